Background: an optimization exercise with open tools, aiming at small area and a short achievable clock period. Do not read the settings as production practice. At most, simulation tests tie the RTL to the original design; equivalence was not proved. The runs stand in the order in which they began. Some may have run side by side, so a run need not build on the results above it, and the first need not be the original design. Not every run is shown, and edits may drop behaviour that the tests do not exercise. No functional check of the RTL was part of runs 1 and 3 to 5. Power and IR drop assume default switching activity.

===== flow/run.sh =====
#!/bin/bash
# synth_recipe.tcl (not shown) runs the flow's synth.tcl, then flattens the netlist and writes it again
# the make line also repeats each setting of config.mk as NAME=value (left out here)
make -C /OpenROAD-flow-scripts/flow DESIGN_CONFIG=/design/flow/config.mk WORK_HOME=/design/flow/orfs CLKGATE_MAP_FILE= SYNTH_SCRIPT=/design/flow/synth_recipe.tcl finish

===== flow/config.mk =====
export PLATFORM = sky130hd
export DESIGN_NAME = hyctl_top
export DESIGN_NICKNAME = hyctl_top
export VERILOG_FILES = /design/flow/design.v
export SDC_FILE = /design/flow/constraint.sdc
export NUM_CORES = 4
export LEC_CHECK = 0
export CAP_MARGIN = 20
export CORE_MARGIN = 2
export CORE_UTILIZATION = 45
export PLACE_DENSITY = 0.6
export SLEW_MARGIN = 20

===== flow/constraint.sdc =====
create_clock -name core_clock -period 5.0 [get_ports {clk}]
set_input_delay 1.0000 -clock core_clock [delete_from_list [all_inputs] [get_ports {clk}]]
set_output_delay 1.0000 -clock core_clock [all_outputs]
set_load 0.01 [all_outputs]

===== flow/design.v =====
package hyctl_pkg;
    localparam int BYTE_W     = 8;
    localparam int IP_W       = 32;
    localparam int UDP_PORT_W = 16;
    localparam int BUF_ADDR_W = 7;
    localparam logic [BYTE_W-1:0] PORT_STREAM_LINK = 8'h00;
    localparam logic [BYTE_W-1:0] PORT_PKT_CTRL    = 8'h01;
    localparam logic [BYTE_W-1:0] PORT_IP_CTRL     = 8'h02;
    localparam logic [BYTE_W-1:0] PORT_TX_LEN      = 8'h03;
    localparam logic [BYTE_W-1:0] PORT_PKT_PORT    = 8'h04;
    localparam logic [BYTE_W-1:0] PORT_STREAM_IP   = 8'h10;
    localparam logic [BYTE_W-1:0] PORT_STREAM_UDP  = 8'h14;
    localparam logic [BYTE_W-1:0] PORT_MY_IP       = 8'h30;
    localparam logic [BYTE_W-1:0] PORT_BUF_BASE    = 8'h80;
    localparam int PKT_CTRL_ARM_BIT   = 0;
    localparam int PKT_CTRL_TX_BIT    = 4;
    localparam int IP_CTRL_STATIC_BIT = 0;
    localparam int IP_CTRL_VALID_BIT  = 1;
    localparam logic [1:0] UDP_RESULT_ACCEPTED = 2'b01;
    typedef struct packed {
        logic [BYTE_W-1:0] port_id;
        logic [BYTE_W-1:0] out_port;
        logic              write_strobe;
        logic              read_strobe;
    } io_bus_t;
    typedef struct packed {
        logic                  start;
        logic [BYTE_W-1:0]     data;
        logic                  valid;
        logic                  last;
        logic [IP_W-1:0]       src_ip;
        logic [UDP_PORT_W-1:0] src_port;
    } udp_rx_t;
    typedef struct packed {
        logic                  start;
        logic [BYTE_W-1:0]     data;
        logic                  valid;
        logic                  last;
        logic [BUF_ADDR_W-1:0] length;
        logic [IP_W-1:0]       dst_ip;
        logic [UDP_PORT_W-1:0] dst_port;
    } udp_tx_t;
    typedef struct packed {
        logic                  pkt_ctrl_wr;
        logic                  tx_len_wr;
        logic                  pkt_port_wr_hi;
        logic                  pkt_port_wr_lo;
        logic                  buf_wr;
        logic [BUF_ADDR_W-1:0] buf_addr;
        logic [BYTE_W-1:0]     data;
    } pkt_wr_t;
    typedef struct packed {
        logic                  arm;
        logic                  receiving;
        logic                  transmitting;
        logic [BUF_ADDR_W-1:0] tx_len;
        logic [IP_W-1:0]       pkt_ip;
    } pkt_status_t;
    typedef struct packed {
        logic            dhcp_reset;
        logic [IP_W-1:0] static_ip;
        logic            static_ip_valid;
    } ip_cfg_t;
    typedef struct packed {
        logic                  linked;
        logic [IP_W-1:0]       ip;
        logic [UDP_PORT_W-1:0] udp_port;
    } stream_cfg_t;
endpackage
`timescale 1ns/100ps
module hyctl_packet_buffer (
    input  logic                              clk,
    input  logic [hyctl_pkg::BUF_ADDR_W-1:0]  addr_i,
    input  logic [hyctl_pkg::BYTE_W-1:0]      wdata_i,
    input  logic                              we_i,
    output logic [hyctl_pkg::BYTE_W-1:0]      rdata_o
);
    localparam int DEPTH = 2 ** hyctl_pkg::BUF_ADDR_W;
    logic [hyctl_pkg::BYTE_W-1:0] mem [DEPTH];
    always_ff @(posedge clk) begin
        if (we_i) begin
            mem[addr_i] <= wdata_i;
        end
    end
    always_ff @(posedge clk) begin
        rdata_o <= mem[addr_i];
    end
endmodule
`timescale 1ns/100ps
module hyctl_packet_engine (
    input  logic                          clk,
    input  logic                          reset,
    input  hyctl_pkg::pkt_wr_t            pkt_wr_i,
    input  hyctl_pkg::udp_rx_t            udp_rx_i,
    input  logic                          udp_tx_ready_i,
    input  logic [1:0]                    udp_tx_result_i,
    output hyctl_pkg::pkt_status_t        pkt_status_o,
    output logic [hyctl_pkg::BYTE_W-1:0]  buf_rdata_o,
    output hyctl_pkg::udp_tx_t            udp_tx_o
);
    logic                             arm_q;
    logic                             receiving_q;
    logic                             transmitting_q;
    logic                             tx_start_q;
    logic                             tx_valid_q;
    logic                             rx_start_q;
    logic [hyctl_pkg::BUF_ADDR_W-1:0] addr_q;
    logic [hyctl_pkg::BUF_ADDR_W-1:0] tx_len_q;
    logic [hyctl_pkg::IP_W-1:0]       pkt_ip_q;
    logic [hyctl_pkg::UDP_PORT_W-1:0] pkt_port_q;
    logic                             rx_start_edge;
    logic                             capture_go;
    logic                             rx_active;
    logic                             rx_byte;
    logic                             rx_done;
    logic                             tx_fire;
    logic                             tx_last;
    logic                             tx_go;
    logic [hyctl_pkg::BUF_ADDR_W-1:0] buf_addr;
    logic [hyctl_pkg::BYTE_W-1:0]     buf_wdata;
    logic                             buf_we;
    logic [hyctl_pkg::BYTE_W-1:0]     buf_rdata;
    assign rx_start_edge = udp_rx_i.start && !rx_start_q;
    assign capture_go    = arm_q && rx_start_edge && !transmitting_q;
    assign rx_active     = receiving_q || capture_go;
    assign rx_byte       = rx_active && udp_rx_i.valid;
    assign rx_done       = rx_byte && udp_rx_i.last;
    assign tx_go   = pkt_wr_i.pkt_ctrl_wr && pkt_wr_i.data[hyctl_pkg::PKT_CTRL_TX_BIT];
    assign tx_fire = transmitting_q && tx_valid_q && udp_tx_ready_i;
    assign tx_last = transmitting_q && (addr_q == tx_len_q);
    always_ff @(posedge clk) begin
        if (reset) begin
            rx_start_q     <= 1'b0;
            arm_q          <= 1'b0;
            receiving_q    <= 1'b0;
            transmitting_q <= 1'b0;
            tx_start_q     <= 1'b0;
            tx_valid_q     <= 1'b0;
            addr_q         <= '0;
        end else begin
            rx_start_q <= udp_rx_i.start;
            if (pkt_wr_i.pkt_ctrl_wr && pkt_wr_i.data[hyctl_pkg::PKT_CTRL_ARM_BIT]) begin
                arm_q <= 1'b1;
            end else if (capture_go) begin
                arm_q <= 1'b0;
            end
            if (capture_go && !rx_done) begin
                receiving_q <= 1'b1;
            end else if (receiving_q && rx_done) begin
                receiving_q <= 1'b0;
            end
            if (tx_go) begin
                transmitting_q <= 1'b1;
            end else if (tx_fire && tx_last) begin
                transmitting_q <= 1'b0;
            end
            if (tx_go) begin
                tx_start_q <= 1'b1;
            end else if (tx_start_q && (udp_tx_result_i == hyctl_pkg::UDP_RESULT_ACCEPTED)) begin
                tx_start_q <= 1'b0;
            end
            if (!transmitting_q) begin
                tx_valid_q <= 1'b0;
            end else if (!tx_valid_q) begin
                tx_valid_q <= 1'b1;
            end else if (udp_tx_ready_i) begin
                tx_valid_q <= 1'b0;
            end
            if (!rx_active && !transmitting_q) begin
                addr_q <= '0;
            end else if (rx_done || (tx_fire && tx_last)) begin
                addr_q <= '0;
            end else if (rx_byte || tx_fire) begin
                addr_q <= addr_q + 1'b1;
            end
        end
    end
    always_ff @(posedge clk) begin
        if (rx_done) begin
            tx_len_q <= addr_q;
        end else if (pkt_wr_i.tx_len_wr) begin
            tx_len_q <= pkt_wr_i.data[hyctl_pkg::BUF_ADDR_W-1:0];
        end
        if (capture_go) begin
            pkt_ip_q <= udp_rx_i.src_ip;
        end
        if (capture_go) begin
            pkt_port_q <= udp_rx_i.src_port;
        end else if (pkt_wr_i.pkt_port_wr_hi) begin
            pkt_port_q[15:8] <= pkt_wr_i.data;
        end else if (pkt_wr_i.pkt_port_wr_lo) begin
            pkt_port_q[7:0] <= pkt_wr_i.data;
        end
    end
    assign buf_addr  = (rx_active || transmitting_q) ? addr_q : pkt_wr_i.buf_addr;
    assign buf_wdata = rx_active ? udp_rx_i.data : pkt_wr_i.data;
    assign buf_we    = rx_active ? udp_rx_i.valid : (!transmitting_q && pkt_wr_i.buf_wr);
    hyctl_packet_buffer hyctl_packet_buffer_i (
        .clk     (clk),
        .addr_i  (buf_addr),
        .wdata_i (buf_wdata),
        .we_i    (buf_we),
        .rdata_o (buf_rdata)
    );
    assign buf_rdata_o = buf_rdata;
    assign pkt_status_o.arm          = arm_q;
    assign pkt_status_o.receiving    = receiving_q;
    assign pkt_status_o.transmitting = transmitting_q;
    assign pkt_status_o.tx_len       = tx_len_q;
    assign pkt_status_o.pkt_ip       = pkt_ip_q;
    assign udp_tx_o.start    = tx_start_q;
    assign udp_tx_o.data     = buf_rdata;
    assign udp_tx_o.valid    = tx_valid_q;
    assign udp_tx_o.last     = tx_last;
    assign udp_tx_o.length   = tx_len_q + 1'b1;
    assign udp_tx_o.dst_ip   = pkt_ip_q;
    assign udp_tx_o.dst_port = pkt_port_q;
endmodule
`timescale 1ns/100ps
module hyctl_io_ports (
    input  logic                              clk,
    input  logic                              reset,
    input  hyctl_pkg::io_bus_t                io_bus_i,
    input  logic [hyctl_pkg::IP_W-1:0]        ext_ip_i,
    input  logic                              ext_ip_force_i,
    input  hyctl_pkg::pkt_status_t            pkt_status_i,
    input  logic [hyctl_pkg::BYTE_W-1:0]      buf_rdata_i,
    output hyctl_pkg::pkt_wr_t                pkt_wr_o,
    output logic [hyctl_pkg::BYTE_W-1:0]      in_port_o,
    output hyctl_pkg::ip_cfg_t                ip_cfg_o,
    output hyctl_pkg::stream_cfg_t            stream_cfg_o
);
    localparam int STAT_RX_BIT = 1;
    logic [hyctl_pkg::BYTE_W-1:0]     port_id;
    logic [hyctl_pkg::BYTE_W-1:0]     wdata;
    logic                             wr_en;
    logic [1:0]                       byte_sel;
    logic                             hit_my_ip;
    logic                             hit_stream_ip;
    logic                             hit_stream_udp;
    logic                             hit_pkt_port;
    logic                             linked_q;
    logic                             use_static_q;
    logic                             static_valid_q;
    logic [hyctl_pkg::IP_W-1:0]       my_ip_q;
    logic [hyctl_pkg::IP_W-1:0]       stream_ip_q;
    logic [hyctl_pkg::UDP_PORT_W-1:0] stream_udp_q;
    logic                             use_ext_ip;
    logic [hyctl_pkg::IP_W-1:0]       ip_src;
    logic [hyctl_pkg::BYTE_W-1:0]     ip_byte_q;
    logic [hyctl_pkg::BYTE_W-1:0]     status_byte;
    assign port_id  = io_bus_i.port_id;
    assign wdata    = io_bus_i.out_port;
    assign wr_en    = io_bus_i.write_strobe && !io_bus_i.read_strobe;
    assign byte_sel = 2'd3 - port_id[1:0];
    assign hit_my_ip      = port_id[7:2] == hyctl_pkg::PORT_MY_IP[7:2];
    assign hit_stream_ip  = port_id[7:2] == hyctl_pkg::PORT_STREAM_IP[7:2];
    assign hit_stream_udp = port_id[7:1] == hyctl_pkg::PORT_STREAM_UDP[7:1];
    assign hit_pkt_port   = port_id[7:1] == hyctl_pkg::PORT_PKT_PORT[7:1];
    assign pkt_wr_o.pkt_ctrl_wr    = wr_en && (port_id == hyctl_pkg::PORT_PKT_CTRL);
    assign pkt_wr_o.tx_len_wr      = wr_en && (port_id == hyctl_pkg::PORT_TX_LEN);
    assign pkt_wr_o.pkt_port_wr_hi = wr_en && hit_pkt_port && !port_id[0];
    assign pkt_wr_o.pkt_port_wr_lo = wr_en && hit_pkt_port && port_id[0];
    assign pkt_wr_o.buf_wr         = wr_en && port_id[7];
    assign pkt_wr_o.buf_addr       = port_id[hyctl_pkg::BUF_ADDR_W-1:0];
    assign pkt_wr_o.data           = wdata;
    always_ff @(posedge clk) begin
        if (reset) begin
            linked_q       <= 1'b0;
            use_static_q   <= 1'b0;
            static_valid_q <= 1'b0;
        end else if (wr_en) begin
            if (port_id == hyctl_pkg::PORT_STREAM_LINK) begin
                linked_q <= wdata[0];
            end
            if (port_id == hyctl_pkg::PORT_IP_CTRL) begin
                use_static_q   <= wdata[hyctl_pkg::IP_CTRL_STATIC_BIT];
                static_valid_q <= wdata[hyctl_pkg::IP_CTRL_VALID_BIT];
            end
        end
    end
    always_ff @(posedge clk) begin
        if (wr_en && hit_my_ip) begin
            my_ip_q[byte_sel*hyctl_pkg::BYTE_W +: hyctl_pkg::BYTE_W] <= wdata;
        end
        if (wr_en && hit_stream_ip) begin
            stream_ip_q <= pkt_status_i.pkt_ip;
        end
        if (wr_en && hit_stream_udp) begin
            if (port_id[0]) begin
                stream_udp_q[7:0] <= wdata;
            end else begin
                stream_udp_q[15:8] <= wdata;
            end
        end
    end
    assign use_ext_ip = !use_static_q || ext_ip_force_i;
    assign ip_src     = use_ext_ip ? ext_ip_i : my_ip_q;
    always_ff @(posedge clk) begin
        ip_byte_q <= ip_src[byte_sel*hyctl_pkg::BYTE_W +: hyctl_pkg::BYTE_W];
    end
    always_comb begin
        status_byte = '0;
        status_byte[hyctl_pkg::PKT_CTRL_TX_BIT]  = pkt_status_i.transmitting;
        status_byte[STAT_RX_BIT]                 = pkt_status_i.receiving;
        status_byte[hyctl_pkg::PKT_CTRL_ARM_BIT] = pkt_status_i.arm;
    end
    always_comb begin
        in_port_o = '0;
        if (port_id[7]) begin
            in_port_o = buf_rdata_i;
        end else if (hit_my_ip) begin
            in_port_o = ip_byte_q;
        end else if (port_id == hyctl_pkg::PORT_TX_LEN) begin
            in_port_o = {1'b0, pkt_status_i.tx_len};
        end else if (port_id == hyctl_pkg::PORT_PKT_CTRL) begin
            in_port_o = status_byte;
        end
    end
    assign ip_cfg_o.dhcp_reset      = use_static_q;
    assign ip_cfg_o.static_ip       = my_ip_q;
    assign ip_cfg_o.static_ip_valid = static_valid_q;
    assign stream_cfg_o.linked   = linked_q;
    assign stream_cfg_o.ip       = stream_ip_q;
    assign stream_cfg_o.udp_port = stream_udp_q;
endmodule
`timescale 1ns/100ps
module hyctl_top (
    input  logic                          clk,
    input  logic                          reset,
    input  logic [7:0]                    io_port_id,
    input  logic [7:0]                    io_out_port,
    input  logic                          io_write_strobe,
    input  logic                          io_read_strobe,
    output logic [7:0]                    in_port,
    input  logic                          udp_rx_start,
    input  logic [7:0]                    udp_rx_data,
    input  logic                          udp_rx_valid,
    input  logic                          udp_rx_last,
    input  logic [31:0]                   udp_rx_src_ip,
    input  logic [15:0]                   udp_rx_src_port,
    input  logic                          udp_tx_ready,
    input  logic [1:0]                    udp_tx_result,
    output logic                          udp_tx_start,
    output logic [7:0]                    udp_tx_data,
    output logic                          udp_tx_valid,
    output logic                          udp_tx_last,
    output logic [6:0]                    udp_tx_length,
    output logic [31:0]                   udp_tx_dst_ip,
    output logic [15:0]                   udp_tx_dst_port,
    input  logic [31:0]                   ext_ip,
    input  logic                          ext_ip_force,
    output logic                          ip_dhcp_reset,
    output logic [31:0]                   ip_static_ip,
    output logic                          ip_static_ip_valid,
    output logic                          stream_linked,
    output logic [31:0]                   stream_ip,
    output logic [15:0]                   stream_udp_port
);
    hyctl_pkg::io_bus_t           io_bus_i;
    hyctl_pkg::udp_rx_t           udp_rx_i;
    hyctl_pkg::udp_tx_t           udp_tx_o;
    hyctl_pkg::ip_cfg_t           ip_cfg_o;
    hyctl_pkg::stream_cfg_t       stream_cfg_o;
    assign io_bus_i.port_id      = io_port_id;
    assign io_bus_i.out_port     = io_out_port;
    assign io_bus_i.write_strobe = io_write_strobe;
    assign io_bus_i.read_strobe  = io_read_strobe;
    assign udp_rx_i.start    = udp_rx_start;
    assign udp_rx_i.data     = udp_rx_data;
    assign udp_rx_i.valid    = udp_rx_valid;
    assign udp_rx_i.last     = udp_rx_last;
    assign udp_rx_i.src_ip   = udp_rx_src_ip;
    assign udp_rx_i.src_port = udp_rx_src_port;
    assign udp_tx_start    = udp_tx_o.start;
    assign udp_tx_data     = udp_tx_o.data;
    assign udp_tx_valid    = udp_tx_o.valid;
    assign udp_tx_last     = udp_tx_o.last;
    assign udp_tx_length   = udp_tx_o.length;
    assign udp_tx_dst_ip   = udp_tx_o.dst_ip;
    assign udp_tx_dst_port = udp_tx_o.dst_port;
    assign ip_dhcp_reset      = ip_cfg_o.dhcp_reset;
    assign ip_static_ip       = ip_cfg_o.static_ip;
    assign ip_static_ip_valid = ip_cfg_o.static_ip_valid;
    assign stream_linked   = stream_cfg_o.linked;
    assign stream_ip       = stream_cfg_o.ip;
    assign stream_udp_port = stream_cfg_o.udp_port;
    hyctl_pkg::pkt_wr_t           pkt_wr;
    hyctl_pkg::pkt_status_t       pkt_status;
    logic [hyctl_pkg::BYTE_W-1:0] buf_rdata;
    hyctl_io_ports hyctl_io_ports_i (
        .clk            (clk),
        .reset          (reset),
        .io_bus_i       (io_bus_i),
        .ext_ip_i       (ext_ip),
        .ext_ip_force_i (ext_ip_force),
        .pkt_status_i   (pkt_status),
        .buf_rdata_i    (buf_rdata),
        .pkt_wr_o       (pkt_wr),
        .in_port_o      (in_port),
        .ip_cfg_o       (ip_cfg_o),
        .stream_cfg_o   (stream_cfg_o)
    );
    hyctl_packet_engine hyctl_packet_engine_i (
        .clk             (clk),
        .reset           (reset),
        .pkt_wr_i        (pkt_wr),
        .udp_rx_i        (udp_rx_i),
        .udp_tx_ready_i  (udp_tx_ready),
        .udp_tx_result_i (udp_tx_result),
        .pkt_status_o    (pkt_status),
        .buf_rdata_o     (buf_rdata),
        .udp_tx_o        (udp_tx_o)
    );
endmodule

==> results of run 1 <==
per-stage QoR:
stage	total power [mW]	cells	worst slack, ps	hold slack, ps	util (%)
floorplan	11.8	2863	41.6	428	-
global placement	12.3	4504	219	433	50.6
detailed placement	12.3	4504	88.4	435	50.6
CTS	21.2	4725	584	450	54.4
global route	21.7	4727	446	461	54.4
finish	21.1	4727	533	445	54.4
power groups by stage:
stage	Combinational, mW	Clock, mW	Sequential (mW)
2_1_floorplan	0.588	0	11.2
3_3_place_gp	1.11	0	11.2
3_5_place_dp	1.13	0	11.2
4_1_cts	1.13	9.08	11.0
5_1_grt	1.20	9.48	11.0
6_report	1.13	8.92	11.0
worst max-delay path: stages:
cell,delay [ps]
clkdlybuf4s50_1,570
inv_1,210
ha_1,210
nor2b_1,230
a22oi_1,90
o21ai_0,500
clkdlybuf4s50_1,650
cells in the final DEF, fill, tap and decap left out, types with 14 or more instances in the layout:
master	n
nor2_1	146
mux4_2	16
bufinv_16	15
o21ai_0	145
clkinv_2	18
xnor2_1	16
clkinv_1	14
buf_12	27
nand2_1	129
a41oi_1	32
nand3_1	16
clkdlybuf4s50_1	271
o22ai_1	256
inv_1	42
buf_4	175
clkbuf_16	119
dfxtp_1	32
o21ai_1	18
edfxtp_1	1159
clkbuf_1	34
mux2i_1	512
synthesized netlist by cell type, types with 12 or more instances:
library cell,n,area share (%)
buf_1,16,0.13
dfxtp_1,32,1.4
nand3_1,16,0.17
mux2_2,12,0.29
edfxtp_1,1159,74
inv_1,43,0.34
o21ai_0,145,1.5
o21ai_1,21,0.22
xnor2_1,16,0.30
nor2_1,146,1.2
a41oi_1,33,0.61
buf_2,76,0.81
mux4_2,16,0.76
o22ai_1,256,3.4
nand2_1,129,1.0
mux2i_1,514,11
clkbuf_1,56,0.45
buf_4,64,1.0
worst paths after layout:
check | endpoint | slack [ps] | depth (start not counted)
max | in_port[4] | 530 | 7
min | hyctl_io_ports_i.stream_ip_q[28] | 450 | 0
max reg2reg | flop | 1100 | 8
min reg2reg | hyctl_io_ports_i.stream_ip_q[28] | 450 | 0
registers in the layout, summed over array words and instances (netlist names):
register                                             flops
hyctl_packet_engine_i.rx_start_q                         1
hyctl_packet_engine_i.tx_start_q                         1
hyctl_packet_engine_i.tx_len_q                           7
hyctl_io_ports_i.ip_byte_q                               8
hyctl_packet_engine_i.arm_q                              1
hyctl_packet_engine_i.pkt_port_q                        16
hyctl_io_ports_i.linked_q                                1
hyctl_packet_engine_i.hyctl_packet_buffer_i.rdata_o      8
hyctl_io_ports_i.static_valid_q                          1
hyctl_io_ports_i.stream_udp_q                           16
hyctl_io_ports_i.use_static_q                            1
hyctl_packet_engine_i.addr_q                             7
hyctl_packet_engine_i.receiving_q                        1
hyctl_packet_engine_i.tx_valid_q                         1
hyctl_io_ports_i.my_ip_q                                32
hyctl_packet_engine_i.pkt_ip_q                          32
hyctl_packet_engine_i.hyctl_packet_buffer_i.mem       1024
hyctl_packet_engine_i.transmitting_q                     1
hyctl_io_ports_i.stream_ip_q                            32
per-layer routing:
layer	track usage [%]	up-vias	wire length [um]
met2	37.6	1141	59900
met4	8.26	0	3920
li1	-	12000	-
met3	5.02	198	10400
met1	31.1	13600	52000
met5	0	-	0
final cells by class:
cell class                      count  share of cell area, %
Sequential cell                  1191                   62.8
Multi-Input combinational cell   1417                   18.8
Timing Repair Buffer              473                   8.09
Clock buffer                      157                   5.60
Tap cell                         1380                   3.06
Clock inverter                     64                   1.34
Inverter                           43                  0.286
Antenna cell                        2                0.00887
cell families (layout without fill, tap and decap cells):
kind of cell	Yosys count	count (layout)	synth area share, %
XOR/XNOR	18	18	0.334
multiplexers	542	542	11.9
buffers and inverters	255	737	2.74
AND/OR/NAND/NOR	354	354	3.25
adder cells (fa/ha/maj)	9	9	0.239
AO/OA/AOI/OAI	494	494	6.41
flip-flops	1191	1191	75.1
other	0	2	0
==> results by group, run 1 <==
Clocking
  – Clock sinks: 1,191
  – Root Buffer: clkbuf_16
  – Clock Path Buffers: 3
  – Hold_buf cts: 0
  – CTS tree: built
  – Cts repair resizes: 0
  – H-tree Lvls: 3
  – Total CTS buffers: 119
  – Clock Latency Late Sink: 710 ps
  – Clock slew at reported path FFs: 60 ps
  – # Post-CTS Setup Buffers: 0

Yosys
  – Gate count of the mapped netlist: 2,863
  – Asr flop ratio synth: 0%
  – Net Count, Synth: 2,987
  – Primary FF master, synth: edfxtp_1
  – Cell variety after synth: 53
  – Syn Area/Cell: 16.5 um2
  – Seq/Total Area, Yosys: 75.1%
  – Seq cells post-synth: 1,191
  – Ys Warns: 3
  – Post-Synthesis Cell Area: 47,200 um2
  – Post-synth EDFFs: 1,159

Power and ir drop
  – P_leak: 19.4 nW
  – Psw: 4.44 mW
  – Flop pwr share: 52.2%
  – Int Pwr: 16.6 mW
  – Switching share of power: 21.1%
  – Comb power frac: 5.4%
  – Max VDD drop: 0.282 mV
  – Clock Power Share: 42.4%
  – Pwr/cell area: 373 nW/um2

Critical path
  – WP data arrival: 3470 ps
  – CP endpoint kind: output pin
  – Reg2Reg Launch Point: hyctl_packet_engine_i.transmitting_q
  – Crit path from: io_port_id[1]
  – Crit path kind: input pin to output pin
  – Startpoint types: input pin
  – Worst-path maximum fanout: 5
  – CP required: 4000 ps

Global route
  – Antenna violations before repair: 4
  – First-pass GRT wire length: about 180 mm
  – Pin count of the biggest net entering global routing: 97
  – Vias in the first global route: roughly 27,000
  – GR Overflow Total: 0
  – GR Util All Layers: 23.2%

Cells and area
  – Multi-input gate area: 10,600 um2
  – Area growth, synth to finish: 19.6%
  – Sequential cell area: 35,400 um2
  – Layout cell share with drive strength beyond 1: 12.6%
  – Nets: 3,369
  – Fill cells: between 8,000 and 9,000
  – Fin area: between 50,000 and 60,000 um2

Floorplan
  – Die height: roughly 330 um
  – IO Pins: approximately 270
  – Initial Util: 45.5%
  – Core area: 104,000 um2
  – Die width: 328 um
  – Row Count: 118
  – Die Area: 108,000 um2

Detailed routing
  – Routed via count: 26,900
  – Drt drc: 0
  – Via-per-instance ratio: 5.70
  – WL/cell: 26.7 um
  – Detailed Route WL: 126 mm
  – Drt pass-1 iters: 5
  – 1st-iter DRT viols: between 2,000 and 3,000
  – Post-route antenna net violation count: 0

Placed design
  – Dpl hpwl: 82.8 mm
  – Buffers on Ports: approximately 270
  – Cell Area, Placed: about 53,000 um2
  – Routability cong.: 0.919

Timing
  – Worst-Margin Slew: 1010 ps
  – Slew headroom: 32.7%
  – Fin. max-slew vios: 0
  – Max frequency: 224 MHz
  – Fin crit share: 89.3%
  – Hold violation count in the final report: 0
  – Min Tclk post-route: roughly 4500 ps
  – Setup Skew: around 24 ps
  – RSZ-0062 raised after global routing: false
  – Post-Route Setup TNS: 0 ps
  – Final Setup Violations: 0

Hold path
  – Hold Crit Start: hyctl_packet_engine_i.pkt_ip_q[28]
  – Worst min path class: flop to flop

Outcome
  – Status: no timing/DRC/antenna violations

Job
  – Number of max-cap violations: 0
==> run 2, diff against run 1 <==
--- a/flow/design.v
+++ b/flow/design.v
@@ -73,18 +73,31 @@
     input  logic [hyctl_pkg::BUF_ADDR_W-1:0]  addr_i,
     input  logic [hyctl_pkg::BYTE_W-1:0]      wdata_i,
     input  logic                              we_i,
-    output logic [hyctl_pkg::BYTE_W-1:0]      rdata_o
+    output logic [hyctl_pkg::BYTE_W-1:0]      rdata_o,
+    output logic [hyctl_pkg::BYTE_W-1:0]      first_o
 );
     localparam int DEPTH = 2 ** hyctl_pkg::BUF_ADDR_W;
-    logic [hyctl_pkg::BYTE_W-1:0] mem [DEPTH];
-    always_ff @(posedge clk) begin
-        if (we_i) begin
-            mem[addr_i] <= wdata_i;
+    logic [DEPTH-1:0]                 sel;
+    logic [DEPTH*hyctl_pkg::BYTE_W-1:0] mem_q;
+    always_comb begin
+        for (int r = 0; r < DEPTH; r++) begin
+            sel[r] = (addr_i == r[hyctl_pkg::BUF_ADDR_W-1:0]);
         end
     end
-    always_ff @(posedge clk) begin
-        rdata_o <= mem[addr_i];
+    for (genvar r = 0; r < DEPTH; r++) begin : g_row
+        always_ff @(posedge clk) begin
+            if (we_i && sel[r]) begin
+                mem_q[r*hyctl_pkg::BYTE_W +: hyctl_pkg::BYTE_W] <= wdata_i;
+            end
+        end
     end
+    always_comb begin
+        rdata_o = '0;
+        for (int r = 0; r < DEPTH; r++) begin
+            rdata_o = rdata_o | (mem_q[r*hyctl_pkg::BYTE_W +: hyctl_pkg::BYTE_W] & {hyctl_pkg::BYTE_W{sel[r]}});
+        end
+    end
+    assign first_o = mem_q[hyctl_pkg::BYTE_W-1:0];
 endmodule
 `timescale 1ns/100ps
 module hyctl_packet_engine (
@@ -95,39 +108,47 @@
     input  logic                          udp_tx_ready_i,
     input  logic [1:0]                    udp_tx_result_i,
     output hyctl_pkg::pkt_status_t        pkt_status_o,
+    output hyctl_pkg::pkt_status_t        pkt_status_next_o,
     output logic [hyctl_pkg::BYTE_W-1:0]  buf_rdata_o,
     output hyctl_pkg::udp_tx_t            udp_tx_o
 );
-    logic                             arm_q;
-    logic                             receiving_q;
-    logic                             transmitting_q;
-    logic                             tx_start_q;
-    logic                             tx_valid_q;
-    logic                             rx_start_q;
-    logic [hyctl_pkg::BUF_ADDR_W-1:0] addr_q;
-    logic [hyctl_pkg::BUF_ADDR_W-1:0] tx_len_q;
+    localparam int AW = hyctl_pkg::BUF_ADDR_W;
+    logic                  arm_q;
+    logic                  receiving_q;
+    logic                  transmitting_q;
+    logic                  tx_start_q;
+    logic                  rx_start_q;
+    logic                  tx_last_q;
+    logic [AW-1:0]         addr_q;
+    logic [AW-1:0]         addr_inc;
+    logic [AW-1:0]         tx_cnt_q;
+    logic [hyctl_pkg::BYTE_W-1:0] tx_data_q;
     logic [hyctl_pkg::IP_W-1:0]       pkt_ip_q;
     logic [hyctl_pkg::UDP_PORT_W-1:0] pkt_port_q;
-    logic                             rx_start_edge;
-    logic                             capture_go;
-    logic                             rx_active;
-    logic                             rx_byte;
-    logic                             rx_done;
-    logic                             tx_fire;
-    logic                             tx_last;
-    logic                             tx_go;
-    logic [hyctl_pkg::BUF_ADDR_W-1:0] buf_addr;
-    logic [hyctl_pkg::BYTE_W-1:0]     buf_wdata;
-    logic                             buf_we;
-    logic [hyctl_pkg::BYTE_W-1:0]     buf_rdata;
+    logic                  rx_start_edge;
+    logic                  capture_go;
+    logic                  rx_active;
+    logic                  rx_byte;
+    logic                  rx_done;
+    logic                  tx_fire;
+    logic                  tx_final;
+    logic                  tx_go;
+    logic                  arm_set;
+    logic [AW-1:0]         buf_addr;
+    logic [hyctl_pkg::BYTE_W-1:0] buf_wdata;
+    logic                  buf_we;
+    logic [hyctl_pkg::BYTE_W-1:0] buf_rdata;
+    logic [hyctl_pkg::BYTE_W-1:0] buf_first;
     assign rx_start_edge = udp_rx_i.start && !rx_start_q;
     assign capture_go    = arm_q && rx_start_edge && !transmitting_q;
     assign rx_active     = receiving_q || capture_go;
     assign rx_byte       = rx_active && udp_rx_i.valid;
     assign rx_done       = rx_byte && udp_rx_i.last;
-    assign tx_go   = pkt_wr_i.pkt_ctrl_wr && pkt_wr_i.data[hyctl_pkg::PKT_CTRL_TX_BIT];
-    assign tx_fire = transmitting_q && tx_valid_q && udp_tx_ready_i;
-    assign tx_last = transmitting_q && (addr_q == tx_len_q);
+    assign arm_set  = pkt_wr_i.pkt_ctrl_wr && pkt_wr_i.data[hyctl_pkg::PKT_CTRL_ARM_BIT];
+    assign tx_go    = pkt_wr_i.pkt_ctrl_wr && pkt_wr_i.data[hyctl_pkg::PKT_CTRL_TX_BIT];
+    assign tx_fire  = transmitting_q && udp_tx_ready_i;
+    assign tx_final = tx_fire && tx_last_q;
+    assign addr_inc = addr_q + 1'b1;
     always_ff @(posedge clk) begin
         if (reset) begin
             rx_start_q     <= 1'b0;
@@ -135,11 +156,10 @@
             receiving_q    <= 1'b0;
             transmitting_q <= 1'b0;
             tx_start_q     <= 1'b0;
-            tx_valid_q     <= 1'b0;
             addr_q         <= '0;
         end else begin
             rx_start_q <= udp_rx_i.start;
-            if (pkt_wr_i.pkt_ctrl_wr && pkt_wr_i.data[hyctl_pkg::PKT_CTRL_ARM_BIT]) begin
+            if (arm_set) begin
                 arm_q <= 1'b1;
             end else if (capture_go) begin
                 arm_q <= 1'b0;
@@ -151,7 +171,7 @@
             end
             if (tx_go) begin
                 transmitting_q <= 1'b1;
-            end else if (tx_fire && tx_last) begin
+            end else if (tx_final) begin
                 transmitting_q <= 1'b0;
             end
             if (tx_go) begin
@@ -159,27 +179,32 @@
             end else if (tx_start_q && (udp_tx_result_i == hyctl_pkg::UDP_RESULT_ACCEPTED)) begin
                 tx_start_q <= 1'b0;
             end
-            if (!transmitting_q) begin
-                tx_valid_q <= 1'b0;
-            end else if (!tx_valid_q) begin
-                tx_valid_q <= 1'b1;
-            end else if (udp_tx_ready_i) begin
-                tx_valid_q <= 1'b0;
-            end
-            if (!rx_active && !transmitting_q) begin
-                addr_q <= '0;
-            end else if (rx_done || (tx_fire && tx_last)) begin
+            if (rx_done || tx_final) begin
                 addr_q <= '0;
             end else if (rx_byte || tx_fire) begin
-                addr_q <= addr_q + 1'b1;
+                addr_q <= addr_inc;
+            end else if (tx_go) begin
+                addr_q <= 7'd1;
+            end else if (!receiving_q && !transmitting_q) begin
+                addr_q <= '0;
             end
         end
     end
     always_ff @(posedge clk) begin
+        if (tx_go) begin
+            tx_data_q <= buf_first;
+        end else if (tx_fire) begin
+            tx_data_q <= buf_rdata;
+        end
+        if (tx_go || tx_fire) begin
+            tx_last_q <= (addr_inc == tx_cnt_q);
+        end
+    end
+    always_ff @(posedge clk) begin
         if (rx_done) begin
-            tx_len_q <= addr_q;
+            tx_cnt_q <= addr_inc;
         end else if (pkt_wr_i.tx_len_wr) begin
-            tx_len_q <= pkt_wr_i.data[hyctl_pkg::BUF_ADDR_W-1:0];
+            tx_cnt_q <= pkt_wr_i.data[AW-1:0] + 1'b1;
         end
         if (capture_go) begin
             pkt_ip_q <= udp_rx_i.src_ip;
@@ -192,7 +217,7 @@
             pkt_port_q[7:0] <= pkt_wr_i.data;
         end
     end
-    assign buf_addr  = (rx_active || transmitting_q) ? addr_q : pkt_wr_i.buf_addr;
+    assign buf_addr  = addr_q | (rx_active || transmitting_q ? '0 : pkt_wr_i.buf_addr);
     assign buf_wdata = rx_active ? udp_rx_i.data : pkt_wr_i.data;
     assign buf_we    = rx_active ? udp_rx_i.valid : (!transmitting_q && pkt_wr_i.buf_wr);
     hyctl_packet_buffer hyctl_packet_buffer_i (
@@ -200,19 +225,25 @@
         .addr_i  (buf_addr),
         .wdata_i (buf_wdata),
         .we_i    (buf_we),
-        .rdata_o (buf_rdata)
+        .rdata_o (buf_rdata),
+        .first_o (buf_first)
     );
     assign buf_rdata_o = buf_rdata;
     assign pkt_status_o.arm          = arm_q;
     assign pkt_status_o.receiving    = receiving_q;
     assign pkt_status_o.transmitting = transmitting_q;
-    assign pkt_status_o.tx_len       = tx_len_q;
+    assign pkt_status_o.tx_len       = tx_cnt_q - 1'b1;
     assign pkt_status_o.pkt_ip       = pkt_ip_q;
+    assign pkt_status_next_o.arm          = arm_set || (arm_q && !capture_go);
+    assign pkt_status_next_o.receiving    = rx_active && !rx_done;
+    assign pkt_status_next_o.transmitting = tx_go || (transmitting_q && !tx_final);
+    assign pkt_status_next_o.tx_len       = rx_done ? addr_q : pkt_status_o.tx_len;
+    assign pkt_status_next_o.pkt_ip       = pkt_ip_q;
     assign udp_tx_o.start    = tx_start_q;
-    assign udp_tx_o.data     = buf_rdata;
-    assign udp_tx_o.valid    = tx_valid_q;
-    assign udp_tx_o.last     = tx_last;
-    assign udp_tx_o.length   = tx_len_q + 1'b1;
+    assign udp_tx_o.data     = tx_data_q;
+    assign udp_tx_o.valid    = transmitting_q;
+    assign udp_tx_o.last     = tx_last_q;
+    assign udp_tx_o.length   = tx_cnt_q;
     assign udp_tx_o.dst_ip   = pkt_ip_q;
     assign udp_tx_o.dst_port = pkt_port_q;
 endmodule
@@ -224,6 +255,7 @@
     input  logic [hyctl_pkg::IP_W-1:0]        ext_ip_i,
     input  logic                              ext_ip_force_i,
     input  hyctl_pkg::pkt_status_t            pkt_status_i,
+    input  hyctl_pkg::pkt_status_t            pkt_status_next_i,
     input  logic [hyctl_pkg::BYTE_W-1:0]      buf_rdata_i,
     output hyctl_pkg::pkt_wr_t                pkt_wr_o,
     output logic [hyctl_pkg::BYTE_W-1:0]      in_port_o,
@@ -247,8 +279,10 @@
     logic [hyctl_pkg::UDP_PORT_W-1:0] stream_udp_q;
     logic                             use_ext_ip;
     logic [hyctl_pkg::IP_W-1:0]       ip_src;
-    logic [hyctl_pkg::BYTE_W-1:0]     ip_byte_q;
+    logic [hyctl_pkg::BYTE_W-1:0]     ip_byte;
     logic [hyctl_pkg::BYTE_W-1:0]     status_byte;
+    logic [hyctl_pkg::BYTE_W-1:0]     rd_next;
+    logic [hyctl_pkg::BYTE_W-1:0]     rd_q;
     assign port_id  = io_bus_i.port_id;
     assign wdata    = io_bus_i.out_port;
     assign wr_en    = io_bus_i.write_strobe && !io_bus_i.read_strobe;
@@ -296,27 +330,29 @@
     end
     assign use_ext_ip = !use_static_q || ext_ip_force_i;
     assign ip_src     = use_ext_ip ? ext_ip_i : my_ip_q;
-    always_ff @(posedge clk) begin
-        ip_byte_q <= ip_src[byte_sel*hyctl_pkg::BYTE_W +: hyctl_pkg::BYTE_W];
-    end
+    assign ip_byte = ip_src[byte_sel*hyctl_pkg::BYTE_W +: hyctl_pkg::BYTE_W];
     always_comb begin
         status_byte = '0;
-        status_byte[hyctl_pkg::PKT_CTRL_TX_BIT]  = pkt_status_i.transmitting;
-        status_byte[STAT_RX_BIT]                 = pkt_status_i.receiving;
-        status_byte[hyctl_pkg::PKT_CTRL_ARM_BIT] = pkt_status_i.arm;
+        status_byte[hyctl_pkg::PKT_CTRL_TX_BIT]  = pkt_status_next_i.transmitting;
+        status_byte[STAT_RX_BIT]                 = pkt_status_next_i.receiving;
+        status_byte[hyctl_pkg::PKT_CTRL_ARM_BIT] = pkt_status_next_i.arm;
     end
     always_comb begin
-        in_port_o = '0;
+        rd_next = '0;
         if (port_id[7]) begin
-            in_port_o = buf_rdata_i;
+            rd_next = buf_rdata_i;
         end else if (hit_my_ip) begin
-            in_port_o = ip_byte_q;
+            rd_next = ip_byte;
         end else if (port_id == hyctl_pkg::PORT_TX_LEN) begin
-            in_port_o = {1'b0, pkt_status_i.tx_len};
+            rd_next = {1'b0, pkt_status_next_i.tx_len};
         end else if (port_id == hyctl_pkg::PORT_PKT_CTRL) begin
-            in_port_o = status_byte;
+            rd_next = status_byte;
         end
     end
+    always_ff @(posedge clk) begin
+        rd_q <= rd_next;
+    end
+    assign in_port_o = rd_q;
     assign ip_cfg_o.dhcp_reset      = use_static_q;
     assign ip_cfg_o.static_ip       = my_ip_q;
     assign ip_cfg_o.static_ip_valid = static_valid_q;
@@ -387,6 +423,7 @@
     assign stream_udp_port = stream_cfg_o.udp_port;
     hyctl_pkg::pkt_wr_t           pkt_wr;
     hyctl_pkg::pkt_status_t       pkt_status;
+    hyctl_pkg::pkt_status_t       pkt_status_next;
     logic [hyctl_pkg::BYTE_W-1:0] buf_rdata;
     hyctl_io_ports hyctl_io_ports_i (
         .clk            (clk),
@@ -395,6 +432,7 @@
         .ext_ip_i       (ext_ip),
         .ext_ip_force_i (ext_ip_force),
         .pkt_status_i   (pkt_status),
+        .pkt_status_next_i (pkt_status_next),
         .buf_rdata_i    (buf_rdata),
         .pkt_wr_o       (pkt_wr),
         .in_port_o      (in_port),
@@ -409,6 +447,7 @@
         .udp_tx_ready_i  (udp_tx_ready),
         .udp_tx_result_i (udp_tx_result),
         .pkt_status_o    (pkt_status),
+        .pkt_status_next_o (pkt_status_next),
         .buf_rdata_o     (buf_rdata),
         .udp_tx_o        (udp_tx_o)
     );
==> results by group, run 2 <==
Power and ir drop
  – Flop pwr share: 49.4%
  – Comb power frac: 7.0%
  – Switching share of power: roughly a quarter
  – P_leak: 21.3 nW
  – Pwr/cell area: 356 nW/um2
  – Psw: 5.19 mW
  – Int Pwr: 17.0 mW
  – Max VDD drop: 0.305 mV
  – Clock Power Share: roughly 44%
  – Final Total Pwr: between 20 and 25 mW

Timing
  – Slew headroom: a little under an eighth
  – Final Setup Violations: 2
  – Fin. max-slew vios: 0
  – Hold violation count in the final report: 0
  – Final worst setup slack: -19.3 ps
  – RSZ-0062 raised after global routing: false
  – Max frequency: 199 MHz
  – Fin crit share: 100%
  – Worst-Margin Slew: 1330 ps
  – Min Tclk post-route: around 5000 ps
  – Worst-case hold slack: 448 ps
  – Setup Skew: 21.6 ps

Critical path
  – Crit-path cells: clkdlybuf4s50_1 > nand3b_1 > buf_12 > a31oi_4 > buf_4 > buf_4 > nor3_1 > buf_4 > nand3_1 > nand4_1 > buf_4 > nor4_2 > nand4_1 > nor4_2 > buf_4 > a21oi_1
  – Cell mode on critical path: buf_4
  – Reg2Reg Depth: 14
  – Reg-to-Reg End: hyctl_packet_engine_i.tx_data_q[1]
  – Reg2Reg Launch Point: hyctl_packet_engine_i.transmitting_q
  – Crit path kind: input pin to flop
  – Crit path from: udp_rx_start
  – Flop2flop setup slack: about 20 ps
  – Worst setup path endpoint: hyctl_packet_engine_i.tx_data_q[6]
  – WP data arrival: 5530 ps
  – CP endpoint kind: flop
  – CP max stage delay: 620 ps
  – CP required: around 5500 ps
  – Critical path's slowest cell: nor4_2
  – Worst-path maximum fanout: 14
  – Startpoint types: input pin

Floorplan
  – Die width: 327 um
  – Die height: between 300 and 400 um
  – IO Pins: 272
  – Core area: 103,000 um2
  – Initial Util: 45.4%
  – Row Count: 118
  – Die Area: 107,000 um2

Yosys
  – Yosys top cell by area: edfxtp_1
  – Seq/Total Area, Yosys: between 70% and 80%
  – Ys Warns: 3
  – Gate count of the mapped netlist: around 3,000
  – Synth top cells by count: edfxtp_1, nand3_1, nor2_1
  – Post-Synthesis Cell Area: 47,000 um2
  – Seq cells post-synth: approximately 1,200
  – Top cell type's share of synthesized area: between 70% and 80%
  – Net Count, Synth: 3,172
  – Syn Area/Cell: 15.4 um2
  – Primary FF master, synth: edfxtp_1
  – Dominant cell by count in the synthesized netlist: edfxtp_1
  – Cell variety after synth: around 80
  – Area contributors post-synth: edfxtp_1, nand3_1, a22oi_1, a32oi_1, nor2_1
  – Asr flop ratio synth: 0%
  – Post-synth EDFFs: 1,168

Global route
  – Vias in the first global route: 37,200
  – GR Overflow Total: 0
  – Antenna violations before repair: 32
  – First-pass GRT wire length: roughly 350 mm
  – Pin count of the biggest net entering global routing: 99
  – GR Util All Layers: 50.3%

Placed design
  – Dpl hpwl: slightly below 200 mm
  – Routability cong.: between 1 and 1.5
  – Buffers on Ports: about 270

Cells and area
  – Area growth, synth to finish: 33.0%
  – Multi-input gate area: 10,800 um2
  – Reg with most FFs: hyctl_packet_engine_i.hyctl_packet_buffer_i.mem_q
  – Commonest non-fill, non-tap cells in the layout: edfxtp_1, buf_4, clkdlybuf4s50_1
  – Layout cell share with drive strength beyond 1: 26.6%
  – Nets: 4,182
  – Sequential cell area: ~36,000 um2
  – Commonest non-fill, non-tap cell in the layout: edfxtp_1
  – Fill cells: 7,966
  – Largest register FFs: 1,024

Hold path
  – Worst min path class: flop to flop
  – Hold Crit Start: hyctl_packet_engine_i.pkt_ip_q[19]

Job
  – Number of max-cap violations: 0

Clocking
  – Clock Latency Late Sink: about 770 ps
  – Root Buffer: clkbuf_16
  – H-tree Lvls: 4
  – Clock Path Buffers: 3
  – Clock slew at reported path FFs: roughly 60 ps
  – CTS tree: built
  – Clock sinks: 1,191
  – Total CTS buffers: 132

Detailed routing
  – Drt drc: 0
  – Post-route antenna net violation count: 0
  – Drt pass-1 iters: 9
  – Detailed Route WL: approximately 270 mm
  – WL/cell: 49.0 um
  – Routed via count: 40,100
  – Via-per-instance ratio: 7.22
  – 1st-iter DRT viols: 8,808

Outcome
  – Status: finished with violations
  – Fail Reasons: negative setup slack
[run 2: cell types whose count changed after synthesis, moves of 46 or more]
cell | before | now
nor3_1 | 5 | 120
mux2i_1 | 514 | 27
nor4_1 | 3 | 49
a22oi_1 | 6 | 141
o21ai_0 | 145 | 56
o22ai_1 | 256 | 35
clkbuf_1 | 56 | 131
a32oi_1 | 1 | 104
nand4_1 | 2 | 87
buf_4 | 64 | 5
nand3_1 | 16 | 247
[run 2: power by group through the flow]
stage               clock network [mW]  logic, mW  registers (mW)
detailed placement                   0       1.45            11.2
floorplan                            0      0.441            11.2
CTS                               9.64       1.46            11.0
global route                      10.0       1.52            11.0
global placement                     0       1.44            11.2
finish                            9.68       1.56            11.0
[run 2: how the worst min path moves through the flow]
stage / endpoint / depth (start not counted)
after floorplan: hyctl_io_ports_i.linked_q / 2
after global placement: hyctl_io_ports_i.stream_ip_q[14] / 0
after detailed placement: hyctl_io_ports_i.stream_ip_q[19] / 0
after CTS: hyctl_io_ports_i.stream_ip_q[19] / 0
after global routing: hyctl_io_ports_i.stream_ip_q[19] / 0
final: hyctl_io_ports_i.stream_ip_q[19] / 0
[run 2: final cells by class]
type                    count  area share [%]
diodes                     10          0.0401
multi-input cells        1607            17.4
repair buffers           1086            15.9
clock inverters            68           0.996
flip-flops and latches   1191            56.9
well taps                1380            2.77
inverters                  40           0.241
clock buffers             168            5.75
[run 2: critical path, delay by kind of cell]
kind | cells | cell delay (ps)
AOI/OAI and AO/OA | 2 | 380
and+or+nand+nor | 7 | 2250
buffers and inverters | 7 | 1860
[run 2: cell families after synthesis]
| group | after synthesis | share of synthesized area [%] |
|---|---|---|
| buffers and inverters | 250 | 2.18 |
| and+or+nand+nor | 908 | 9.63 |
| xor gates and xnor gates | 22 | 0.410 |
| adders and majority gates | 9 | 0.240 |
| AOI/OAI and AO/OA | 612 | 10.2 |
| muxes | 56 | 1.65 |
| DFF | 1191 | 75.7 |
[run 2: layer usage]
metal  track usage, %  vias to the layer above  wire length [um]
li1                 -                    14500                 -
met1             60.9                    19800             88400
met2             70.0                     4573            110000
met3             21.8                     1193             45600
met4             39.9                       30             27900
met5             1.38                        -               236
[run 2: per-stage QoR]
stage,instances,utilization (%),instance area [um2],setup TNS (ps),setup WS [ps]
final,5550,60.3,62400,-30.3,-19.3
after global routing,5543,60.3,62400,0,137
after CTS,5540,60.3,62400,0,48.6
after detailed placement,5304,56.2,58100,-6190,-989
after global placement,5302,56.1,58100,-6530,-1030
after floorplan,3048,-,47000,0,691
[run 2: repair_timing]
action,4_1_cts,5_1_grt
hold buffers,0,0
gates resized for setup,1,3
setup endpoints to repair,2,5
setup buffers,0,0
Testbench counts for the RTL of run 2, summed over its fixed seeds: tx cycles 5,394, tx bytes 3,981.
==> run 3, diff against run 2 <==
--- a/flow/design.v
+++ b/flow/design.v
@@ -68,36 +68,89 @@
     } stream_cfg_t;
 endpackage
 `timescale 1ns/100ps
+module hyctl_rd_pair (
+    input  logic a0,
+    input  logic s0_n,
+    input  logic a1,
+    input  logic s1_n,
+    output logic y_n
+);
+    assign y_n = !((a0 || s0_n) && (a1 || s1_n));
+endmodule
+module hyctl_nor4 (
+    input  logic [3:0] a,
+    output logic       y
+);
+    assign y = !(|a);
+endmodule
+module hyctl_nand4 (
+    input  logic [3:0] a,
+    output logic       y
+);
+    assign y = !(&a);
+endmodule
 module hyctl_packet_buffer (
     input  logic                              clk,
     input  logic [hyctl_pkg::BUF_ADDR_W-1:0]  addr_i,
     input  logic [hyctl_pkg::BYTE_W-1:0]      wdata_i,
     input  logic                              we_i,
+    input  logic                              we0_i,
     output logic [hyctl_pkg::BYTE_W-1:0]      rdata_o,
     output logic [hyctl_pkg::BYTE_W-1:0]      first_o
 );
     localparam int DEPTH = 2 ** hyctl_pkg::BUF_ADDR_W;
-    logic [DEPTH-1:0]                 sel;
-    logic [DEPTH*hyctl_pkg::BYTE_W-1:0] mem_q;
+    localparam int BW    = hyctl_pkg::BYTE_W;
+    logic [7:0]          dec_lo;
+    logic [7:0]          dec_lo_we_n;
+    logic [15:0]         dec_hi;
+    logic [15:0]         dec_hi_n;
+    logic [DEPTH-1:0]    sel_n;
+    logic [DEPTH-1:0]    row_we;
+    logic [DEPTH*BW-1:0] mem_q;
     always_comb begin
+        for (int i = 0; i < 8; i++) begin
+            dec_lo[i]      = (addr_i[2:0] == i[2:0]);
+            dec_lo_we_n[i] = !(dec_lo[i] && we_i);
+        end
+        for (int i = 0; i < 16; i++) begin
+            dec_hi[i]   = (addr_i[6:3] == i[3:0]);
+            dec_hi_n[i] = !dec_hi[i];
+        end
         for (int r = 0; r < DEPTH; r++) begin
-            sel[r] = (addr_i == r[hyctl_pkg::BUF_ADDR_W-1:0]);
+            sel_n[r]  = !(dec_lo[r % 8] && dec_hi[r / 8]);
+            row_we[r] = !(dec_lo_we_n[r % 8] || dec_hi_n[r / 8]);
         end
+        row_we[0] = row_we[0] || we0_i;
     end
     for (genvar r = 0; r < DEPTH; r++) begin : g_row
         always_ff @(posedge clk) begin
-            if (we_i && sel[r]) begin
-                mem_q[r*hyctl_pkg::BYTE_W +: hyctl_pkg::BYTE_W] <= wdata_i;
+            if (row_we[r]) begin
+                mem_q[r*BW +: BW] <= wdata_i;
             end
         end
     end
-    always_comb begin
-        rdata_o = '0;
-        for (int r = 0; r < DEPTH; r++) begin
-            rdata_o = rdata_o | (mem_q[r*hyctl_pkg::BYTE_W +: hyctl_pkg::BYTE_W] & {hyctl_pkg::BYTE_W{sel[r]}});
+    for (genvar b = 0; b < BW; b++) begin : g_bit
+        logic [DEPTH/2-1:0]  pair_n;
+        logic [DEPTH/8-1:0]  l1;
+        logic [DEPTH/32-1:0] l2_n;
+        for (genvar p = 0; p < DEPTH / 2; p++) begin : g_pair
+            hyctl_rd_pair u_pair (
+                .a0   (mem_q[(2*p)*BW + b]),
+                .s0_n (sel_n[2*p]),
+                .a1   (mem_q[(2*p+1)*BW + b]),
+                .s1_n (sel_n[2*p+1]),
+                .y_n  (pair_n[p])
+            );
+        end
+        for (genvar q = 0; q < DEPTH / 8; q++) begin : g_l1
+            hyctl_nor4 u_nor (.a(pair_n[4*q +: 4]), .y(l1[q]));
+        end
+        for (genvar q = 0; q < DEPTH / 32; q++) begin : g_l2
+            hyctl_nand4 u_nand (.a(l1[4*q +: 4]), .y(l2_n[q]));
         end
+        hyctl_nor4 u_out (.a(l2_n), .y(rdata_o[b]));
     end
-    assign first_o = mem_q[hyctl_pkg::BYTE_W-1:0];
+    assign first_o = mem_q[BW-1:0];
 endmodule
 `timescale 1ns/100ps
 module hyctl_packet_engine (
@@ -137,6 +190,7 @@
     logic [AW-1:0]         buf_addr;
     logic [hyctl_pkg::BYTE_W-1:0] buf_wdata;
     logic                  buf_we;
+    logic                  buf_we0;
     logic [hyctl_pkg::BYTE_W-1:0] buf_rdata;
     logic [hyctl_pkg::BYTE_W-1:0] buf_first;
     assign rx_start_edge = udp_rx_i.start && !rx_start_q;
@@ -217,14 +271,17 @@
             pkt_port_q[7:0] <= pkt_wr_i.data;
         end
     end
-    assign buf_addr  = addr_q | (rx_active || transmitting_q ? '0 : pkt_wr_i.buf_addr);
+    assign buf_addr  = (receiving_q || transmitting_q) ? addr_q : pkt_wr_i.buf_addr;
     assign buf_wdata = rx_active ? udp_rx_i.data : pkt_wr_i.data;
-    assign buf_we    = rx_active ? udp_rx_i.valid : (!transmitting_q && pkt_wr_i.buf_wr);
+    assign buf_we    = receiving_q ? udp_rx_i.valid
+                                   : (!transmitting_q && !capture_go && pkt_wr_i.buf_wr);
+    assign buf_we0   = capture_go && !receiving_q && udp_rx_i.valid;
     hyctl_packet_buffer hyctl_packet_buffer_i (
         .clk     (clk),
         .addr_i  (buf_addr),
         .wdata_i (buf_wdata),
         .we_i    (buf_we),
+        .we0_i   (buf_we0),
         .rdata_o (buf_rdata),
         .first_o (buf_first)
     );
--- a/flow/config.mk
+++ b/flow/config.mk
@@ -10,3 +10,5 @@
 export CORE_UTILIZATION = 45
 export PLACE_DENSITY = 0.6
 export SLEW_MARGIN = 20
+export SYNTH_HIERARCHICAL = 1
+export SYNTH_MINIMUM_KEEP_SIZE = 0
==> results by group, run 3 <==
Timing
  – Fin crit share: 90.1%
  – Setup Skew: 18.8 ps
  – Slew headroom: 31.7%
  – Min Tclk post-route: 4500 ps
  – Worst-case hold slack: 447 ps
  – Fin. max-slew vios: 0
  – Final Setup Violations: 0
  – Worst-Margin Slew: a little over 1000 ps
  – Max frequency: 222 MHz
  – RSZ-0062 raised after global routing: false
  – Hold violation count in the final report: 0

Critical path
  – CP max stage delay: 590 ps
  – Reg-to-Reg End: hyctl_io_ports_i.rd_q[5]
  – Cell mode on critical path: buf_4
  – Buffers and inverters on the worst path: 5
  – Critical path's top delay family: simple AND/OR/NAND/NOR gates
  – CP required: 5660 ps
  – Worst-path maximum fanout: 16
  – Flop2flop setup slack: 500 ps
  – Crit-path cells: buf_4 > nor2_1 > buf_4 > mux2_2 > and3b_1 > buf_4 > buf_4 > nand2_1 > o22ai_1 > nor4_2 > nand4_1 > nor4_2 > buf_4 > a22o_1 > a31o_2
  – Critical path's slowest cell: nor4_2
  – WP data arrival: around 5200 ps
  – Reg2Reg Depth: 15
  – Startpoint types: flop
  – Crit path kind: flop to flop
  – CP endpoint kind: flop
  – Reg2Reg Launch Point: hyctl_packet_engine_i.transmitting_q

Yosys
  – Gate count of the mapped netlist: 2,781
  – Net Count, Synth: approximately 2,900
  – Post-Synthesis Cell Area: 46,000 um2
  – Syn Area/Cell: 16.6 um2
  – Ys Warns: 9

Cells and area
  – Sequential cell area: approximately 36,000 um2
  – Fill cells: 8,085
  – Layout cell share with drive strength beyond 1: 15.6%
  – Commonest non-fill, non-tap cell in the layout: edfxtp_1
  – Largest register FFs: 1,024
  – Commonest non-fill, non-tap cells in the layout: edfxtp_1, o22ai_1, clkdlybuf4s50_1
  – Reg with most FFs: hyctl_packet_engine_i.hyctl_packet_buffer_i.mem_q
  – Area growth, synth to finish: 17.7%
  – Multi-input gate area: 9260 um2
  – # diodes: 0
  – Finished Layout Cells: between 4,000 and 5,000
  – Nets: 3,228

Clocking
  – H-tree Lvls: 3
  – Clock sinks: 1,191
  – CTS tree: built
  – Total CTS buffers: 116
  – Clock Path Buffers: 3
  – # Post-CTS Setup Buffers: 0
  – Root Buffer: clkbuf_16
  – Hold_buf cts: 0
  – Clock slew at reported path FFs: 60 ps
  – Cts repair resizes: 0
  – Clock Latency Late Sink: 710 ps

Power and ir drop
  – P_leak: between 15 and 20 nW
  – Pwr/cell area: 378 nW/um2
  – Max VDD drop: between 0.2 and 0.3 mV
  – Final Total Pwr: between 20 and 25 mW

Floorplan
  – Die width: 324 um
  – Core area: 102,000 um2
  – Die Area: between 100,000 and 150,000 um2
  – Row Count: approximately 120
  – Initial Util: roughly 45%
  – IO Pins: 272
  – Die height: 324 um

Global route
  – GR Util All Layers: 24.8%
  – First-pass GRT wire length: 188 mm
  – GR Overflow Total: 0
  – Pin count of the biggest net entering global routing: just over 70
  – Vias in the first global route: roughly 27,000
  – Antenna violations before repair: 1

Job
  – Number of max-cap violations: 0

Detailed routing
  – 1st-iter DRT viols: 3,140
  – Drt drc: 0
  – Detailed Route WL: 132 mm
  – Drt pass-1 iters: 6
  – Via-per-instance ratio: 6.11
  – Post-route antenna net violation count: 0
  – Routed via count: 27,900
  – WL/cell: 29.0 um

Hold path
  – Hold Crit Start: hyctl_packet_engine_i.pkt_ip_q[21]
  – Worst min path class: flop to flop
  – Worst Hold End: hyctl_io_ports_i.stream_ip_q[21]
  – Hold path depth: 0

Placed design
  – Buffers on Ports: 271
  – Routability cong.: about 1.0
  – Dpl hpwl: 88.7 mm
  – Dpl cells: around 4,400

Outcome
  – Status: no timing/DRC/antenna violations
run 3: metal layers:
layer  vias to the layer above  share of wire, %  track usage (%)  wire [um]
met5                         -            0.0098                0         13
met3                       287               9.8             4.60      12900
met4                         2               4.2             9.96       5490
li1                      11900                 -                -          -
met2                      1610                47             39.9      61800
met1                     14100                39             33.5      52000
run 3: power by group:
part	internal [mW]	switching, mW
Sequential	11.0	0.0158
Combinational	0.276	0.508
Clock	4.99	3.75
Total	16.2	4.27
run 3: through the flow:
stage | worst slack, ps | TNS (ps) | instance area, um2 | utilization, %
after floorplan | 1550 | 0 | 46000 | -
after global placement | -26.0 | -68.4 | 50400 | 49.6
after global routing | 315 | 0 | 54200 | 53.3
final | 495 | 0 | 54200 | 53.3
after CTS | 598 | 0 | 54200 | 53.3
after detailed placement | 44.6 | 0 | 50400 | 49.6
run 3: how the worst max path moves through the flow:
stage,from,to,slack (ps),cells after the start
after global placement,io_port_id[2],hyctl_io_ports_i.rd_q[5],-30,13
after global routing,hyctl_packet_engine_i.transmitting_q,hyctl_packet_engine_i.tx_data_q[0],320,13
after detailed placement,io_port_id[2],hyctl_io_ports_i.rd_q[3],40,13
after CTS,hyctl_packet_engine_i.transmitting_q,hyctl_io_ports_i.rd_q[2],600,14
after floorplan,io_port_id[3],hyctl_io_ports_i.stream_ip_q[0],1550,2
final,hyctl_packet_engine_i.transmitting_q,hyctl_io_ports_i.rd_q[5],500,15
run 3: final cells by class:
class / instances / share of cell area, %
clock inverters: 82 / 1.50
multi-input cells: 1372 / 17.1
well taps: 1368 / 3.16
inverters: 40 / 0.277
flip-flops and latches: 1191 / 65.6
repair buffers: 381 / 6.87
clock buffers: 132 / 5.55
run 3: worst reg2reg max path, cell delays in order, from the launching register on:
cell and delay (ps):
dfxtp_1 290, buf_4 180, nor2_1 350, buf_4 230
mux2_2 490, and3b_1 240, buf_4 250, buf_4 240
nand2_1 290, o22ai_1 200, nor4_2 590, nand4_1 350
nor4_2 290, buf_4 200, a22o_1 160, a31o_2 110
==> run 4, diff against run 3 <==
--- a/flow/design.v
+++ b/flow/design.v
@@ -92,6 +92,9 @@
 module hyctl_packet_buffer (
     input  logic                              clk,
     input  logic [hyctl_pkg::BUF_ADDR_W-1:0]  addr_i,
+    input  logic                              use_cnt_i,
+    input  logic [7:0]                        cnt_lo_i,
+    input  logic [15:0]                       cnt_hi_i,
     input  logic [hyctl_pkg::BYTE_W-1:0]      wdata_i,
     input  logic                              we_i,
     input  logic                              we0_i,
@@ -109,11 +112,11 @@
     logic [DEPTH*BW-1:0] mem_q;
     always_comb begin
         for (int i = 0; i < 8; i++) begin
-            dec_lo[i]      = (addr_i[2:0] == i[2:0]);
+            dec_lo[i]      = use_cnt_i ? cnt_lo_i[i] : (addr_i[2:0] == i[2:0]);
             dec_lo_we_n[i] = !(dec_lo[i] && we_i);
         end
         for (int i = 0; i < 16; i++) begin
-            dec_hi[i]   = (addr_i[6:3] == i[3:0]);
+            dec_hi[i]   = use_cnt_i ? cnt_hi_i[i] : (addr_i[6:3] == i[3:0]);
             dec_hi_n[i] = !dec_hi[i];
         end
         for (int r = 0; r < DEPTH; r++) begin
@@ -174,6 +177,13 @@
     logic                  tx_last_q;
     logic [AW-1:0]         addr_q;
     logic [AW-1:0]         addr_inc;
+    logic [AW-1:0]         addr_next;
+    logic                  rx_next;
+    logic                  tx_next;
+    logic                  arm_next;
+    logic                  use_cnt_q;
+    logic [7:0]            cnt_lo_q;
+    logic [15:0]           cnt_hi_q;
     logic [AW-1:0]         tx_cnt_q;
     logic [hyctl_pkg::BYTE_W-1:0] tx_data_q;
     logic [hyctl_pkg::IP_W-1:0]       pkt_ip_q;
@@ -187,7 +197,6 @@
     logic                  tx_final;
     logic                  tx_go;
     logic                  arm_set;
-    logic [AW-1:0]         buf_addr;
     logic [hyctl_pkg::BYTE_W-1:0] buf_wdata;
     logic                  buf_we;
     logic                  buf_we0;
@@ -203,45 +212,44 @@
     assign tx_fire  = transmitting_q && udp_tx_ready_i;
     assign tx_final = tx_fire && tx_last_q;
     assign addr_inc = addr_q + 1'b1;
+    always_comb begin
+        if (reset || rx_done || tx_final) begin
+            addr_next = '0;
+        end else if (rx_byte || tx_fire) begin
+            addr_next = addr_inc;
+        end else if (tx_go) begin
+            addr_next = 7'd1;
+        end else if (!receiving_q && !transmitting_q) begin
+            addr_next = '0;
+        end else begin
+            addr_next = addr_q;
+        end
+        rx_next  = !reset && rx_active && !rx_done;
+        tx_next  = !reset && (tx_go || (transmitting_q && !tx_final));
+        arm_next = !reset && (arm_set || (arm_q && !capture_go));
+    end
     always_ff @(posedge clk) begin
+        addr_q      <= addr_next;
+        receiving_q <= rx_next;
+        transmitting_q <= tx_next;
+        arm_q       <= arm_next;
+        use_cnt_q   <= rx_next || tx_next;
+        for (int i = 0; i < 8; i++) begin
+            cnt_lo_q[i] <= (addr_next[2:0] == i[2:0]);
+        end
+        for (int i = 0; i < 16; i++) begin
+            cnt_hi_q[i] <= (addr_next[6:3] == i[3:0]);
+        end
         if (reset) begin
-            rx_start_q     <= 1'b0;
-            arm_q          <= 1'b0;
-            receiving_q    <= 1'b0;
-            transmitting_q <= 1'b0;
-            tx_start_q     <= 1'b0;
-            addr_q         <= '0;
+            rx_start_q <= 1'b0;
+            tx_start_q <= 1'b0;
         end else begin
             rx_start_q <= udp_rx_i.start;
-            if (arm_set) begin
-                arm_q <= 1'b1;
-            end else if (capture_go) begin
-                arm_q <= 1'b0;
-            end
-            if (capture_go && !rx_done) begin
-                receiving_q <= 1'b1;
-            end else if (receiving_q && rx_done) begin
-                receiving_q <= 1'b0;
-            end
-            if (tx_go) begin
-                transmitting_q <= 1'b1;
-            end else if (tx_final) begin
-                transmitting_q <= 1'b0;
-            end
             if (tx_go) begin
                 tx_start_q <= 1'b1;
             end else if (tx_start_q && (udp_tx_result_i == hyctl_pkg::UDP_RESULT_ACCEPTED)) begin
                 tx_start_q <= 1'b0;
             end
-            if (rx_done || tx_final) begin
-                addr_q <= '0;
-            end else if (rx_byte || tx_fire) begin
-                addr_q <= addr_inc;
-            end else if (tx_go) begin
-                addr_q <= 7'd1;
-            end else if (!receiving_q && !transmitting_q) begin
-                addr_q <= '0;
-            end
         end
     end
     always_ff @(posedge clk) begin
@@ -271,14 +279,16 @@
             pkt_port_q[7:0] <= pkt_wr_i.data;
         end
     end
-    assign buf_addr  = (receiving_q || transmitting_q) ? addr_q : pkt_wr_i.buf_addr;
     assign buf_wdata = rx_active ? udp_rx_i.data : pkt_wr_i.data;
     assign buf_we    = receiving_q ? udp_rx_i.valid
                                    : (!transmitting_q && !capture_go && pkt_wr_i.buf_wr);
     assign buf_we0   = capture_go && !receiving_q && udp_rx_i.valid;
     hyctl_packet_buffer hyctl_packet_buffer_i (
         .clk     (clk),
-        .addr_i  (buf_addr),
+        .addr_i  (pkt_wr_i.buf_addr),
+        .use_cnt_i (use_cnt_q),
+        .cnt_lo_i  (cnt_lo_q),
+        .cnt_hi_i  (cnt_hi_q),
         .wdata_i (buf_wdata),
         .we_i    (buf_we),
         .we0_i   (buf_we0),
@@ -291,9 +301,9 @@
     assign pkt_status_o.transmitting = transmitting_q;
     assign pkt_status_o.tx_len       = tx_cnt_q - 1'b1;
     assign pkt_status_o.pkt_ip       = pkt_ip_q;
-    assign pkt_status_next_o.arm          = arm_set || (arm_q && !capture_go);
-    assign pkt_status_next_o.receiving    = rx_active && !rx_done;
-    assign pkt_status_next_o.transmitting = tx_go || (transmitting_q && !tx_final);
+    assign pkt_status_next_o.arm          = arm_next;
+    assign pkt_status_next_o.receiving    = rx_next;
+    assign pkt_status_next_o.transmitting = tx_next;
     assign pkt_status_next_o.tx_len       = rx_done ? addr_q : pkt_status_o.tx_len;
     assign pkt_status_next_o.pkt_ip       = pkt_ip_q;
     assign udp_tx_o.start    = tx_start_q;
--- a/flow/config.mk
+++ b/flow/config.mk
@@ -9,6 +9,7 @@
 export CORE_MARGIN = 2
 export CORE_UTILIZATION = 45
 export PLACE_DENSITY = 0.6
+export SETUP_SLACK_MARGIN = 1.5
 export SLEW_MARGIN = 20
 export SYNTH_HIERARCHICAL = 1
 export SYNTH_MINIMUM_KEEP_SIZE = 0
==> results by group, run 4 <==
Detailed routing
  – WL/cell: 29.6 um
  – Drt pass-1 iters: 6
  – Met2 routed WL: 67.0 mm
  – Met1 WL: 55.0 mm
  – Detailed Route WL: between 100 and 150 mm
  – 1st-iter DRT viols: around 3,300
  – Post-route antenna net violation count: 0
  – Drt drc: 0
  – Routed via count: 28,600
  – Max Used Layer: met4
  – Via-per-instance ratio: between 6 and 7
  – Metal3 WL: ~11 mm

Timing
  – Worst-Margin Slew: 1170 ps
  – Post-Route Setup TNS: 0 ps
  – Hold violation count in the final report: 0
  – Slew headroom: ~22%
  – Fin. max-slew vios: 0
  – Setup Skew: 42.1 ps
  – Min Tclk post-route: 3520 ps
  – Fin crit share: a little over two thirds
  – Final Setup Violations: 0
  – RSZ-0062 raised after global routing: false
  – Max frequency: 284 MHz

Yosys
  – Gate count of the mapped netlist: just under 3,000
  – Ys Warns: 9
  – Net Count, Synth: about 3,000
  – Syn Area/Cell: between 15 and 20 um2
  – Post-Synthesis Cell Area: 47,000 um2

Cells and area
  – Largest register FFs: about 1,000
  – Nets: 3,341
  – Layout cell share with drive strength beyond 1: 17.3%
  – Area growth, synth to finish: 18.3%
  – Fill cells: about 8,200
  – Utilization after layout: 53.7%
  – Commonest non-fill, non-tap cells in the layout: edfxtp_1, o22ai_1, clkdlybuf4s50_1
  – Commonest non-fill, non-tap cell in the layout: edfxtp_1
  – Reg with most FFs: hyctl_packet_engine_i.hyctl_packet_buffer_i.mem_q
  – Finished Layout Cells: 4,695

Critical path
  – CP required: 5610 ps
  – Reg2Reg Depth: 12
  – Flop2flop setup slack: 1600 ps
  – CP endpoint kind: flop
  – Crit path kind: input pin to flop
  – WP data arrival: between 4000 and 5000 ps
  – Worst-path maximum fanout: 8
  – Reg2Reg Launch Point: hyctl_packet_engine_i.use_cnt_q
  – Startpoint types: input pin
  – Reg-to-Reg End: hyctl_io_ports_i.rd_q[3]

Outcome
  – Status: no timing/DRC/antenna violations

Floorplan
  – Die height: 327 um
  – Initial Util: 45.4%
  – Row Count: 118
  – Die Area: 107,000 um2
  – Core area: 104,000 um2
  – IO Pins: 272
  – Die width: 327 um

Hold path
  – Worst Hold End: hyctl_io_ports_i.stream_ip_q[23]
  – Hold Crit Start: hyctl_packet_engine_i.pkt_ip_q[23]
  – Hold path depth: 0
  – Worst min path class: flop to flop

Global route
  – GR Util All Layers: 25.5%
  – Antenna violations before repair: 6
  – Pin count of the biggest net entering global routing: ~130
  – GR Overflow Total: 0
  – Vias in the first global route: 28,000
  – First-pass GRT wire length: 197 mm

Power and ir drop
  – Int Pwr: 16.5 mW
  – P_leak: 17.8 nW
  – Switching share of power: 21.0%
  – Max VDD drop: 0.305 mV
  – Final Total Pwr: approximately 21 mW
  – Psw: 4.38 mW
  – Clock Power Share: between 40% and 50%
  – Pwr/cell area: 374 nW/um2
  – Flop pwr share: 53.7%
  – Comb power frac: 3.8%

Clocking
  – Clock sinks: 1,216
  – Root Buffer: clkbuf_16
  – Clock Latency Late Sink: about 740 ps
  – CTS tree: built
  – H-tree Lvls: 3
  – Hold_buf cts: 0
  – Clock slew at reported path FFs: 60 ps
  – Total CTS buffers: about 120
  – Clock Path Buffers: 3

Placed design
  – Dpl hpwl: 92.2 mm
  – Dpl cells: 4,453
  – Routability cong.: 0.936
  – Buffers on Ports: 271

Job
  – Number of max-cap violations: 0
[run 4: cell type report]
class	instances	area (um2)	share of cell area, %
Antenna cell	5	12.5	0.0225
Clock buffer	140	3100	5.57
Clock inverter	78	771	1.38
Inverter	41	154	0.276
Multi-Input combinational cell	1469	10100	18.2
Sequential cell	1216	36000	64.7
Tap cell	1380	1730	3.10
Timing Repair Buffer	366	3720	6.69
[run 4: worst max-delay path: stages]
cell	delay, ps
clkdlybuf4s50_1	470
buf_4	200
nand2b_1	80
buf_4	230
o31ai_4	90
buf_12	150
nand2_1	230
o22ai_1	150
nor4_2	520
nand4_1	410
nor4_2	280
buf_4	160
mux2_2	130
[run 4: what timing repair did]
item                       CTS  global route
resized for setup           82            35
pin swaps                   28            20
setup endpoints to repair  427            19
setup buffers               16             3
[run 4: per-layer routing]
layer | GRT usage, % | up-vias
li1 | - | 12300
met1 | 34.0 | 14600
met2 | 41.6 | 1388
met3 | 4.80 | 297
met4 | 10.1 | 0
met5 | 0 | -
[run 4: worst max-delay path by stage]
stage | startpoint | slack [ps] | depth (start not counted) | endpoint
CTS | io_port_id[5] | 1470 | 13 | hyctl_io_ports_i.rd_q[7]
global route | io_port_id[3] | 1450 | 14 | hyctl_io_ports_i.rd_q[3]
detailed placement | io_port_id[4] | 180 | 11 | hyctl_io_ports_i.rd_q[2]
global placement | io_port_id[4] | 160 | 11 | hyctl_io_ports_i.rd_q[2]
floorplan | io_port_id[3] | 1550 | 2 | hyctl_io_ports_i.stream_ip_q[0]
finish | io_port_id[3] | 1480 | 13 | hyctl_packet_engine_i.tx_data_q[6]
[run 4: per-stage QoR]
step	hold slack, ps	setup WS [ps]	instance area (um2)
2_1_floorplan	448	1550	47000
3_3_place_gp	433	163	51100
3_5_place_dp	436	179	51100
4_1_cts	457	1470	55500
5_1_grt	463	1450	55700
6_report	455	1480	55700
[run 4: power groups by stage]
| stage | registers, mW | logic, mW | clock network, mW |
|---|---|---|---|
| after floorplan | 11.4 | 0.300 | 0 |
| after global placement | 11.4 | 0.742 | 0 |
| after detailed placement | 11.4 | 0.753 | 0 |
| after CTS | 11.2 | 0.777 | 8.98 |
| after global routing | 11.2 | 0.820 | 9.36 |
| final | 11.2 | 0.792 | 8.86 |
==> run 5, diff against run 4 <==
--- a/flow/config.mk
+++ b/flow/config.mk
@@ -9,7 +9,7 @@
 export CORE_MARGIN = 2
 export CORE_UTILIZATION = 45
 export PLACE_DENSITY = 0.6
-export SETUP_SLACK_MARGIN = 1.5
+export SETUP_SLACK_MARGIN = 2.5
 export SLEW_MARGIN = 20
 export SYNTH_HIERARCHICAL = 1
 export SYNTH_MINIMUM_KEEP_SIZE = 0
==> results by group, run 5 <==
Yosys
  – Ys Warns: 9
  – Syn Area/Cell: roughly 16 um2
  – Gate count of the mapped netlist: 2,886
  – Post-Synthesis Cell Area: around 47,000 um2
  – Net Count, Synth: 3,012

Critical path
  – Crit path kind: flop to flop
  – CP endpoint kind: flop
  – Crit path from: hyctl_packet_engine_i.use_cnt_q
  – WP data arrival: 3870 ps
  – Reg2Reg Launch Point: hyctl_packet_engine_i.use_cnt_q
  – CP required: 5660 ps
  – Worst-path maximum fanout: 8
  – Startpoint types: flop

Power and ir drop
  – Max VDD drop: 0.334 mV
  – Switching share of power: between 20% and 30%
  – Flop pwr share: between 50% and 60%
  – Pwr/cell area: 352 nW/um2
  – Comb power frac: 4.6%
  – Int Pwr: 16.8 mW
  – Psw: 4.54 mW
  – Clock Power Share: 43.0%
  – P_leak: between 15 and 20 nW

Detailed routing
  – 1st-iter DRT viols: 3,475
  – Routed via count: just under 30,000
  – Post-route antenna net violation count: 0
  – Detailed Route WL: between 100 and 150 mm
  – Drt drc: 0
  – Via-per-instance ratio: roughly 6
  – Drt pass-1 iters: 6
  – WL/cell: 30.6 um

Timing
  – Setup Skew: 35.2 ps
  – Final Setup Violations: 0
  – Post-Route Setup TNS: 0 ps
  – Hold violation count in the final report: 0
  – Worst-case hold slack: about 440 ps
  – Slew headroom: 25.8%
  – RSZ-0062 raised after global routing: true
  – Max frequency: 312 MHz
  – Min Tclk post-route: 3200 ps
  – Fin crit share: 64.0%
  – Fin. max-slew vios: 0
  – Worst-Margin Slew: about 1100 ps

Floorplan
  – Initial Util: a little under half
  – Die height: between 300 and 400 um
  – Row Count: 118
  – Die width: 327 um
  – Die Area: 107,000 um2
  – IO Pins: 272
  – Core area: 104,000 um2

Placed design
  – Dpl cells: roughly 4,500
  – Dpl hpwl: 89.6 mm
  – Cell Area, Placed: ~52,000 um2
  – Buffers on Ports: 271
  – Routability cong.: 0.936

Global route
  – GR Util All Layers: a little over a quarter
  – First-pass GRT wire length: 210 mm
  – Antenna violations before repair: 6
  – Pin count of the biggest net entering global routing: 85
  – GR Overflow Total: 0
  – Vias in the first global route: approximately 29,000

Clocking
  – Clock Latency Late Sink: 740 ps
  – Clock sinks: 1,216
  – H-tree Lvls: 3
  – Clock Path Buffers: 3
  – Root Buffer: clkbuf_16
  – CTS tree: built
  – Total CTS buffers: 118
  – Hold_buf cts: 0
  – Clock slew at reported path FFs: 70 ps

Cells and area
  – Commonest non-fill, non-tap cell in the layout: edfxtp_1
  – Largest register FFs: 1,024
  – Area growth, synth to finish: 28.8%
  – Fin area: about 60,000 um2
  – Nets: 3,473
  – Commonest non-fill, non-tap cells in the layout: edfxtp_1, o22ai_1, buf_4
  – Finished Layout Cells: 4,833
  – Layout cell share with drive strength beyond 1: 30.8%
  – Fill cells: 7,758
  – Reg with most FFs: hyctl_packet_engine_i.hyctl_packet_buffer_i.mem_q

Hold path
  – Hold Crit Start: hyctl_packet_engine_i.pkt_ip_q[17]
  – Worst min path class: flop to flop

Job
  – Number of max-cap violations: 0

Outcome
  – Status: no timing/DRC/antenna violations
[run 5: stage by stage]
stage | total power [mW] | worst slack [ps] | util, %
2_1_floorplan | 11.7 | 1950 | -
3_3_place_gp | 12.1 | 21.0 | 50.3
3_5_place_dp | 12.2 | -5.20 | 50.3
4_1_cts | 21.4 | 1900 | 57.6
5_1_grt | 21.8 | 1790 | 58.5
6_report | 21.3 | 1800 | 58.5
[run 5: layout make-up]
cell class                 count  area [um2]  share of cell area (%)
sequential                  1216       36000                    59.5
antenna                        3        7.51                  0.0124
timing repair buffer         491        5020                    8.28
clock buffer                 146        3130                    5.16
inverter                      41         161                   0.266
clock inverter                77         916                    1.51
multi-input combinational   1479       13600                    22.5
tap                         1380        1730                    2.85
[run 5: layer usage]
| metal | GRT usage, % | vias to the layer above | part of all wire, % | routed length [um] |
|---|---|---|---|---|
| met5 | 0 | - | 0.0061 | 9 |
| met4 | 9.49 | 2 | 3.8 | 5640 |
| met3 | 5.18 | 288 | 7.9 | 11700 |
| met2 | 43.9 | 1320 | 48 | 70700 |
| met1 | 37.1 | 15200 | 40 | 59700 |
| li1 | - | 12600 | - | - |
[run 5: path summary, 6_finish.rpt]
path	slack, ps	depth (start not counted)	endpoint
setup / recovery	1800	12	hyctl_io_ports_i.rd_q[4]
hold / removal	440	0	hyctl_io_ports_i.stream_ip_q[17]
setup reg to reg	1800	12	hyctl_io_ports_i.rd_q[4]
hold reg to reg	440	0	hyctl_io_ports_i.stream_ip_q[17]
[run 5: power by group through the flow]
stage	registers [mW]	clock network, mW	logic (mW)
floorplan	11.4	0	0.334
global placement	11.4	0	0.756
detailed placement	11.4	0	0.766
CTS	11.2	9.26	0.947
global route	11.2	9.66	1.02
finish	11.2	9.16	0.985
[run 5: critical path, stage by stage (launching register included)]
cell and delay (ps):
dfxtp_4 370, buf_12 140, and2_4 160, or2_4 270, buf_12 130, buf_12 170, nand2_8 90, o22ai_1 130
nor4_2 460, nand4_1 500, nor4_4 390, buf_4 180, a221o_1 130
[run 5: timing repair]
action,CTS,global route
cloned,13,2
resized for setup,677,119
setup endpoints to repair,2352,677
setup buffers,111,29
pin swaps,121,77
==> run 6, diff against run 5 <==
==> flow/design.v (replaced) <==
package hyctl_pkg;
    localparam int BYTE_W     = 8;
    localparam int IP_W       = 32;
    localparam int UDP_PORT_W = 16;
    localparam int BUF_ADDR_W = 7;
    localparam logic [BYTE_W-1:0] PORT_STREAM_LINK = 8'h00;
    localparam logic [BYTE_W-1:0] PORT_PKT_CTRL    = 8'h01;
    localparam logic [BYTE_W-1:0] PORT_IP_CTRL     = 8'h02;
    localparam logic [BYTE_W-1:0] PORT_TX_LEN      = 8'h03;
    localparam logic [BYTE_W-1:0] PORT_PKT_PORT    = 8'h04;
    localparam logic [BYTE_W-1:0] PORT_STREAM_IP   = 8'h10;
    localparam logic [BYTE_W-1:0] PORT_STREAM_UDP  = 8'h14;
    localparam logic [BYTE_W-1:0] PORT_MY_IP       = 8'h30;
    localparam logic [BYTE_W-1:0] PORT_BUF_BASE    = 8'h80;
    localparam int PKT_CTRL_ARM_BIT   = 0;
    localparam int PKT_CTRL_TX_BIT    = 4;
    localparam int IP_CTRL_STATIC_BIT = 0;
    localparam int IP_CTRL_VALID_BIT  = 1;
    localparam logic [1:0] UDP_RESULT_ACCEPTED = 2'b01;
    typedef struct packed {
        logic [BYTE_W-1:0] port_id;
        logic [BYTE_W-1:0] out_port;
        logic              write_strobe;
        logic              read_strobe;
    } io_bus_t;
    typedef struct packed {
        logic                  start;
        logic [BYTE_W-1:0]     data;
        logic                  valid;
        logic                  last;
        logic [IP_W-1:0]       src_ip;
        logic [UDP_PORT_W-1:0] src_port;
    } udp_rx_t;
    typedef struct packed {
        logic                  start;
        logic [BYTE_W-1:0]     data;
        logic                  valid;
        logic                  last;
        logic [BUF_ADDR_W-1:0] length;
        logic [IP_W-1:0]       dst_ip;
        logic [UDP_PORT_W-1:0] dst_port;
    } udp_tx_t;
    typedef struct packed {
        logic                  pkt_ctrl_wr;
        logic                  tx_len_wr;
        logic                  pkt_port_wr_hi;
        logic                  pkt_port_wr_lo;
        logic                  buf_wr;
        logic [BUF_ADDR_W-1:0] buf_addr;
        logic [BYTE_W-1:0]     data;
    } pkt_wr_t;
    typedef struct packed {
        logic                  arm;
        logic                  receiving;
        logic                  transmitting;
        logic [BUF_ADDR_W-1:0] tx_len;
        logic [IP_W-1:0]       pkt_ip;
    } pkt_status_t;
    typedef struct packed {
        logic            dhcp_reset;
        logic [IP_W-1:0] static_ip;
        logic            static_ip_valid;
    } ip_cfg_t;
    typedef struct packed {
        logic                  linked;
        logic [IP_W-1:0]       ip;
        logic [UDP_PORT_W-1:0] udp_port;
    } stream_cfg_t;
endpackage
`timescale 1ns/100ps
module hyctl_row_sel (
    input  logic lo_a,
    input  logic lo_b,
    input  logic hi_a,
    input  logic hi_b,
    output logic sel_n
);
    assign sel_n = !((lo_a || lo_b) && (hi_a || hi_b));
endmodule
module hyctl_rd_pair (
    input  logic a0,
    input  logic s0_n,
    input  logic a1,
    input  logic s1_n,
    output logic y_n
);
    assign y_n = !((a0 || s0_n) && (a1 || s1_n));
endmodule
module hyctl_nor2 (
    input  logic [1:0] a,
    output logic       y
);
    assign y = !(|a);
endmodule
module hyctl_nand4 (
    input  logic [3:0] a,
    output logic       y
);
    assign y = !(&a);
endmodule
`timescale 1ns/100ps
module hyctl_top (
    input  logic                          clk,
    input  logic                          reset,
    input  logic [7:0]                    io_port_id,
    input  logic [7:0]                    io_out_port,
    input  logic                          io_write_strobe,
    input  logic                          io_read_strobe,
    output logic [7:0]                    in_port,
    input  logic                          udp_rx_start,
    input  logic [7:0]                    udp_rx_data,
    input  logic                          udp_rx_valid,
    input  logic                          udp_rx_last,
    input  logic [31:0]                   udp_rx_src_ip,
    input  logic [15:0]                   udp_rx_src_port,
    input  logic                          udp_tx_ready,
    input  logic [1:0]                    udp_tx_result,
    output logic                          udp_tx_start,
    output logic [7:0]                    udp_tx_data,
    output logic                          udp_tx_valid,
    output logic                          udp_tx_last,
    output logic [6:0]                    udp_tx_length,
    output logic [31:0]                   udp_tx_dst_ip,
    output logic [15:0]                   udp_tx_dst_port,
    input  logic [31:0]                   ext_ip,
    input  logic                          ext_ip_force,
    output logic                          ip_dhcp_reset,
    output logic [31:0]                   ip_static_ip,
    output logic                          ip_static_ip_valid,
    output logic                          stream_linked,
    output logic [31:0]                   stream_ip,
    output logic [15:0]                   stream_udp_port
);
    localparam int AW    = hyctl_pkg::BUF_ADDR_W;
    localparam int BW    = hyctl_pkg::BYTE_W;
    localparam int DEPTH = 2 ** AW;
    localparam int STAT_RX_BIT = 1;
    logic          wr_en;
    logic          ctrl_wr;
    logic          arm_set;
    logic          tx_go;
    logic          tx_len_wr;
    logic          buf_wr;
    logic          hit_my_ip;
    logic [1:0]    byte_sel;
    assign wr_en     = io_write_strobe && !io_read_strobe;
    assign ctrl_wr   = wr_en && (io_port_id == hyctl_pkg::PORT_PKT_CTRL);
    assign arm_set   = ctrl_wr && io_out_port[hyctl_pkg::PKT_CTRL_ARM_BIT];
    assign tx_go     = ctrl_wr && io_out_port[hyctl_pkg::PKT_CTRL_TX_BIT];
    assign tx_len_wr = wr_en && (io_port_id == hyctl_pkg::PORT_TX_LEN);
    assign buf_wr    = wr_en && io_port_id[7];
    assign hit_my_ip = io_port_id[7:2] == hyctl_pkg::PORT_MY_IP[7:2];
    assign byte_sel  = 2'd3 - io_port_id[1:0];
    logic                  linked_q;
    logic                  use_static_q;
    logic                  static_valid_q;
    logic [31:0]           my_ip_q;
    logic [31:0]           stream_ip_q;
    logic [15:0]           stream_udp_q;
    always_ff @(posedge clk) begin
        if (reset) begin
            linked_q       <= 1'b0;
            use_static_q   <= 1'b0;
            static_valid_q <= 1'b0;
        end else if (wr_en) begin
            if (io_port_id == hyctl_pkg::PORT_STREAM_LINK) begin
                linked_q <= io_out_port[0];
            end
            if (io_port_id == hyctl_pkg::PORT_IP_CTRL) begin
                use_static_q   <= io_out_port[hyctl_pkg::IP_CTRL_STATIC_BIT];
                static_valid_q <= io_out_port[hyctl_pkg::IP_CTRL_VALID_BIT];
            end
        end
    end
    always_ff @(posedge clk) begin
        if (wr_en && hit_my_ip) begin
            my_ip_q[byte_sel*BW +: BW] <= io_out_port;
        end
        if (wr_en && io_port_id[7:2] == hyctl_pkg::PORT_STREAM_IP[7:2]) begin
            stream_ip_q <= pkt_ip_q;
        end
        if (wr_en && io_port_id[7:1] == hyctl_pkg::PORT_STREAM_UDP[7:1]) begin
            if (io_port_id[0]) begin
                stream_udp_q[7:0] <= io_out_port;
            end else begin
                stream_udp_q[15:8] <= io_out_port;
            end
        end
    end
    logic                  arm_q;
    logic                  receiving_q;
    logic                  transmitting_q;
    logic                  tx_start_q;
    logic                  rx_start_q;
    logic                  tx_last_q;
    logic [BW-1:0]         tx_data_q;
    logic [AW-1:0]         tx_cnt_q;
    logic [31:0]           pkt_ip_q;
    logic [15:0]           pkt_port_q;
    logic [AW-1:0]         addr_q;
    logic                  use_cnt_q;
    logic [7:0]            cnt_lo_q;
    logic [15:0]           cnt_hi_q;
    logic                  rx_start_edge;
    logic                  capture_go;
    logic                  rx_active;
    logic                  rx_byte;
    logic                  rx_done;
    logic                  tx_fire;
    logic                  tx_final;
    logic [AW-1:0]         addr_inc;
    logic [AW-1:0]         addr_next;
    logic                  rx_next;
    logic                  tx_next;
    logic                  arm_next;
    logic [BW-1:0]         buf_rdata;
    logic [BW-1:0]         buf_first;
    assign rx_start_edge = udp_rx_start && !rx_start_q;
    assign capture_go    = arm_q && rx_start_edge && !transmitting_q;
    assign rx_active     = receiving_q || capture_go;
    assign rx_byte       = rx_active && udp_rx_valid;
    assign rx_done       = rx_byte && udp_rx_last;
    assign tx_fire  = transmitting_q && udp_tx_ready;
    assign tx_final = tx_fire && tx_last_q;
    assign addr_inc = addr_q + 1'b1;
    always_comb begin
        if (reset || rx_done || tx_final) begin
            addr_next = '0;
        end else if (rx_byte || tx_fire) begin
            addr_next = addr_inc;
        end else if (tx_go) begin
            addr_next = 7'd1;
        end else if (!receiving_q && !transmitting_q) begin
            addr_next = '0;
        end else begin
            addr_next = addr_q;
        end
        rx_next  = !reset && rx_active && !rx_done;
        tx_next  = !reset && (tx_go || (transmitting_q && !tx_final));
        arm_next = !reset && (arm_set || (arm_q && !capture_go));
    end
    always_ff @(posedge clk) begin
        addr_q         <= addr_next;
        receiving_q    <= rx_next;
        transmitting_q <= tx_next;
        arm_q          <= arm_next;
        use_cnt_q      <= rx_next || tx_next;
        for (int i = 0; i < 8; i++) begin
            cnt_lo_q[i] <= (rx_next || tx_next) && (addr_next[2:0] == i[2:0]);
        end
        for (int i = 0; i < 16; i++) begin
            cnt_hi_q[i] <= (rx_next || tx_next) && (addr_next[6:3] == i[3:0]);
        end
        if (reset) begin
            rx_start_q <= 1'b0;
            tx_start_q <= 1'b0;
        end else begin
            rx_start_q <= udp_rx_start;
            if (tx_go) begin
                tx_start_q <= 1'b1;
            end else if (tx_start_q && (udp_tx_result == hyctl_pkg::UDP_RESULT_ACCEPTED)) begin
                tx_start_q <= 1'b0;
            end
        end
    end
    always_ff @(posedge clk) begin
        if (tx_go) begin
            tx_data_q <= buf_first;
        end else if (tx_fire) begin
            tx_data_q <= buf_rdata;
        end
        if (tx_go || tx_fire) begin
            tx_last_q <= (addr_inc == tx_cnt_q);
        end
    end
    always_ff @(posedge clk) begin
        if (rx_done) begin
            tx_cnt_q <= addr_inc;
        end else if (tx_len_wr) begin
            tx_cnt_q <= io_out_port[AW-1:0] + 1'b1;
        end
        if (capture_go) begin
            pkt_ip_q <= udp_rx_src_ip;
        end
        if (capture_go) begin
            pkt_port_q <= udp_rx_src_port;
        end else if (wr_en && io_port_id == hyctl_pkg::PORT_PKT_PORT) begin
            pkt_port_q[15:8] <= io_out_port;
        end else if (wr_en && io_port_id == hyctl_pkg::PORT_PKT_PORT + 8'd1) begin
            pkt_port_q[7:0] <= io_out_port;
        end
    end
    logic [BW-1:0]         buf_wdata;
    logic                  buf_we;
    logic                  buf_we0;
    logic [7:0]            dec_lo;
    logic [15:0]           dec_hi;
    logic [7:0]            bus_lo;
    logic [15:0]           bus_hi;
    logic [DEPTH-1:0]      sel_n;
    logic [DEPTH-1:0]      row_we;
    logic [DEPTH*BW-1:0]   mem_q;
    logic [BW-1:0]         rd_zero;
    assign buf_wdata = rx_active ? udp_rx_data : io_out_port;
    assign buf_we    = receiving_q ? udp_rx_valid : (!transmitting_q && !capture_go && buf_wr);
    assign buf_we0   = capture_go && !receiving_q && udp_rx_valid;
    always_comb begin
        for (int i = 0; i < 8; i++) begin
            bus_lo[i] = !use_cnt_q && (io_port_id[2:0] == i[2:0]);
            dec_lo[i] = cnt_lo_q[i] || bus_lo[i];
        end
        for (int i = 0; i < 16; i++) begin
            bus_hi[i] = !use_cnt_q && (io_port_id[6:3] == i[3:0]);
            dec_hi[i] = cnt_hi_q[i] || bus_hi[i];
        end
        for (int r = 0; r < DEPTH; r++) begin
            row_we[r] = buf_we && dec_lo[r % 8] && dec_hi[r / 8];
        end
        row_we[0] = row_we[0] || buf_we0;
    end
    for (genvar r = 0; r < DEPTH; r++) begin : g_sel
        hyctl_row_sel u_sel (
            .lo_a  (cnt_lo_q[r % 8]),
            .lo_b  (bus_lo[r % 8]),
            .hi_a  (cnt_hi_q[r / 8]),
            .hi_b  (bus_hi[r / 8]),
            .sel_n (sel_n[r])
        );
    end
    for (genvar r = 0; r < DEPTH; r++) begin : g_row
        always_ff @(posedge clk) begin
            if (row_we[r]) begin
                mem_q[r*BW +: BW] <= buf_wdata;
            end
        end
    end
    for (genvar b = 0; b < BW; b++) begin : g_bit
        logic [DEPTH/2-1:0]  pair_n;
        logic [DEPTH/4-1:0]  l1;
        logic [DEPTH/16-1:0] l2;
        logic [DEPTH/32-1:0] l3;
        for (genvar p = 0; p < DEPTH / 2; p++) begin : g_pair
            hyctl_rd_pair u_pair (
                .a0   (mem_q[(2*p)*BW + b]),
                .s0_n (sel_n[2*p]),
                .a1   (mem_q[(2*p+1)*BW + b]),
                .s1_n (sel_n[2*p+1]),
                .y_n  (pair_n[p])
            );
        end
        for (genvar q = 0; q < DEPTH / 4; q++) begin : g_l1
            hyctl_nor2 u_nor (.a(pair_n[2*q +: 2]), .y(l1[q]));
        end
        for (genvar q = 0; q < DEPTH / 16; q++) begin : g_l2
            hyctl_nand4 u_nand (.a(l1[4*q +: 4]), .y(l2[q]));
        end
        for (genvar q = 0; q < DEPTH / 32; q++) begin : g_l3
            hyctl_nor2 u_nor (.a(l2[2*q +: 2]), .y(l3[q]));
        end
        hyctl_nand4 u_out (.a(l3), .y(rd_zero[b]));
    end
    assign buf_rdata = ~rd_zero;
    assign buf_first = mem_q[BW-1:0];
    logic [31:0]           ip_src;
    logic [BW-1:0]         rd_next;
    logic [BW-1:0]         rd_q;
    assign ip_src = (!use_static_q || ext_ip_force) ? ext_ip : my_ip_q;
    always_comb begin
        rd_next = '0;
        if (io_port_id[7]) begin
            rd_next = buf_rdata;
        end else if (hit_my_ip) begin
            rd_next = ip_src[byte_sel*BW +: BW];
        end else if (io_port_id == hyctl_pkg::PORT_TX_LEN) begin
            rd_next = {1'b0, rx_done ? addr_q : tx_cnt_q - 1'b1};
        end else if (io_port_id == hyctl_pkg::PORT_PKT_CTRL) begin
            rd_next[hyctl_pkg::PKT_CTRL_TX_BIT]  = tx_next;
            rd_next[STAT_RX_BIT]                 = rx_next;
            rd_next[hyctl_pkg::PKT_CTRL_ARM_BIT] = arm_next;
        end
    end
    always_ff @(posedge clk) begin
        rd_q <= rd_next;
    end
    assign in_port            = rd_q;
    assign udp_tx_start       = tx_start_q;
    assign udp_tx_data        = tx_data_q;
    assign udp_tx_valid       = transmitting_q;
    assign udp_tx_last        = tx_last_q;
    assign udp_tx_length      = tx_cnt_q;
    assign udp_tx_dst_ip      = pkt_ip_q;
    assign udp_tx_dst_port    = pkt_port_q;
    assign ip_dhcp_reset      = use_static_q;
    assign ip_static_ip       = my_ip_q;
    assign ip_static_ip_valid = static_valid_q;
    assign stream_linked      = linked_q;
    assign stream_ip          = stream_ip_q;
    assign stream_udp_port    = stream_udp_q;
endmodule
==> flow/flow/run.sh (new file) <==
#!/bin/bash
# The standard layout (standard.sh), with one change: the port buffers
# that buffer_ports inserts are plain sky130_fd_sc_hd__buf_2 cells instead of
# the default cell it picks (a slow delay buffer). Every input and output
# port still gets its own buffer. The full make output goes to
# standard_make.log in the work folder.
set -euo pipefail
bash standard.sh "BUFFER_PORTS_ARGS=-buffer_cell sky130_fd_sc_hd__buf_2" finish > standard_make.log 2>&1
==> flow/standard.sh (new file) <==
#!/bin/bash
# synth_recipe.tcl (not shown) runs the flow's synth.tcl, then flattens the netlist and writes it again
# the make line also repeats each setting of config.mk as NAME=value (left out here)
make -C /OpenROAD-flow-scripts/flow DESIGN_CONFIG=/design/flow/config.mk WORK_HOME=/design/flow/orfs CLKGATE_MAP_FILE= SYNTH_SCRIPT=/design/flow/synth_recipe.tcl "${@:-finish}"
--- a/flow/config.mk
+++ b/flow/config.mk
@@ -8,8 +8,9 @@
 export CAP_MARGIN = 20
 export CORE_MARGIN = 2
 export CORE_UTILIZATION = 45
+export CTS_BUF_LIST = sky130_fd_sc_hd__clkbuf_8
 export PLACE_DENSITY = 0.6
-export SETUP_SLACK_MARGIN = 2.5
+export SETUP_SLACK_MARGIN = 2.0
 export SLEW_MARGIN = 20
 export SYNTH_HIERARCHICAL = 1
 export SYNTH_MINIMUM_KEEP_SIZE = 0
removed: flow/run.sh
==> results by group, run 6 <==
Yosys
  – Yosys top cell by area: edfxtp_1
  – Cell variety after synth: 71
  – Syn Area/Cell: 15.7 um2
  – Seq cells post-synth: 1,216
  – Synth top cells by count: edfxtp_1, o22ai_1, nor2_1
  – Dominant cell by count in the synthesized netlist: edfxtp_1
  – Area contributors post-synth: edfxtp_1, o22ai_1, nor2_1, dfxtp_1, nand4_1
  – Post-synth EDFFs: 1,168
  – Post-Synthesis Cell Area: approximately 45,000 um2
  – Ys Warns: 7
  – Gate count of the mapped netlist: around 2,900
  – Asr flop ratio synth: 0%
  – Primary FF master, synth: edfxtp_1
  – Top cell type's share of synthesized area: between 70 and 80%
  – Seq/Total Area, Yosys: 79.4%
  – Net Count, Synth: 3,011

Critical path
  – CP endpoint kind: flop
  – WP data arrival: roughly 3700 ps
  – Flop2flop setup slack: 2000 ps
  – Worst-path maximum fanout: 15
  – Reg2Reg Depth: 9
  – Startpoint types: input pin
  – Reg2Reg Launch Point: cnt_lo_q[5]
  – Crit path kind: input pin to flop
  – CP required: 5680 ps
  – Reg-to-Reg End: tx_data_q[2]

Timing
  – RSZ-0062 raised after global routing: true
  – Min Tclk post-route: 3030 ps
  – Hold violation count in the final report: 0
  – Fin crit share: 60.6%
  – Final Setup Violations: 0
  – Slew headroom: a little over a quarter
  – Post-Route Setup TNS: 0 ps
  – Fin. max-slew vios: 0
  – Setup Skew: 59.4 ps
  – Final worst setup slack: 1970 ps
  – Max frequency: 330 MHz
  – Worst-Margin Slew: 1090 ps

Power and ir drop
  – Max VDD drop: 0.273 mV
  – Final Total Pwr: 19.7 mW
  – P_leak: about 19 nW
  – Pwr/cell area: 361 nW/um2

Global route
  – GR Util All Layers: 27.1%
  – Vias in the first global route: 29,600
  – GR Overflow Total: 0
  – First-pass GRT wire length: 202 mm
  – Pin count of the biggest net entering global routing: 129
  – Antenna violations before repair: 9

Clocking
  – Clock Path Buffers: 3
  – H-tree Lvls: 4
  – Clock sinks: 1,216
  – CTS tree: built
  – Root Buffer: clkbuf_8
  – Total CTS buffers: 188
  – Clock slew at reported path FFs: 60 ps
  – Clock Latency Late Sink: 860 ps

Cells and area
  – Commonest non-fill, non-tap cells in the layout: edfxtp_1, o22ai_1, nor2_1
  – Commonest non-fill, non-tap cell in the layout: edfxtp_1
  – Largest register FFs: 1,024
  – Reg with most FFs: mem_q
  – Nets: 3,551
  – Finished Layout Cells: 4,884
  – Fill cells: around 8,000
  – Sequential cell area: between 30,000 and 40,000 um2
  – Layout cell share with drive strength beyond 1: 26.7%
  – Utilization after layout: 54.6%
  – Area growth, synth to finish: 20.4%
  – Multi-input gate area: between 10,000 and 15,000 um2

Detailed routing
  – Detailed Route WL: 142 mm
  – WL/cell: 29.2 um
  – Via-per-instance ratio: between 6 and 7
  – Drt drc: 0
  – Routed via count: ~30,000
  – 1st-iter DRT viols: between 4,000 and 5,000
  – Post-route antenna net violation count: 0
  – Drt pass-1 iters: 6

Placed design
  – Dpl cells: 4,498
  – Buffers on Ports: 271
  – Dpl ws: roughly 440 ps
  – Routability cong.: 0.920
  – Dpl hpwl: between 90 and 100 mm

Hold path
  – Worst Hold End: pkt_ip_q[18]
  – Worst min path class: input pin to flop
  – Hold path depth: 1
  – Hold Crit Start: udp_rx_src_ip[18]

Floorplan
  – IO Pins: 272
  – Die height: around 320 um
  – Die width: 322 um
  – Row Count: 116
  – Initial Util: roughly 45%
  – Die Area: slightly above 100,000 um2
  – Core area: 100,000 um2

Outcome
  – Status: no timing/DRC/antenna violations

Job
  – Number of max-cap violations: 0
[run 6: per-module statistics from Yosys (local to each module, per instance)]
module         cells inside  flops+latches  times used  area [um2]
hyctl_top              1886           1216           1       39800
hyctl_nand4               1              0          72        6.26
hyctl_rd_pair             1              0         512        6.26
hyctl_row_sel             1              0         128        6.26
hyctl_nor2                1              0         288        3.75
[run 6: layer usage]
metal / wire [um] / GRT usage (%) / vias up
li1: - / - / 12900
met1: 54200 / 34.9 / 15100
met2: 67600 / 44.0 / 1862
met3: 13500 / 5.78 / 356
met4: 7030 / 13.2 / 4
met5: 23 / 0 / -
[run 6: worst max-delay path by stage]
stage | startpoint | to | slack [ps] | cells past startpoint
after floorplan | io_port_id[3] | stream_udp_q[0] | 1800 | 4
after global placement | io_port_id[1] | rd_q[5] | 400 | 12
after CTS | use_cnt_q | mem_q[813] | 1960 | 6
after detailed placement | io_port_id[1] | rd_q[5] | 440 | 12
after global routing | transmitting_q | cnt_hi_q[7] | 1950 | 7
final | io_port_id[1] | tx_data_q[2] | 1970 | 12
[run 6: critical path, cell delays in order]
cell	delay (ps)
buf_4	170
ha_1	250
and2_4	310
buf_4	200
o22ai_4	280
o22ai_1	140
nor2_1	260
nand4_1	220
nor2_1	380
nand4_1	160
buf_4	180
a21oi_1	120
[run 6: logic make-up (layout without fill, tap and decap cells)]
group,Yosys count,in the layout,share of synthesized area [%]
AOI/OAI and AO/OA,759,759,10.6
xor gates and xnor gates,21,21,0.405
adders and majority gates,10,10,0.276
buffers and inverters,88,782,0.764
DFF,1216,1216,79.4
muxes,37,37,1.29
other,0,5,0
and+or+nand+nor,755,756,7.25
[run 6: what timing repair did]
action,in CTS,in global routing
setup endpoints to repair,90,206
gates cloned,1,0
pin swaps,23,38
gates resized for setup,160,78
hold buffers,0,0
setup buffers,22,13
[run 6: final cells by class]
cell class | count | share of cell area (%)
Antenna cell | 5 | 0.0229
Clock buffer | 202 | 5.09
Clock inverter | 143 | 1.40
Inverter | 44 | 0.307
Multi-Input combinational cell | 1583 | 19.4
Sequential cell | 1216 | 66.0
Tap cell | 1298 | 2.97
Timing Repair Buffer | 393 | 4.78
[run 6: per-stage QoR]
step | hold WS, ps | cell area [um2]
floorplan | 497 | 45700
global placement | 431 | 49400
detailed placement | 438 | 49400
CTS | 259 | 54100
global route | 292 | 54600
finish | 333 | 54600
[run 6: power breakdown]
part           internal (mW)  leakage, nW  switching [mW]
clock network           3.99         2.04            3.81
logic                  0.215         5.83           0.525
registers               11.2         10.9         0.00616
Testbench counts for the RTL of run 6, summed over its fixed seeds: tx cycles 5,394, tx bytes 3,981.
==> run 7, diff against run 6 <==
--- a/flow/config.mk
+++ b/flow/config.mk
@@ -8,7 +8,6 @@
 export CAP_MARGIN = 20
 export CORE_MARGIN = 2
 export CORE_UTILIZATION = 45
-export CTS_BUF_LIST = sky130_fd_sc_hd__clkbuf_8
 export PLACE_DENSITY = 0.6
 export SETUP_SLACK_MARGIN = 2.0
 export SLEW_MARGIN = 20
==> results by group, run 7 <==
Floorplan
  – Core area: 100,000 um2
  – Die Area: around 100,000 um2
  – Die height: 322 um
  – Initial Util: 45.4%
  – Die width: approximately 320 um
  – IO Pins: 272
  – Row Count: between 100 and 150

Detailed routing
  – Via-per-instance ratio: 6.26
  – Drt drc: 0
  – WL/cell: between 20 and 30 um
  – Detailed Route WL: 143 mm
  – Drt pass-1 iters: 6
  – Post-route antenna net violation count: 0
  – Routed via count: 30,000
  – 1st-iter DRT viols: a little under 4,000

Global route
  – Vias in the first global route: 29,000
  – GR Util All Layers: 27.0%
  – Pin count of the biggest net entering global routing: 129
  – GR Overflow Total: 0
  – Antenna violations before repair: 6
  – First-pass GRT wire length: 202 mm

Cells and area
  – Reg with most FFs: mem_q
  – Multi-input gate area: around 11,000 um2
  – Commonest non-fill, non-tap cells in the layout: edfxtp_1, o22ai_1, nor2_1
  – Area growth, synth to finish: 22.9%
  – Layout cell share with drive strength beyond 1: 28.1%
  – Fill cells: between 7,000 and 8,000
  – Largest register FFs: 1,024
  – Sequential cell area: 36,000 um2
  – Commonest non-fill, non-tap cell in the layout: edfxtp_1
  – Nets: 3,516

Placed design
  – Dpl hpwl: 93.0 mm
  – Buffers on Ports: 271
  – Routability cong.: 0.920

Outcome
  – Status: no timing/DRC/antenna violations

Timing
  – RSZ-0062 raised after global routing: true
  – Worst-Margin Slew: 1160 ps
  – Worst-case hold slack: 450 ps
  – Hold violation count in the final report: 0
  – Post-Route Setup TNS: 0 ps
  – Slew headroom: 22.5%
  – Min Tclk post-route: 3130 ps
  – Fin. max-slew vios: 0
  – Fin crit share: between 60% and 70%
  – Setup Skew: 13.4 ps
  – Max frequency: 319 MHz
  – Final Setup Violations: 0

Clocking
  – Clock slew at reported path FFs: roughly 60 ps
  – H-tree Lvls: 3
  – Hold_buf cts: 0
  – Clock Path Buffers: 3
  – Clock Latency Late Sink: around 700 ps
  – Root Buffer: clkbuf_16
  – Clock sinks: 1,216
  – Total CTS buffers: 119
  – CTS tree: built

Critical path
  – Startpoint types: input pin
  – Reg2Reg Launch Point: use_cnt_q
  – CP required: 5380 ps
  – Worst-path maximum fanout: 10
  – WP data arrival: 3510 ps
  – CP endpoint kind: flop
  – Crit path kind: input pin to flop
  – Crit path from: io_port_id[0]

Yosys
  – Asr flop ratio synth: 0%
  – Seq cells post-synth: 1,216
  – Dominant cell by count in the synthesized netlist: edfxtp_1
  – Primary FF master, synth: edfxtp_1
  – Ys Warns: 7
  – Cell variety after synth: 71
  – Synth top cells by count: edfxtp_1, o22ai_1, nor2_1
  – Yosys top cell by area: edfxtp_1
  – Area contributors post-synth: edfxtp_1, o22ai_1, nor2_1, dfxtp_1, nand4_1
  – Syn Area/Cell: between 15 and 20 um2
  – Seq/Total Area, Yosys: 79.4%
  – Gate count of the mapped netlist: 2,886
  – Net Count, Synth: 3,011
  – Post-synth EDFFs: 1,168
  – Top cell type's share of synthesized area: 77.3%
  – Post-Synthesis Cell Area: 45,400 um2

Power and ir drop
  – P_leak: 18.5 nW
  – Pwr/cell area: around 370 nW/um2
  – Max VDD drop: 0.265 mV
  – Final Total Pwr: 20.7 mW

Hold path
  – Hold Crit Start: pkt_ip_q[12]
  – Worst min path class: flop to flop

Job
  – Number of max-cap violations: 0
## run 7: where the power goes
part | internal (mW) | switching, mW | leakage [nW]
sequential | 11.2 | 0.00617 | 10.9
combinational | 0.238 | 0.548 | 5.69
clock | 5.02 | 3.75 | 1.90
## run 7: routing by layer
metal  global-route usage [%]  up-vias  wire length [um]
li1                         -    12800                 -
met1                     34.9    15100             53900
met2                     43.5     1780             67600
met3                     5.25      355             14200
met4                     13.8        2              7780
met5                        0        -                14
## run 7: timing repair
action,4_1_cts,5_1_grt
setup buffers,25,40
pin swaps,43,76
cloned,2,3
endpoints found under the setup margin,305,421
resized for setup,206,144
## run 7: final timing paths
kind / to / slack [ps] / cells after the start
worst min-delay path: stream_ip_q[12] / 450 / 0
worst min register to register: stream_ip_q[12] / 450 / 0
worst max-delay path: mem_q[386] / 1870 / 10
worst max register to register: rd_q[5] / 1950 / 11
## run 7: modules after synthesis (local to each module, per instance)
module	area (um2)	flip-flops and latches
hyctl_nand4	6.26	0
hyctl_nor2	3.75	0
hyctl_rd_pair	6.26	0
hyctl_row_sel	6.26	0
hyctl_top	39800	1216
## run 7: final cells by class
type / count / share of cell area (%)
flip-flops and latches: 1216 / 64.6
clock inverters: 90 / 1.33
clock buffers: 136 / 5.59
diodes: 3 / 0.0135
repair buffers: 423 / 5.34
multi-input cells: 1587 / 19.9
inverters: 44 / 0.305
well taps: 1298 / 2.91
## run 7: logic make-up (layout without fill, tap and decap cells)
group / count (synthesis) / count (layout) / synth area share (%)
other: 0 / 3 / 0
DFF: 1216 / 1216 / 79.4
xor gates and xnor gates: 21 / 21 / 0.405
buffers and inverters: 88 / 693 / 0.764
AOI/OAI and AO/OA: 759 / 759 / 10.6
and+or+nand+nor: 755 / 760 / 7.25
muxes: 37 / 37 / 1.29
adders and majority gates: 10 / 10 / 0.276
## run 7: critical path: stages
cell	delay [ps]
buf_12	110
inv_2	50
buf_6	120
ha_4	190
and2_4	210
buf_16	170
buf_4	170
o21ai_2	690
buf_4	580
nor2_2	210
## run 7: metrics by stage
step / setup WS, ps / utilization (%) / std cells / area (um2)
final: 1870 / 55.8 / 4797 / 55800
after global routing: 1920 / 55.8 / 4795 / 55800
after CTS: 1990 / 54.7 / 4751 / 54700
after detailed placement: 438 / 49.4 / 4498 / 49400
after global placement: 400 / 49.4 / 4498 / 49400
after floorplan: 1800 / - / 2886 / 45700
==> run 8, diff against run 7 <==
--- a/flow/design.v
+++ b/flow/design.v
@@ -69,13 +69,11 @@
 endpackage
 `timescale 1ns/100ps
 module hyctl_row_sel (
-    input  logic lo_a,
-    input  logic lo_b,
-    input  logic hi_a,
-    input  logic hi_b,
+    input  logic lo,
+    input  logic hi,
     output logic sel_n
 );
-    assign sel_n = !((lo_a || lo_b) && (hi_a || hi_b));
+    assign sel_n = !(lo && hi);
 endmodule
 module hyctl_rd_pair (
     input  logic a0,
@@ -199,8 +197,6 @@
     logic [15:0]           pkt_port_q;
     logic [AW-1:0]         addr_q;
     logic                  use_cnt_q;
-    logic [7:0]            cnt_lo_q;
-    logic [15:0]           cnt_hi_q;
     logic                  rx_start_edge;
     logic                  capture_go;
     logic                  rx_active;
@@ -245,12 +241,6 @@
         transmitting_q <= tx_next;
         arm_q          <= arm_next;
         use_cnt_q      <= rx_next || tx_next;
-        for (int i = 0; i < 8; i++) begin
-            cnt_lo_q[i] <= (rx_next || tx_next) && (addr_next[2:0] == i[2:0]);
-        end
-        for (int i = 0; i < 16; i++) begin
-            cnt_hi_q[i] <= (rx_next || tx_next) && (addr_next[6:3] == i[3:0]);
-        end
         if (reset) begin
             rx_start_q <= 1'b0;
             tx_start_q <= 1'b0;
@@ -295,6 +285,8 @@
     logic                  buf_we0;
     logic [7:0]            dec_lo;
     logic [15:0]           dec_hi;
+    logic [7:0]            cnt_lo;
+    logic [15:0]           cnt_hi;
     logic [7:0]            bus_lo;
     logic [15:0]           bus_hi;
     logic [DEPTH-1:0]      sel_n;
@@ -306,12 +298,14 @@
     assign buf_we0   = capture_go && !receiving_q && udp_rx_valid;
     always_comb begin
         for (int i = 0; i < 8; i++) begin
+            cnt_lo[i] = use_cnt_q && (addr_q[2:0] == i[2:0]);
             bus_lo[i] = !use_cnt_q && (io_port_id[2:0] == i[2:0]);
-            dec_lo[i] = cnt_lo_q[i] || bus_lo[i];
+            dec_lo[i] = cnt_lo[i] || bus_lo[i];
         end
         for (int i = 0; i < 16; i++) begin
+            cnt_hi[i] = use_cnt_q && (addr_q[6:3] == i[3:0]);
             bus_hi[i] = !use_cnt_q && (io_port_id[6:3] == i[3:0]);
-            dec_hi[i] = cnt_hi_q[i] || bus_hi[i];
+            dec_hi[i] = cnt_hi[i] || bus_hi[i];
         end
         for (int r = 0; r < DEPTH; r++) begin
             row_we[r] = buf_we && dec_lo[r % 8] && dec_hi[r / 8];
@@ -320,10 +314,8 @@
     end
     for (genvar r = 0; r < DEPTH; r++) begin : g_sel
         hyctl_row_sel u_sel (
-            .lo_a  (cnt_lo_q[r % 8]),
-            .lo_b  (bus_lo[r % 8]),
-            .hi_a  (cnt_hi_q[r / 8]),
-            .hi_b  (bus_hi[r / 8]),
+            .lo    (dec_lo[r % 8]),
+            .hi    (dec_hi[r / 8]),
             .sel_n (sel_n[r])
         );
     end
--- a/flow/config.mk
+++ b/flow/config.mk
@@ -8,6 +8,7 @@
 export CAP_MARGIN = 20
 export CORE_MARGIN = 2
 export CORE_UTILIZATION = 45
+export CTS_BUF_LIST = sky130_fd_sc_hd__clkbuf_8
 export PLACE_DENSITY = 0.6
 export SETUP_SLACK_MARGIN = 2.0
 export SLEW_MARGIN = 20
==> results by group, run 8 <==
Timing
  – Max frequency: 333 MHz
  – Post-Route Setup TNS: 0 ps
  – Final Setup Violations: 0
  – RSZ-0062 raised after global routing: true
  – Fin. max-slew vios: 0
  – Min Tclk post-route: 3000 ps
  – Hold violation count in the final report: 0
  – Worst-Margin Slew: 1020 ps
  – Setup Skew: 47.3 ps
  – Slew headroom: between 30% and 40%
  – Fin crit share: 60.1%

Yosys
  – Seq cells post-synth: 1,192
  – Syn Area/Cell: approximately 16 um2
  – Post-synth EDFFs: ~1,200
  – Seq/Total Area, Yosys: roughly 80%
  – Asr flop ratio synth: 0%
  – Primary FF master, synth: edfxtp_1
  – Net Count, Synth: ~3,000
  – Dominant cell by count in the synthesized netlist: edfxtp_1
  – Ys Warns: 7
  – Synth top cells by count: edfxtp_1, o22ai_1, nor2_1
  – Area contributors post-synth: edfxtp_1, o22ai_1, nor2_1, nand2_1, dfxtp_1
  – Cell variety after synth: 57
  – Top cell type's share of synthesized area: 79.0%
  – Post-Synthesis Cell Area: 44,400 um2
  – Gate count of the mapped netlist: roughly 2,900
  – Yosys top cell by area: edfxtp_1

Job
  – Number of max-cap violations: 0

Critical path
  – Crit-path cells: buf_2 > inv_8 > ha_2 > nor3b_1 > a31o_2 > clkbuf_8 > nand2_2 > o22ai_1 > nor2_1 > nand4_1 > nor2_4 > nand4_1 > buf_4 > a21oi_1
  – Worst-path maximum fanout: 17
  – Critical path's top delay family: simple AND/OR/NAND/NOR gates
  – Buffers and inverters on the worst path: 4
  – Crit path kind: input pin to flop
  – Startpoint types: input pin
  – CP required: 5700 ps
  – CP endpoint kind: flop
  – CP max stage delay: 310 ps
  – WP data arrival: 3700 ps
  – Cell mode on critical path: nand4_1
  – Critical path's slowest cell: nor2_4

Cells and area
  – Nets: 3,493
  – Commonest non-fill, non-tap cells in the layout: edfxtp_1, o22ai_1, nor2_1
  – Commonest non-fill, non-tap cell in the layout: edfxtp_1
  – Fill cells: 7,955
  – Largest register FFs: 1,024
  – Fin area: 52,900 um2
  – Layout cell share with drive strength beyond 1: 26.0%
  – Utilization after layout: 53.9%
  – Reg with most FFs: mem_q
  – Area growth, synth to finish: 19.1%

Detailed routing
  – Post-route antenna net violation count: 0
  – Routed via count: 28,500
  – WL/cell: between 20 and 30 um
  – 1st-iter DRT viols: roughly 3,700
  – Drt pass-1 iters: 7
  – Drt drc: 0
  – Detailed Route WL: 129 mm
  – Via-per-instance ratio: 5.94

Power and ir drop
  – P_leak: 17.6 nW
  – Int Pwr: 15.2 mW
  – Pwr/cell area: between 300 and 400 nW/um2
  – Clock Power Share: 39.9%
  – Switching share of power: between 20 and 25%
  – Final Total Pwr: ~20 mW
  – Max VDD drop: 0.268 mV
  – Flop pwr share: 56.3%
  – Comb power frac: 3.8%
  – Psw: roughly 4.3 mW

Floorplan
  – Die width: 318 um
  – Die height: 318 um
  – Die Area: 101,000 um2
  – Row Count: ~120
  – IO Pins: 272
  – Initial Util: 45.3%
  – Core area: roughly 98,000 um2

Placed design
  – Cell Area, Placed: 48,400 um2
  – Dpl hpwl: 84.3 mm
  – Routability cong.: 0.984
  – Buffers on Ports: between 200 and 300

Clocking
  – Clock slew at reported path FFs: 60 ps
  – CTS tree: built
  – Clock sinks: 1,192
  – Total CTS buffers: roughly 190
  – H-tree Lvls: 4
  – Root Buffer: clkbuf_8
  – Clock Latency Late Sink: 880 ps
  – Clock Path Buffers: 3
  – Hold_buf cts: 0

Global route
  – GR Util All Layers: 25.1%
  – Vias in the first global route: about 28,000
  – First-pass GRT wire length: 187 mm
  – GR Overflow Total: 0
  – Antenna violations before repair: 4
  – Pin count of the biggest net entering global routing: 129

Hold path
  – Worst min path class: input pin to flop

Outcome
  – Status: no timing/DRC/antenna violations
-- run 8: cell count changes after synthesis, moves of 11 or more --
| cell | delta |
|---|---|
| o21ai_1 | -11 |
| o22ai_1 | -128 |
| nor2_1 | -46 |
| dfxtp_1 | -24 |
| nand2_1 | +153 |
| inv_1 | +20 |
-- run 8: area by class of cell --
cell class / count / area, um2 / area share, %
flip-flops and latches: 1192 / 35600 / 67.2
multi-input cells: 1552 / 9580 / 18.1
clock buffers: 194 / 2670 / 5.04
repair buffers: 365 / 2350 / 4.43
well taps: 1287 / 1610 / 3.04
clock inverters: 153 / 867 / 1.64
inverters: 63 / 273 / 0.515
diodes: 4 / 10.0 / 0.0189
-- run 8: kinds of logic (layout without fill, tap and decap cells) --
kind of cell               Yosys count  in the layout  share of synthesized area [%]
DFF                               1192           1192                           80.0
and+or+nand+nor                    856            856                           8.15
AOI/OAI and AO/OA                  631            631                           8.99
buffers and inverters              113            775                           1.03
muxes                               29             29                          0.960
xor gates and xnor gates            21             21                          0.414
adders and majority gates           15             15                          0.422
other                                0              4                              0
-- run 8: power groups by stage --
| stage | clock network (mW) | registers (mW) | logic, mW |
|---|---|---|---|
| finish | 7.79 | 11.0 | 0.733 |
| global route | 8.39 | 11.0 | 0.767 |
| CTS | 7.94 | 11.0 | 0.702 |
| detailed placement | 0 | 11.2 | 0.662 |
| global placement | 0 | 11.2 | 0.648 |
| floorplan | 0 | 11.2 | 0.276 |
-- run 8: what timing repair did --
item | CTS | global route
resized for setup | 100 | 98
endpoints found under the setup margin | 24 | 692
pin swaps | 17 | 13
setup buffers | 13 | 17
-- run 8: final timing paths --
kind / slack [ps] / endpoint / depth (start not counted) / start
worst min-delay path: 310 / pkt_ip_q[21] / 1 / udp_rx_src_ip[21]
worst max register to register: 2000 / tx_data_q[6] / 11 / addr_q[3]
worst max-delay path: 2000 / tx_data_q[6] / 14 / io_port_id[1]
worst min register to register: 450 / stream_ip_q[11] / 0 / pkt_ip_q[11]
-- run 8: stage by stage --
stage	cells	hold slack (ps)	setup slack (ps)
3_3_place_gp	4429	434	386
4_1_cts	4789	233	1970
6_report	4810	313	2000
5_1_grt	4808	278	1950
2_1_floorplan	2857	481	1740
3_5_place_dp	4429	435	308
-- run 8: routing by layer --
| metal | part of all wire (%) | wire (um) | vias up | GRT usage [%] |
|---|---|---|---|---|
| li1 | - | - | 12400 | - |
| met1 | 40 | 51200 | 14300 | 33.1 |
| met2 | 48 | 62400 | 1580 | 40.9 |
| met3 | 9.3 | 12000 | 263 | 5.70 |
| met4 | 3.0 | 3830 | 4 | 9.20 |
| met5 | 0.017 | 22 | - | 0 |
-- run 8: per-module statistics from Yosys, one instance, submodules excluded --
| module | flip-flops and latches | cells inside | area [um2] |
|---|---|---|---|
| hyctl_top | 1192 | 1857 | 39200 |
| hyctl_row_sel | 0 | 1 | 3.75 |
| hyctl_rd_pair | 0 | 1 | 6.26 |
| hyctl_nor2 | 0 | 1 | 3.75 |
| hyctl_nand4 | 0 | 1 | 6.26 |
Testbench counts for the RTL of run 8, summed over its fixed seeds: tx cycles 5,394, tx bytes 3,981.
==> run 9, diff against run 8 <==
--- a/flow/config.mk
+++ b/flow/config.mk
@@ -10,7 +10,7 @@
 export CORE_UTILIZATION = 45
 export CTS_BUF_LIST = sky130_fd_sc_hd__clkbuf_8
 export PLACE_DENSITY = 0.6
-export SETUP_SLACK_MARGIN = 2.0
+export SETUP_SLACK_MARGIN = 2.4
 export SLEW_MARGIN = 20
 export SYNTH_HIERARCHICAL = 1
 export SYNTH_MINIMUM_KEEP_SIZE = 0
==> results by group, run 9 <==
Detailed routing
  – Via-per-instance ratio: around 6
  – Drt pass-1 iters: 6
  – 1st-iter DRT viols: 3,682
  – WL/cell: 28.6 um
  – Drt drc: 0
  – Post-route antenna net violation count: 0
  – Detailed Route WL: 138 mm
  – Routed via count: 29,000

Yosys
  – Ys Warns: 7
  – Gate count of the mapped netlist: 2,857
  – Xor and xnor area share after synthesis: less than 1%
  – Area contributors post-synth: edfxtp_1, o22ai_1, nor2_1, nand2_1, dfxtp_1
  – Synth top cells by count: edfxtp_1, o22ai_1, nor2_1
  – Top cell type's share of synthesized area: about four fifths
  – Synthesized-area fraction occupied by adder cells: 0.422%
  – Largest family of logic cells by synthesized area: compound AO/OA/AOI/OAI gates
  – Seq/Total Area, Yosys: 80.0%
  – Asr flop ratio synth: 0%
  – Post-synth EDFFs: 1,168
  – Post-Synthesis Cell Area: 44,400 um2
  – Fraction of the mapped netlist area in simple logic gates: 8.15%
  – Cell variety after synth: 57
  – Post-synthesis compound-gate area fraction: 8.99%
  – Net Count, Synth: 2,987
  – Fraction of synthesized area in multiplexers: 0.960%
  – Seq cells post-synth: 1,192
  – Dominant cell by count in the synthesized netlist: edfxtp_1
  – Syn Area/Cell: 15.5 um2
  – Yosys top cell by area: edfxtp_1
  – Primary FF master, synth: edfxtp_1

Clocking
  – Clock slew at reported path FFs: 60 ps
  – Clock Latency Late Sink: around 870 ps
  – Clock sinks: 1,192
  – CTS tree: built
  – Root Buffer: clkbuf_8
  – Clock Path Buffers: 3
  – Hold_buf cts: 0
  – Total CTS buffers: 187
  – H-tree Lvls: 4

Timing
  – Hold violation count in the final report: 0
  – Fin crit share: roughly 58%
  – Min Tclk post-route: roughly 2900 ps
  – Worst-Margin Slew: 1060 ps
  – Fin. max-slew vios: 0
  – Max frequency: 346 MHz
  – Final Setup Violations: 0
  – Worst-case hold slack: 326 ps
  – Setup Skew: 60.2 ps
  – RSZ-0062 raised after global routing: true
  – Slew headroom: 28.7%
  – Post-Route Setup TNS: 0 ps

Cells and area
  – Area growth, synth to finish: 22.9%
  – Commonest non-fill, non-tap cell in the layout: edfxtp_1
  – Nets: roughly 3,500
  – Reg with most FFs: mem_q
  – Multi-input gate area: 11,000 um2
  – Largest register FFs: 1,024
  – Commonest non-fill, non-tap cells in the layout: edfxtp_1, o22ai_1, buf_2
  – Sequential cell area: 35,600 um2
  – Layout cell share with drive strength beyond 1: between 20 and 30%
  – Fill cells: a little under 8,000

Critical path
  – Worst-path maximum fanout: 15
  – Flop2flop setup slack: 2140 ps
  – Cell mode on critical path: nand4_1
  – Startpoint types: input pin
  – CP endpoint kind: flop
  – CP max stage delay: 280 ps
  – CP required: 5710 ps
  – Reg2Reg Launch Point: use_cnt_q
  – WP data arrival: around 3600 ps
  – Critical path's slowest cell: a31o_4
  – Crit path kind: input pin to flop
  – Crit-path cells: buf_8 > inv_4 > ha_4 > nor3b_1 > a31o_4 > buf_12 > nand2_4 > o22ai_1 > nor2_2 > nand4_1 > nor2_4 > nand4_1 > a21oi_2
  – Reg-to-Reg End: tx_data_q[7]
  – Reg2Reg Depth: 13
  – Critical path's top delay family: simple AND/OR/NAND/NOR gates
  – Buffers and inverters on the worst path: 3

Power and ir drop
  – Pwr/cell area: 357 nW/um2
  – P_leak: 18.2 nW
  – Max VDD drop: 0.227 mV

Floorplan
  – Die width: 318 um
  – Die Area: 101,000 um2
  – Initial Util: 45.3%
  – Core area: 98,100 um2
  – Die height: 318 um
  – Row Count: about 120
  – IO Pins: 272

Placed design
  – Buffers on Ports: 271
  – Routability cong.: 0.973
  – Dpl hpwl: 85.0 mm

Hold path
  – Hold Crit Start: udp_rx_src_ip[17]
  – Hold path depth: 1
  – Worst Hold End: pkt_ip_q[17]
  – Worst min path class: input pin to flop

Global route
  – GR Util All Layers: 26.9%
  – M2 GR Usage: 43.8%
  – M3 GR Usage: 5.98%
  – Antenna violations before repair: 12
  – GR Overflow Total: 0
  – Vias in the first global route: 28,700
  – GR peak layer: met2
  – Pin count of the biggest net entering global routing: 66
  – M1 GR Usage: a little over a third
  – First-pass GRT wire length: 197 mm

Job
  – Number of max-cap violations: 0

Outcome
  – Status: no timing/DRC/antenna violations
## run 9: cell types whose count changed in the layout (fill, tap and decap cells not counted), moves of 11 or more
cell,previous run,this run
nor2_4,41,123
nor2_1,319,248
nand2_1,165,136
nand2_8,0,19
nand2_4,18,36
o22ai_1,521,508
clkinv_2,33,21
nor2_2,82,71
## run 9: per-layer routing
metal  wire length [um]  part of all wire [%]
met3              13600                   9.8
met2              66000                    48
met1              52800                    38
met5                 36                 0.026
met4               5850                   4.2
## run 9: logic make-up (layout without fill, tap and decap cells)
family          after synthesis  after routing
flops                      1192           1192
simple gates                856            856
compound gates              631            631
buf+inv                     113            781
mux                          29             37
xor+xnor                     21             21
fa+ha+maj                    15             15
other cells                   0              6
## run 9: modules after synthesis (local to each module, per instance)
| module | area [um2] | copies in the design | flops+latches |
|---|---|---|---|
| hyctl_nand4 | 6.26 | 72 | 0 |
| hyctl_nor2 | 3.75 | 288 | 0 |
| hyctl_rd_pair | 6.26 | 512 | 0 |
| hyctl_row_sel | 3.75 | 128 | 0 |
| hyctl_top | 39200 | 1 | 1192 |
## run 9: power breakdown
part           internal (mW)  switching (mW)  total (mW)  leakage [nW]
clock                   3.98            3.74        7.73          2.00
combinational          0.215           0.578       0.793          5.53
sequential              11.0          0.0118        11.0          10.7
## run 9: through the flow
step / total power, mW / area [um2] / setup slack [ps] / cells / utilization, %
after global routing: 20.1 / 54600 / 2080 / 4825 / 55.6
after global placement: 11.8 / 48800 / 468 / 4414 / 49.7
final: 19.5 / 54600 / 2110 / 4826 / 55.6
after floorplan: 11.5 / 45700 / 1790 / 2857 / -
after CTS: 19.6 / 54100 / 2250 / 4810 / 55.1
after detailed placement: 11.9 / 48800 / 362 / 4414 / 49.7
## run 9: how the worst max path moves through the flow
stage                  start           end  depth (start not counted)
6_report       io_port_id[0]  tx_data_q[5]                         13
5_1_grt            use_cnt_q  tx_data_q[5]                         12
3_3_place_gp   io_port_id[4]  tx_data_q[7]                         12
2_1_floorplan  io_port_id[1]  tx_data_q[4]                         13
4_1_cts            use_cnt_q  tx_data_q[5]                         11
3_5_place_dp   io_port_id[0]  tx_data_q[5]                         13
## run 9: layout make-up
type                       count  area share (%)
clock inverter               146            1.51
clock buffer                 195            4.92
inverter                      63           0.580
tap                         1287            2.95
sequential                  1192            65.2
multi-input combinational   1560            20.2
timing repair buffer         377            4.65
antenna                        6          0.0275
## run 9: worst register-to-register path, stage by stage (launching register included)
cell      delay [ps]
dfxtp_4          390
buf_12           150
nor3b_4          170
a22oi_2          390
clkinv_4         100
buf_12           190
nand2_8          130
buf_6            100
o22ai_1           90
nor2_2           170
nand4_1          210
nor2_4           240
nand4_1          200
a21oi_1          180
## run 9: timing repair
| action | in CTS | in global routing |
|---|---|---|
| gates resized for setup | 335 | 68 |
| setup buffers | 47 | 9 |
| endpoints found under the hold margin | 0 | 0 |
| gates cloned | 8 | 1 |
| pin swaps | 78 | 54 |
| endpoints found under the setup margin | 1893 | 608 |
==> run 10, diff against run 9 <==
==> flow/flow/run.sh (replaced) <==
#!/bin/bash
# The standard layout (standard.sh), with one change: the port buffers
# that buffer_ports inserts are plain sky130_fd_sc_hd__buf_1 cells instead of
# the default cell it picks (a slow delay buffer). Every input and output
# port still gets its own buffer. The full make output goes to
# standard_make.log in the work folder.
set -euo pipefail
bash standard.sh "BUFFER_PORTS_ARGS=-buffer_cell sky130_fd_sc_hd__buf_1" finish > standard_make.log 2>&1
--- a/flow/config.mk
+++ b/flow/config.mk
@@ -9,6 +9,8 @@
 export CORE_MARGIN = 2
 export CORE_UTILIZATION = 45
 export CTS_BUF_LIST = sky130_fd_sc_hd__clkbuf_8
+export CTS_CLUSTER_DIAMETER = 80
+export CTS_CLUSTER_SIZE = 12
 export PLACE_DENSITY = 0.6
 export SETUP_SLACK_MARGIN = 2.4
 export SLEW_MARGIN = 20
==> results by group, run 10 <==
Outcome
  – Status: no timing/DRC/antenna violations

Detailed routing
  – Drt pass-1 iters: 5
  – Via-per-instance ratio: 6.19
  – Post-route antenna net violation count: 0
  – Routed via count: 28,800
  – Drt drc: 0
  – WL/cell: 29.4 um
  – Detailed Route WL: 137 mm
  – 1st-iter DRT viols: just under 4,000

Yosys
  – Top cell type's share of synthesized area: 79.0%
  – Synth top cells by count: edfxtp_1, o22ai_1, nor2_1
  – Net Count, Synth: roughly 3,000
  – Post-synth EDFFs: between 1,000 and 1,500
  – Primary FF master, synth: edfxtp_1
  – Cell variety after synth: 57
  – Seq cells post-synth: 1,192
  – Gate count of the mapped netlist: around 2,900
  – Syn Area/Cell: 15.5 um2
  – Largest family of logic cells by synthesized area: compound AO/OA/AOI/OAI gates
  – Post-Synthesis Cell Area: roughly 44,000 um2
  – Fraction of the mapped netlist area in simple logic gates: 8.15%
  – Fraction of synthesized area in multiplexers: 0.960%
  – Ys Warns: 7
  – Dominant cell by count in the synthesized netlist: edfxtp_1
  – Synthesized-area fraction occupied by adder cells: less than 1%
  – Area contributors post-synth: edfxtp_1, o22ai_1, nor2_1, nand2_1, dfxtp_1
  – Xor and xnor area share after synthesis: less than 1%
  – Post-synthesis compound-gate area fraction: under 10%
  – Asr flop ratio synth: 0%
  – Yosys top cell by area: edfxtp_1
  – Seq/Total Area, Yosys: between 80% and 90%

Global route
  – First-pass GRT wire length: ~190 mm
  – GR Util All Layers: a little over a quarter
  – GR peak layer: met2
  – Antenna violations before repair: 9
  – Vias in the first global route: 27,700
  – Pin count of the biggest net entering global routing: 59
  – M3 GR Usage: roughly 5.4%
  – M2 GR Usage: 42.2%
  – M1 GR Usage: roughly 36%
  – GR Overflow Total: 0

Cells and area
  – Nets: 3,456
  – Largest register FFs: 1,024
  – Reg with most FFs: mem_q
  – Commonest non-fill, non-tap cells in the layout: edfxtp_1, o22ai_1, nor2_1
  – Fin area: between 50,000 and 60,000 um2
  – Commonest non-fill, non-tap cell in the layout: edfxtp_1
  – Layout cell share with drive strength beyond 1: 21.2%
  – Finished Layout Cells: 4,646
  – Area growth, synth to finish: 18.8%

Critical path
  – Crit path kind: input pin to flop
  – Reg-to-Reg End: tx_data_q[4]
  – Reg2Reg Depth: 12
  – Reg2Reg Launch Point: use_cnt_q
  – WP data arrival: 3600 ps
  – CP endpoint kind: flop
  – Worst-path maximum fanout: 8
  – Startpoint types: input pin
  – Flop2flop setup slack: 2080 ps
  – CP required: 5660 ps

Timing
  – Post-Route Setup TNS: 0 ps
  – Fin. max-slew vios: 0
  – Hold violation count in the final report: 0
  – Final worst setup slack: 2060 ps
  – Max frequency: 340 MHz
  – Setup Skew: 80.9 ps
  – Worst-case hold slack: 363 ps
  – Fin crit share: 58.8%
  – Final Setup Violations: 0
  – Worst-Margin Slew: 991 ps
  – Slew headroom: between 30% and 40%
  – RSZ-0062 raised after global routing: true
  – Min Tclk post-route: between 2000 and 3000 ps

Floorplan
  – Row Count: ~120
  – Core area: 98,100 um2
  – Die height: 318 um
  – Die width: 318 um
  – Initial Util: 45.3%
  – IO Pins: ~270
  – Die Area: between 100,000 and 150,000 um2

Hold path
  – Worst min path class: input pin to flop
  – Hold path depth: 1
  – Hold Crit Start: udp_rx_src_ip[25]
  – Worst Hold End: pkt_ip_q[25]

Clocking
  – CTS tree: built
  – Hold_buf cts: 0
  – Clock sinks: 1,192
  – Clock Path Buffers: 3
  – Clock Latency Late Sink: 830 ps
  – H-tree Lvls: 3
  – Clock slew at reported path FFs: 90 ps
  – Root Buffer: clkbuf_8
  – Total CTS buffers: 109

Power and ir drop
  – Pwr/cell area: 323 nW/um2
  – Max VDD drop: 0.219 mV
  – P_leak: between 15 and 20 nW

Placed design
  – Buffers on Ports: 271
  – Dpl ws: 475 ps
  – Cell Area, Placed: 48,600 um2
  – Routability cong.: 0.998
  – Dpl hpwl: ~87 mm
  – Dpl cells: about 4,400

Job
  – Number of max-cap violations: 0
[run 10: changes by cell type in the layout (fill, tap and decap cells not counted), sizes merged, moves of 2 or more]
cell and delta:
clkbuf -86, inv -42, clkinv -77, clkinvlp +3
bufinv -2, buf +21
[run 10: critical path, cell delays in order]
cell	delay (ps)
buf_2	160
nor3b_1	150
buf_4	160
a22oi_2	320
bufinv_8	320
nand2_8	110
buf_4	100
o22ai_1	100
nor2_1	100
nand4_1	290
nor2_4	260
nand4_1	270
a21oi_1	230
[run 10: cells by family (layout without fill, tap and decap cells)]
logic type      Yosys count  count (layout)
compound gates          631             632
xor+xnor                 21              21
fa+ha+maj                15              15
buf+inv                 113             599
flops                  1192            1192
mux                      29              37
other cells               0               6
simple gates            856             857
[run 10: report_power, final]
group          switching [mW]  internal (mW)  total (mW)
clock network            3.15           2.11        5.25
registers             0.00914           11.0        11.0
logic                   0.585          0.216       0.801
total                    3.74           13.3        17.0
[run 10: what timing repair did]
item / in CTS / in global routing
endpoints found under the setup margin: 1641 / 380
setup buffers: 39 / 17
cloned: 9 / 2
gates resized for setup: 325 / 120
pin swaps: 63 / 45
[run 10: through the flow]
| stage | total power [mW] | util (%) |
|---|---|---|
| 2_1_floorplan | 11.5 | - |
| 3_3_place_gp | 11.8 | 49.5 |
| 3_5_place_dp | 11.9 | 49.5 |
| 4_1_cts | 17.1 | 53.0 |
| 5_1_grt | 17.5 | 53.8 |
| 6_report | 17.0 | 53.8 |
[run 10: routing by layer]
layer	share of wire, %	routed length [um]
met1	39	53400
met2	47	63600
met3	9.8	13400
met4	4.5	6180
met5	0.010	14
[run 10: per-module statistics from Yosys (local to each module, per instance)]
module         cells  area [um2]
hyctl_rd_pair      1        6.26
hyctl_nor2         1        3.75
hyctl_row_sel      1        3.75
hyctl_top       1857       39200
hyctl_nand4        1        6.26
[run 10: worst max path at each step]
stage / slack, ps / to / from
after floorplan: 1790 / tx_data_q[4] / io_port_id[1]
after global placement: 480 / tx_data_q[7] / io_port_id[5]
after detailed placement: 480 / tx_data_q[7] / io_port_id[5]
after CTS: 2170 / tx_data_q[2] / use_cnt_q
after global routing: 2050 / tx_data_q[4] / use_cnt_q
final: 2060 / tx_data_q[4] / io_port_id[3]
[run 10: cell type report]
class	count	area (um2)
multi-input combinational	1562	11100
clock inverter	28	214
fill	7959	45400
inverter	63	348
sequential	1192	35600
timing repair buffer	398	2380
antenna	6	15.0
clock buffer	110	1510
tap	1287	1610
==> run 11, diff against run 10 <==
--- a/flow/config.mk
+++ b/flow/config.mk
@@ -12,7 +12,8 @@
 export CTS_CLUSTER_DIAMETER = 80
 export CTS_CLUSTER_SIZE = 12
 export PLACE_DENSITY = 0.6
-export SETUP_SLACK_MARGIN = 2.4
+export SETUP_SLACK_MARGIN = 2.6
 export SLEW_MARGIN = 20
 export SYNTH_HIERARCHICAL = 1
 export SYNTH_MINIMUM_KEEP_SIZE = 0
+export TNS_END_PERCENT = 10
==> results by group, run 11 <==
Cells and area
  – Fin area: approximately 52,000 um2
  – Reg with most FFs: mem_q
  – Layout cell share with drive strength beyond 1: approximately 20%
  – Commonest non-fill, non-tap cells in the layout: edfxtp_1, o22ai_1, nor2_1
  – Commonest non-fill, non-tap cell in the layout: edfxtp_1
  – Area growth, synth to finish: 17.2%
  – Fill cells: 7,978
  – Finished Layout Cells: 4,658
  – Utilization after layout: 53.1%
  – Largest register FFs: 1,024
  – Nets: 3,469

Detailed routing
  – Post-route antenna net violation count: 0
  – Via-per-instance ratio: 6.09
  – 1st-iter DRT viols: 3,362
  – Routed via count: 28,400
  – Detailed Route WL: 130 mm
  – Drt drc: 0
  – Drt pass-1 iters: 5
  – WL/cell: 28.0 um

Job
  – Number of max-cap violations: 0

Global route
  – First-pass GRT wire length: 187 mm
  – Pin count of the biggest net entering global routing: 128
  – GR Overflow Total: 0
  – GR Util All Layers: 25.2%
  – Vias in the first global route: between 20,000 and 30,000
  – Antenna violations before repair: 3

Critical path
  – Cell mode on critical path: nand4_1
  – Worst-path maximum fanout: 9
  – Critical path's top delay family: simple AND/OR/NAND/NOR gates
  – Cell depth of the worst setup path: 11
  – CP required: 5650 ps
  – Critical path's slowest cell: a22oi_2
  – Buffers and inverters on the worst path: 2
  – WP data arrival: 3630 ps
  – CP endpoint kind: flop
  – Crit path kind: flop to flop
  – Crit-path cells: buf_12 > nor3b_2 > a22oi_2 > bufinv_8 > nand2_8 > o22ai_1 > nor2_1 > nand4_1 > nor2_2 > nand4_1 > a21oi_2
  – Reg2Reg Depth: 11
  – CP max stage delay: 490 ps
  – Startpoint types: flop

Timing
  – Fin crit share: 59.5%
  – Max frequency: 336 MHz
  – Post-Route Setup TNS: 0 ps
  – Worst-Margin Slew: 1130 ps
  – Final Setup Violations: 0
  – RSZ-0062 raised after global routing: true
  – Hold violation count in the final report: 0
  – Min Tclk post-route: approximately 3000 ps
  – Fin. max-slew vios: 0
  – Setup Skew: just over 80 ps
  – Slew headroom: between 20% and 30%

Power and ir drop
  – Max VDD drop: 0.200 mV
  – Pwr/cell area: 323 nW/um2
  – P_leak: between 15 and 20 nW
  – Final Total Pwr: 16.8 mW

Yosys
  – Post-Synthesis Cell Area: around 44,000 um2
  – Asr flop ratio synth: 0%
  – Net Count, Synth: 2,987
  – Seq/Total Area, Yosys: 80.0%
  – Dominant cell by count in the synthesized netlist: edfxtp_1
  – Cell variety after synth: 57
  – Area contributors post-synth: edfxtp_1, o22ai_1, nor2_1, nand2_1, dfxtp_1
  – Yosys top cell by area: edfxtp_1
  – Ys Warns: 7
  – Gate count of the mapped netlist: 2,857
  – Top cell type's share of synthesized area: 79.0%
  – Syn Area/Cell: 15.5 um2
  – Seq cells post-synth: 1,192
  – Post-synth EDFFs: 1,168
  – Primary FF master, synth: edfxtp_1
  – Synth top cells by count: edfxtp_1, o22ai_1, nor2_1

Floorplan
  – Die Area: roughly 100,000 um2
  – Row Count: 115
  – IO Pins: about 270
  – Die height: 318 um
  – Initial Util: 45.3%
  – Core area: between 90,000 and 100,000 um2
  – Die width: 318 um

Clocking
  – Clock slew at reported path FFs: roughly 90 ps
  – H-tree Lvls: 3
  – Root Buffer: clkbuf_8
  – Clock Path Buffers: 3
  – Hold_buf cts: 0
  – CTS tree: built
  – Clock sinks: 1,192
  – Clock Latency Late Sink: 830 ps
  – Total CTS buffers: between 100 and 150

Placed design
  – Buffers on Ports: around 270
  – Cell Area, Placed: 48,000 um2
  – Dpl cells: 4,438
  – Routability cong.: 0.969
  – Dpl hpwl: around 85 mm

Hold path
  – Hold path depth: 1
  – Worst min path class: input pin to flop

Outcome
  – Status: no timing/DRC/antenna violations
[run 11: cell counts after synthesis]
Identical to the previous run, type by type.
[run 11: through the flow]
step	hold slack, ps	setup WS, ps
2_1_floorplan	481	1780
3_3_place_gp	433	510
3_5_place_dp	432	531
4_1_cts	289	2130
5_1_grt	317	1970
6_report	359	2030
[run 11: where the power goes]
part	internal (mW)	switching, mW
Sequential	11.0	0.0128
Clock	1.99	3.11
Combinational	0.213	0.547
[run 11: logic make-up after synthesis]
kind of cell,share of synthesized area (%)
buffers and inverters,1.03
multiplexers,0.960
AO/OA/AOI/OAI,8.99
AND/OR/NAND/NOR,8.15
flip-flops,80.0
XOR/XNOR,0.414
adder cells (fa/ha/maj),0.422
[run 11: final timing paths]
kind / slack (ps) / to / startpoint
hold / removal: 360 / pkt_ip_q[26] / udp_rx_src_ip[26]
setup / recovery: 2030 / tx_data_q[0] / use_cnt_q
setup reg to reg: 2030 / tx_data_q[0] / use_cnt_q
hold reg to reg: 450 / stream_ip_q[4] / pkt_ip_q[4]
[run 11: cell type report]
type	count	area, um2	share of cell area (%)
multi-input combinational	1553	10200	19.7
tap	1287	1610	3.09
clock inverter	30	179	0.344
antenna	4	10.0	0.0192
clock buffer	109	1500	2.88
timing repair buffer	420	2650	5.09
sequential	1192	35600	68.3
inverter	63	302	0.579
[run 11: worst register-to-register path, cell delays in order, from the launching register on]
cell,delay (ps)
dfxtp_2,360
buf_12,130
nor3b_2,80
a22oi_2,490
bufinv_8,360
nand2_8,110
o22ai_1,100
nor2_1,200
nand4_1,290
nor2_2,200
nand4_1,280
a21oi_2,200
[run 11: modules after synthesis (local to each module, per instance)]
module,times used,cells inside,flops+latches
hyctl_top,1,1857,1192
hyctl_row_sel,128,1,0
hyctl_rd_pair,512,1,0
hyctl_nor2,288,1,0
hyctl_nand4,72,1,0
[run 11: per-layer routing]
layer,global-route usage [%],vias to the layer above,routed length [um]
met4,11.2,0,6060
li1,-,12200,-
met3,4.67,289,11500
met5,0,-,0
met2,40.5,1689,61700
met1,33.6,14200,51000
[run 11: timing repair]
action / in CTS / in global routing
resized for setup: 336 / 102
pin swaps: 72 / 41
setup buffers: 42 / 31
gates cloned: 3 / 1
setup endpoints to repair: 2157 / 1292
==> run 12, diff against run 11 <==
--- a/flow/design.v
+++ b/flow/design.v
@@ -68,6 +68,14 @@
     } stream_cfg_t;
 endpackage
 `timescale 1ns/100ps
+module hyctl_bit_next (
+    input  logic we_n,
+    input  logic wd_n,
+    input  logic q,
+    output logic d
+);
+    assign d = (we_n || !wd_n) && (!we_n || q);
+endmodule
 module hyctl_row_sel (
     input  logic lo,
     input  logic hi,
@@ -292,6 +300,7 @@
     logic [DEPTH-1:0]      sel_n;
     logic [DEPTH-1:0]      row_we;
     logic [DEPTH*BW-1:0]   mem_q;
+    logic [DEPTH*BW-1:0]   mem_d;
     logic [BW-1:0]         rd_zero;
     assign buf_wdata = rx_active ? udp_rx_data : io_out_port;
     assign buf_we    = receiving_q ? udp_rx_valid : (!transmitting_q && !capture_go && buf_wr);
@@ -320,10 +329,16 @@
         );
     end
     for (genvar r = 0; r < DEPTH; r++) begin : g_row
+        for (genvar b = 0; b < BW; b++) begin : g_bit
+            hyctl_bit_next u_next (
+                .we_n (!row_we[r]),
+                .wd_n (!buf_wdata[b]),
+                .q    (mem_q[r*BW + b]),
+                .d    (mem_d[r*BW + b])
+            );
+        end
         always_ff @(posedge clk) begin
-            if (row_we[r]) begin
-                mem_q[r*BW +: BW] <= buf_wdata;
-            end
+            mem_q[r*BW +: BW] <= mem_d[r*BW +: BW];
         end
     end
     for (genvar b = 0; b < BW; b++) begin : g_bit
--- a/flow/config.mk
+++ b/flow/config.mk
@@ -12,7 +12,7 @@
 export CTS_CLUSTER_DIAMETER = 80
 export CTS_CLUSTER_SIZE = 12
 export PLACE_DENSITY = 0.6
-export SETUP_SLACK_MARGIN = 2.6
+export SETUP_SLACK_MARGIN = 2.9
 export SLEW_MARGIN = 20
 export SYNTH_HIERARCHICAL = 1
 export SYNTH_MINIMUM_KEEP_SIZE = 0
==> results by group, run 12 <==
Yosys
  – Yosys top cell by area: dfxtp_1
  – Dominant cell by count in the synthesized netlist: nand2_1
  – Area contributors post-synth: dfxtp_1, nand2_1, o21ai_1, edfxtp_1, o22ai_1
  – Ys Warns: 7
  – Gate count of the mapped netlist: 4,868
  – Primary FF master, synth: dfxtp_1
  – Seq/Total Area, Yosys: between 50% and 60%
  – Post-Synthesis Cell Area: ~43,000 um2
  – Seq cells post-synth: between 1,000 and 1,500
  – Post-synth EDFFs: 144
  – Top cell type's share of synthesized area: 48.5%
  – Cell variety after synth: 64
  – Synth top cells by count: nand2_1, dfxtp_1, o21ai_1
  – Asr flop ratio synth: 0%
  – Syn Area/Cell: 8.88 um2
  – Net Count, Synth: 4,998

Power and ir drop
  – Comb power frac: 8.6%
  – Switching share of power: between 20% and 30%
  – P_leak: 20.7 nW
  – Final Total Pwr: 17.1 mW
  – Clock Power Share: 31.4%
  – Flop pwr share: about three fifths
  – Pwr/cell area: approximately 320 nW/um2
  – Int Pwr: 12.7 mW
  – Psw: 4.40 mW
  – Max VDD drop: 0.232 mV

Job
  – Number of max-cap violations: 0

Critical path
  – CP required: 5710 ps
  – CP endpoint kind: flop
  – Startpoint types: input pin
  – Crit path kind: input pin to flop
  – Reg2Reg Depth: 13
  – Crit path from: io_port_id[2]
  – WP data arrival: roughly 3700 ps
  – Worst-path maximum fanout: 8
  – Reg2Reg Launch Point: addr_q[0]

Global route
  – First-pass GRT wire length: between 200 and 250 mm
  – GR Util All Layers: 30.0%
  – GR Overflow Total: 0
  – Pin count of the biggest net entering global routing: 129
  – Vias in the first global route: ~35,000
  – Antenna violations before repair: 8

Floorplan
  – Initial Util: 45.4%
  – Die height: about 310 um
  – Die width: ~310 um
  – IO Pins: 272
  – Core area: 95,200 um2
  – Die Area: about 99,000 um2
  – Row Count: 113

Detailed routing
  – WL/cell: about 24 um
  – Drt drc: 0
  – Routed via count: 39,700
  – 1st-iter DRT viols: 4,291
  – Detailed Route WL: 166 mm
  – Drt pass-1 iters: 6
  – Via-per-instance ratio: 5.84
  – Post-route antenna net violation count: 0

Clocking
  – Total CTS buffers: 110
  – Hold_buf cts: 0
  – Clock sinks: around 1,200
  – CTS tree: built
  – Clock slew at reported path FFs: 90 ps
  – Clock Path Buffers: 3
  – H-tree Lvls: 3
  – Clock Latency Late Sink: 810 ps
  – Root Buffer: clkbuf_8

Timing
  – Setup Skew: ~45 ps
  – RSZ-0062 raised after global routing: true
  – Fin crit share: 58.8%
  – Worst-case hold slack: 345 ps
  – Final Setup Violations: 0
  – Max frequency: 340 MHz
  – Worst-Margin Slew: 1130 ps
  – Fin. max-slew vios: 0
  – Slew headroom: 24.5%
  – Post-Route Setup TNS: 0 ps
  – Min Tclk post-route: 2940 ps
  – Hold violation count in the final report: 0

Cells and area
  – Commonest non-fill, non-tap cells in the layout: nand2_1, dfxtp_1, o21ai_1
  – Nets: 5,628
  – Largest register FFs: about 1,000
  – Area growth, synth to finish: 25.2%
  – Layout cell share with drive strength beyond 1: 16.7%
  – Commonest non-fill, non-tap cell in the layout: nand2_1
  – Reg with most FFs: mem_q
  – Utilization after layout: 56.9%

Hold path
  – Worst min path class: input pin to flop
  – Hold path depth: 1
  – Hold Crit Start: udp_rx_src_ip[7]

Placed design
  – Buffers on Ports: 271
  – Routability cong.: 0.926
  – Dpl hpwl: between 90 and 100 mm

Outcome
  – Status: no timing/DRC/antenna violations
## run 12: metrics by stage
| step | instances | worst slack, ps | area, um2 |
|---|---|---|---|
| 6_report | 6792 | 2060 | 54100 |
| 5_1_grt | 6792 | 2110 | 54100 |
| 4_1_cts | 6693 | 2280 | 51800 |
| 3_5_place_dp | 6431 | 310 | 46400 |
| 3_3_place_gp | 6431 | 322 | 46400 |
| 2_1_floorplan | 4868 | 978 | 43300 |
## run 12: area by class of cell
| type | count | area, um2 |
|---|---|---|
| Antenna cell | 2 | 5.00 |
| Clock buffer | 112 | 1540 |
| Clock inverter | 27 | 179 |
| Fill cell | 8544 | 41000 |
| Inverter | 52 | 239 |
| Multi-Input combinational cell | 3576 | 20100 |
| Sequential cell | 1192 | 25300 |
| Tap cell | 1265 | 1580 |
| Timing Repair Buffer | 564 | 5080 |
| Timing Repair inverter | 2 | 17.5 |
## run 12: worst paths after layout
check	endpoint	slack, ps
setup / recovery	rd_q[3]	2060
hold / removal	pkt_ip_q[7]	350
setup reg to reg	rd_q[3]	2090
hold reg to reg	mem_q[730]	450
## run 12: Yosys stat by module, one instance, submodules excluded
module | flip-flops and latches | copies in the design | cells inside | area, um2
hyctl_bit_next | 0 | 1024 | 2 | 8.76
hyctl_nand4 | 0 | 72 | 1 | 6.26
hyctl_nor2 | 0 | 288 | 1 | 3.75
hyctl_rd_pair | 0 | 512 | 1 | 6.26
hyctl_row_sel | 0 | 128 | 1 | 3.75
hyctl_top | 1192 | 1 | 1820 | 29000
## run 12: repair_timing
item | 4_1_cts | 5_1_grt
setup endpoints to repair | 1332 | 1302
setup buffers | 107 | 61
resized for setup | 559 | 308
pin swaps | 131 | 89
cloned | 16 | 36
## run 12: kinds of logic after synthesis
kind of cell / after synthesis / synth area share (%)
buffers and inverters: 101 / 1.07
flip-flops: 1192 / 58.5
XOR/XNOR: 21 / 0.426
AO/OA/AOI/OAI: 1646 / 21.1
AND/OR/NAND/NOR: 1858 / 17.1
adder cells (fa/ha/maj): 15 / 0.434
multiplexers: 35 / 1.30
## run 12: worst max-delay path: stages
cell,delay (ps)
buf_2,160
buf_6,150
clkinvlp_4,130
nor2_4,60
a32oi_2,220
inv_2,150
buf_12,220
nand2_8,120
o22ai_1,110
nor2_2,260
nand4_1,230
nor2_1,200
nand4_1,210
o22ai_1,230
o21bai_1,150
## run 12: metal layers
metal	GRT usage, %	vias to the layer above	wire, um
met1	42.2	18600	71000
met5	0	-	66
met3	5.29	410	14200
li1	-	19000	-
met2	45.7	1741	73500
met4	12.0	8	7320
## run 12: power by group through the flow
stage | Sequential (mW) | Clock (mW) | Combinational (mW)
after floorplan | 10.4 | 0 | 0.572
after global placement | 10.5 | 0 | 0.985
after detailed placement | 10.5 | 0 | 1.01
after CTS | 10.2 | 5.47 | 1.23
after global routing | 10.3 | 5.83 | 1.54
final | 10.3 | 5.37 | 1.47
Testbench counts for the RTL of run 12, summed over its fixed seeds: tx cycles 5,394, tx bytes 3,981.
==> run 13, diff against run 12 <==
--- a/flow/config.mk
+++ b/flow/config.mk
@@ -12,7 +12,7 @@
 export CTS_CLUSTER_DIAMETER = 80
 export CTS_CLUSTER_SIZE = 12
 export PLACE_DENSITY = 0.6
-export SETUP_SLACK_MARGIN = 2.9
+export SETUP_SLACK_MARGIN = 2.6
 export SLEW_MARGIN = 20
 export SYNTH_HIERARCHICAL = 1
 export SYNTH_MINIMUM_KEEP_SIZE = 0
==> results by group, run 13 <==
Outcome
  – Status: no timing/DRC/antenna violations

Detailed routing
  – Via-per-instance ratio: around 5.7
  – Drt drc: 0
  – Drt pass-1 iters: 6
  – WL/cell: 22.1 um
  – Routed via count: 37,900
  – 1st-iter DRT viols: 3,610
  – Post-route antenna net violation count: 0
  – Detailed Route WL: 148 mm

Floorplan
  – Initial Util: between 40% and 50%
  – Row Count: 113
  – IO Pins: 272
  – Die height: about 310 um
  – Die width: 314 um
  – Core area: approximately 95,000 um2
  – Die Area: 98,500 um2

Placed design
  – Cell Area, Placed: 46,500 um2
  – Dpl ws: 341 ps
  – Dpl hpwl: 93.0 mm
  – Buffers on Ports: 271
  – Routability cong.: 0.914
  – Dpl cells: roughly 6,400

Cells and area
  – Commonest non-fill, non-tap cells in the layout: nand2_1, dfxtp_1, o21ai_1
  – Finished Layout Cells: 6,688
  – Fill cells: between 8,000 and 9,000
  – Area growth, synth to finish: 18.9%
  – Fin area: 51,400 um2
  – Reg with most FFs: mem_q
  – Largest register FFs: 1,024
  – Layout cell share with drive strength beyond 1: 12.1%
  – Nets: 5,520
  – Utilization after layout: 54.0%
  – Commonest non-fill, non-tap cell in the layout: nand2_1

Global route
  – M1 GR Usage: between 30% and 40%
  – M2 GR Usage: 45.5%
  – GR Util All Layers: 28.4%
  – First-pass GRT wire length: 215 mm
  – Vias in the first global route: approximately 35,000
  – GR Overflow Total: 0
  – Antenna violations before repair: 8
  – Pin count of the biggest net entering global routing: 129
  – M3 GR Usage: just over 4%
  – GR peak layer: met2

Clocking
  – Clock sinks: 1,192
  – CTS tree: built
  – Clock Latency Late Sink: 830 ps
  – Clock Path Buffers: 3
  – Root Buffer: clkbuf_8
  – Hold_buf cts: 0
  – Total CTS buffers: 109
  – H-tree Lvls: 3
  – Clock slew at reported path FFs: about 90 ps

Timing
  – Fin. max-slew vios: 0
  – Min Tclk post-route: ~2900 ps
  – Slew headroom: 29.4%
  – Post-Route Setup TNS: 0 ps
  – Worst-case hold slack: about 340 ps
  – Final worst setup slack: 2080 ps
  – Setup Skew: 64.1 ps
  – RSZ-0062 raised after global routing: true
  – Final Setup Violations: 0
  – Hold violation count in the final report: 0
  – Worst-Margin Slew: 1060 ps
  – Max frequency: ~340 MHz
  – Fin crit share: 58.4%

Critical path
  – Crit path kind: input pin to flop
  – Worst-path maximum fanout: 10
  – Reg2Reg Depth: 14
  – CP endpoint kind: flop
  – Flop2flop setup slack: roughly 2100 ps
  – WP data arrival: between 3000 and 4000 ps
  – Reg-to-Reg End: tx_data_q[1]
  – Startpoint types: input pin
  – Reg2Reg Launch Point: addr_q[0]
  – CP required: 5670 ps

Yosys
  – Cell variety after synth: 64
  – Primary FF master, synth: dfxtp_1
  – Seq cells post-synth: approximately 1,200
  – Post-Synthesis Cell Area: 43,200 um2
  – Syn Area/Cell: just under 9 um2
  – Synth top cells by count: nand2_1, dfxtp_1, o21ai_1
  – Yosys top cell by area: dfxtp_1
  – Ys Warns: 7
  – Dominant cell by count in the synthesized netlist: nand2_1
  – Top cell type's share of synthesized area: 48.5%
  – Seq/Total Area, Yosys: 58.5%
  – Post-synth EDFFs: between 100 and 150
  – Net Count, Synth: 4,998
  – Asr flop ratio synth: 0%
  – Area contributors post-synth: dfxtp_1, nand2_1, o21ai_1, edfxtp_1, o22ai_1
  – Gate count of the mapped netlist: 4,868

Hold path
  – Worst Hold End: pkt_ip_q[27]
  – Hold path depth: 1
  – Hold Crit Start: udp_rx_src_ip[27]
  – Worst min path class: input pin to flop

Power and ir drop
  – Pwr/cell area: 326 nW/um2
  – Max VDD drop: 0.232 mV
  – P_leak: around 19 nW
  – Final Total Pwr: 16.7 mW

Job
  – Number of max-cap violations: 0
## run 13: cell count changes in the layout (fill, tap and decap cells not counted), moves of 19 or more
cell,before,now
nor2_2,65,32
buf_1,242,265
o22ai_2,62,30
buf_4,150,103
nand2_8,36,15
nand2_1,1173,1229
clkbuf_16,23,4
o22ai_1,463,497
buf_6,48,20
nand2_4,73,53
nor2_1,230,262
## run 13: cell families after synthesis
group           Yosys count  share of synthesized area (%)
fa+ha+maj                15                          0.434
flops                  1192                           58.5
buf+inv                 101                           1.07
compound gates         1646                           21.1
simple gates           1858                           17.1
mux                      35                           1.30
xor+xnor                 21                          0.426
## run 13: per-layer routing
metal | share of wire (%) | up-vias
met2 | 46 | 1287
met4 | 3.3 | 8
li1 | - | 18700
met3 | 7.0 | 268
met5 | 0.036 | -
met1 | 44 | 17600
## run 13: area by class of cell
cell class              count  area [um2]  share of cell area (%)
inverters                  52         228                   0.443
multi-input cells        3576       19200                    37.4
repair inverters            1        8.76                  0.0170
flip-flops and latches   1192       25300                    49.3
diodes                      4        10.0                  0.0195
clock buffers             110        1510                    2.95
repair buffers            458        3350                    6.52
clock inverters            30         159                   0.309
well taps                1265        1580                    3.08
## run 13: worst max-delay path by stage
stage | cells after the start | endpoint | startpoint | slack (ps)
floorplan | 7 | mem_q[0] | udp_rx_start | 980
global placement | 14 | rd_q[2] | io_port_id[0] | 410
detailed placement | 13 | tx_data_q[4] | io_port_id[0] | 340
CTS | 15 | rd_q[2] | addr_q[0] | 2260
global route | 12 | tx_data_q[1] | use_cnt_q | 2100
finish | 14 | tx_data_q[1] | io_port_id[2] | 2080
## run 13: per-module statistics from Yosys (local to each module, per instance)
module          copies in the design  cells  area (um2)
hyctl_top                          1   1820       29000
hyctl_nor2                       288      1        3.75
hyctl_bit_next                  1024      2        8.76
hyctl_rd_pair                    512      1        6.26
hyctl_nand4                       72      1        6.26
hyctl_row_sel                    128      1        3.75
## run 13: repair_timing
item                                    4_1_cts  5_1_grt
setup buffers                                82       17
endpoints found under the setup margin     1195     1112
pin swaps                                    81       37
resized for setup                           390      113
cloned                                        8        8
## run 13: power breakdown
part           total, mW  internal, mW  switching [mW]
sequential          10.2          10.0           0.211
clock               5.23          2.00            3.23
combinational       1.25         0.445           0.807
total               16.7          12.5            4.25
## run 13: worst max-delay path, stage by stage
cell and delay (ps):
buf_2 230, inv_2 200, nor2_1 130, a32oi_4 260, inv_4 150, buf_4 180
nand2_4 120, o22ai_1 100, nor2_1 190, nand4_1 320, nor2_4 270, nand4_1 130
buf_4 180, a21oi_1 130
==> run 14, diff against run 13 <==
--- a/flow/config.mk
+++ b/flow/config.mk
@@ -11,7 +11,7 @@
 export CTS_BUF_LIST = sky130_fd_sc_hd__clkbuf_8
 export CTS_CLUSTER_DIAMETER = 80
 export CTS_CLUSTER_SIZE = 12
-export PLACE_DENSITY = 0.6
+export PLACE_DENSITY = 0.7
 export SETUP_SLACK_MARGIN = 2.6
 export SLEW_MARGIN = 20
 export SYNTH_HIERARCHICAL = 1
==> results by group, run 14 <==
Clocking
  – Total CTS buffers: 110
  – Clock slew at reported path FFs: 80 ps
  – Clock Path Buffers: 3
  – Hold_buf cts: 0
  – Root Buffer: clkbuf_8
  – CTS tree: built
  – Clock Latency Late Sink: 820 ps
  – H-tree Lvls: 3
  – Clock sinks: 1,192

Power and ir drop
  – P_leak: 19.2 nW
  – Pwr/cell area: 326 nW/um2
  – Flop pwr share: 61.4%
  – Clock Power Share: 31.3%
  – Psw: about 4.2 mW
  – Max VDD drop: ~0.24 mV
  – Final Total Pwr: 16.7 mW
  – Switching share of power: 25.3%
  – Comb power frac: 7.3%
  – Int Pwr: approximately 12 mW

Yosys
  – Dominant cell by count in the synthesized netlist: nand2_1
  – Asr flop ratio synth: 0%
  – Net Count, Synth: 4,998
  – Cell variety after synth: 64
  – Post-synth EDFFs: roughly 140
  – Seq cells post-synth: 1,192
  – Yosys top cell by area: dfxtp_1
  – Primary FF master, synth: dfxtp_1
  – Syn Area/Cell: 8.88 um2
  – Ys Warns: 7
  – Gate count of the mapped netlist: ~4,900
  – Top cell type's share of synthesized area: 48.5%
  – Area contributors post-synth: dfxtp_1, nand2_1, o21ai_1, edfxtp_1, o22ai_1
  – Post-Synthesis Cell Area: 43,200 um2
  – Seq/Total Area, Yosys: 58.5%
  – Synth top cells by count: nand2_1, dfxtp_1, o21ai_1

Placed design
  – Cell Area, Placed: 46,400 um2
  – Buffers on Ports: about 270
  – Routability cong.: approximately 1.0
  – Dpl cells: 6,426
  – Dpl hpwl: 94.6 mm

Hold path
  – Hold path depth: 1
  – Worst Hold End: pkt_ip_q[4]
  – Hold Crit Start: udp_rx_src_ip[4]
  – Worst min path class: input pin to flop

Timing
  – Fin crit share: 58.9%
  – Setup Skew: 63.6 ps
  – RSZ-0062 raised after global routing: true
  – Worst-case hold slack: 369 ps
  – Max frequency: 339 MHz
  – Final Setup Violations: 0
  – Fin. max-slew vios: 0
  – Worst-Margin Slew: 1120 ps
  – Min Tclk post-route: just under 3000 ps
  – Hold violation count in the final report: 0
  – Post-Route Setup TNS: 0 ps
  – Slew headroom: roughly 25%

Global route
  – Pin count of the biggest net entering global routing: 65
  – Vias in the first global route: 35,600
  – GR Overflow Total: 0
  – Antenna violations before repair: 8
  – First-pass GRT wire length: 218 mm
  – GR Util All Layers: 28.8%

Cells and area
  – Finished Layout Cells: 6,686
  – Area growth, synth to finish: 18.5%
  – Reg with most FFs: mem_q
  – Fin area: 51,200 um2
  – Largest register FFs: 1,024
  – Fill cells: 8,612
  – Nets: approximately 5,500
  – Layout cell share with drive strength beyond 1: 12.1%
  – Commonest non-fill, non-tap cell in the layout: nand2_1
  – Commonest non-fill, non-tap cells in the layout: nand2_1, dfxtp_1, o21ai_1

Floorplan
  – Die width: roughly 310 um
  – Core area: 95,200 um2
  – Die Area: around 100,000 um2
  – Initial Util: 45.4%
  – IO Pins: between 200 and 300
  – Row Count: between 100 and 150
  – Die height: approximately 310 um

Critical path
  – CP endpoint kind: flop
  – Reg2Reg Depth: 11
  – Reg-to-Reg End: tx_data_q[5]
  – Worst-path maximum fanout: 16
  – Startpoint types: input pin
  – Crit path kind: input pin to flop
  – WP data arrival: approximately 3500 ps
  – Reg2Reg Launch Point: use_cnt_q
  – CP required: 5550 ps
  – Flop2flop setup slack: 2090 ps

Detailed routing
  – Drt pass-1 iters: 7
  – 1st-iter DRT viols: roughly 4,600
  – Via-per-instance ratio: between 5 and 6
  – WL/cell: ~22 um
  – Routed via count: 38,900
  – Detailed Route WL: 149 mm
  – Drt drc: 0
  – Post-route antenna net violation count: 0

Job
  – Number of max-cap violations: 0

Outcome
  – Status: no timing/DRC/antenna violations
## run 14: cell counts after synthesis
No cell type changed its count.
## run 14: timing repair
action / CTS / global route
resized for setup: 371 / 117
setup buffers: 72 / 28
setup endpoints to repair: 1141 / 1129
pin swaps: 104 / 41
cloned: 9 / 5
## run 14: metrics by stage
| step | setup WS [ps] | utilization (%) |
|---|---|---|
| 2_1_floorplan | 978 | - |
| 3_3_place_gp | 562 | 48.8 |
| 3_5_place_dp | 502 | 48.8 |
| 4_1_cts | 2310 | 53.1 |
| 5_1_grt | 2060 | 53.8 |
| 6_report | 2050 | 53.8 |
## run 14: worst max-delay path, stage by stage
cell     delay (ps)
buf_1           430
nand3_2         250
o22ai_1         230
buf_4           380
nand2_1         290
o22ai_1         300
nor2_1          100
nand4_1         140
nor2_2          100
nand4_1         150
a21oi_1          90
## run 14: modules after synthesis (local to each module, per instance)
module	cells	area [um2]
hyctl_bit_next	2	8.76
hyctl_nand4	1	6.26
hyctl_nor2	1	3.75
hyctl_rd_pair	1	6.26
hyctl_row_sel	1	3.75
hyctl_top	1820	29000
## run 14: per-layer routing
metal | GRT usage, % | vias up | share of wire (%)
met5 | 0.629 | - | 0.070
met1 | 39.1 | 17900 | 41
met3 | 7.55 | 433 | 11
met4 | 11.7 | 6 | 4.6
met2 | 43.5 | 1884 | 44
li1 | - | 18700 | -
## run 14: worst max path at each step
| stage | endpoint | cells after the start | startpoint |
|---|---|---|---|
| 3_5_place_dp | rd_q[3] | 15 | io_port_id[0] |
| 5_1_grt | tx_data_q[5] | 11 | use_cnt_q |
| 2_1_floorplan | mem_q[0] | 7 | udp_rx_start |
| 6_report | tx_data_q[5] | 11 | io_port_id[3] |
| 4_1_cts | rd_q[1] | 13 | addr_q[1] |
| 3_3_place_gp | rd_q[3] | 15 | io_port_id[0] |
## run 14: cell type report
class,instances,area (um2),area share [%]
repair inverters,1,11.3,0.0220
repair buffers,455,3360,6.57
clock buffers,110,1510,2.96
inverters,52,241,0.472
diodes,4,10.0,0.0195
multi-input cells,3575,19000,37.1
flip-flops and latches,1192,25300,49.4
clock inverters,32,169,0.330
well taps,1265,1580,3.09
## run 14: cell families after synthesis
family / synth area share [%]
AO/OA/AOI/OAI: 21.1
XOR/XNOR: 0.426
adder cells (fa/ha/maj): 0.434
buffers and inverters: 1.07
flip-flops: 58.5
multiplexers: 1.30
AND/OR/NAND/NOR: 17.1
## run 14: power by group through the flow
stage	Combinational, mW	Clock, mW	Sequential [mW]
floorplan	0.572	0	10.4
detailed placement	0.987	0	10.5
global route	1.31	5.64	10.3
global placement	0.955	0	10.5
finish	1.23	5.22	10.3
CTS	1.15	5.28	10.3
==> run 15, diff against run 14 <==
--- a/flow/design.v
+++ b/flow/design.v
@@ -218,6 +218,7 @@
     logic                  tx_next;
     logic                  arm_next;
     logic [BW-1:0]         buf_rdata;
+    logic [BW-1:0]         tx_rdata;
     logic [BW-1:0]         buf_first;
     assign rx_start_edge = udp_rx_start && !rx_start_q;
     assign capture_go    = arm_q && rx_start_edge && !transmitting_q;
@@ -265,7 +266,7 @@
         if (tx_go) begin
             tx_data_q <= buf_first;
         end else if (tx_fire) begin
-            tx_data_q <= buf_rdata;
+            tx_data_q <= tx_rdata;
         end
         if (tx_go || tx_fire) begin
             tx_last_q <= (addr_inc == tx_cnt_q);
@@ -302,6 +303,7 @@
     logic [DEPTH*BW-1:0]   mem_q;
     logic [DEPTH*BW-1:0]   mem_d;
     logic [BW-1:0]         rd_zero;
+    logic [BW-1:0]         tx_zero;
     assign buf_wdata = rx_active ? udp_rx_data : io_out_port;
     assign buf_we    = receiving_q ? udp_rx_valid : (!transmitting_q && !capture_go && buf_wr);
     assign buf_we0   = capture_go && !receiving_q && udp_rx_valid;
@@ -365,8 +367,10 @@
             hyctl_nor2 u_nor (.a(l2[2*q +: 2]), .y(l3[q]));
         end
         hyctl_nand4 u_out (.a(l3), .y(rd_zero[b]));
+        hyctl_nand4 u_out_tx (.a(l3), .y(tx_zero[b]));
     end
     assign buf_rdata = ~rd_zero;
+    assign tx_rdata  = ~tx_zero;
     assign buf_first = mem_q[BW-1:0];
     logic [31:0]           ip_src;
     logic [BW-1:0]         rd_next;
--- a/flow/config.mk
+++ b/flow/config.mk
@@ -11,7 +11,7 @@
 export CTS_BUF_LIST = sky130_fd_sc_hd__clkbuf_8
 export CTS_CLUSTER_DIAMETER = 80
 export CTS_CLUSTER_SIZE = 12
-export PLACE_DENSITY = 0.7
+export PLACE_DENSITY = 0.6
 export SETUP_SLACK_MARGIN = 2.6
 export SLEW_MARGIN = 20
 export SYNTH_HIERARCHICAL = 1
==> results by group, run 15 <==
Cells and area
  – Area growth, synth to finish: 18.2%
  – Layout cell share with drive strength beyond 1: between 10% and 20%
  – Nets: 5,517
  – Largest register FFs: 1,024
  – Fill cells: 8,922
  – Reg with most FFs: mem_q
  – Fin area: roughly 51,000 um2
  – Sequential cell area: 25,300 um2
  – Commonest non-fill, non-tap cell in the layout: nand2_1
  – Multi-input gate area: 19,100 um2
  – Commonest non-fill, non-tap cells in the layout: nand2_1, dfxtp_1, o21ai_1

Yosys
  – Post-synth EDFFs: approximately 140
  – Cell variety after synth: 64
  – Top cell type's share of synthesized area: 48.5%
  – Post-Synthesis Cell Area: around 43,000 um2
  – Primary FF master, synth: dfxtp_1
  – Dominant cell by count in the synthesized netlist: nand2_1
  – Net Count, Synth: 5,006
  – Gate count of the mapped netlist: roughly 5,000
  – Seq/Total Area, Yosys: 58.5%
  – Asr flop ratio synth: 0%
  – Synth top cells by count: nand2_1, dfxtp_1, o21ai_1
  – Area contributors post-synth: dfxtp_1, nand2_1, o21ai_1, edfxtp_1, o22ai_1
  – Ys Warns: 7
  – Yosys top cell by area: dfxtp_1
  – Seq cells post-synth: 1,192
  – Syn Area/Cell: 8.87 um2

Critical path
  – Critical path's top delay family: buffers and inverters
  – Cell depth of the worst setup path: 17
  – WP data arrival: 3660 ps
  – CP endpoint kind: flop
  – CP max stage delay: approximately 230 ps
  – Reg2Reg Depth: 15
  – Startpoint types: input pin
  – Critical path's slowest cell: nor2_4
  – Flop2flop setup slack: 2100 ps
  – Crit path from: io_port_id[1]
  – Crit-path cells: buf_6 > buf_6 > clkinvlp_4 > ha_4 > a32oi_4 > clkinvlp_4 > buf_12 > buf_12 > buf_12 > nand2_8 > buf_4 > o22ai_2 > nor2_2 > nand4_1 > nor2_4 > nand4_1 > a32oi_1
  – Cell mode on critical path: buf_12
  – Buffers and inverters on the worst path: 8
  – Crit path kind: input pin to flop
  – Reg-to-Reg End: rd_q[4]
  – Reg2Reg Launch Point: addr_q[0]
  – Worst-path maximum fanout: 6
  – CP required: approximately 5700 ps
  – Worst setup path endpoint: rd_q[4]

Timing
  – Min Tclk post-route: 2920 ps
  – Fin crit share: 58.3%
  – Max frequency: 343 MHz
  – Fin. max-slew vios: 0
  – Slew headroom: between 20% and 30%
  – Worst-Margin Slew: 1110 ps
  – Setup Skew: slightly above 50 ps
  – RSZ-0062 raised after global routing: true
  – Hold violation count in the final report: 0
  – Post-Route Setup TNS: 0 ps
  – Final Setup Violations: 0

Global route
  – First-pass GRT wire length: ~220 mm
  – Vias in the first global route: 34,800
  – M3 GR Usage: 5.56%
  – Pin count of the biggest net entering global routing: 129
  – GR Overflow Total: 0
  – M1 GR Usage: slightly below 40%
  – GR peak layer: met2
  – Antenna violations before repair: 8
  – GR Util All Layers: a little under 30%
  – M2 GR Usage: 45.7%

Detailed routing
  – 1st-iter DRT viols: roughly 3,600
  – Detailed Route WL: 152 mm
  – Routed via count: 38,100
  – WL/cell: roughly 23 um
  – Post-route antenna net violation count: 0
  – Drt pass-1 iters: 6
  – Via-per-instance ratio: 5.70
  – Drt drc: 0

Clocking
  – CTS tree: built
  – H-tree Lvls: 3
  – Clock Latency Late Sink: 810 ps
  – Root Buffer: clkbuf_8
  – Clock slew at reported path FFs: 90 ps
  – Total CTS buffers: around 110
  – Clock Path Buffers: 3
  – Clock sinks: 1,192
  – Hold_buf cts: 0

Placed design
  – Routability cong.: 0.910
  – Cell Area, Placed: 46,500 um2
  – Dpl hpwl: 97.1 mm
  – Buffers on Ports: 271

Power and ir drop
  – Pwr/cell area: 327 nW/um2
  – P_leak: between 15 and 20 nW
  – Max VDD drop: approximately 0.2 mV

Floorplan
  – Die Area: 98,700 um2
  – Row Count: about 110
  – Core area: 95,200 um2
  – Die width: 314 um
  – IO Pins: about 270
  – Die height: 314 um
  – Initial Util: 45.5%

Outcome
  – Status: no timing/DRC/antenna violations

Hold path
  – Hold Crit Start: udp_rx_src_ip[3]
  – Worst min path class: input pin to flop
  – Hold path depth: 1

Job
  – Number of max-cap violations: 0
run 15: where the power goes:
part,leakage [nW],total [mW],switching [mW],internal [mW]
clock,0.934,5.24,3.22,2.02
combinational,8.30,1.26,0.815,0.446
sequential,9.82,10.3,0.214,10.0
run 15: metrics by stage:
| step | utilization (%) | worst slack (ps) | hold slack (ps) | power [mW] | cells |
|---|---|---|---|---|---|
| 5_1_grt | 53.7 | 2070 | 318 | 17.3 | 6681 |
| 3_5_place_dp | 48.8 | 489 | 431 | 11.5 | 6428 |
| 3_3_place_gp | 48.8 | 564 | 425 | 11.5 | 6428 |
| 4_1_cts | 52.7 | 2230 | 302 | 16.7 | 6641 |
| 2_1_floorplan | - | 978 | 429 | 11.0 | 4876 |
| 6_report | 53.7 | 2080 | 353 | 16.7 | 6682 |
run 15: layout make-up:
| type | count | area share [%] |
|---|---|---|
| Sequential cell | 1192 | 49.5 |
| Multi-Input combinational cell | 3583 | 37.4 |
| Timing Repair Buffer | 448 | 6.25 |
| Tap cell | 1265 | 3.10 |
| Clock buffer | 112 | 3.01 |
| Inverter | 52 | 0.460 |
| Clock inverter | 25 | 0.220 |
| Timing Repair inverter | 1 | 0.0220 |
| Antenna cell | 4 | 0.0196 |
run 15: how the worst min path moves through the flow:
stage	endpoint
after CTS	pkt_ip_q[13]
after global placement	stream_ip_q[24]
after floorplan	mem_q[1008]
after detailed placement	stream_ip_q[24]
final	pkt_ip_q[3]
after global routing	pkt_ip_q[5]
run 15: Yosys stat by module, one instance, submodules excluded:
| module | times used | area (um2) | cells inside | flops+latches |
|---|---|---|---|---|
| hyctl_bit_next | 1024 | 8.76 | 2 | 0 |
| hyctl_nand4 | 80 | 6.26 | 1 | 0 |
| hyctl_row_sel | 128 | 3.75 | 1 | 0 |
| hyctl_top | 1 | 29000 | 1820 | 1192 |
| hyctl_rd_pair | 512 | 6.26 | 1 | 0 |
| hyctl_nor2 | 288 | 3.75 | 1 | 0 |
run 15: repair_timing:
item	4_1_cts	5_1_grt
setup endpoints to repair	1153	1141
gates resized for setup	346	158
setup buffers	73	27
pin swaps	74	82
cloned	3	10
run 15: logic make-up after synthesis:
group / synth area share [%]
flip-flops: 58.5
adder cells (fa/ha/maj): 0.434
buffers and inverters: 1.07
XOR/XNOR: 0.425
multiplexers: 1.30
AND/OR/NAND/NOR: 17.2
AO/OA/AOI/OAI: 21.1
run 15: per-layer routing:
metal / vias to the layer above / wire (um)
met5: - / 68
met4: 10 / 6050
met3: 300 / 11200
met2: 1294 / 68900
li1: 18700 / -
met1: 17700 / 66100
Testbench counts for the RTL of run 15, summed over its fixed seeds: tx cycles 5,394, tx bytes 3,981.
==> run 16, diff against run 15 <==
--- a/flow/design.v
+++ b/flow/design.v
@@ -68,6 +68,22 @@
     } stream_cfg_t;
 endpackage
 `timescale 1ns/100ps
+module hyctl_predec (
+    input  logic       use_cnt,
+    input  logic [6:0] cnt,
+    input  logic [6:0] bus,
+    output logic [7:0] lo,
+    output logic [15:0] hi
+);
+    always_comb begin
+        for (int i = 0; i < 8; i++) begin
+            lo[i] = (use_cnt && (cnt[2:0] == i[2:0])) || (!use_cnt && (bus[2:0] == i[2:0]));
+        end
+        for (int i = 0; i < 16; i++) begin
+            hi[i] = (use_cnt && (cnt[6:3] == i[3:0])) || (!use_cnt && (bus[6:3] == i[3:0]));
+        end
+    end
+endmodule
 module hyctl_bit_next (
     input  logic we_n,
     input  logic wd_n,
@@ -294,10 +310,8 @@
     logic                  buf_we0;
     logic [7:0]            dec_lo;
     logic [15:0]           dec_hi;
-    logic [7:0]            cnt_lo;
-    logic [15:0]           cnt_hi;
-    logic [7:0]            bus_lo;
-    logic [15:0]           bus_hi;
+    logic [7:0]            dec_lo_w;
+    logic [15:0]           dec_hi_w;
     logic [DEPTH-1:0]      sel_n;
     logic [DEPTH-1:0]      row_we;
     logic [DEPTH*BW-1:0]   mem_q;
@@ -307,19 +321,23 @@
     assign buf_wdata = rx_active ? udp_rx_data : io_out_port;
     assign buf_we    = receiving_q ? udp_rx_valid : (!transmitting_q && !capture_go && buf_wr);
     assign buf_we0   = capture_go && !receiving_q && udp_rx_valid;
+    hyctl_predec u_predec_rd (
+        .use_cnt (use_cnt_q),
+        .cnt     (addr_q),
+        .bus     (io_port_id[AW-1:0]),
+        .lo      (dec_lo),
+        .hi      (dec_hi)
+    );
+    hyctl_predec u_predec_wr (
+        .use_cnt (use_cnt_q),
+        .cnt     (addr_q),
+        .bus     (io_port_id[AW-1:0]),
+        .lo      (dec_lo_w),
+        .hi      (dec_hi_w)
+    );
     always_comb begin
-        for (int i = 0; i < 8; i++) begin
-            cnt_lo[i] = use_cnt_q && (addr_q[2:0] == i[2:0]);
-            bus_lo[i] = !use_cnt_q && (io_port_id[2:0] == i[2:0]);
-            dec_lo[i] = cnt_lo[i] || bus_lo[i];
-        end
-        for (int i = 0; i < 16; i++) begin
-            cnt_hi[i] = use_cnt_q && (addr_q[6:3] == i[3:0]);
-            bus_hi[i] = !use_cnt_q && (io_port_id[6:3] == i[3:0]);
-            dec_hi[i] = cnt_hi[i] || bus_hi[i];
-        end
         for (int r = 0; r < DEPTH; r++) begin
-            row_we[r] = buf_we && dec_lo[r % 8] && dec_hi[r / 8];
+            row_we[r] = buf_we && dec_lo_w[r % 8] && dec_hi_w[r / 8];
         end
         row_we[0] = row_we[0] || buf_we0;
     end
==> results by group, run 16 <==
Global route
  – First-pass GRT wire length: 220 mm
  – M3 GR Usage: 4.58%
  – M1 GR Usage: 40.0%
  – GR Util All Layers: 28.8%
  – Vias in the first global route: ~35,000
  – M2 GR Usage: 45.5%
  – GR Overflow Total: 0
  – GR peak layer: met2
  – Pin count of the biggest net entering global routing: 105
  – Antenna violations before repair: 10

Hold path
  – Worst Hold End: pkt_ip_q[14]
  – Worst min path class: input pin to flop
  – Hold Crit Start: udp_rx_src_ip[14]
  – Hold path depth: 1

Timing
  – Setup Skew: 48.2 ps
  – Fin. max-slew vios: 0
  – Final worst setup slack: 2120 ps
  – Slew headroom: 41.3%
  – Fin crit share: 57.6%
  – Final Setup Violations: 0
  – Max frequency: ~350 MHz
  – Worst-Margin Slew: 880 ps
  – Worst-case hold slack: about 340 ps
  – Post-Route Setup TNS: 0 ps
  – Min Tclk post-route: 2880 ps
  – RSZ-0062 raised after global routing: true
  – Hold violation count in the final report: 0

Yosys
  – Yosys top cell by area: dfxtp_1
  – Synth top cells by count: nand2_1, dfxtp_1, o21ai_1
  – Cell variety after synth: 71
  – Seq/Total Area, Yosys: 58.0%
  – Seq cells post-synth: 1,192
  – Gate count of the mapped netlist: between 4,000 and 5,000
  – Post-Synthesis Cell Area: 43,700 um2
  – Post-synth EDFFs: 144
  – Primary FF master, synth: dfxtp_1
  – Asr flop ratio synth: 0%
  – Top cell type's share of synthesized area: 48.1%
  – Ys Warns: 8
  – Net Count, Synth: 5,076
  – Area contributors post-synth: dfxtp_1, nand2_1, o21ai_1, edfxtp_1, o22ai_1
  – Syn Area/Cell: 8.82 um2
  – Dominant cell by count in the synthesized netlist: nand2_1

Floorplan
  – IO Pins: 272
  – Die width: approximately 320 um
  – Die height: 315 um
  – Row Count: ~110
  – Initial Util: 45.3%
  – Core area: roughly 96,000 um2
  – Die Area: approximately 100,000 um2

Critical path
  – Reg-to-Reg End: rd_q[0]
  – Flop2flop setup slack: 2120 ps
  – Worst-path maximum fanout: 19
  – CP max stage delay: 380 ps
  – WP data arrival: 3590 ps
  – Crit-path cells: buf_12 > or3_4 > o32ai_4 > buf_12 > nand2_8 > o22ai_4 > nor2_2 > nand4_1 > nor2_4 > nand4_1 > o32ai_1 > or3_1
  – Reg2Reg Launch Point: use_cnt_q
  – Critical path's slowest cell: dfxtp_4
  – Critical path's top delay family: simple AND/OR/NAND/NOR gates
  – Reg2Reg Depth: 12
  – Startpoint types: flop
  – CP endpoint kind: flop
  – Crit path kind: flop to flop
  – Cell depth of the worst setup path: 12
  – CP required: 5710 ps
  – Buffers and inverters on the worst path: 2

Cells and area
  – Commonest non-fill, non-tap cells in the layout: nand2_1, dfxtp_1, o21ai_1
  – Commonest non-fill, non-tap cell in the layout: nand2_1
  – Largest register FFs: 1,024
  – Reg with most FFs: mem_q
  – Nets: approximately 5,500
  – Layout cell share with drive strength beyond 1: 11.5%
  – Area growth, synth to finish: 17.5%

Outcome
  – Status: no timing/DRC/antenna violations

Placed design
  – Dpl hpwl: 97.6 mm
  – Routability cong.: 0.913
  – Dpl ws: 816 ps
  – Buffers on Ports: 271

Clocking
  – Root Buffer: clkbuf_8
  – Clock sinks: approximately 1,200
  – CTS tree: built
  – Total CTS buffers: 109
  – H-tree Lvls: 3
  – Clock Latency Late Sink: around 820 ps
  – Hold_buf cts: 0
  – Clock slew at reported path FFs: roughly 90 ps
  – Clock Path Buffers: 3

Job
  – Number of max-cap violations: 0

Detailed routing
  – WL/cell: 22.3 um
  – Via-per-instance ratio: between 5 and 6
  – Detailed Route WL: 150 mm
  – 1st-iter DRT viols: 3,704
  – Routed via count: approximately 38,000
  – Post-route antenna net violation count: 0
  – Drt pass-1 iters: 6
  – Drt drc: 0

Power and ir drop
  – Pwr/cell area: 331 nW/um2
  – Max VDD drop: 0.261 mV
  – P_leak: 19.1 nW
[run 16: changes by cell type after synthesis, moves of 12 or more]
cell     delta
buf_1      +14
nand3_1    -12
nand2_1    +15
o22ai_1    +22
o32ai_1    +15
[run 16: worst max path at each step]
stage / startpoint / end / slack (ps)
floorplan: udp_rx_start / mem_q[1007] / 950
global placement: io_port_id[1] / rd_q[0] / 780
detailed placement: io_port_id[3] / rd_q[0] / 820
CTS: use_cnt_q / rd_q[0] / 2140
global route: use_cnt_q / rd_q[0] / 2100
finish: use_cnt_q / rd_q[0] / 2120
[run 16: power by group]
group          internal [mW]  switching [mW]
registers               10.1           0.268
clock network           2.11            3.20
logic                  0.458           0.833
total                   12.7            4.30
[run 16: cells by family (layout without fill, tap and decap cells)]
kind of cell,after synthesis,in the layout,share of synthesized area [%]
AO/OA/AOI/OAI,1678,1678,21.3
XOR/XNOR,22,22,0.441
adder cells (fa/ha/maj),10,10,0.287
buffers and inverters,109,601,1.14
flip-flops,1192,1192,58.0
multiplexers,30,30,1.13
other,0,3,0
AND/OR/NAND/NOR,1910,1910,17.8
[run 16: per-module statistics from Yosys, one instance, submodules excluded]
module          cell area (um2)  times used  cells inside
hyctl_row_sel              3.75         128             1
hyctl_predec                390           2            59
hyctl_nand4                6.26          80             1
hyctl_bit_next             8.76        1024             2
hyctl_top                 28600           1          1777
hyctl_rd_pair              6.26         512             1
hyctl_nor2                 3.75         288             1
[run 16: what timing repair did]
action / 4_1_cts / 5_1_grt
setup endpoints to repair: 1219 / 1188
pin swaps: 24 / 21
setup buffers: 33 / 12
gates cloned: 5 / 4
gates resized for setup: 294 / 175
[run 16: cell type report]
type | instances | area, um2
Multi-Input combinational cell | 3650 | 19600
Clock buffer | 112 | 1540
Inverter | 46 | 176
Timing Repair Buffer | 419 | 2890
Tap cell | 1276 | 1600
Antenna cell | 3 | 7.51
Clock inverter | 24 | 159
Sequential cell | 1192 | 25300
Fill cell | 9363 | 45100
[run 16: through the flow]
| step | util, % | total power, mW | area [um2] | std cells |
|---|---|---|---|---|
| final | 53.2 | 17.0 | 51300 | 6722 |
| after detailed placement | 48.9 | 11.7 | 47200 | 6529 |
| after CTS | 52.3 | 17.0 | 50500 | 6703 |
| after global placement | 48.9 | 11.7 | 47100 | 6529 |
| after floorplan | - | 11.2 | 43800 | 4951 |
| after global routing | 53.2 | 17.6 | 51300 | 6721 |
[run 16: per-layer routing]
metal,up-vias,share of wire [%]
met3,300,6.8
met2,1260,46
met1,17900,44
met5,-,0.020
met4,6,3.5
li1,18900,-
Testbench counts for the RTL of run 16, summed over its fixed seeds: tx cycles 5,394, tx bytes 3,981.
==> run 17, diff against run 16 <==
--- a/flow/design.v
+++ b/flow/design.v
@@ -84,6 +84,14 @@
         end
     end
 endmodule
+module hyctl_rd_out (
+    input  logic z,
+    input  logic sel_n,
+    input  logic other_n,
+    output logic y
+);
+    assign y = !((z || sel_n) && other_n);
+endmodule
 module hyctl_bit_next (
     input  logic we_n,
     input  logic wd_n,
@@ -234,7 +242,7 @@
     logic                  tx_next;
     logic                  arm_next;
     logic [BW-1:0]         buf_rdata;
-    logic [BW-1:0]         tx_rdata;
+    logic [BW-1:0]         tx_d;
     logic [BW-1:0]         buf_first;
     assign rx_start_edge = udp_rx_start && !rx_start_q;
     assign capture_go    = arm_q && rx_start_edge && !transmitting_q;
@@ -279,10 +287,8 @@
         end
     end
     always_ff @(posedge clk) begin
-        if (tx_go) begin
-            tx_data_q <= buf_first;
-        end else if (tx_fire) begin
-            tx_data_q <= tx_rdata;
+        if (tx_go || tx_fire) begin
+            tx_data_q <= tx_d;
         end
         if (tx_go || tx_fire) begin
             tx_last_q <= (addr_inc == tx_cnt_q);
@@ -388,26 +394,42 @@
         hyctl_nand4 u_out_tx (.a(l3), .y(tx_zero[b]));
     end
     assign buf_rdata = ~rd_zero;
-    assign tx_rdata  = ~tx_zero;
     assign buf_first = mem_q[BW-1:0];
+    for (genvar b = 0; b < BW; b++) begin : g_tx_d
+        hyctl_rd_out u_tx_d (
+            .z       (tx_zero[b]),
+            .sel_n   (tx_go),
+            .other_n (!(tx_go && buf_first[b])),
+            .y       (tx_d[b])
+        );
+    end
     logic [31:0]           ip_src;
+    logic [BW-1:0]         rd_other;
     logic [BW-1:0]         rd_next;
     logic [BW-1:0]         rd_q;
     assign ip_src = (!use_static_q || ext_ip_force) ? ext_ip : my_ip_q;
     always_comb begin
-        rd_next = '0;
+        rd_other = '0;
         if (io_port_id[7]) begin
-            rd_next = buf_rdata;
+            rd_other = '0;
         end else if (hit_my_ip) begin
-            rd_next = ip_src[byte_sel*BW +: BW];
+            rd_other = ip_src[byte_sel*BW +: BW];
         end else if (io_port_id == hyctl_pkg::PORT_TX_LEN) begin
-            rd_next = {1'b0, rx_done ? addr_q : tx_cnt_q - 1'b1};
+            rd_other = {1'b0, rx_done ? addr_q : tx_cnt_q - 1'b1};
         end else if (io_port_id == hyctl_pkg::PORT_PKT_CTRL) begin
-            rd_next[hyctl_pkg::PKT_CTRL_TX_BIT]  = tx_next;
-            rd_next[STAT_RX_BIT]                 = rx_next;
-            rd_next[hyctl_pkg::PKT_CTRL_ARM_BIT] = arm_next;
+            rd_other[hyctl_pkg::PKT_CTRL_TX_BIT]  = tx_next;
+            rd_other[STAT_RX_BIT]                 = rx_next;
+            rd_other[hyctl_pkg::PKT_CTRL_ARM_BIT] = arm_next;
         end
     end
+    for (genvar b = 0; b < BW; b++) begin : g_rd_next
+        hyctl_rd_out u_rd_next (
+            .z       (rd_zero[b]),
+            .sel_n   (!io_port_id[7]),
+            .other_n (!rd_other[b]),
+            .y       (rd_next[b])
+        );
+    end
     always_ff @(posedge clk) begin
         rd_q <= rd_next;
     end
==> results by group, run 17 <==
Detailed routing
  – Drt pass-1 iters: 6
  – Routed via count: 39,200
  – WL/cell: between 20 and 25 um
  – Post-route antenna net violation count: 0
  – 1st-iter DRT viols: 3,921
  – Drt drc: 0
  – Via-per-instance ratio: ~5.8
  – Detailed Route WL: 155 mm

Yosys
  – Post-Synthesis Cell Area: around 44,000 um2
  – Gate count of the mapped netlist: 4,967
  – Net Count, Synth: 5,092
  – Yosys top cell by area: dfxtp_1
  – Seq/Total Area, Yosys: a little under 60%
  – Synth top cells by count: nand2_1, dfxtp_1, o21ai_1
  – Seq cells post-synth: 1,192
  – Cell variety after synth: 70
  – Top cell type's share of synthesized area: 47.9%
  – Dominant cell by count in the synthesized netlist: nand2_1
  – Primary FF master, synth: dfxtp_1
  – Asr flop ratio synth: 0%
  – Ys Warns: 8
  – Area contributors post-synth: dfxtp_1, nand2_1, o21ai_1, edfxtp_1, o22ai_1
  – Syn Area/Cell: 8.81 um2
  – Post-synth EDFFs: ~140

Cells and area
  – Commonest non-fill, non-tap cells in the layout: nand2_1, o21ai_1, dfxtp_1
  – Reg with most FFs: mem_q
  – Largest register FFs: just over 1,000
  – Fin area: 53,000 um2
  – Fill cells: 8,871
  – Multi-input gate area: 20,700 um2
  – Commonest non-fill, non-tap cell in the layout: nand2_1
  – Layout cell share with drive strength beyond 1: 14.0%
  – Nets: 5,600
  – Area growth, synth to finish: 21.1%
  – Sequential cell area: 25,300 um2

Clocking
  – Clock slew at reported path FFs: 90 ps
  – Total CTS buffers: roughly 110
  – Clock sinks: about 1,200
  – Clock Latency Late Sink: 810 ps
  – CTS tree: built
  – H-tree Lvls: 3
  – Clock Path Buffers: 3
  – Root Buffer: clkbuf_8
  – Hold_buf cts: 0

Timing
  – Fin. max-slew vios: 0
  – Min Tclk post-route: 2650 ps
  – RSZ-0062 raised after global routing: true
  – Max frequency: 377 MHz
  – Worst-Margin Slew: 940 ps
  – Post-Route Setup TNS: 0 ps
  – Hold violation count in the final report: 0
  – Final Setup Violations: 0
  – Setup Skew: 38.8 ps
  – Fin crit share: a little over half
  – Slew headroom: 37.1%

Floorplan
  – Die width: 316 um
  – Initial Util: 45.3%
  – Row Count: 114
  – Die Area: 99,700 um2
  – IO Pins: about 270
  – Die height: 316 um
  – Core area: 96,600 um2

Critical path
  – Startpoint types: flop
  – Crit path kind: flop to flop
  – Reg2Reg Depth: 13
  – CP endpoint kind: flop
  – Reg2Reg Launch Point: use_cnt_q
  – CP max stage delay: 400 ps
  – Critical path's slowest cell: dfxtp_4
  – CP required: 5560 ps
  – Crit-path cells: buf_6 > buf_4 > o32ai_4 > buf_12 > buf_16 > buf_4 > nand2_2 > o22ai_1 > nor2_1 > nand4_1 > nor2_4 > nand4_1 > o21ai_1
  – Buffers and inverters on the worst path: 5
  – WP data arrival: 3210 ps
  – Reg-to-Reg End: tx_data_q[5]
  – Critical path's top delay family: buffers and inverters
  – Crit path from: use_cnt_q
  – Worst-path maximum fanout: 8
  – Flop2flop setup slack: 2350 ps

Global route
  – GR peak layer: met2
  – M2 GR Usage: 47.0%
  – GR Util All Layers: 30.4%
  – M3 GR Usage: 4.82%
  – Antenna violations before repair: 12
  – GR Overflow Total: 0
  – M1 GR Usage: 42.7%
  – Vias in the first global route: 35,900
  – Pin count of the biggest net entering global routing: 129
  – First-pass GRT wire length: ~230 mm

Job
  – Number of max-cap violations: 0

Placed design
  – Routability cong.: 0.962
  – Dpl hpwl: between 100 and 150 mm
  – Cell Area, Placed: 47,200 um2
  – Buffers on Ports: 271

Hold path
  – Worst Hold End: pkt_ip_q[16]
  – Hold Crit Start: udp_rx_src_ip[16]
  – Worst min path class: input pin to flop
  – Hold path depth: 1

Power and ir drop
  – Pwr/cell area: 311 nW/um2
  – Max VDD drop: 0.195 mV
  – P_leak: 19.3 nW

Outcome
  – Status: no timing/DRC/antenna violations
[run 17: changes by cell type after synthesis, moves of 7 or more]
cell and delta:
o21ai_1 +16, xor2_1 +7, nand2_1 -13, xnor2_1 -9, nor2_1 -11
[run 17: cell type report]
cell class / count / share of cell area, %
multi-input cells: 3663 / 39.1
flip-flops and latches: 1192 / 47.8
clock buffers: 112 / 2.91
well taps: 1276 / 3.01
repair buffers: 457 / 6.42
inverters: 50 / 0.406
repair inverters: 2 / 0.0331
clock inverters: 28 / 0.239
diodes: 4 / 0.0189
[run 17: metrics by stage]
step	utilization [%]	hold slack (ps)	std cells	setup WS (ps)	power (mW)
3_3_place_gp	48.9	431	6545	541	11.2
6_report	54.9	357	6784	2350	16.5
3_5_place_dp	48.9	431	6545	594	11.2
5_1_grt	54.9	323	6783	2300	17.0
2_1_floorplan	-	429	4967	1090	10.7
4_1_cts	54.4	296	6768	2330	16.5
[run 17: how the worst max path moves through the flow]
| stage | end | slack, ps | cells after the start |
|---|---|---|---|
| 6_report | tx_data_q[5] | 2350 | 13 |
| 5_1_grt | tx_data_q[5] | 2300 | 14 |
| 4_1_cts | udp_tx_length[1] | 2330 | 1 |
| 3_5_place_dp | tx_data_q[7] | 590 | 11 |
| 3_3_place_gp | tx_data_q[7] | 540 | 11 |
| 2_1_floorplan | mem_q[1007] | 1090 | 6 |
[run 17: modules after synthesis (local to each module, per instance), a selection]
| module | times used | area, um2 | cells inside |
|---|---|---|---|
| hyctl_nand4 | 80 | 6.26 | 1 |
| hyctl_top | 1 | 28700 | 1777 |
| hyctl_bit_next | 1024 | 8.76 | 2 |
| hyctl_row_sel | 128 | 3.75 | 1 |
| hyctl_rd_out | 16 | 5.00 | 1 |
| hyctl_rd_pair | 512 | 6.26 | 1 |
[run 17: what timing repair did]
action	4_1_cts	5_1_grt
gates cloned	9	5
hold endpoints to repair	0	0
setup buffers	74	7
pin swaps	123	22
endpoints found under the setup margin	1189	1109
gates resized for setup	574	69
[run 17: kinds of logic after synthesis]
kind of cell,Yosys count,share of synthesized area [%]
xor+xnor,20,0.400
flops,1192,57.8
simple gates,1900,17.7
fa+ha+maj,10,0.286
compound gates,1697,21.5
mux,35,1.15
buf+inv,113,1.14
[run 17: where the power goes]
part	internal, mW	total, mW	switching (mW)	leakage, nW
clock network	2.02	5.22	3.20	0.937
registers	9.90	10.1	0.167	9.78
logic	0.410	1.17	0.762	8.58
total	12.3	16.5	4.13	19.3
[run 17: worst reg2reg max path, cell delays in order, from the launching register on]
cell	delay, ps
dfxtp_4	400
buf_6	140
buf_4	130
o32ai_4	300
buf_12	150
buf_16	180
buf_4	150
nand2_2	150
o22ai_1	280
nor2_1	130
nand4_1	160
nor2_4	80
nand4_1	110
o21ai_1	60
[run 17: routing by layer]
layer	vias up	part of all wire [%]
met1	18300	44
met4	2	4.2
li1	19100	-
met5	-	0.0084
met3	339	7.1
met2	1361	44
Testbench counts for the RTL of run 17, summed over its fixed seeds: tx cycles 5,394, tx bytes 3,981.
==> run 18, diff against run 17 <==
--- a/flow/config.mk
+++ b/flow/config.mk
@@ -12,7 +12,7 @@
 export CTS_CLUSTER_DIAMETER = 80
 export CTS_CLUSTER_SIZE = 12
 export PLACE_DENSITY = 0.6
-export SETUP_SLACK_MARGIN = 2.6
+export SETUP_SLACK_MARGIN = 2.3
 export SLEW_MARGIN = 20
 export SYNTH_HIERARCHICAL = 1
 export SYNTH_MINIMUM_KEEP_SIZE = 0
==> results by group, run 18 <==
Outcome
  – Status: no timing/DRC/antenna violations

Clocking
  – Clock Path Buffers: 3
  – CTS tree: built
  – H-tree Lvls: 3
  – Hold_buf cts: 0
  – Root Buffer: clkbuf_8
  – Clock sinks: 1,192
  – Clock slew at reported path FFs: roughly 90 ps
  – Total CTS buffers: 110
  – Clock Latency Late Sink: 820 ps

Cells and area
  – Nets: 5,560
  – Utilization after layout: 52.7%
  – Area growth, synth to finish: 16.2%
  – Commonest non-fill, non-tap cells in the layout: nand2_1, o21ai_1, dfxtp_1
  – Fill cells: 9,345
  – Largest register FFs: 1,024
  – Fin area: 50,900 um2
  – Reg with most FFs: mem_q
  – Finished Layout Cells: 6,752
  – Commonest non-fill, non-tap cell in the layout: nand2_1
  – Layout cell share with drive strength beyond 1: 10.1%

Detailed routing
  – Drt pass-1 iters: 5
  – Drt drc: 0
  – Routed via count: 38,500
  – Post-route antenna net violation count: 0
  – Detailed Route WL: about 150 mm
  – 1st-iter DRT viols: 3,470
  – Via-per-instance ratio: 5.70
  – WL/cell: 22.3 um

Timing
  – Setup Skew: 46.9 ps
  – Max frequency: between 300 and 400 MHz
  – Final Setup Violations: 0
  – Worst-Margin Slew: 1070 ps
  – Fin. max-slew vios: 0
  – Slew headroom: 28.6%
  – Min Tclk post-route: 2770 ps
  – Post-Route Setup TNS: 0 ps
  – Fin crit share: 55.5%
  – Hold violation count in the final report: 0
  – RSZ-0062 raised after global routing: true

Global route
  – GR Overflow Total: 0
  – Antenna violations before repair: 10
  – Pin count of the biggest net entering global routing: 129
  – Vias in the first global route: 35,400
  – First-pass GRT wire length: ~220 mm
  – GR Util All Layers: 29.4%

Floorplan
  – Core area: 96,600 um2
  – Die width: 316 um
  – Die Area: between 90,000 and 100,000 um2
  – Row Count: 114
  – IO Pins: about 270
  – Initial Util: 45.3%
  – Die height: 316 um

Hold path
  – Worst min path class: input pin to flop
  – Hold Crit Start: udp_rx_src_ip[7]

Power and ir drop
  – Psw: 4.09 mW
  – Flop pwr share: 61.3%
  – Comb power frac: 6.5%
  – Int Pwr: 12.3 mW
  – P_leak: between 15 and 20 nW
  – Max VDD drop: 0.225 mV
  – Switching share of power: 24.9%
  – Pwr/cell area: 322 nW/um2
  – Clock Power Share: 32.2%

Critical path
  – Worst-path maximum fanout: 14
  – Critical path's slowest cell: or4_1
  – Reg2Reg Launch Point: use_cnt_q
  – WP data arrival: 3340 ps
  – Crit path kind: input pin to flop
  – CP required: 5570 ps
  – CP max stage delay: 600 ps
  – CP endpoint kind: flop
  – Startpoint types: input pin
  – Crit path from: io_port_id[2]
  – Crit-path cells: clkbuf_4 > or4_1 > o31ai_4 > buf_12 > buf_8 > nand2_2 > o22ai_1 > nor2_1 > nand4_1 > nor2_1 > nand4_1 > o21ai_1

Yosys
  – Dominant cell by count in the synthesized netlist: nand2_1
  – Cell variety after synth: 70
  – Synth top cells by count: nand2_1, dfxtp_1, o21ai_1
  – Top cell type's share of synthesized area: 47.9%
  – Post-synth EDFFs: 144
  – Area contributors post-synth: dfxtp_1, nand2_1, o21ai_1, edfxtp_1, o22ai_1
  – Seq cells post-synth: 1,192
  – Asr flop ratio synth: 0%
  – Net Count, Synth: ~5,100
  – Seq/Total Area, Yosys: 57.8%
  – Post-Synthesis Cell Area: 43,800 um2
  – Primary FF master, synth: dfxtp_1
  – Syn Area/Cell: around 8.8 um2
  – Gate count of the mapped netlist: 4,967
  – Yosys top cell by area: dfxtp_1
  – Ys Warns: 8

Placed design
  – Buffers on Ports: around 270
  – Dpl hpwl: 101 mm
  – Dpl cells: 6,540
  – Cell Area, Placed: 47,200 um2
  – Routability cong.: 0.947

Job
  – Number of max-cap violations: 0
[run 18: changes by cell type in the layout (fill, tap and decap cells not counted), sizes merged]
cell      change
inv           -1
clkinv        +2
bufbuf        -3
diode         +6
clkinvlp      -2
mux2i         -1
buf          -38
clkbuf        +5
[run 18: logic make-up after synthesis]
| family | synth area share (%) |
|---|---|
| mux | 1.15 |
| buf+inv | 1.14 |
| xor+xnor | 0.400 |
| compound gates | 21.5 |
| flops | 57.8 |
| fa+ha+maj | 0.286 |
| simple gates | 17.7 |
[run 18: final timing paths]
check	slack, ps	to	depth (start not counted)
worst min-delay path	350	pkt_ip_q[7]	1
worst max register to register	2240	tx_data_q[1]	12
worst min register to register	450	mem_q[194]	2
worst max-delay path	2230	tx_data_q[1]	12
[run 18: worst max-delay path, delay by kind of cell]
family          cells  cell delay [ps]
simple gates        6             1340
buf+inv             3              580
compound gates      3              400
[run 18: power groups by stage]
stage                     Clock [mW]  Sequential [mW]  Combinational (mW)
after floorplan                    0             10.2               0.500
after global placement             0             10.3               0.923
after detailed placement           0             10.3               0.938
after CTS                       5.38             10.1               0.984
after global routing            5.75             10.1                1.14
final                           5.28             10.1                1.06
[run 18: modules after synthesis, one instance, submodules excluded]
module | times used | flops+latches
hyctl_top | 1 | 1192
hyctl_predec | 2 | 0
hyctl_bit_next | 1024 | 0
hyctl_nand4 | 80 | 0
hyctl_rd_pair | 512 | 0
hyctl_rd_out | 16 | 0
hyctl_nor2 | 288 | 0
hyctl_row_sel | 128 | 0
[run 18: what timing repair did]
action | 4_1_cts | 5_1_grt
pin swaps | 8 | 19
gates cloned | 0 | 3
endpoints found under the setup margin | 1057 | 956
setup buffers | 24 | 32
gates resized for setup | 120 | 219
[run 18: metal layers]
| layer | wire length (um) | share of wire (%) | GRT usage, % |
|---|---|---|---|
| met1 | 68000 | 45 | 41.3 |
| met5 | 27 | 0.018 | 0 |
| met3 | 9660 | 6.4 | 4.48 |
| met2 | 67800 | 45 | 46.4 |
| met4 | 5030 | 3.3 | 9.45 |
[run 18: final cells by class]
type	count	area [um2]	area share, %
multi-input cells	3662	19300	37.9
clock inverters	29	134	0.263
repair buffers	419	2730	5.38
inverters	50	201	0.396
clock buffers	114	1570	3.09
flip-flops and latches	1192	25300	49.8
well taps	1276	1600	3.14
diodes	10	25.0	0.0492
[run 18: metrics by stage]
stage / hold WS (ps) / total power [mW] / worst slack [ps]
2_1_floorplan: 429 / 10.7 / 1090
3_3_place_gp: 429 / 11.2 / 677
3_5_place_dp: 432 / 11.2 / 674
4_1_cts: 301 / 16.4 / 2250
5_1_grt: 306 / 17.0 / 2110
6_report: 350 / 16.4 / 2230

## port drivers added, routing unchanged
Ports are ideal in the flow. The routed layouts listed here were re-timed in OpenROAD.
Step 1 assumes that a clkbuf_16 drives the clock port and a buf_2 every other input.
Step 2 times the ports against the registers' clock, not the clock port: input delays grow and output delays shrink by t, the midpoint of the rising clock arrivals with the driver on.
Slacks: no drivers / after step 1 / after step 2; pairs: no drivers / after step 1.
| run | shift t [ns] | setup slack, ns | slew at the worst register clock pin (ns) |
|---|---|---|---|
| run 1 | 0.766 | 0.533 / 0.500 / -0.010 | 0.07 / 0.07 |
| run 2 | 0.829 | -0.019 / 0.019 / -0.802 | 0.07 / 0.07 |
| run 3 | 0.775 | 0.495 / 0.495 / -0.116 | 0.07 / 0.07 |
| run 4 | 0.782 | 1.479 / 1.449 / 0.667 | 0.07 / 0.07 |
| run 5 | 0.795 | 1.798 / 1.765 / 0.970 | 0.07 / 0.07 |
| run 6 | 0.901 | 1.970 / 1.995 / 1.093 | 0.07 / 0.07 |
| run 7 | 0.769 | 1.870 / 1.860 / 1.091 | 0.07 / 0.07 |
| run 8 | 0.920 | 1.995 / 2.001 / 1.095 | 0.07 / 0.07 |
| run 9 | 0.916 | 2.112 / 2.090 / 1.174 | 0.07 / 0.07 |
| run 10 | 0.873 | 2.058 / 2.037 / 1.164 | 0.10 / 0.10 |
| run 11 | 0.855 | 2.026 / 2.026 / 1.174 | 0.10 / 0.10 |
| run 12 | 0.857 | 2.061 / 2.073 / 1.217 | 0.09 / 0.09 |
| run 13 | 0.859 | 2.078 / 2.088 / 1.229 | 0.10 / 0.10 |
| run 14 | 0.854 | 2.054 / 1.970 / 1.116 | 0.10 / 0.10 |
| run 15 | 0.855 | 2.083 / 2.101 / 1.252 | 0.10 / 0.10 |
| run 16 | 0.859 | 2.121 / 2.121 / 1.307 | 0.10 / 0.10 |
| run 17 | 0.851 | 2.349 / 2.312 / 1.481 | 0.10 / 0.10 |
| run 18 | 0.863 | 2.227 / 2.175 / 1.312 | 0.10 / 0.10 |
With both steps, setup timing fails in run 1 and run 3, where it was met with ideal ports.
